Background: an optimization exercise with open tools, aiming at small area and a short achievable clock period. Do not read the settings as production practice. Only simulation tests tie the RTL to the original design; equivalence was not proved. The runs stand in the order in which they began. Some may have run side by side, so a run need not build on the results above it, and the first need not be the original design. Some runs may be left out. An edit can pass the tests and still lose a function that they never use. Power and IR drop assume default switching activity.

==> flow/design.v <==
package psum_buf_pkg;
  typedef logic [32-1:0] psum_word_t;
  typedef struct packed {
    logic        rsvd_31;
    logic        start;
    logic        soft_reset;
    logic [12:0] rsvd_28_16;
    logic [3:0]  tile_size;
    logic [7:0]  rsvd_11_4;
    logic [3:0]  filter_r;
  } acc_params_t;
  typedef enum logic [1:0] {
    IDLE_BUFFER,
    ISSUE_RD,
    WAIT_RD,
    BUFFER_DONE
  } rd_state_e;
  typedef enum logic [0:0] {
    FEED_IDLE,
    FEEDING
  } feed_state_e;
endpackage
`timescale 1ns/1ns
module burst_reader (
  input  logic        CLK,
  input  logic        rst_n,
  input  logic        buffer_req,
  input  logic        clear_req,
  input  psum_buf_pkg::psum_word_t  base_addr,
  input  psum_buf_pkg::psum_word_t  m_axi_rdata,
  input  logic        m_axi_rvalid_rready,
  input  logic        txn_done,
  input  logic        axi_error,
  output psum_buf_pkg::psum_word_t  m_ar_addr,
  output logic        init_axi_rd_txn,
  output logic        psums_buffered,
  output logic        buffer_error,
  output logic        fill_wr_en,
  output psum_buf_pkg::psum_word_t  fill_wr_data,
  output logic        fill_clear,
  input  logic        fill_full
);
  localparam int BURST_STEP = 16 * 4;
  localparam int CNT_W = $clog2(3 + 1);
  localparam logic [CNT_W-1:0] LAST_CNT = 3;
  psum_buf_pkg::rd_state_e        state;
  psum_buf_pkg::rd_state_e        state_next;
  logic             buffer_req_q;
  logic             clear_req_q;
  logic             buffer_pulse;
  logic [CNT_W-1:0] burst_cnt;
  logic             last_burst;
  psum_buf_pkg::psum_word_t       addr_offset;
  always_ff @(posedge CLK) begin
    if (!rst_n) begin
      buffer_req_q <= 1'b0;
      clear_req_q  <= 1'b0;
    end else begin
      buffer_req_q <= buffer_req;
      clear_req_q  <= clear_req;
    end
  end
  assign buffer_pulse = buffer_req & ~buffer_req_q;
  assign fill_clear   = clear_req & ~clear_req_q;
  assign fill_wr_en   = (state == psum_buf_pkg::WAIT_RD) & m_axi_rvalid_rready;
  assign fill_wr_data = m_axi_rdata;
  assign last_burst = (burst_cnt == LAST_CNT);
  always_comb begin
    state_next = state;
    case (state)
      psum_buf_pkg::IDLE_BUFFER: begin
        if (buffer_pulse) begin
          state_next = psum_buf_pkg::ISSUE_RD;
        end
      end
      psum_buf_pkg::ISSUE_RD: state_next = psum_buf_pkg::WAIT_RD;
      psum_buf_pkg::WAIT_RD: begin
        if (txn_done) begin
          state_next = last_burst ? psum_buf_pkg::BUFFER_DONE : psum_buf_pkg::ISSUE_RD;
        end
      end
      psum_buf_pkg::BUFFER_DONE: state_next = psum_buf_pkg::IDLE_BUFFER;
      default: state_next = psum_buf_pkg::IDLE_BUFFER;
    endcase
  end
  always_ff @(posedge CLK) begin
    if (!rst_n) begin
      state           <= psum_buf_pkg::IDLE_BUFFER;
      burst_cnt       <= '0;
      addr_offset     <= '0;
      init_axi_rd_txn <= 1'b0;
      m_ar_addr       <= 32'h4000_0000;
      psums_buffered  <= 1'b0;
      buffer_error    <= 1'b0;
    end else begin
      state           <= state_next;
      init_axi_rd_txn <= 1'b0;
      case (state)
        psum_buf_pkg::IDLE_BUFFER: begin
          if (buffer_pulse) begin
            burst_cnt      <= '0;
            addr_offset    <= '0;
            psums_buffered <= 1'b0;
            buffer_error   <= 1'b0;
          end
        end
        psum_buf_pkg::ISSUE_RD: begin
          init_axi_rd_txn <= 1'b1;
          m_ar_addr       <= base_addr + addr_offset;
          addr_offset     <= addr_offset + psum_buf_pkg::psum_word_t'(BURST_STEP);
          burst_cnt       <= burst_cnt + 1'b1;
        end
        psum_buf_pkg::WAIT_RD: begin
          if (fill_wr_en && fill_full) begin
            buffer_error <= 1'b1;
          end
          if (txn_done) begin
            if (axi_error) begin
              buffer_error <= 1'b1;
            end
            if (last_burst) begin
              psums_buffered <= 1'b1;
            end
          end
        end
        psum_buf_pkg::BUFFER_DONE: m_ar_addr <= 32'h4000_0000;
        default: ;
      endcase
    end
  end
endmodule
`timescale 1ns/1ns
module psum_fifo (
  input  logic       CLK,
  input  logic       rst_n,
  input  logic       pop,
  output psum_buf_pkg::psum_word_t pop_data,
  output logic       empty,
  input  logic       fill_wr_en,
  input  psum_buf_pkg::psum_word_t fill_wr_data,
  input  logic       fill_clear,
  output logic       fill_full
);
  localparam int AW = $clog2(64);
  localparam logic [AW:0] DEPTH_CNT = 64;
  psum_buf_pkg::psum_word_t    mem [64];
  logic [AW-1:0] wr_ptr;
  logic [AW-1:0] rd_ptr;
  logic [AW:0]   count;
  logic          do_wr;
  logic          do_rd;
  assign fill_full = (count == DEPTH_CNT);
  assign empty     = (count == '0);
  assign do_wr     = fill_wr_en & ~fill_full;
  assign do_rd     = pop & ~empty;
  assign pop_data = mem[rd_ptr];
  always_ff @(posedge CLK) begin
    if (do_wr) begin
      mem[wr_ptr] <= fill_wr_data;
    end
  end
  always_ff @(posedge CLK) begin
    if (!rst_n) begin
      wr_ptr <= '0;
      rd_ptr <= '0;
      count  <= '0;
    end else if (fill_clear) begin
      wr_ptr <= '0;
      rd_ptr <= '0;
      count  <= '0;
    end else begin
      if (do_wr) begin
        wr_ptr <= wr_ptr + 1'b1;
      end
      if (do_rd) begin
        rd_ptr <= rd_ptr + 1'b1;
      end
      case ({do_wr, do_rd})
        2'b10: count <= count + 1'b1;
        2'b01: count <= count - 1'b1;
        default: ;
      endcase
    end
  end
endmodule
`timescale 1ns/1ns
module psum_feeder (
  input  logic       CLK,
  input  logic       rst_n,
  input  logic       start,
  input  logic [3:0] tile_size,
  input  logic [3:0] param_r,
  input  logic       act_valid,
  input  psum_buf_pkg::psum_word_t pop_data,
  input  logic       empty,
  output logic       pop,
  output psum_buf_pkg::psum_word_t in_psum_out,
  output logic       in_psum_valid,
  output logic       feed_done
);
  psum_buf_pkg::feed_state_e state;
  logic        start_q;
  logic        start_pulse;
  logic [7:0]  word_limit;
  logic [7:0]  limit;
  logic [7:0]  feed_cnt;
  logic        last_word;
  assign start_pulse = start & ~start_q;
  assign word_limit  = tile_size * param_r;
  assign last_word   = (feed_cnt == limit - 8'd1);
  assign pop = (state == psum_buf_pkg::FEEDING) & act_valid & ~empty;
  always_ff @(posedge CLK) begin
    if (pop) begin
      in_psum_out <= pop_data;
    end
  end
  always_ff @(posedge CLK) begin
    if (!rst_n) begin
      state         <= psum_buf_pkg::FEED_IDLE;
      start_q       <= 1'b0;
      in_psum_valid <= 1'b0;
      feed_done     <= 1'b0;
      feed_cnt      <= '0;
      limit         <= '0;
    end else begin
      start_q       <= start;
      in_psum_valid <= pop;
      case (state)
        psum_buf_pkg::FEED_IDLE: begin
          if (start_pulse) begin
            feed_cnt <= '0;
            limit    <= word_limit;
            if (word_limit == '0) begin
              feed_done <= 1'b1;
            end else begin
              feed_done <= 1'b0;
              state     <= psum_buf_pkg::FEEDING;
            end
          end
        end
        psum_buf_pkg::FEEDING: begin
          if (pop) begin
            feed_cnt <= feed_cnt + 8'd1;
            if (last_word) begin
              feed_done <= 1'b1;
              state     <= psum_buf_pkg::FEED_IDLE;
            end
          end
        end
        default: state <= psum_buf_pkg::FEED_IDLE;
      endcase
    end
  end
endmodule
`timescale 1ns/1ns
module psum_buffer_top (
  input  logic        CLK,
  input  logic        RESETN,
  input  psum_buf_pkg::acc_params_t acc_params,
  input  psum_buf_pkg::psum_word_t  output_base_addr,
  input  psum_buf_pkg::psum_word_t  mem_ctrl,
  input  logic        act_valid,
  input  psum_buf_pkg::psum_word_t  m_axi_rdata,
  input  logic        m_axi_rvalid_rready,
  input  logic        txn_done,
  input  logic        axi_error,
  output psum_buf_pkg::psum_word_t  pe_status,
  output psum_buf_pkg::psum_word_t  in_psum_out,
  output logic        in_psum_valid,
  output psum_buf_pkg::psum_word_t  m_ar_addr,
  output logic        init_axi_rd_txn
);
  localparam int MEM_BUFFER_PSUMS = 6;
  localparam int MEM_CLEAR_PSUMS  = 7;
  localparam int ST_PSUMS_BUFFERED = 0;
  localparam int ST_FEED_DONE      = 1;
  localparam int ST_PSUM_ERROR     = 16;
  logic       rst_n;
  logic       buffer_req;
  logic       clear_req;
  logic       psums_buffered;
  logic       buffer_error;
  logic       feed_done;
  logic       fifo_pop;
  logic       fifo_empty;
  psum_buf_pkg::psum_word_t fifo_pop_data;
  logic       fill_wr_en;
  psum_buf_pkg::psum_word_t fill_wr_data;
  logic       fill_clear;
  logic       fill_full;
  assign rst_n      = RESETN & ~acc_params.soft_reset;
  assign buffer_req = mem_ctrl[MEM_BUFFER_PSUMS];
  assign clear_req  = mem_ctrl[MEM_CLEAR_PSUMS];
  always_comb begin
    pe_status                    = '0;
    pe_status[ST_PSUMS_BUFFERED] = psums_buffered;
    pe_status[ST_FEED_DONE]      = feed_done;
    pe_status[ST_PSUM_ERROR]     = buffer_error;
  end
  burst_reader u_burst_reader (
    .CLK                 (CLK),
    .rst_n               (rst_n),
    .buffer_req          (buffer_req),
    .clear_req           (clear_req),
    .base_addr           (output_base_addr),
    .m_axi_rdata         (m_axi_rdata),
    .m_axi_rvalid_rready (m_axi_rvalid_rready),
    .txn_done            (txn_done),
    .axi_error           (axi_error),
    .m_ar_addr           (m_ar_addr),
    .init_axi_rd_txn     (init_axi_rd_txn),
    .psums_buffered      (psums_buffered),
    .buffer_error        (buffer_error),
    .fill_wr_en          (fill_wr_en),
    .fill_wr_data        (fill_wr_data),
    .fill_clear          (fill_clear),
    .fill_full           (fill_full)
  );
  psum_fifo u_psum_fifo (
    .CLK      (CLK),
    .rst_n    (rst_n),
    .pop      (fifo_pop),
    .pop_data (fifo_pop_data),
    .empty    (fifo_empty),
    .fill_wr_en   (fill_wr_en),
    .fill_wr_data (fill_wr_data),
    .fill_clear   (fill_clear),
    .fill_full    (fill_full)
  );
  psum_feeder u_psum_feeder (
    .CLK           (CLK),
    .rst_n         (rst_n),
    .start         (acc_params.start),
    .tile_size     (acc_params.tile_size),
    .param_r       (acc_params.filter_r),
    .act_valid     (act_valid),
    .pop_data      (fifo_pop_data),
    .empty         (fifo_empty),
    .pop           (fifo_pop),
    .in_psum_out   (in_psum_out),
    .in_psum_valid (in_psum_valid),
    .feed_done     (feed_done)
  );
endmodule
==> flow/run.sh <==
#!/bin/bash
# synth_recipe.tcl (not shown) runs the flow's synth.tcl, then flattens the netlist and writes it again
# the make line also repeats each setting of config.mk as NAME=value (left out here)
make -C /OpenROAD-flow-scripts/flow DESIGN_CONFIG=/design/flow/config.mk WORK_HOME=/design/flow/orfs CLKGATE_MAP_FILE= SYNTH_SCRIPT=/design/flow/synth_recipe.tcl finish
==> flow/config.mk <==
export PLATFORM = sky130hd
export DESIGN_NAME = psum_buffer_top
export DESIGN_NICKNAME = psum_buffer_top
export VERILOG_FILES = /design/flow/design.v
export SDC_FILE = /design/flow/constraint.sdc
export NUM_CORES = 4
export LEC_CHECK = 0
export CAP_MARGIN = 20
export CORE_MARGIN = 2
export CORE_UTILIZATION = 40
export SLEW_MARGIN = 20
==> flow/constraint.sdc <==
create_clock -name core_clock -period 4.5 [get_ports {CLK}]
set_input_delay 0.9000 -clock core_clock [delete_from_list [all_inputs] [get_ports {CLK}]]
set_output_delay 0.9000 -clock core_clock [all_outputs]
set_load 0.01 [all_outputs]
==> reports/metrics.cfg, run 1 <==
[outcome]
status=complete, no violations

[min_path]
min_path_cells=1
hp-start=m_axi_rdata[3]
hold_end=u_psum_fifo.mem[49][3]
hold_class=in2reg

[timing]
fin_crit_sh=0.7591
finalMaxSlewViolations=0
slew_headroom=0.2709
rsz0062_at_grt=no
max_freq_mhz=292.8
hold_ws_ns=0.4365
layout_min_cycle_time_ns=3.416
hold_viol_final=0
finClkSkew_ns=0.04036
setup_slack_ns=1.084
finalSetupViolations=0
tns_ns=0
tightestPinTransition_ns=1.094

[clock_network]
cts_tree=built
cts.path.max_buffers=3
h-tree-depth=4
hold_buffers=0
cts_resized=0
worstSkewPairLatency_ns=0.86
clkSinkCount=2186
cts_made_buffers=214
cts-root-buf=clkbuf_16
post_cts_buffers=0
clk_pin_slew_worst_paths_ns=0.06

[power]
power.density_nw_per_um2=404.7
power_frac_clock=0.429
swShare=0.2017
p_leak_uw=0.02977
p_switching_uw=8065
internal_power_uw=31910
seqPwrFrac=0.557
ir_worst_vdd_uv=398.0
pwr-share-comb=0.014

[critical_path]
critical_path_class=in2reg
start_kind=input pin
end_kind=flip-flop
r2r_cells=5
r2r_end=u_psum_feeder.in_psum_out[12]
reg2reg_slack_ns=1.09
critPathRequiredTime_ns=5.19
path_max_fanout=4
r2r_start=u_psum_fifo.rd_ptr[1]
worstPathArrival_ns=4.11

[synth]
synth_edf_count=2080
ys.flop_type=edfxtp_1
ys_seq_elements=2186
syn-cell-area_um2=85540
ys_types=64
yosysTopAreaCellShare=0.7302
yosys-top-cells-area=edfxtp_1, mux4_2, dfxtp_1
avgSynthCellArea_um2=21.61
synth_top_cell_by_area=edfxtp_1
ys_warn_count=4
seq_area_frac_synth=0.7550
syn_inst=3959
synthArstFlopShare=0

[final_layout]
layout_common_cells=edfxtp_1, mux4_2, clkbuf_16
syn2layout_area_growth_pct=15.48
multi_input_area_um2=20220
fillCellCount=17480
drive_above_1_share=0.2698
seq_area_um2=64600
final_common_cell=edfxtp_1
fin_nets=4500

[place]
gp_congestion=0.8019
dpl_worst_slack_ns=0.2575
dpl.hpwl_mm=126.1
numPortBuffers=150

[flow_run]
cap_violations=0

[global_routing]
grt_pass1_vias=41820
use_met2=0.3275
grt_max_degree=65
globalRouteTotalUtil=0.2018
grt.met1_usage=0.2816
use_met3=0.04173
grt_overflow=0
grt-busiest-layer=met2
antenna_found_initial=24
grt_pass1_wl_mm=312.3

[floorplanning]
die_width_um=466.4
initial_utilization=0.4029
core_um2=212300
ios=232
fp.dieH_um=466.4
dieArea_um2=217600
rows=169

[routing]
dr.pass1.iters=5
ant_nets=0
drt_iter0_drc=4749
num_vias=41500
route.detailed.wl_per_inst_um=30.12
drt-total-wl_mm=220.2
vias_per_cell=5.674
drc=0

-- registers in the layout (all words and copies together) (netlist names) --
| register | flops |
|---|---|
| u_burst_reader.addr_offset | 26 |
| u_burst_reader.buffer_error | 1 |
| u_burst_reader.buffer_req_q | 1 |
| u_burst_reader.burst_cnt | 2 |
| u_burst_reader.clear_req_q | 1 |
| u_burst_reader.init_axi_rd_txn | 1 |
| u_burst_reader.m_ar_addr | 32 |
| u_burst_reader.psums_buffered | 1 |
| u_burst_reader.state | 2 |
| u_psum_feeder.feed_cnt | 8 |
| u_psum_feeder.feed_done | 1 |
| u_psum_feeder.in_psum_out | 32 |
| u_psum_feeder.in_psum_valid | 1 |
| u_psum_feeder.limit | 8 |
| u_psum_feeder.start_q | 1 |
| u_psum_feeder.state | 1 |
| u_psum_fifo.count | 7 |
| u_psum_fifo.mem | 2048 |
| u_psum_fifo.rd_ptr | 6 |
| u_psum_fifo.wr_ptr | 6 |
-- layer usage --
layer,share of wire,up-vias
met3,0.076,266
li1,-,17170
met5,0.00021,-
met2,0.49,1551
met1,0.42,22500
met4,0.018,8
-- cell families (layout without fill, tap and decap cells) --
kind of cell,Yosys count,after routing,synth area share
compound gates,273,273,0.01964
xor+xnor,72,72,0.007372
fa+ha+maj,54,54,0.008338
buf+inv,272,770,0.01575
flops,2186,2186,0.7550
mux,685,685,0.1709
other cells,1,36,0.00004384
simple gates,416,416,0.02296
-- per-stage QoR --
stage	cell area, um2	std cells	utilization	total power [uW]
6_report	98780	7313	0.4653	39970
5_1_grt	98780	7312	0.4653	41130
4_1_cts	98680	7303	0.4648	40260
3_5_place_dp	91970	6914	0.4332	23240
3_3_place_gp	91970	6914	0.4332	23220
2_1_floorplan	85650	3987	-	22870
-- cells in the mapped netlist (14+ instances only) --
library cell	count
edfxtp_1	2080
clkbuf_1	95
buf_1	24
o21ai_0	49
nor2b_1	57
nand2_1	92
inv_1	35
buf_4	57
xnor2_1	37
a21oi_1	106
xor2_1	35
mux2i_1	62
nand3_1	28
and2_1	16
mux4_2	620
buf_2	54
nor2_1	156
a21o_1	14
a211oi_1	51
ha_1	49
dfxtp_1	106
-- worst max path at each step --
stage	start	end	slack (ns)	cells after the start
after floorplan	act_valid	u_psum_fifo.count[6]	0.55	13
after global placement	acc_params[12]	u_psum_feeder.state	0.17	13
after detailed placement	acc_params[14]	u_psum_feeder.state	0.26	13
after CTS	u_psum_fifo.rd_ptr[1]	u_psum_feeder.in_psum_out[12]	1.11	5
after global routing	acc_params[14]	u_psum_feeder.state	0.89	13
final	acc_params[1]	u_psum_feeder.state	1.08	13
-- critical path: stages --
cell and delay, ns:
clkdlybuf4s50_1 0.52, nand2_1 0.09, fa_1 0.49, fa_1 0.56
inv_1 0.06, ha_1 0.27, a21o_1 0.18, a21oi_1 0.22
o21bai_1 0.10, a21oi_1 0.17, xnor2_1 0.12, o41ai_1 0.31
a21oi_1 0.10
-- power by group through the flow --
stage,logic (uW),clock network [uW],registers (uW)
2_1_floorplan,176,0,22700
3_3_place_gp,516,0,22700
3_5_place_dp,537,0,22700
4_1_cts,538,17400,22300
5_1_grt,607,18300,22300
6_report,544,17200,22300
-- final cells by class --
cell class                 instances  area share
sequential                      2186      0.6540
multi-input combinational       1529      0.2047
tap                             2821     0.03573
clock buffer                     270     0.05707
timing repair buffer             345     0.03612
antenna                            7   0.0001773
inverter                          36    0.001368
clock inverter                   119     0.01088
==> run 2: changes to the inputs <==
--- a/flow/design.v
+++ b/flow/design.v
@@ -52,3 +52,2 @@
   logic             last_burst;
-  psum_buf_pkg::psum_word_t       addr_offset;
   always_ff @(posedge CLK) begin
@@ -89,3 +88,2 @@
       burst_cnt       <= '0;
-      addr_offset     <= '0;
       init_axi_rd_txn <= 1'b0;
@@ -101,3 +99,2 @@
             burst_cnt      <= '0;
-            addr_offset    <= '0;
             psums_buffered <= 1'b0;
@@ -108,4 +105,3 @@
           init_axi_rd_txn <= 1'b1;
-          m_ar_addr       <= base_addr + addr_offset;
-          addr_offset     <= addr_offset + psum_buf_pkg::psum_word_t'(BURST_STEP);
+          m_ar_addr       <= base_addr + psum_buf_pkg::psum_word_t'(burst_cnt * BURST_STEP);
           burst_cnt       <= burst_cnt + 1'b1;
@@ -144,40 +140,70 @@
   localparam int AW = $clog2(64);
+  localparam int DEPTH = 64;
   localparam logic [AW:0] DEPTH_CNT = 64;
-  psum_buf_pkg::psum_word_t    mem [64];
-  logic [AW-1:0] wr_ptr;
-  logic [AW-1:0] rd_ptr;
+  logic [DEPTH-1:0][32-1:0] mem;
+  logic [7:0]    wr_lo;
+  logic [7:0]    wr_hi;
+  logic [7:0]    rd_lo;
+  logic [7:0]    rd_hi;
   logic [AW:0]   count;
+  logic [AW:0]   count_next;
+  logic          full_q;
+  logic          empty_q;
   logic          do_wr;
   logic          do_rd;
-  assign fill_full = (count == DEPTH_CNT);
-  assign empty     = (count == '0);
-  assign do_wr     = fill_wr_en & ~fill_full;
-  assign do_rd     = pop & ~empty;
-  assign pop_data = mem[rd_ptr];
-  always_ff @(posedge CLK) begin
-    if (do_wr) begin
-      mem[wr_ptr] <= fill_wr_data;
+  assign fill_full = full_q;
+  assign empty     = empty_q;
+  assign do_wr     = fill_wr_en & ~full_q;
+  assign do_rd     = pop & ~empty_q;
+  always_ff @(posedge CLK) begin
+    for (int i = 0; i < DEPTH; i++) begin
+      if (do_wr && wr_hi[i / 8] && wr_lo[i % 8]) begin
+        mem[i] <= fill_wr_data;
+      end
+    end
+  end
+  always_comb begin
+    psum_buf_pkg::psum_word_t grp;
+    pop_data = '0;
+    for (int g = 0; g < 8; g++) begin
+      grp = '0;
+      for (int j = 0; j < 8; j++) begin
+        grp = grp | ({32{rd_lo[j]}} & mem[8 * g + j]);
+      end
+      pop_data = pop_data | ({32{rd_hi[g]}} & grp);
     end
   end
+  always_comb begin
+    count_next = count;
+    case ({do_wr, do_rd})
+      2'b10: count_next = count + 1'b1;
+      2'b01: count_next = count - 1'b1;
+      default: ;
+    endcase
+  end
   always_ff @(posedge CLK) begin
-    if (!rst_n) begin
-      wr_ptr <= '0;
-      rd_ptr <= '0;
-      count  <= '0;
-    end else if (fill_clear) begin
-      wr_ptr <= '0;
-      rd_ptr <= '0;
-      count  <= '0;
+    if (!rst_n || fill_clear) begin
+      wr_lo   <= 8'd1;
+      wr_hi   <= 8'd1;
+      rd_lo   <= 8'd1;
+      rd_hi   <= 8'd1;
+      count   <= '0;
+      full_q  <= 1'b0;
+      empty_q <= 1'b1;
     end else begin
       if (do_wr) begin
-        wr_ptr <= wr_ptr + 1'b1;
+        wr_lo <= {wr_lo[6:0], wr_lo[7]};
+        if (wr_lo[7]) begin
+          wr_hi <= {wr_hi[6:0], wr_hi[7]};
+        end
       end
       if (do_rd) begin
-        rd_ptr <= rd_ptr + 1'b1;
+        rd_lo <= {rd_lo[6:0], rd_lo[7]};
+        if (rd_lo[7]) begin
+          rd_hi <= {rd_hi[6:0], rd_hi[7]};
+        end
       end
-      case ({do_wr, do_rd})
-        2'b10: count <= count + 1'b1;
-        2'b01: count <= count - 1'b1;
-        default: ;
-      endcase
+      count   <= count_next;
+      full_q  <= (count_next == DEPTH_CNT);
+      empty_q <= (count_next == '0);
     end
@@ -204,4 +230,3 @@
   logic [7:0]  word_limit;
-  logic [7:0]  limit;
-  logic [7:0]  feed_cnt;
+  logic [7:0]  feed_left;
   logic        last_word;
@@ -209,8 +234,6 @@
   assign word_limit  = tile_size * param_r;
-  assign last_word   = (feed_cnt == limit - 8'd1);
+  assign last_word   = (feed_left == 8'd1);
   assign pop = (state == psum_buf_pkg::FEEDING) & act_valid & ~empty;
   always_ff @(posedge CLK) begin
-    if (pop) begin
-      in_psum_out <= pop_data;
-    end
+    in_psum_out <= pop_data;
   end
@@ -222,4 +245,3 @@
       feed_done     <= 1'b0;
-      feed_cnt      <= '0;
-      limit         <= '0;
+      feed_left     <= '0;
     end else begin
@@ -230,4 +252,3 @@
           if (start_pulse) begin
-            feed_cnt <= '0;
-            limit    <= word_limit;
+            feed_left <= word_limit;
             if (word_limit == '0) begin
@@ -242,3 +263,3 @@
           if (pop) begin
-            feed_cnt <= feed_cnt + 8'd1;
+            feed_left <= feed_left - 8'd1;
             if (last_word) begin
==> run 2 against run 1 <==
  * Clock power hardly changed
  * Via count rose by 11%
  * Wire length up 8.2%
  * Sequential power hardly changed
  * Critical endpoint unchanged
  * Largest power group unchanged
==> reports/metrics.cfg, run 2 <==
[flow_run]
cap_violations=0  ; unchanged

[critical_path]
r2r_start=u_burst_reader.state[0]  ; was u_psum_fifo.rd_ptr[1]
path_max_fanout=4  ; unchanged
cp-endpoint=u_psum_feeder.state  ; unchanged
start_kind=input pin  ; unchanged
crit_start=acc_params[1]  ; unchanged
critical_path_class=in2reg  ; unchanged
critPathRequiredTime_ns=5.25  ; was 5.19 ns
r2r_cells=7  ; was 5
worstPathArrival_ns=4.12  ; was 4.11 ns
r2r_end=u_psum_fifo.mem[1772]  ; was u_psum_feeder.in_psum_out[12]
end_kind=flip-flop  ; unchanged
reg2reg_slack_ns=1.29  ; was 1.09 ns

[synth]
seq_area_frac_synth=0.8121  ; was 0.7550
synth_edf_count=2048  ; was 2080
ys.flop_type=edfxtp_1  ; unchanged
synth_top_cell_by_area=edfxtp_1  ; unchanged
synthTopCellsByCount=edfxtp_1, a22oi_1, nand4_1  ; was edfxtp_1, mux4_2, nor2_1
yosys-top-cells-area=edfxtp_1, a22oi_1, dfxtp_1  ; was edfxtp_1, mux4_2, dfxtp_1
synth_xor_area_frac=0.003555  ; was 0.007372
synth_most_common_cell=edfxtp_1  ; unchanged
synthArstFlopShare=0  ; unchanged
ys_warn_count=4  ; unchanged
syn-cell-area_um2=78840  ; was 85540 um2
yosysTopAreaCellShare=0.7801  ; was 0.7302
synth-simple-area-share=0.04093  ; was 0.02296
synth_mux_area_frac=0.0002539  ; was 0.1709
avgSynthCellArea_um2=17.79  ; was 21.61 um2
synth_comb_area_leader=compound AO/OA/AOI/OAI gates  ; was multiplexers
ys_seq_elements=2174  ; was 2186
ys_types=62  ; was 64
syn_inst=4431  ; was 3959
synth_compound_area_frac=0.1195  ; was 0.01964
yosys.area_share.adder=0.005174  ; was 0.008337

[clock_network]
hold_buffers=0  ; unchanged
cts_made_buffers=212  ; was 214
cts_resized=0  ; unchanged
cts.path.max_buffers=3  ; unchanged
cts_tree=built  ; unchanged
h-tree-depth=4  ; unchanged
cts-root-buf=clkbuf_16  ; unchanged
worstSkewPairLatency_ns=0.88  ; was 0.86 ns
post_cts_buffers=0  ; unchanged
clkSinkCount=2174  ; was 2186
clk_pin_slew_worst_paths_ns=0.06  ; about the same

[final_layout]
fillCellCount=16330  ; was 17.48k
largest_register_ffs=2048  ; unchanged
finalInstanceArea_um2=91440  ; was 98780 um2
reg.largest.list=u_psum_fifo.mem: 2048 flops, u_burst_reader.m_ar_addr: 32 flops, u_psum_feeder.in_psum_out: 32 flops  ; unchanged
finalNonFillerCells=7518  ; was 7313
seq_area_um2=64060  ; was 64600 um2
top_register=u_psum_fifo.mem  ; unchanged
syn2layout_area_growth_pct=15.99  ; was 15.48%
fin_nets=4873  ; was 4500
drive_above_1_share=0.1277  ; was 0.2698
multi_input_area_um2=13550  ; was 20220 um2
final_common_cell=edfxtp_1  ; unchanged
layout_common_cells=edfxtp_1, a22oi_1, nand4_1  ; was edfxtp_1, mux4_2, clkbuf_16

[timing]
fin_crit_sh=0.7473  ; was 0.7591
max_freq_mhz=297.4  ; was 292.8 MHz
layout_min_cycle_time_ns=3.363  ; was 3.416 ns
hold_viol_final=0  ; unchanged
slew_headroom=0.2327  ; was 0.2709
rsz0062_at_grt=no  ; unchanged
tightestPinTransition_ns=1.151  ; was 1.094 ns
finalMaxSlewViolations=0  ; unchanged
finClkSkew_ns=0.06243  ; was 0.04036 ns
tns_ns=0  ; unchanged
setup_slack_ns=1.137  ; was 1.084 ns
finalSetupViolations=0  ; unchanged

[power]
p_switching_uw=8139  ; was 8065 uW
power.density_nw_per_um2=440.0  ; was 404.7 nW/um2
pwr-share-comb=0.015  ; was 0.014
internal_power_uw=32090  ; was 31910 uW
seqPwrFrac=0.550  ; was 0.557
power_frac_clock=0.435  ; was 0.429
swShare=0.2023  ; was 0.2017
p_leak_uw=0.02793  ; was 0.02977 uW
ir_worst_vdd_uv=401.6  ; was 398.0 uV

[routing]
ant_nets=0  ; unchanged
vias_per_cell=6.103  ; was 5.674
drt_iter0_drc=6121  ; was 4749
drt-total-wl_mm=238.3  ; was 220.2 mm
drc=0  ; unchanged
dr.pass1.iters=6  ; was 5
route.detailed.wl_per_inst_um=31.69  ; was 30.12 um
num_vias=45880  ; was 41.50k

[global_routing]
grt.met1_usage=0.3168  ; was 0.2816
use_met3=0.04215  ; was 0.04173
antenna_found_initial=10  ; was 24
grt_pass1_wl_mm=333.4  ; was 312.3 mm
grt_overflow=0  ; unchanged
grt_max_degree=104  ; was 65
grt_pass1_vias=44290  ; was 41.82k
globalRouteTotalUtil=0.2323  ; was 0.2018
use_met2=0.3657  ; was 0.3275
grt-busiest-layer=met2  ; unchanged

[floorplanning]
ios=232  ; unchanged
rows=162  ; was 169
initial_utilization=0.4035  ; was 0.4029
fp.dieH_um=447.9  ; was 466.4 um
core_um2=195400  ; was 212300 um2
dieArea_um2=200700  ; was 217600 um2
die_width_um=447.9  ; was 466.4 um

[place]
dpl.hpwl_mm=140.0  ; was 126.1 mm
dpl_worst_slack_ns=0.2760  ; was 0.2575 ns
dpl_cell_area_um2=84570  ; was 91970 um2
numPortBuffers=150  ; unchanged
gp_congestion=0.8333  ; was 0.8019
dp.cells=7120  ; was 6914

[outcome]
status=complete, no violations  ; unchanged

[min_path]
hold_class=in2reg  ; unchanged

[run 2: cell types whose count changed in the layout (fill, tap and decap cells not counted), moves of 55 or more]
cell	delta
a21oi_1	-55
and3_2	+57
mux4_2	-620
nor2_1	-67
nand4_1	+281
a22oi_1	+1152
mux2i_1	-60
nor2_4	-63
[run 2: cells by family (layout without fill, tap and decap cells)]
kind of cell,Yosys count,in the layout
flip-flops,2174,2174
AO/OA/AOI/OAI,1279,1279
AND/OR/NAND/NOR,565,565
buffers and inverters,349,778
XOR/XNOR,32,32
adder cells (fa/ha/maj),29,29
multiplexers,2,2
other,1,35
[run 2: worst max-delay path: stages]
cell and delay (ns):
clkdlybuf4s50_1 0.51, nand2_1 0.09, fa_1 0.54, inv_1 0.05
fa_1 0.47, fa_1 0.43, a21o_1 0.18, a21oi_1 0.17
xnor2_1 0.11, nor4b_2 0.33, a211oi_1 0.12, a31o_2 0.22
[run 2: layer usage]
layer  wire length, um  up-vias  share of wire
li1                  -    19010              -
met1             94570    23880           0.40
met2            111600     2540           0.47
met3             21180      449          0.089
met4             10900        2          0.046
met5                16        -       0.000067
[run 2: power by group through the flow]
| stage | combinational [uW] | sequential [uW] | clock, uW |
|---|---|---|---|
| floorplan | 158 | 22600 | 0 |
| global placement | 592 | 22500 | 0 |
| detailed placement | 608 | 22500 | 0 |
| CTS | 609 | 22100 | 17700 |
| global route | 657 | 22100 | 18500 |
| finish | 612 | 22100 | 17500 |
[run 2: worst min path at each step]
stage / end / start / slack, ns / cells after the start
after floorplan: u_psum_feeder.feed_done / u_psum_feeder.feed_done / 0.44 / 2
after global placement: u_burst_reader.m_ar_addr[29] / u_burst_reader.m_ar_addr[29] / 0.43 / 2
after detailed placement: u_burst_reader.m_ar_addr[29] / u_burst_reader.m_ar_addr[29] / 0.44 / 2
after CTS: u_psum_fifo.mem[405] / m_axi_rdata[21] / 0.20 / 1
after global routing: u_psum_fifo.mem[405] / m_axi_rdata[21] / 0.23 / 1
final: u_psum_fifo.mem[405] / m_axi_rdata[21] / 0.25 / 1
[run 2: cell type report]
cell class	count	share of cell area
flip-flops and latches	2174	0.7006
multi-input cells	1936	0.1482
clock inverters	126	0.01350
clock buffers	266	0.06149
inverters	25	0.001026
well taps	2624	0.03590
diodes	6	0.0001642
repair buffers	361	0.03913
[run 2: stage by stage]
stage	power (uW)	utilization	hold slack, ns
after floorplan	22710	-	0.4433
after global placement	23140	0.4327	0.4350
after detailed placement	23160	0.4328	0.4368
after CTS	40390	0.4679	0.2003
after global routing	41240	0.4679	0.2261
final	40230	0.4680	0.2503
==> run 3: changes to the inputs <==
--- a/flow/design.v
+++ b/flow/design.v
@@ -45,4 +45,6 @@
   localparam logic [CNT_W-1:0] LAST_CNT = 3;
-  psum_buf_pkg::rd_state_e        state;
-  psum_buf_pkg::rd_state_e        state_next;
+  logic             st_idle;
+  logic             st_issue;
+  logic             st_wait;
+  logic             st_done;
   logic             buffer_req_q;
@@ -63,22 +65,11 @@
   assign fill_clear   = clear_req & ~clear_req_q;
-  assign fill_wr_en   = (state == psum_buf_pkg::WAIT_RD) & m_axi_rvalid_rready;
+  assign fill_wr_en   = st_wait & m_axi_rvalid_rready;
   assign fill_wr_data = m_axi_rdata;
   assign last_burst = (burst_cnt == LAST_CNT);
-  always_comb begin
-    state_next = state;
-    case (state)
-      psum_buf_pkg::IDLE_BUFFER: begin
-        if (buffer_pulse) begin
-          state_next = psum_buf_pkg::ISSUE_RD;
-        end
-      end
-      psum_buf_pkg::ISSUE_RD: state_next = psum_buf_pkg::WAIT_RD;
-      psum_buf_pkg::WAIT_RD: begin
-        if (txn_done) begin
-          state_next = last_burst ? psum_buf_pkg::BUFFER_DONE : psum_buf_pkg::ISSUE_RD;
-        end
-      end
-      psum_buf_pkg::BUFFER_DONE: state_next = psum_buf_pkg::IDLE_BUFFER;
-      default: state_next = psum_buf_pkg::IDLE_BUFFER;
-    endcase
+  always_ff @(posedge CLK) begin
+    if (st_idle && buffer_pulse) begin
+      burst_cnt <= '0;
+    end else if (st_issue) begin
+      burst_cnt <= burst_cnt + 1'b1;
+    end
   end
@@ -86,4 +77,6 @@
     if (!rst_n) begin
-      state           <= psum_buf_pkg::IDLE_BUFFER;
-      burst_cnt       <= '0;
+      st_idle         <= 1'b1;
+      st_issue        <= 1'b0;
+      st_wait         <= 1'b0;
+      st_done         <= 1'b0;
       init_axi_rd_txn <= 1'b0;
@@ -93,33 +86,25 @@
     end else begin
-      state           <= state_next;
-      init_axi_rd_txn <= 1'b0;
-      case (state)
-        psum_buf_pkg::IDLE_BUFFER: begin
-          if (buffer_pulse) begin
-            burst_cnt      <= '0;
-            psums_buffered <= 1'b0;
-            buffer_error   <= 1'b0;
-          end
+      st_idle         <= (st_idle & ~buffer_pulse) | st_done;
+      st_issue        <= (st_idle & buffer_pulse) | (st_wait & txn_done & ~last_burst);
+      st_wait         <= st_issue | (st_wait & ~txn_done);
+      st_done         <= st_wait & txn_done & last_burst;
+      init_axi_rd_txn <= st_issue;
+      if (st_idle && buffer_pulse) begin
+        psums_buffered <= 1'b0;
+        buffer_error   <= 1'b0;
+      end
+      if (st_issue) begin
+        m_ar_addr <= base_addr + psum_buf_pkg::psum_word_t'(burst_cnt * BURST_STEP);
+      end
+      if (st_wait) begin
+        if ((m_axi_rvalid_rready && fill_full) || (txn_done && axi_error)) begin
+          buffer_error <= 1'b1;
         end
-        psum_buf_pkg::ISSUE_RD: begin
-          init_axi_rd_txn <= 1'b1;
-          m_ar_addr       <= base_addr + psum_buf_pkg::psum_word_t'(burst_cnt * BURST_STEP);
-          burst_cnt       <= burst_cnt + 1'b1;
-        end
-        psum_buf_pkg::WAIT_RD: begin
-          if (fill_wr_en && fill_full) begin
-            buffer_error <= 1'b1;
-          end
-          if (txn_done) begin
-            if (axi_error) begin
-              buffer_error <= 1'b1;
-            end
-            if (last_burst) begin
-              psums_buffered <= 1'b1;
-            end
-          end
+        if (txn_done && last_burst) begin
+          psums_buffered <= 1'b1;
         end
-        psum_buf_pkg::BUFFER_DONE: m_ar_addr <= 32'h4000_0000;
-        default: ;
-      endcase
+      end
+      if (st_done) begin
+        m_ar_addr <= 32'h4000_0000;
+      end
     end
@@ -157,5 +142,7 @@
   assign do_rd     = pop & ~empty_q;
+  logic [7:0] we_hi;
+  assign we_hi = {8{do_wr}} & wr_hi;
   always_ff @(posedge CLK) begin
     for (int i = 0; i < DEPTH; i++) begin
-      if (do_wr && wr_hi[i / 8] && wr_lo[i % 8]) begin
+      if (we_hi[i / 8] && wr_lo[i % 8]) begin
         mem[i] <= fill_wr_data;
@@ -206,4 +193,13 @@
       count   <= count_next;
-      full_q  <= (count_next == DEPTH_CNT);
-      empty_q <= (count_next == '0);
+      case ({do_wr, do_rd})
+        2'b10: begin
+          full_q  <= (count == DEPTH_CNT - 1'b1);
+          empty_q <= 1'b0;
+        end
+        2'b01: begin
+          full_q  <= 1'b0;
+          empty_q <= (count == 7'd1);
+        end
+        default: ;
+      endcase
     end
@@ -229,8 +225,12 @@
   logic        start_pulse;
-  logic [7:0]  word_limit;
-  logic [7:0]  feed_left;
+  logic        zero_tile;
+  logic [3:0]  r_left;
+  logic [3:0]  t_left;
+  logic [3:0]  r_load;
+  logic        last_r;
   logic        last_word;
   assign start_pulse = start & ~start_q;
-  assign word_limit  = tile_size * param_r;
-  assign last_word   = (feed_left == 8'd1);
+  assign zero_tile   = (tile_size == 4'd0) | (param_r == 4'd0);
+  assign last_r      = (r_left == 4'd1);
+  assign last_word   = last_r & (t_left == 4'd1);
   assign pop = (state == psum_buf_pkg::FEEDING) & act_valid & ~empty;
@@ -240,2 +240,18 @@
   always_ff @(posedge CLK) begin
+    if (state == psum_buf_pkg::FEED_IDLE) begin
+      if (start_pulse) begin
+        r_left <= param_r;
+        t_left <= tile_size;
+        r_load <= param_r;
+      end
+    end else if (pop) begin
+      if (last_r) begin
+        r_left <= r_load;
+        t_left <= t_left - 4'd1;
+      end else begin
+        r_left <= r_left - 4'd1;
+      end
+    end
+  end
+  always_ff @(posedge CLK) begin
     if (!rst_n) begin
@@ -245,3 +261,2 @@
       feed_done     <= 1'b0;
-      feed_left     <= '0;
     end else begin
@@ -252,4 +267,3 @@
           if (start_pulse) begin
-            feed_left <= word_limit;
-            if (word_limit == '0) begin
+            if (zero_tile) begin
               feed_done <= 1'b1;
@@ -262,8 +276,5 @@
         psum_buf_pkg::FEEDING: begin
-          if (pop) begin
-            feed_left <= feed_left - 8'd1;
-            if (last_word) begin
-              feed_done <= 1'b1;
-              state     <= psum_buf_pkg::FEED_IDLE;
-            end
+          if (pop && last_word) begin
+            feed_done <= 1'b1;
+            state     <= psum_buf_pkg::FEED_IDLE;
           end
--- a/flow/config.mk
+++ b/flow/config.mk
@@ -10,2 +10,3 @@
 export CORE_UTILIZATION = 40
+export SETUP_SLACK_MARGIN = 2.0
 export SLEW_MARGIN = 20
==> run 3 against run 2 <==
  * Sequential cell count grew 6
  * Critical path depth shrank 6
  * Register-to-register slack better by 0.62 ns
  * Die area decreased by 0.26%
  * Clock power barely moved
  * Global-route usage up 1.4 points
  * Clock-buffer cell count fell by 11
  * Via count grew 1.2%
==> reports/metrics.cfg, run 3 <==
[synth]
synth_most_common_cell=edfxtp_1  ; unchanged
synth_top_cell_by_area=edfxtp_1  ; unchanged
yosysTopAreaCellShare=0.7867  ; was 0.7801
synth_edf_count=2060  ; was 2048
seq_area_frac_synth=0.8173  ; was 0.8121
syn_inst=4387  ; was 4431
ys_types=54  ; was 62
synthArstFlopShare=0  ; unchanged
ys.flop_type=edfxtp_1  ; unchanged
avgSynthCellArea_um2=17.92  ; was 17.79 um2
ys_seq_elements=2180  ; was 2174
ys_warn_count=4  ; unchanged
syn-cell-area_um2=78630  ; was 78840 um2
yosys-top-cells-area=edfxtp_1, a22oi_1, dfxtp_1  ; unchanged
synthTopCellsByCount=edfxtp_1, a22oi_1, nand4_1  ; unchanged

[global_routing]
globalRouteTotalUtil=0.2465  ; was 0.2323
grt_overflow=0  ; unchanged
grt_max_degree=67  ; was 104
grt_pass1_wl_mm=346.9  ; was 333.4 mm
grt_pass1_vias=44130  ; was 44.29k
antenna_found_initial=23  ; was 10

[final_layout]
final_common_cell=edfxtp_1  ; unchanged
fin_nets=4858  ; was 4873
syn2layout_area_growth_pct=17.35  ; was 15.99%
reg.largest.list=u_psum_fifo.mem: 2048 flops, u_burst_reader.m_ar_addr: 32 flops, u_psum_feeder.in_psum_out: 32 flops  ; unchanged
fillCellCount=16240  ; was 16.33k
layout_common_cells=edfxtp_1, a22oi_1, nand4_1  ; unchanged
largest_register_ffs=2048  ; unchanged
top_register=u_psum_fifo.mem  ; unchanged
multi_input_area_um2=13420  ; was 13550 um2
finalNonFillerCells=7517  ; was 7518
seq_area_um2=64300  ; was 64060 um2
drive_above_1_share=0.1500  ; was 0.1277

[timing]
finClkSkew_ns=0.04197  ; was 0.06243 ns
tns_ns=0  ; unchanged
layout_min_cycle_time_ns=2.587  ; was 3.363 ns
finalMaxSlewViolations=0  ; unchanged
setup_slack_ns=1.913  ; was 1.137 ns
finalSetupViolations=0  ; unchanged
tightestPinTransition_ns=1.114  ; was 1.151 ns
fin_crit_sh=0.5748  ; was 0.7473
max_freq_mhz=386.6  ; was 297.4 MHz
hold_viol_final=0  ; unchanged
slew_headroom=0.2575  ; was 0.2327
rsz0062_at_grt=yes  ; was no

[routing]
drt-total-wl_mm=251.3  ; was 238.3 mm
route.detailed.wl_per_inst_um=33.42  ; was 31.69 um
num_vias=46440  ; was 45.88k
ant_nets=0  ; unchanged
vias_per_cell=6.177  ; was 6.103
drc=0  ; unchanged
dr.pass1.iters=6  ; unchanged
drt_iter0_drc=7145  ; was 6121

[critical_path]
cp-endpoint=u_psum_fifo.mem[480]  ; was u_psum_feeder.state
path_max_fanout=22  ; was 4
end_kind=flip-flop  ; unchanged
start_kind=input pin  ; unchanged
critPathRequiredTime_ns=5.13  ; was 5.25 ns
critical_path_class=in2reg  ; unchanged
r2r_cells=6  ; was 7
reg2reg_slack_ns=1.91  ; was 1.29 ns
r2r_start=u_psum_fifo.rd_lo[7]  ; was u_burst_reader.state[0]
crit_start=m_axi_rvalid_rready  ; was acc_params[1]
r2r_end=u_psum_feeder.in_psum_out[0]  ; was u_psum_fifo.mem[1772]
worstPathArrival_ns=3.22  ; was 4.12 ns

[clock_network]
h-tree-depth=4  ; unchanged
hold_buffers=0  ; unchanged
clkSinkCount=2180  ; was 2174
cts_made_buffers=209  ; was 212
cts_tree=built  ; unchanged
clk_pin_slew_worst_paths_ns=0.06  ; about the same
worstSkewPairLatency_ns=0.87  ; was 0.88 ns
cts-root-buf=clkbuf_16  ; unchanged
cts.path.max_buffers=3  ; unchanged

[floorplanning]
dieArea_um2=200100  ; was 200700 um2
core_um2=195200  ; was 195400 um2
die_width_um=447.4  ; was 447.9 um
rows=162  ; unchanged
fp.dieH_um=447.4  ; was 447.9 um
ios=232  ; unchanged
initial_utilization=0.4028  ; was 0.4035

[place]
dp.cells=7060  ; was 7120
dpl.hpwl_mm=140.9  ; was 140.0 mm
gp_congestion=0.8740  ; was 0.8333
numPortBuffers=150  ; unchanged
dpl_worst_slack_ns=0.7410  ; was 0.2760 ns

[power]
p_leak_uw=0.02822  ; was 0.02793 uW
power.density_nw_per_um2=434.0  ; was 440.0 nW/um2
ir_worst_vdd_uv=435.3  ; was 401.6 uV

[outcome]
status=complete, no violations  ; unchanged

[min_path]
hold_class=in2reg  ; unchanged

[flow_run]
cap_violations=0  ; unchanged

-- run 3: cell type report --
cell class,count,area share
flip-flops and latches,2180,0.6969
multi-input cells,1881,0.1454
clock buffers,255,0.05934
repair buffers,412,0.04748
well taps,2624,0.03558
clock inverters,125,0.01328
inverters,27,0.001559
diodes,12,0.0003255
repair inverters,1,0.00008136
-- run 3: logic make-up after synthesis --
family / count (synthesis) / share of synthesized area
compound gates: 1270 / 0.1187
fa+ha+maj: 12 / 0.002005
buf+inv: 354 / 0.01846
flops: 2180 / 0.8173
simple gates: 536 / 0.03943
xor+xnor: 20 / 0.002228
mux: 14 / 0.001846
other cells: 1 / 0.00004769
-- run 3: report_power, final --
part	internal (uW)	leakage (uW)	switching, uW
sequential	22200	0.0195	15.7
clock	9610	0.00326	7660
combinational	117	0.00545	455
total	31900	0.0282	8130
-- run 3: stage by stage --
| stage | power [uW] | utilization | area [um2] | hold slack [ns] |
|---|---|---|---|---|
| 6_report | 40040 | 0.4727 | 92270 | 0.2364 |
| 3_5_place_dp | 23200 | 0.4326 | 84440 | 0.4380 |
| 5_1_grt | 40990 | 0.4727 | 92260 | 0.2183 |
| 3_3_place_gp | 23170 | 0.4325 | 84420 | 0.4482 |
| 2_1_floorplan | 22750 | - | 78910 | 0.4258 |
| 4_1_cts | 40190 | 0.4713 | 92000 | 0.1868 |
-- run 3: critical path: stages --
cell and delay, ns:
clkdlybuf4s50_1 0.44, and3b_2 0.30, and2_1 0.30, nand2_1 0.18, clkinvlp_4 0.61, buf_4 0.46
-- run 3: how the worst min path moves through the flow --
stage / cells after the start / end / slack [ns] / startpoint
floorplan: 2 / u_psum_fifo.empty_q / 0.43 / u_psum_fifo.empty_q
global placement: 2 / u_psum_fifo.rd_hi[6] / 0.45 / u_psum_fifo.rd_hi[5]
detailed placement: 2 / u_burst_reader.st_idle / 0.44 / u_burst_reader.st_done
CTS: 1 / u_psum_fifo.mem[1819] / 0.19 / m_axi_rdata[27]
global route: 1 / u_psum_fifo.mem[1819] / 0.22 / m_axi_rdata[27]
finish: 1 / u_psum_fifo.mem[1819] / 0.24 / m_axi_rdata[27]
-- run 3: timing repair --
action,in CTS,in global routing
pin swaps,27,5
setup buffers,47,13
setup endpoints to repair,922,144
gates resized for setup,125,14
cloned,3,1
hold endpoints to repair,0,0
-- run 3: per-layer routing --
layer | track usage | wire, um | vias up
met5 | 0 | 53 | -
met2 | 0.3834 | 116400 | 2758
met4 | 0.09744 | 10500 | 8
met3 | 0.04714 | 25500 | 432
met1 | 0.3426 | 98780 | 24220
li1 | - | - | 19020
==> run 4: changes to the inputs <==
--- a/flow/config.mk
+++ b/flow/config.mk
@@ -9,3 +9,3 @@
 export CORE_MARGIN = 2
-export CORE_UTILIZATION = 40
+export CORE_UTILIZATION = 60
 export SETUP_SLACK_MARGIN = 2.0
==> run 4 against run 3 <==
  * Hold slack better by 0.17 ns
  * Clock power hardly changed
  * First-iteration DRC count is 0.69% higher
  * Via count is 1.2% lower
  * Clock-buffer cell count is 23 higher
  * Cell area is 2.1% lower
  * Clock skew is 0.014 ns lower
  * Synthesized cell count stayed put
  * Global-route usage is 10 points higher
  * Die area is 33% lower
  * Critical path depth is 1 lower
  * Largest cell class unchanged
==> reports/metrics.cfg, run 4 <==
[routing]
drt-total-wl_mm=234.5  ; was 251.3 mm
ant_nets=0  ; unchanged
num_vias=45900  ; was 46.44k
route.detailed.wl_per_inst_um=35.74  ; was 33.42 um
vias_per_cell=6.995  ; was 6.177
dr.pass1.iters=6  ; unchanged
drt_iter0_drc=7194  ; was 7145
drc=0  ; unchanged

[final_layout]
largest_register_ffs=2048  ; unchanged
fillCellCount=8509  ; was 16.24k
top_register=u_psum_fifo.mem  ; unchanged
seq_area_um2=64310  ; was 64300 um2
multi_input_area_um2=13270  ; was 13420 um2
final_common_cell=edfxtp_1  ; unchanged
reg.largest.list=u_psum_fifo.mem: 2048 flops, u_burst_reader.m_ar_addr: 32 flops, u_psum_feeder.in_psum_out: 32 flops  ; unchanged
layout_common_cells=edfxtp_1, a22oi_1, nand4_1  ; unchanged
fin_util=0.6956  ; was 0.4727
fin_nets=4786  ; was 4858
drive_above_1_share=0.1335  ; was 0.1500
syn2layout_area_growth_pct=14.84  ; was 17.35%

[global_routing]
antenna_found_initial=20  ; was 23
grt_pass1_vias=43680  ; was 44.13k
globalRouteTotalUtil=0.3476  ; was 0.2465
grt_pass1_wl_mm=328.4  ; was 346.9 mm
grt_overflow=0  ; unchanged
grt_max_degree=105  ; was 67

[clock_network]
cts-root-buf=clkbuf_16  ; unchanged
worstSkewPairLatency_ns=0.85  ; was 0.87 ns
cts_tree=built  ; unchanged
cts.path.max_buffers=3  ; unchanged
h-tree-depth=4  ; unchanged
cts_made_buffers=210  ; was 209
clkSinkCount=2180  ; unchanged
clk_pin_slew_worst_paths_ns=0.06  ; about the same

[synth]
synth_most_common_cell=edfxtp_1  ; unchanged
yosysTopAreaCellShare=0.7867  ; unchanged
seq_area_frac_synth=0.8173  ; unchanged
yosys-top-cells-area=edfxtp_1, a22oi_1, dfxtp_1  ; unchanged
ys_seq_elements=2180  ; unchanged
ys_warn_count=4  ; unchanged
synth_edf_count=2060  ; unchanged
avgSynthCellArea_um2=17.92  ; unchanged
synthTopCellsByCount=edfxtp_1, a22oi_1, nand4_1  ; unchanged
syn_inst=4387  ; unchanged
ys_types=54  ; unchanged
synthArstFlopShare=0  ; unchanged
syn-cell-area_um2=78630  ; unchanged
ys.flop_type=edfxtp_1  ; unchanged
synth_top_cell_by_area=edfxtp_1  ; unchanged

[timing]
rsz0062_at_grt=yes  ; unchanged
finalSetupViolations=0  ; unchanged
hold_viol_final=0  ; unchanged
layout_min_cycle_time_ns=2.518  ; was 2.587 ns
finClkSkew_ns=0.02807  ; was 0.04197 ns
max_freq_mhz=397.1  ; was 386.6 MHz
tns_ns=0  ; unchanged
finalMaxSlewViolations=0  ; unchanged
slew_headroom=0.2166  ; was 0.2575
tightestPinTransition_ns=1.175  ; was 1.114 ns
fin_crit_sh=0.5596  ; was 0.5748

[outcome]
status=complete, no violations  ; unchanged

[critical_path]
critical_path_class=in2reg  ; unchanged
worstPathArrival_ns=3.04  ; was 3.22 ns
start_kind=input pin  ; unchanged
path_max_fanout=45  ; was 22
critPathRequiredTime_ns=5.02  ; was 5.13 ns
end_kind=flip-flop  ; unchanged

[place]
gp_congestion=0.8326  ; was 0.8740
dpl.hpwl_mm=131.7  ; was 140.9 mm
numPortBuffers=150  ; unchanged

[power]
swShare=0.1947  ; was 0.2031
internal_power_uw=32220  ; was 31910 uW
power.density_nw_per_um2=443.1  ; was 434.0 nW/um2
power_frac_clock=0.431  ; about the same
p_leak_uw=0.02779  ; was 0.02822 uW
pwr-share-comb=0.014  ; about the same
ir_worst_vdd_uv=431.2  ; was 435.3 uV
seqPwrFrac=0.555  ; was 0.554
p_switching_uw=7789  ; was 8132 uW

[flow_run]
cap_violations=0  ; unchanged

[floorplanning]
ios=232  ; unchanged
dieArea_um2=134000  ; was 200100 um2
fp.dieH_um=366.0  ; was 447.4 um
die_width_um=366.0  ; was 447.4 um
initial_utilization=0.6057  ; was 0.4028
core_um2=129800  ; was 195200 um2
rows=132  ; was 162

[min_path]
hold_class=in2reg  ; unchanged

-- run 4: cell counts after synthesis --
No cell type changed its count.
-- run 4: metrics by stage --
stage	cells	hold WS (ns)	cell area, um2	power (uW)	setup slack, ns
2_1_floorplan	4415	0.4258	78910	22750	1.647
3_3_place_gp	6152	0.4606	83240	23160	0.8570
3_5_place_dp	6152	0.4692	83240	23170	0.8293
4_1_cts	6556	0.3660	90200	40100	1.765
5_1_grt	6561	0.3867	90290	40920	1.997
6_report	6562	0.4089	90290	40010	1.982
-- run 4: what timing repair did --
item / 4_1_cts / 5_1_grt
pin swaps: 4 / 6
setup endpoints to repair: 523 / 144
resized for setup: 92 / 14
endpoints found under the hold margin: 0 / 0
setup buffers: 14 / 4
hold buffers: 0 / 0
-- run 4: path summary, 6_finish.rpt --
kind | start | endpoint | slack [ns] | depth (start not counted)
worst max register to register | u_psum_fifo.rd_lo[3] | u_psum_feeder.in_psum_out[19] | 2.00 | 5
worst max-delay path | m_axi_rvalid_rready | u_psum_fifo.mem[79] | 1.98 | 5
worst min register to register | u_psum_fifo.empty_q | u_psum_fifo.empty_q | 0.48 | 2
worst min-delay path | m_axi_rdata[5] | u_psum_fifo.mem[805] | 0.41 | 1
-- run 4: area by class of cell --
cell class | instances | area share
antenna | 2 | 0.00005543
clock buffer | 278 | 0.06376
clock inverter | 112 | 0.01092
inverter | 27 | 0.001594
multi-input combinational | 1881 | 0.1470
sequential | 2180 | 0.7122
tap | 1742 | 0.02414
timing repair buffer | 340 | 0.04038
-- run 4: layer usage --
layer / part of all wire / global-route usage
met4: 0.028 / 0.09956
met5: 0.00046 / 0
met2: 0.47 / 0.5319
met3: 0.11 / 0.07740
met1: 0.39 / 0.5098
-- run 4: critical path: stages --
cell and delay [ns]:
clkdlybuf4s50_1 0.48, and3b_4 0.45, buf_12 0.26, and3_2 0.55, buf_4 0.34
-- run 4: power by group through the flow --
stage / combinational [uW] / clock [uW] / sequential, uW
floorplan: 110 / 0 / 22600
global placement: 527 / 0 / 22600
detailed placement: 540 / 0 / 22600
CTS: 537 / 17400 / 22200
global route: 581 / 18100 / 22200
finish: 547 / 17300 / 22200
-- run 4: logic make-up (layout without fill, tap and decap cells) --
kind of cell / after synthesis / count (layout) / share of synthesized area
flip-flops: 2180 / 2180 / 0.8173
AO/OA/AOI/OAI: 1270 / 1270 / 0.1187
AND/OR/NAND/NOR: 536 / 536 / 0.03943
buffers and inverters: 354 / 757 / 0.01846
XOR/XNOR: 20 / 20 / 0.002228
multiplexers: 14 / 14 / 0.001846
adder cells (fa/ha/maj): 12 / 12 / 0.002005
other: 1 / 31 / 0.00004769
==> run 5: changes to the inputs <==
--- a/flow/design.v
+++ b/flow/design.v
@@ -143,3 +143,3 @@
   logic [7:0] we_hi;
-  assign we_hi = {8{do_wr}} & wr_hi;
+  assign we_hi = {8{fill_wr_en & ~full_q}} & wr_hi;
   always_ff @(posedge CLK) begin
@@ -162,2 +162,6 @@
   end
+  logic [AW:0] count_inc;
+  logic [AW:0] count_dec;
+  assign count_inc = count + 1'b1;
+  assign count_dec = count - 1'b1;
   always_comb begin
@@ -165,4 +169,4 @@
     case ({do_wr, do_rd})
-      2'b10: count_next = count + 1'b1;
-      2'b01: count_next = count - 1'b1;
+      2'b10: count_next = count_inc;
+      2'b01: count_next = count_dec;
       default: ;
==> run 5 against run 4 <==
  * Still clean
  * First-iteration DRC count down 3.8%
  * Sequential cell count unchanged
  * Cell area is 1.4% higher
  * Critical path depth increased by 2
  * Utilization is 1.0 points higher
  * Final cell count is 1.4% higher
  * Sequential power barely moved
  * Hold slack lost 0.10 ns
  * Clock-buffer cell count grew 17
  * Via count increased by 1.0%
  * Largest cell class unchanged
  * Largest power group unchanged
  * Highest routed layer unchanged
==> reports/metrics.cfg, run 5 <==
[floorplanning]
dieArea_um2=134000  ; about the same
core_um2=129800  ; unchanged
fp.dieH_um=366.1  ; was 366.0 um
die_width_um=366.1  ; was 366.0 um
initial_utilization=0.6059  ; was 0.6057
rows=132  ; unchanged
ios=232  ; unchanged

[power]
ir_worst_vdd_uv=446.9  ; was 431.2 uV
power.density_nw_per_um2=432.1  ; was 443.1 nW/um2
p_leak_uw=0.02831  ; was 0.02779 uW
finalPower_uw=39580  ; was 40010 uW

[routing]
num_vias=46370  ; was 45.90k
drt_iter0_drc=6920  ; was 7194
ant_nets=0  ; unchanged
route.detailed.wl_per_inst_um=35.36  ; was 35.74 um
drt-total-wl_mm=235.3  ; was 234.5 mm
dr.pass1.iters=5  ; was 6
vias_per_cell=6.968  ; was 6.995
drc=0  ; unchanged

[timing]
hold_viol_final=0  ; unchanged
fin_crit_sh=0.5864  ; was 0.5596
slew_headroom=0.2587  ; was 0.2166
tightestPinTransition_ns=1.112  ; was 1.175 ns
finalSetupViolations=0  ; unchanged
finClkSkew_ns=0.02844  ; was 0.02807 ns
finalMaxSlewViolations=0  ; unchanged
tns_ns=0  ; unchanged
rsz0062_at_grt=yes  ; unchanged
layout_min_cycle_time_ns=2.639  ; was 2.518 ns
max_freq_mhz=378.9  ; was 397.1 MHz
hold_ws_ns=0.3090  ; was 0.4089 ns

[clock_network]
worstSkewPairLatency_ns=0.82  ; was 0.85 ns
clk_pin_slew_worst_paths_ns=0.06  ; about the same
clkSinkCount=2180  ; unchanged
h-tree-depth=4  ; unchanged
cts_made_buffers=210  ; unchanged
cts-root-buf=clkbuf_16  ; unchanged
cts.path.max_buffers=3  ; unchanged
hold_buffers=0  ; unchanged
cts_tree=built  ; unchanged

[synth]
synth_edf_count=2060  ; unchanged
ys.flop_type=edfxtp_1  ; unchanged
syn-cell-area_um2=78660  ; was 78630 um2
seq_area_frac_synth=0.8170  ; was 0.8173
synthTopCellsByCount=edfxtp_1, a22oi_1, nand4_1  ; unchanged
synthArstFlopShare=0  ; unchanged
synth_mux_area_frac=0.001718  ; was 0.001846
synth_xor_area_frac=0.002227  ; was 0.002228
ys_types=58  ; was 54
yosysTopAreaCellShare=0.7864  ; was 0.7867
synth_most_common_cell=edfxtp_1  ; unchanged
ys_seq_elements=2180  ; unchanged
synth_top_cell_by_area=edfxtp_1  ; unchanged
syn_inst=4389  ; was 4387
yosys.area_share.adder=0.002004  ; was 0.002005
synth_comb_area_leader=compound AO/OA/AOI/OAI gates  ; unchanged
synth-simple-area-share=0.04004  ; was 0.03943
synth_compound_area_frac=0.1186  ; was 0.1187
avgSynthCellArea_um2=17.92  ; about the same
yosys-top-cells-area=edfxtp_1, a22oi_1, dfxtp_1  ; unchanged
ys_warn_count=4  ; unchanged

[final_layout]
layout_common_cells=edfxtp_1, a22oi_1, nand4_1  ; unchanged
fin_nets=4877  ; was 4786
finalNonFillerCells=6654  ; was 6562
largest_register_ffs=2048  ; unchanged
final_common_cell=edfxtp_1  ; unchanged
syn2layout_area_growth_pct=16.45  ; was 14.84%
reg.largest.list=u_psum_fifo.mem: 2048 flops, u_burst_reader.m_ar_addr: 32 flops, u_psum_feeder.in_psum_out: 32 flops  ; unchanged
finalInstanceArea_um2=91600  ; was 90290 um2
drive_above_1_share=0.1555  ; was 0.1335
top_register=u_psum_fifo.mem  ; unchanged

[min_path]
min_path_cells=1  ; unchanged
hp-start=m_axi_rdata[15]  ; was m_axi_rdata[5]
hold_class=in2reg  ; unchanged
hold_end=u_psum_fifo.mem[111]  ; was u_psum_fifo.mem[805]

[critical_path]
r2r_end=u_psum_feeder.in_psum_out[20]  ; was u_psum_feeder.in_psum_out[19]
worstPathArrival_ns=3.19  ; was 3.04 ns
r2r_cells=7  ; was 5
path_cells=clkbuf_16 > buf_12 > buf_4 > a22oi_1 > nand4_1 > a22oi_1 > nand4_1  ; was clkdlybuf4s50_1 > and3b_4 > buf_12 > and3_2 > buf_4
path_max_fanout=14  ; was 45
end_kind=flip-flop  ; unchanged
path_delay_family=compound AO/OA/AOI/OAI gates  ; was buffers and inverters
crit_buf_inv=3  ; unchanged
reg2reg_slack_ns=1.86  ; was 2.00 ns
critPathRequiredTime_ns=5.06  ; was 5.02 ns
crit_slowest_cell=a22oi_1  ; was and3_2
critPathMaxStageDelay_ns=0.55  ; about the same
start_kind=flip-flop  ; was input pin
critical_path_class=reg2reg  ; was in2reg
r2r_start=u_psum_fifo.rd_lo[0]  ; was u_psum_fifo.rd_lo[3]

[global_routing]
grt_overflow=0  ; unchanged
antenna_found_initial=23  ; was 20
grt_pass1_wl_mm=325.2  ; was 328.4 mm
grt_pass1_vias=43690  ; was 43.68k
grt_max_degree=65  ; was 105
globalRouteTotalUtil=0.3418  ; was 0.3476

[flow_run]
cap_violations=0  ; unchanged

[place]
gp_congestion=0.8458  ; was 0.8326
numPortBuffers=150  ; unchanged
dpl_cell_area_um2=83320  ; was 83240 um2
dp.cells=6165  ; was 6152
dpl.hpwl_mm=128.1  ; was 131.7 mm

[outcome]
status=complete, no violations  ; unchanged

run 5: cell types whose count changed in the layout (fill, tap and decap cells not counted), sizes merged, moves of 3 or more:
cell	previous run	this run
and3	58	63
bufbuf	0	4
nor2	36	33
bufinv	17	9
nand3	8	15
clkbuf	278	302
clkinv	87	79
buf	221	293
run 5: kinds of logic after synthesis:
| group | Yosys count |
|---|---|
| and+or+nand+nor | 543 |
| other | 1 |
| buffers and inverters | 351 |
| adders and majority gates | 12 |
| muxes | 13 |
| xor gates and xnor gates | 20 |
| AOI/OAI and AO/OA | 1269 |
| DFF | 2180 |
run 5: worst max-delay path by stage:
stage                             startpoint                            end  slack (ns)  cells past startpoint
2_1_floorplan                      act_valid           u_psum_fifo.count[5]        1.77                      9
3_3_place_gp             m_axi_rvalid_rready           u_psum_fifo.mem[350]        0.93                      6
3_5_place_dp             m_axi_rvalid_rready           u_psum_fifo.mem[325]        0.87                      6
4_1_cts        u_psum_feeder.in_psum_out[10]                in_psum_out[10]        1.77                      1
5_1_grt                 u_psum_fifo.rd_lo[0]   u_psum_feeder.in_psum_out[4]        1.91                      6
6_report                u_psum_fifo.rd_lo[0]  u_psum_feeder.in_psum_out[20]        1.86                      7
run 5: routing by layer:
layer	global-route usage	wire length, um
met1	0.5096	92570
met2	0.5160	108600
met3	0.07534	28180
met4	0.09481	5858
met5	0	81
run 5: final cells by class:
class | count | area (um2)
Sequential cell | 2180 | 64310
Fill cell | 8322 | 38210
Multi-Input combinational cell | 1889 | 13600
Clock buffer | 295 | 5851
Timing Repair Buffer | 422 | 4796
Tap cell | 1742 | 2180
Clock inverter | 94 | 701.9
Inverter | 24 | 121.4
Timing Repair inverter | 4 | 30.03
Antenna cell | 4 | 10.01
run 5: through the flow:
step           utilization  setup WS, ns
6_report            0.7056         1.861
5_1_grt             0.7055         1.906
4_1_cts             0.6989         1.766
3_5_place_dp        0.6418        0.8695
3_3_place_gp        0.6418        0.9265
2_1_floorplan            -         1.773
run 5: power breakdown:
group          switching (uW)  internal (uW)  total [uW]
Clock                    7290           9540       16800
Sequential               21.8          22200       22200
Combinational             424            114         537
run 5: timing repair:
item                       4_1_cts  5_1_grt
gates resized for setup        137       58
setup endpoints to repair      896      670
gates cloned                    11        6
setup buffers                   36       42
pin swaps                       12       30
==> run 6: changes to the inputs <==
==> flow/flow/run.sh (new file) <==
#!/bin/bash
set -euo pipefail
bash standard.sh "BUFFER_PORTS_ARGS=-buffer_cell sky130_fd_sc_hd__buf_4" finish > flow_make.log 2>&1
==> flow/standard.sh (new file) <==
#!/bin/bash
# synth_recipe.tcl (not shown) runs the flow's synth.tcl, then flattens the netlist and writes it again
# the make line also repeats each setting of config.mk as NAME=value (left out here)
make -C /OpenROAD-flow-scripts/flow DESIGN_CONFIG=/design/flow/config.mk WORK_HOME=/design/flow/orfs CLKGATE_MAP_FILE= SYNTH_SCRIPT=/design/flow/synth_recipe.tcl "${@:-finish}"
removed: flow/run.sh
==> run 6 against run 5 <==
  * Still clean on timing, DRC and antenna
  * Clock-buffer cell count decreased by 3
  * Via count down 2.8%
  * Sequential power barely moved
  * Final cell count down 1.7%
  * Largest cell class unchanged
  * Highest routed layer unchanged
==> reports/metrics.cfg, run 6 <==
[global_routing]
grt_pass1_vias=42900  ; was 43.69k
grt_max_degree=90  ; was 65
grt_overflow=0  ; unchanged
antenna_found_initial=9  ; was 23
globalRouteTotalUtil=0.3237  ; was 0.3418
grt_pass1_wl_mm=311.3  ; was 325.2 mm

[clock_network]
cts_tree=built  ; unchanged
clk_pin_slew_worst_paths_ns=0.06  ; about the same
cts-root-buf=clkbuf_16  ; unchanged
cts.path.max_buffers=3  ; unchanged
clkSinkCount=2180  ; unchanged
h-tree-depth=4  ; unchanged
hold_buffers=0  ; unchanged
cts_made_buffers=210  ; unchanged
worstSkewPairLatency_ns=0.83  ; was 0.82 ns

[critical_path]
start_kind=flip-flop  ; unchanged
path_cells=buf_12 > a22oi_1 > nand4_1 > a22oi_1 > nand4_1  ; was clkbuf_16 > buf_12 > buf_4 > a22oi_1 > nand4_1 > a22oi_1 > nand4_1
critical_path_class=reg2reg  ; unchanged
crit_slowest_cell=dfxtp_4  ; was a22oi_1
crit_buf_inv=1  ; was 3
critPathMaxStageDelay_ns=0.54  ; was 0.55 ns
path_delay_family=simple AND/OR/NAND/NOR gates  ; was compound AO/OA/AOI/OAI gates
critPathRequiredTime_ns=5.05  ; was 5.06 ns
path_max_fanout=89  ; was 14
end_kind=flip-flop  ; unchanged
worstPathArrival_ns=3.14  ; was 3.19 ns

[floorplanning]
dieArea_um2=134000  ; unchanged
initial_utilization=0.6059  ; unchanged
rows=132  ; unchanged
ios=232  ; unchanged
die_width_um=366.1  ; unchanged
core_um2=129800  ; unchanged
fp.dieH_um=366.1  ; unchanged

[synth]
ys_types=58  ; unchanged
ys.flop_type=edfxtp_1  ; unchanged
synth_edf_count=2060  ; unchanged
syn_inst=4389  ; unchanged
seq_area_frac_synth=0.8170  ; unchanged
syn-cell-area_um2=78660  ; unchanged
synthTopCellsByCount=edfxtp_1, a22oi_1, nand4_1  ; unchanged
synthArstFlopShare=0  ; unchanged
yosys-top-cells-area=edfxtp_1, a22oi_1, dfxtp_1  ; unchanged
synth_top_cell_by_area=edfxtp_1  ; unchanged
yosysTopAreaCellShare=0.7864  ; unchanged
ys_seq_elements=2180  ; unchanged
ys_warn_count=4  ; unchanged
synth_most_common_cell=edfxtp_1  ; unchanged
avgSynthCellArea_um2=17.92  ; unchanged

[timing]
rsz0062_at_grt=yes  ; unchanged
slew_headroom=0.2552  ; was 0.2587
finClkSkew_ns=0.02307  ; was 0.02844 ns
layout_min_cycle_time_ns=2.595  ; was 2.639 ns
max_freq_mhz=385.3  ; was 378.9 MHz
fin_crit_sh=0.5767  ; was 0.5864
finalMaxSlewViolations=0  ; unchanged
tns_ns=0  ; unchanged
hold_viol_final=0  ; unchanged
tightestPinTransition_ns=1.117  ; was 1.112 ns
finalSetupViolations=0  ; unchanged

[power]
finalPower_uw=39300  ; was 39580 uW
power.density_nw_per_um2=440.6  ; was 432.1 nW/um2
ir_worst_vdd_uv=420.4  ; was 446.9 uV
p_leak_uw=0.02729  ; was 0.02831 uW

[final_layout]
top_register=u_psum_fifo.mem  ; unchanged
syn2layout_area_growth_pct=13.39  ; was 16.45%
finalNonFillerCells=6538  ; was 6654
drive_above_1_share=0.1498  ; was 0.1555
layout_common_cells=edfxtp_1, a22oi_1, nand4_1  ; unchanged
fin_nets=4758  ; was 4877
largest_register_ffs=2048  ; unchanged
final_common_cell=edfxtp_1  ; unchanged
reg.largest.list=u_psum_fifo.mem: 2048 flops, u_burst_reader.m_ar_addr: 32 flops, u_psum_feeder.in_psum_out: 32 flops  ; unchanged

[place]
gp_congestion=0.8440  ; was 0.8458
dpl.hpwl_mm=122.1  ; was 128.1 mm
numPortBuffers=150  ; unchanged
dp.cells=6119  ; was 6165

[routing]
dr.pass1.iters=6  ; was 5
drt_iter0_drc=6514  ; was 6920
route.detailed.wl_per_inst_um=33.56  ; was 35.36 um
drc=0  ; unchanged
drt-total-wl_mm=219.4  ; was 235.3 mm
ant_nets=0  ; unchanged
num_vias=45070  ; was 46.37k
vias_per_cell=6.893  ; was 6.968

[min_path]
hold_class=in2reg  ; unchanged

[outcome]
status=complete, no violations  ; unchanged

[flow_run]
cap_violations=0  ; unchanged

-- run 6: through the flow --
step                      hold WS, ns  instance area [um2]  utilization  setup slack [ns]
final                          0.2892                89190       0.6871             1.905
after global routing           0.2557                89180       0.6870             1.906
after CTS                      0.2387                88880       0.6847             1.881
after detailed placement       0.4570                82200       0.6332             1.225
after global placement         0.4637                82190       0.6332             1.193
after floorplan                0.4258                78960            -             1.773
-- run 6: area by class of cell --
cell class / instances / area (um2)
Multi-Input combinational cell: 1886 / 13390
Fill cell: 8643 / 40630
Clock buffer: 292 / 5788
Timing Repair inverter: 5 / 35.03
Clock inverter: 102 / 679.4
Antenna cell: 2 / 5.005
Inverter: 24 / 125.1
Sequential cell: 2180 / 64310
Tap cell: 1742 / 2180
Timing Repair Buffer: 305 / 2685
-- run 6: power breakdown --
part | leakage, uW | internal (uW) | switching [uW]
registers | 0.0195 | 22200 | 22.9
logic | 0.00461 | 96.6 | 401
clock network | 0.00318 | 9290 | 7290
-- run 6: worst register-to-register path, delay by kind of cell, from the launching register on --
kind            cells  cell delay [ns]
simple gates        2             0.73
flops               1             0.54
buf+inv             1             0.32
compound gates      2             0.74
-- run 6: worst paths after layout --
kind              slack, ns                  from                            end  depth (start not counted)
setup / recovery       1.90  u_psum_fifo.rd_lo[2]  u_psum_feeder.in_psum_out[22]                          5
hold / removal         0.29         acc_params[2]        u_psum_feeder.r_load[2]                          1
setup reg to reg       1.90  u_psum_fifo.rd_lo[2]  u_psum_feeder.in_psum_out[22]                          5
hold reg to reg        0.47   u_psum_fifo.empty_q            u_psum_fifo.empty_q                          2
-- run 6: cell families (layout without fill, tap and decap cells) --
kind of cell    Yosys count  count (layout)  share of synthesized area
compound gates         1269            1269                     0.1186
buf+inv                 351             728                    0.01839
simple gates            543             543                    0.04004
mux                      13              13                   0.001718
xor+xnor                 20              20                   0.002227
other cells               1              31                 0.00004767
fa+ha+maj                12              12                   0.002004
flops                  2180            2180                     0.8170
-- run 6: metal layers --
metal | vias up | wire length (um) | part of all wire | global-route usage
met5 | - | 13 | 0.000059 | 0
met4 | 2 | 3776 | 0.017 | 0.06695
met3 | 301 | 22490 | 0.10 | 0.05915
met2 | 2535 | 103200 | 0.47 | 0.4993
met1 | 23400 | 89980 | 0.41 | 0.4912
li1 | 18840 | - | - | -
-- run 6: what timing repair did --
item	CTS	global route
gates cloned	4	1
endpoints found under the setup margin	687	1103
setup buffers	7	9
pin swaps	3	5
resized for setup	17	33
==> run 7: changes to the inputs <==
--- a/flow/design.v
+++ b/flow/design.v
@@ -130,4 +130,3 @@
   logic [7:0]    wr_hi;
-  logic [7:0]    rd_lo;
-  logic [7:0]    rd_hi;
+  logic [DEPTH-1:0] rd_sel;
   logic [AW:0]   count;
@@ -152,10 +151,5 @@
   always_comb begin
-    psum_buf_pkg::psum_word_t grp;
     pop_data = '0;
-    for (int g = 0; g < 8; g++) begin
-      grp = '0;
-      for (int j = 0; j < 8; j++) begin
-        grp = grp | ({32{rd_lo[j]}} & mem[8 * g + j]);
-      end
-      pop_data = pop_data | ({32{rd_hi[g]}} & grp);
+    for (int i = 0; i < DEPTH; i++) begin
+      pop_data = pop_data | ({32{rd_sel[i]}} & mem[i]);
     end
@@ -178,4 +172,3 @@
       wr_hi   <= 8'd1;
-      rd_lo   <= 8'd1;
-      rd_hi   <= 8'd1;
+      rd_sel  <= DEPTH'(1);
       count   <= '0;
@@ -191,6 +184,3 @@
       if (do_rd) begin
-        rd_lo <= {rd_lo[6:0], rd_lo[7]};
-        if (rd_lo[7]) begin
-          rd_hi <= {rd_hi[6:0], rd_hi[7]};
-        end
+        rd_sel <= {rd_sel[DEPTH-2:0], rd_sel[DEPTH-1]};
       end
==> flow/run.sh (new file) <==
#!/bin/bash
# synth_recipe.tcl (not shown) runs the flow's synth.tcl, then flattens the netlist and writes it again
# the make line also repeats each setting of config.mk as NAME=value (left out here)
make -C /OpenROAD-flow-scripts/flow DESIGN_CONFIG=/design/flow/config.mk WORK_HOME=/design/flow/orfs CLKGATE_MAP_FILE= SYNTH_SCRIPT=/design/flow/synth_recipe.tcl finish
removed: flow/flow/run.sh
removed: flow/standard.sh
==> run 7 against run 6 <==
  * Power rose by 3.2%
  * Clock skew increased by 0.0054 ns
  * Non-clock buffer count up 82
  * Wire length is 45% higher
  * Synthesized cell count decreased by 1.5%
  * Hold slack better by 0.17 ns
  * Cell area grew 3.1%
  * Utilization grew 0.21 points
  * Register-to-register slack worse by 0.05 ns
  * Fmax is 1.8% lower
  * Die area grew 2.6%
  * Clock power rose by 5%
==> reports/metrics.cfg, run 7 <==
[outcome]
status=complete, no violations  ; unchanged

[min_path]
hold_class=reg2reg  ; was in2reg
hp-start=u_burst_reader.st_done  ; was acc_params[2]
min_path_cells=2  ; was 1
hold_end=u_burst_reader.st_idle  ; was u_psum_feeder.r_load[2]

[timing]
layout_min_cycle_time_ns=2.642  ; was 2.595 ns
finalSetupViolations=0  ; unchanged
slew_headroom=0.2019  ; was 0.2552
max_freq_mhz=378.5  ; was 385.3 MHz
finClkSkew_ns=0.02848  ; was 0.02307 ns
setup_slack_ns=1.858  ; was 1.905 ns
fin_crit_sh=0.5872  ; was 0.5767
tns_ns=0  ; unchanged
rsz0062_at_grt=yes  ; unchanged
finalMaxSlewViolations=0  ; unchanged
tightestPinTransition_ns=1.197  ; was 1.117 ns
hold_viol_final=0  ; unchanged

[floorplanning]
ios=232  ; unchanged
die_width_um=370.7  ; was 366.1 um
dieArea_um2=137400  ; was 134000 um2
rows=134  ; was 132
initial_utilization=0.6047  ; was 0.6059
fp.dieH_um=370.7  ; was 366.1 um
core_um2=133500  ; was 129800 um2

[final_layout]
layout_common_cells=edfxtp_1, a22o_1, a221oi_1  ; was edfxtp_1, a22oi_1, nand4_1
final_common_cell=edfxtp_1  ; unchanged
fin_nets=4767  ; was 4758
largest_register_ffs=2048  ; unchanged
drive_above_1_share=0.1563  ; was 0.1498
syn2layout_area_growth_pct=13.97  ; was 13.39%
reg.largest.list=u_psum_fifo.mem: 2048 flops, u_psum_fifo.rd_sel: 64 flops  ; was u_psum_fifo.mem: 2048 flops, u_burst_reader.m_ar_addr: 32 flops, u_psum_feeder.in_psum_out: 32 flops
top_register=u_psum_fifo.mem  ; unchanged

[clock_network]
hold_buffers=0  ; unchanged
clkSinkCount=2228  ; was 2180
clk_pin_slew_worst_paths_ns=0.06  ; about the same
cts_made_buffers=213  ; was 210
cts_tree=built  ; unchanged
cts.path.max_buffers=3  ; unchanged
worstSkewPairLatency_ns=0.85  ; was 0.83 ns
h-tree-depth=4  ; unchanged
cts-root-buf=clkbuf_16  ; unchanged

[routing]
num_vias=51460  ; was 45.07k
dr.pass1.iters=8  ; was 6
drt-total-wl_mm=318.1  ; was 219.4 mm
ant_nets=0  ; unchanged
drc=0  ; unchanged
drt_iter0_drc=11400  ; was 6514
route.detailed.wl_per_inst_um=48.34  ; was 33.56 um
vias_per_cell=7.821  ; was 6.893

[synth]
synthArstFlopShare=0  ; unchanged
synth_most_common_cell=edfxtp_1  ; unchanged
yosysTopAreaCellShare=0.7665  ; was 0.7864
yosys-top-cells-area=edfxtp_1, a22o_1, a221oi_1  ; was edfxtp_1, a22oi_1, dfxtp_1
ys_types=56  ; was 58
synthTopCellsByCount=edfxtp_1, a22o_1, a221oi_1  ; was edfxtp_1, a22oi_1, nand4_1
ys_warn_count=4  ; unchanged
ys_seq_elements=2228  ; was 2180
syn-cell-area_um2=80700  ; was 78660 um2
seq_area_frac_synth=0.8082  ; was 0.8170
avgSynthCellArea_um2=18.66  ; was 17.92 um2
ys.flop_type=edfxtp_1  ; unchanged
syn_inst=4324  ; was 4389
synth_top_cell_by_area=edfxtp_1  ; unchanged
synth_edf_count=2060  ; unchanged

[flow_run]
cap_violations=0  ; unchanged

[critical_path]
path_max_fanout=19  ; was 89
end_kind=flip-flop  ; unchanged
r2r_start=u_psum_fifo.rd_sel[28]  ; was u_psum_fifo.rd_lo[2]
critPathRequiredTime_ns=5.15  ; was 5.05 ns
start_kind=flip-flop  ; unchanged
critical_path_class=reg2reg  ; unchanged
worstPathArrival_ns=3.29  ; was 3.14 ns
r2r_cells=5  ; unchanged
r2r_end=u_psum_feeder.in_psum_out[2]  ; was u_psum_feeder.in_psum_out[22]
reg2reg_slack_ns=1.86  ; was 1.90 ns

[global_routing]
grt_overflow=0  ; unchanged
grt_pass1_vias=46890  ; was 42.90k
grt_pass1_wl_mm=414.0  ; was 311.3 mm
grt_max_degree=66  ; was 90
antenna_found_initial=22  ; was 9
globalRouteTotalUtil=0.4601  ; was 0.3237

[power]
p_leak_uw=0.02946  ; was 0.02729 uW
ir_worst_vdd_uv=406.9  ; was 420.4 uV
power.density_nw_per_um2=440.7  ; was 440.6 nW/um2

[place]
dpl_worst_slack_ns=0.8353  ; was 1.225 ns
dpl.hpwl_mm=172.0  ; was 122.1 mm
numPortBuffers=150  ; unchanged
gp_congestion=0.8679  ; was 0.8440

==> run 7: how the worst max path moves through the flow <==
| stage | start | endpoint | slack, ns |
|---|---|---|---|
| floorplan | act_valid | u_psum_fifo.count[5] | 1.85 |
| global placement | m_axi_rvalid_rready | u_psum_fifo.mem[1208] | 0.85 |
| detailed placement | m_axi_rvalid_rready | u_psum_fifo.mem[1208] | 0.84 |
| CTS | u_psum_fifo.rd_sel[9] | u_psum_feeder.in_psum_out[26] | 2.00 |
| global route | m_axi_rvalid_rready | u_psum_fifo.mem[588] | 1.94 |
| finish | u_psum_fifo.rd_sel[28] | u_psum_feeder.in_psum_out[2] | 1.86 |
==> run 7: report_power, final <==
part | internal, uW | switching [uW]
Sequential | 22600 | 15.4
Combinational | 106 | 385
Clock | 9760 | 7680
Total | 32500 | 8080
==> run 7: layer usage <==
layer,up-vias,GRT usage,part of all wire
met5,-,0,0.00021
met4,12,0.2431,0.064
met1,26120,0.6350,0.34
met3,1081,0.1529,0.17
li1,18790,-,-
met2,5452,0.6555,0.43
==> run 7: area by class of cell <==
cell class | count | area [um2]
Multi-Input combinational cell | 1765 | 13540
Clock buffer | 297 | 5958
Timing Repair Buffer | 387 | 3983
Tap cell | 1768 | 2212
Inverter | 26 | 125.1
Antenna cell | 8 | 20.02
Fill cell | 8793 | 41480
Clock inverter | 101 | 734.5
Sequential cell | 2228 | 65400
==> run 7: logic make-up after synthesis <==
group / share of synthesized area
simple gates: 0.03285
other cells: 0.00004647
flops: 0.8082
fa+ha+maj: 0.001954
xor+xnor: 0.003473
buf+inv: 0.03008
mux: 0.001923
compound gates: 0.1215
==> run 7: through the flow <==
step | hold slack (ns) | utilization | std cells | total power (uW) | area (um2)
2_1_floorplan | 0.4481 | - | 4352 | 23190 | 80970
3_3_place_gp | 0.4416 | 0.6333 | 6132 | 23530 | 84520
3_5_place_dp | 0.4453 | 0.6333 | 6132 | 23550 | 84520
4_1_cts | 0.4680 | 0.6858 | 6544 | 40460 | 91530
5_1_grt | 0.4661 | 0.6891 | 6575 | 41290 | 91960
6_report | 0.4587 | 0.6892 | 6580 | 40540 | 91970
==> run 7: what timing repair did <==
item                                    CTS  global route
resized for setup                       140            24
setup buffers                            14            24
endpoints found under the setup margin  923           117
pin swaps                                 2             3
cloned                                    0             2
==> run 7: critical path, stage by stage, from the launching register on <==
cell,delay [ns]
dfxtp_2,0.61
buf_6,0.39
a22o_1,0.26
a221oi_1,0.31
nand4_1,0.20
or4_1,0.67
==> run 8: changes to the inputs <==
==> flow/flow/run.sh (new file) <==
#!/bin/bash
set -euo pipefail
bash standard.sh "BUFFER_PORTS_ARGS=-buffer_cell sky130_fd_sc_hd__buf_4" MATCH_CELL_FOOTPRINT=0 finish > flow_make.log 2>&1
==> flow/standard.sh (new file) <==
#!/bin/bash
# synth_recipe.tcl (not shown) runs the flow's synth.tcl, then flattens the netlist and writes it again
# the make line also repeats each setting of config.mk as NAME=value (left out here)
make -C /OpenROAD-flow-scripts/flow DESIGN_CONFIG=/design/flow/config.mk WORK_HOME=/design/flow/orfs CLKGATE_MAP_FILE= SYNTH_SCRIPT=/design/flow/synth_recipe.tcl "${@:-finish}"
removed: flow/run.sh
==> run 8 against run 7 <==
  * Combinational power shrank 3%
  * Via count grew 0.14%
  * Largest cell class unchanged
  * Largest power group unchanged
  * Fmax shrank 0.27%
  * Area after synthesis is the same
  * Final cell count grew 0.26%
  * Power grew 1.3%
  * Still clean
==> reports/metrics.cfg, run 8 <==
[timing]
tightestPinTransition_ns=1.124  ; was 1.197 ns
max_freq_mhz=377.4  ; was 378.5 MHz
hold_viol_final=0  ; unchanged
tns_ns=0  ; unchanged
finalMaxSlewViolations=0  ; unchanged
finalSetupViolations=0  ; unchanged
rsz0062_at_grt=yes  ; unchanged
fin_crit_sh=0.5888  ; was 0.5872
slew_headroom=0.2507  ; was 0.2019
layout_min_cycle_time_ns=2.649  ; was 2.642 ns
finClkSkew_ns=0.03350  ; was 0.02848 ns

[final_layout]
syn2layout_area_growth_pct=14.21  ; was 13.97%
final_common_cell=edfxtp_1  ; unchanged
layout_common_cells=edfxtp_1, a22o_1, a221oi_1  ; unchanged
largest_register_ffs=2048  ; unchanged
reg.largest.list=u_psum_fifo.mem: 2048 flops, u_psum_fifo.rd_sel: 64 flops  ; unchanged
finalInstanceArea_um2=92160  ; was 91970 um2
fin_nets=4771  ; was 4767
fillCellCount=8717  ; was 8793
fin_util=0.6906  ; was 0.6892
top_register=u_psum_fifo.mem  ; unchanged
finalNonFillerCells=6597  ; was 6580
drive_above_1_share=0.1821  ; was 0.1563

[synth]
synth_mux_area_frac=0.001923  ; unchanged
synthTopCellsByCount=edfxtp_1, a22o_1, a221oi_1  ; unchanged
synth_top_cell_by_area=edfxtp_1  ; unchanged
synth_edf_count=2060  ; unchanged
synth_most_common_cell=edfxtp_1  ; unchanged
ys_seq_elements=2228  ; unchanged
ys.flop_type=edfxtp_1  ; unchanged
synth_xor_area_frac=0.003473  ; unchanged
yosys.area_share.adder=0.001954  ; unchanged
synthArstFlopShare=0  ; unchanged
seq_area_frac_synth=0.8082  ; unchanged
avgSynthCellArea_um2=18.66  ; unchanged
synth_comb_area_leader=compound AO/OA/AOI/OAI gates  ; unchanged
ys_types=56  ; unchanged
syn-cell-area_um2=80700  ; unchanged
synth_compound_area_frac=0.1215  ; unchanged
yosysTopAreaCellShare=0.7665  ; unchanged
yosys-top-cells-area=edfxtp_1, a22o_1, a221oi_1  ; unchanged
syn_inst=4324  ; unchanged
ys_warn_count=4  ; unchanged
synth-simple-area-share=0.03285  ; unchanged

[routing]
ant_nets=0  ; unchanged
drt-total-wl_mm=315.4  ; was 318.1 mm
drt_iter0_drc=11140  ; was 11.40k
drc=0  ; unchanged
num_vias=51530  ; was 51.46k
dr.pass1.iters=7  ; was 8
route.detailed.wl_per_inst_um=47.81  ; was 48.34 um
vias_per_cell=7.811  ; was 7.821

[clock_network]
cts.path.max_buffers=3  ; unchanged
cts-root-buf=clkbuf_16  ; unchanged
cts_made_buffers=211  ; was 213
clkSinkCount=2228  ; unchanged
worstSkewPairLatency_ns=0.86  ; was 0.85 ns
cts_tree=built  ; unchanged
h-tree-depth=4  ; unchanged
clk_pin_slew_worst_paths_ns=0.06  ; about the same

[flow_run]
cap_violations=0  ; unchanged

[global_routing]
antenna_found_initial=18  ; was 22
use_met2=0.6590  ; was 0.6555
grt_pass1_wl_mm=413.7  ; was 414.0 mm
grt_max_degree=90  ; was 66
grt_overflow=0  ; unchanged
grt_pass1_vias=46580  ; was 46.89k
use_met3=0.1440  ; was 0.1529
grt.met1_usage=0.6371  ; was 0.6350
globalRouteTotalUtil=0.4591  ; was 0.4601
grt-busiest-layer=met2  ; unchanged

[place]
gp_congestion=0.8553  ; was 0.8679
dpl.hpwl_mm=170.1  ; was 172.0 mm
dp.cells=6131  ; was 6132
dpl_cell_area_um2=84270  ; was 84520 um2
numPortBuffers=150  ; unchanged

[floorplanning]
rows=134  ; unchanged
die_width_um=370.7  ; unchanged
fp.dieH_um=370.7  ; unchanged
initial_utilization=0.6047  ; unchanged
ios=232  ; unchanged
dieArea_um2=137400  ; unchanged
core_um2=133500  ; unchanged

[critical_path]
critPathRequiredTime_ns=5.17  ; was 5.15 ns
start_kind=flip-flop  ; unchanged
end_kind=flip-flop  ; unchanged
critical_path_class=reg2reg  ; unchanged
worstPathArrival_ns=3.32  ; was 3.29 ns
path_max_fanout=18  ; was 19
r2r_start=u_psum_fifo.rd_sel[52]  ; was u_psum_fifo.rd_sel[28]
r2r_cells=4  ; was 5
reg2reg_slack_ns=1.85  ; was 1.86 ns
r2r_end=u_psum_feeder.in_psum_out[30]  ; was u_psum_feeder.in_psum_out[2]

[power]
finalPower_uw=41040  ; was 40540 uW
ir_worst_vdd_uv=355.9  ; was 406.9 uV
p_leak_uw=0.02951  ; was 0.02946 uW
power.density_nw_per_um2=445.3  ; was 440.7 nW/um2

[outcome]
status=complete, no violations  ; unchanged

[min_path]
hp-start=acc_params[2]  ; was u_burst_reader.st_done
hold_class=in2reg  ; was reg2reg
min_path_cells=1  ; was 2
hold_end=u_psum_feeder.r_load[2]  ; was u_burst_reader.st_idle

[run 8: cell type report]
cell class                      instances  area, um2  share of cell area
Clock inverter                         86      944.7             0.01025
Timing Repair Buffer                  389       3897             0.04229
Inverter                               26      126.4            0.001371
Sequential cell                      2228      65360              0.7092
Antenna cell                           23      57.56           0.0006245
Clock buffer                          308       5971             0.06478
Multi-Input combinational cell       1769      13590              0.1475
Tap cell                             1768       2212             0.02400
[run 8: repair_timing]
action                      CTS  global route
resized for setup            69            23
hold buffers                  0             0
setup buffers                23            20
hold endpoints to repair      0             0
setup endpoints to repair  1067           647
pin swaps                     1             5
cloned                        6             0
[run 8: metal layers]
metal	up-vias	wire length [um]
li1	18800	-
met1	26270	106800
met2	5407	136500
met3	1041	52210
met4	6	19840
met5	-	46
[run 8: power breakdown]
group / total [uW] / leakage (uW) / internal, uW / switching [uW]
combinational: 477 / 0.00620 / 97.1 / 380
clock: 17900 / 0.00339 / 10200 / 7720
sequential: 22600 / 0.0199 / 22600 / 17.7
total: 41000 / 0.0295 / 32900 / 8120
[run 8: cell families (layout without fill, tap and decap cells)]
group | count (synthesis) | after routing
adder cells (fa/ha/maj) | 12 | 12
AND/OR/NAND/NOR | 501 | 507
AO/OA/AOI/OAI | 1174 | 1174
XOR/XNOR | 32 | 32
other | 1 | 52
buffers and inverters | 361 | 809
multiplexers | 15 | 15
flip-flops | 2228 | 2228
[run 8: worst max path at each step]
stage	slack [ns]	startpoint	to
after CTS	1.85	u_psum_feeder.state	u_psum_fifo.count[5]
after floorplan	1.84	act_valid	u_psum_fifo.count[5]
after global placement	1.15	m_axi_rvalid_rready	u_psum_fifo.mem[1314]
after global routing	1.80	u_psum_feeder.state	u_psum_fifo.count[5]
final	1.85	u_psum_fifo.rd_sel[52]	u_psum_feeder.in_psum_out[30]
after detailed placement	1.11	m_axi_rvalid_rready	u_psum_fifo.mem[1016]
[run 8: per-stage QoR]
| step | hold WS (ns) | setup slack [ns] |
|---|---|---|
| 2_1_floorplan | 0.4481 | 1.845 |
| 4_1_cts | 0.2068 | 1.855 |
| 6_report | 0.2464 | 1.851 |
| 5_1_grt | 0.2220 | 1.802 |
| 3_5_place_dp | 0.4577 | 1.109 |
| 3_3_place_gp | 0.4498 | 1.151 |
[run 8: critical path, cell delays in order (launching register included)]
cell and delay, ns:
dfxtp_2 0.63, buf_6 0.37, a221oi_1 0.64, nand4_1 0.14, or4_1 0.67
==> run 9: changes to the inputs <==
--- a/flow/design.v
+++ b/flow/design.v
@@ -130,3 +130,4 @@
   logic [7:0]    wr_hi;
-  logic [DEPTH-1:0] rd_sel;
+  logic [7:0]    rd_lo;
+  logic [7:0]    rd_hi;
   logic [AW:0]   count;
@@ -151,5 +152,10 @@
   always_comb begin
+    psum_buf_pkg::psum_word_t grp;
     pop_data = '0;
-    for (int i = 0; i < DEPTH; i++) begin
-      pop_data = pop_data | ({32{rd_sel[i]}} & mem[i]);
+    for (int g = 0; g < 8; g++) begin
+      grp = '0;
+      for (int j = 0; j < 8; j++) begin
+        grp = grp | ({32{rd_lo[j]}} & mem[8 * g + j]);
+      end
+      pop_data = pop_data | ({32{rd_hi[g]}} & grp);
     end
@@ -172,3 +178,4 @@
       wr_hi   <= 8'd1;
-      rd_sel  <= DEPTH'(1);
+      rd_lo   <= 8'd1;
+      rd_hi   <= 8'd1;
       count   <= '0;
@@ -184,3 +191,6 @@
       if (do_rd) begin
-        rd_sel <= {rd_sel[DEPTH-2:0], rd_sel[DEPTH-1]};
+        rd_lo <= {rd_lo[6:0], rd_lo[7]};
+        if (rd_lo[7]) begin
+          rd_hi <= {rd_hi[6:0], rd_hi[7]};
+        end
       end
==> flow/flow/run.sh (replaced) <==
#!/bin/bash
set -euo pipefail
bash standard.sh "BUFFER_PORTS_ARGS=-buffer_cell sky130_fd_sc_hd__buf_4" finish > flow_make.log 2>&1
--- a/flow/config.mk
+++ b/flow/config.mk
@@ -10,2 +10,4 @@
 export CORE_UTILIZATION = 60
+export CTS_CLUSTER_DIAMETER = 100
+export CTS_CLUSTER_SIZE = 25
 export SETUP_SLACK_MARGIN = 2.0
==> run 9 against run 8 <==
  * Sequential power is 2% lower
  * Global-route usage is 14 points lower
  * Wire length is 31% lower
  * Final cell count is 4.1% lower
  * Utilization is 3.0 points lower
  * First-iteration DRC count is 45% lower
  * Still clean
  * Via count is 15% lower
==> reports/metrics.cfg, run 9 <==
[min_path]
min_path_cells=1  ; unchanged
hold_class=in2reg  ; unchanged
hold_end=u_psum_feeder.r_load[0]  ; was u_psum_feeder.r_load[2]
hp-start=acc_params[0]  ; was acc_params[2]

[synth]
yosys-top-cells-area=edfxtp_1, a22oi_1, dfxtp_1  ; was edfxtp_1, a22o_1, a221oi_1
ys_warn_count=4  ; unchanged
ys_types=58  ; was 56
synth_most_common_cell=edfxtp_1  ; unchanged
ys_seq_elements=2180  ; was 2228
synthArstFlopShare=0  ; unchanged
ys.flop_type=edfxtp_1  ; unchanged
seq_area_frac_synth=0.8170  ; was 0.8082
avgSynthCellArea_um2=17.92  ; was 18.66 um2
syn-cell-area_um2=78660  ; was 80700 um2
synth_top_cell_by_area=edfxtp_1  ; unchanged
yosysTopAreaCellShare=0.7864  ; was 0.7665
synth_edf_count=2060  ; unchanged
syn_inst=4389  ; was 4324
synthTopCellsByCount=edfxtp_1, a22oi_1, nand4_1  ; was edfxtp_1, a22o_1, a221oi_1

[floorplanning]
core_um2=129800  ; was 133500 um2
ios=232  ; unchanged
die_width_um=366.1  ; was 370.7 um
initial_utilization=0.6059  ; was 0.6047
fp.dieH_um=366.1  ; was 370.7 um
rows=132  ; was 134
dieArea_um2=134000  ; was 137400 um2

[clock_network]
h-tree-depth=3  ; was 4
worstSkewPairLatency_ns=0.74  ; was 0.86 ns
cts-root-buf=clkbuf_16  ; unchanged
cts_made_buffers=97  ; was 211
clk_pin_slew_worst_paths_ns=0.10  ; was 0.06 ns
cts.path.max_buffers=3  ; unchanged
clkSinkCount=2180  ; was 2228
cts_tree=built  ; unchanged

[timing]
max_freq_mhz=389.9  ; was 377.4 MHz
finalMaxSlewViolations=0  ; unchanged
slew_headroom=0.2551  ; was 0.2507
hold_viol_final=0  ; unchanged
rsz0062_at_grt=yes  ; unchanged
finClkSkew_ns=0.03048  ; was 0.03350 ns
tns_ns=0  ; unchanged
fin_crit_sh=0.5700  ; was 0.5888
hold_ws_ns=0.3590  ; was 0.2464 ns
tightestPinTransition_ns=1.117  ; was 1.124 ns
layout_min_cycle_time_ns=2.565  ; was 2.649 ns
finalSetupViolations=0  ; unchanged
setup_slack_ns=1.935  ; was 1.851 ns

[critical_path]
path_max_fanout=21  ; was 18
critPathRequiredTime_ns=4.99  ; was 5.17 ns
reg2reg_slack_ns=1.94  ; was 1.85 ns
start_kind=flip-flop  ; unchanged
r2r_end=u_psum_fifo.mem[1505]  ; was u_psum_feeder.in_psum_out[30]
r2r_start=u_psum_fifo.full_q  ; was u_psum_fifo.rd_sel[52]
end_kind=flip-flop  ; unchanged
r2r_cells=5  ; was 4
worstPathArrival_ns=3.06  ; was 3.32 ns
critical_path_class=reg2reg  ; unchanged

[place]
dp.cells=6119  ; was 6131
numPortBuffers=150  ; unchanged
gp_congestion=0.8440  ; was 0.8553
dpl.hpwl_mm=122.1  ; was 170.1 mm
dpl_worst_slack_ns=1.225  ; was 1.109 ns

[routing]
num_vias=43950  ; was 51.53k
drt-total-wl_mm=218.6  ; was 315.4 mm
route.detailed.wl_per_inst_um=34.56  ; was 47.81 um
dr.pass1.iters=6  ; was 7
ant_nets=0  ; unchanged
drc=0  ; unchanged
vias_per_cell=6.949  ; was 7.811
drt_iter0_drc=6120  ; was 11.14k

[final_layout]
finalNonFillerCells=6325  ; was 6597
syn2layout_area_growth_pct=9.076  ; was 14.21%
top_register=u_psum_fifo.mem  ; unchanged
fillCellCount=8930  ; was 8717
final_common_cell=edfxtp_1  ; unchanged
reg.largest.list=u_psum_fifo.mem: 2048 flops, u_burst_reader.m_ar_addr: 32 flops, u_psum_feeder.in_psum_out: 32 flops  ; was u_psum_fifo.mem: 2048 flops, u_psum_fifo.rd_sel: 64 flops
largest_register_ffs=2048  ; unchanged
drive_above_1_share=0.1216  ; was 0.1821
fin_nets=4665  ; was 4771
seq_area_um2=64300  ; was 65360 um2
layout_common_cells=edfxtp_1, a22oi_1, nand4_1  ; was edfxtp_1, a22o_1, a221oi_1
multi_input_area_um2=13420  ; was 13590 um2

[outcome]
status=complete, no violations  ; unchanged

[power]
p_leak_uw=0.02557  ; was 0.02951 uW
ir_worst_vdd_uv=478.7  ; was 355.9 uV
power.density_nw_per_um2=382.7  ; was 445.3 nW/um2

[flow_run]
cap_violations=0  ; unchanged

[global_routing]
grt_pass1_wl_mm=304.5  ; was 413.7 mm
grt_pass1_vias=41680  ; was 46.58k
grt_overflow=0  ; unchanged
antenna_found_initial=14  ; was 18
globalRouteTotalUtil=0.3174  ; was 0.4591
grt_max_degree=90  ; unchanged

## run 9: changes by cell type in the layout (fill, tap and decap cells not counted), moves of 99 or more
cell,delta
nand4_1,+160
clkbuf_16,-115
a22oi_1,+1136
nand2_1,-99
a221oi_1,-488
a22o_1,-512
## run 9: layout make-up
cell class                      count  area share
Timing Repair inverter              4   0.0003500
Timing Repair Buffer              326     0.03459
Clock inverter                      3   0.0005250
Inverter                           24    0.001458
Sequential cell                  2180      0.7495
Multi-Input combinational cell   1886      0.1564
Clock buffer                      159     0.03175
Antenna cell                        1  0.00002917
Tap cell                         1742     0.02540
## run 9: repair_timing
| item | in CTS | in global routing |
|---|---|---|
| resized for setup | 19 | 42 |
| hold buffers | 0 | 0 |
| cloned | 3 | 2 |
| endpoints found under the hold margin | 0 | 0 |
| setup endpoints to repair | 637 | 1132 |
| pin swaps | 3 | 9 |
| setup buffers | 7 | 30 |
## run 9: per-layer routing
layer	track usage	up-vias	wire length (um)
li1	-	18510	-
met2	0.4839	2332	101400
met3	0.08679	255	25010
met5	0	-	108
met1	0.4634	22840	88020
met4	0.07210	16	4097
## run 9: stage by stage
step,cell area [um2],total power (uW),util
floorplan,78960,22750,-
global placement,82190,23110,0.6332
detailed placement,82200,23130,0.6332
CTS,85190,32890,0.6562
global route,85800,33610,0.6609
finish,85800,32840,0.6609
## run 9: worst max path at each step
stage                                      start               endpoint  slack, ns  depth (start not counted)
after floorplan                        act_valid   u_psum_fifo.count[5]       1.77                          9
after global placement                 act_valid   u_psum_fifo.count[5]       1.19                          8
after detailed placement               act_valid   u_psum_fifo.count[5]       1.22                          8
after CTS                 u_burst_reader.st_wait  u_psum_fifo.mem[1201]       1.88                          3
after global routing          u_psum_fifo.full_q  u_psum_fifo.mem[1507]       1.87                          5
final                         u_psum_fifo.full_q  u_psum_fifo.mem[1505]       1.94                          5
## run 9: power breakdown
| part | internal, uW | switching, uW |
|---|---|---|
| Clock | 4190 | 5970 |
| Combinational | 96.5 | 399 |
| Sequential | 22200 | 23.1 |
## run 9: cells by family after synthesis
logic type,share of synthesized area
flops,0.8170
other cells,0.00004767
compound gates,0.1186
xor+xnor,0.002227
simple gates,0.04004
mux,0.001718
buf+inv,0.01839
fa+ha+maj,0.002004
## run 9: worst max-delay path, stage by stage, from the launching register on
cell and delay [ns]:
dfxtp_1 0.37, and3b_2 0.25, and2_1 0.32, nand2_1 0.20, clkinvlp_4 0.67, buf_4 0.47
==> run 10: changes to the inputs <==
--- a/flow/config.mk
+++ b/flow/config.mk
@@ -7,2 +7,3 @@
 export LEC_CHECK = 0
+export ABC_CLOCK_PERIOD_IN_PS = 1500
 export CAP_MARGIN = 20
==> run 10 against run 9 <==
  * Still clean
  * Area after synthesis unchanged
  * Critical path depth unchanged
  * Clock power barely moved
  * Final cell count unchanged
  * Die area is the same
  * Hold slack stayed put
  * Non-clock buffer count is the same
  * Clock skew unchanged
  * Critical path type unchanged
  * Largest cell class unchanged
  * Largest power group unchanged
==> reports/metrics.cfg, run 10 <==
[timing]
rsz0062_at_grt=yes  ; unchanged
max_freq_mhz=389.9  ; unchanged
setup_slack_ns=1.935  ; unchanged
slew_headroom=0.2551  ; unchanged
layout_min_cycle_time_ns=2.565  ; unchanged
tns_ns=0  ; unchanged
fin_crit_sh=0.5700  ; unchanged
finalMaxSlewViolations=0  ; unchanged
finalSetupViolations=0  ; unchanged
tightestPinTransition_ns=1.117  ; unchanged
hold_viol_final=0  ; unchanged
finClkSkew_ns=0.03048  ; unchanged

[routing]
drc=0  ; unchanged
drt-total-wl_mm=218.6  ; unchanged
num_vias=43950  ; unchanged
route.detailed.wl_per_inst_um=34.56  ; unchanged
vias_per_cell=6.949  ; unchanged
dr.pass1.iters=6  ; unchanged
drt_iter0_drc=6120  ; unchanged
ant_nets=0  ; unchanged

[critical_path]
start_kind=flip-flop  ; unchanged
worstPathArrival_ns=3.06  ; about the same
reg2reg_slack_ns=1.94  ; about the same
r2r_end=u_psum_fifo.mem[1505]  ; unchanged
path_max_fanout=21  ; unchanged
r2r_start=u_psum_fifo.full_q  ; unchanged
end_kind=flip-flop  ; unchanged
r2r_cells=5  ; unchanged
critPathRequiredTime_ns=4.99  ; about the same
critical_path_class=reg2reg  ; unchanged

[final_layout]
reg.largest.list=u_psum_fifo.mem: 2048 flops, u_burst_reader.m_ar_addr: 32 flops, u_psum_feeder.in_psum_out: 32 flops  ; unchanged
finalNonFillerCells=6325  ; unchanged
layout_common_cells=edfxtp_1, a22oi_1, nand4_1  ; unchanged
top_register=u_psum_fifo.mem  ; unchanged
fin_nets=4665  ; unchanged
drive_above_1_share=0.1216  ; unchanged
finalInstanceArea_um2=85800  ; unchanged
final_common_cell=edfxtp_1  ; unchanged
largest_register_ffs=2048  ; unchanged
syn2layout_area_growth_pct=9.076  ; unchanged
fillCellCount=8930  ; unchanged

[global_routing]
grt_max_degree=90  ; unchanged
globalRouteTotalUtil=0.3174  ; unchanged
antenna_found_initial=14  ; unchanged
grt_overflow=0  ; unchanged
grt_pass1_vias=41680  ; unchanged
grt_pass1_wl_mm=304.5  ; unchanged

[synth]
ys_types=58  ; unchanged
synthArstFlopShare=0  ; unchanged
yosys-top-cells-area=edfxtp_1, a22oi_1, dfxtp_1  ; unchanged
avgSynthCellArea_um2=17.92  ; unchanged
synth_edf_count=2060  ; unchanged
syn_inst=4389  ; unchanged
syn-cell-area_um2=78660  ; unchanged
ys_seq_elements=2180  ; unchanged
synth_top_cell_by_area=edfxtp_1  ; unchanged
seq_area_frac_synth=0.8170  ; unchanged
ys.flop_type=edfxtp_1  ; unchanged
yosysTopAreaCellShare=0.7864  ; unchanged
synth_most_common_cell=edfxtp_1  ; unchanged
ys_warn_count=4  ; unchanged
synthTopCellsByCount=edfxtp_1, a22oi_1, nand4_1  ; unchanged

[power]
finalPower_uw=32840  ; unchanged
ir_worst_vdd_uv=478.7  ; unchanged
p_leak_uw=0.02557  ; unchanged
power.density_nw_per_um2=382.7  ; unchanged

[floorplanning]
initial_utilization=0.6059  ; unchanged
fp.dieH_um=366.1  ; unchanged
core_um2=129800  ; unchanged
die_width_um=366.1  ; unchanged
dieArea_um2=134000  ; unchanged
rows=132  ; unchanged
ios=232  ; unchanged

[clock_network]
cts.path.max_buffers=3  ; unchanged
cts_tree=built  ; unchanged
h-tree-depth=3  ; unchanged
cts-root-buf=clkbuf_16  ; unchanged
clk_pin_slew_worst_paths_ns=0.10  ; about the same
clkSinkCount=2180  ; unchanged
cts_made_buffers=97  ; unchanged
worstSkewPairLatency_ns=0.74  ; about the same

[min_path]
min_path_cells=1  ; unchanged
hold_class=in2reg  ; unchanged
hp-start=acc_params[0]  ; unchanged
hold_end=u_psum_feeder.r_load[0]  ; unchanged

[place]
dpl_worst_slack_ns=1.225  ; unchanged
numPortBuffers=150  ; unchanged
dpl_cell_area_um2=82200  ; unchanged
dpl.hpwl_mm=122.1  ; unchanged
gp_congestion=0.8440  ; unchanged
dp.cells=6119  ; unchanged

[flow_run]
cap_violations=0  ; unchanged

[outcome]
status=complete, no violations  ; unchanged

run 10: cell counts after synthesis:
No cell type changed its count.
run 10: through the flow:
| stage | utilization | hold slack (ns) |
|---|---|---|
| after floorplan | - | 0.4258 |
| after CTS | 0.6562 | 0.3267 |
| final | 0.6609 | 0.3590 |
| after global routing | 0.6609 | 0.3449 |
| after detailed placement | 0.6332 | 0.4570 |
| after global placement | 0.6332 | 0.4637 |
run 10: worst max-delay path by stage:
| stage | start | slack, ns | endpoint | cells past startpoint |
|---|---|---|---|---|
| 2_1_floorplan | act_valid | 1.77 | u_psum_fifo.count[5] | 9 |
| 3_3_place_gp | act_valid | 1.19 | u_psum_fifo.count[5] | 8 |
| 3_5_place_dp | act_valid | 1.22 | u_psum_fifo.count[5] | 8 |
| 4_1_cts | u_burst_reader.st_wait | 1.88 | u_psum_fifo.mem[1201] | 3 |
| 5_1_grt | u_psum_fifo.full_q | 1.87 | u_psum_fifo.mem[1507] | 5 |
| 6_report | u_psum_fifo.full_q | 1.94 | u_psum_fifo.mem[1505] | 5 |
run 10: report_power, final:
group	internal [uW]	switching, uW	leakage (uW)
Clock	4190	5970	0.00132
Sequential	22200	23.1	0.0195
Combinational	96.5	399	0.00475
Total	26400	6400	0.0256
run 10: area by class of cell:
type / instances / area [um2] / area share
sequential: 2180 / 64300 / 0.7495
multi-input combinational: 1886 / 13420 / 0.1564
timing repair buffer: 326 / 2968 / 0.03459
clock buffer: 159 / 2724 / 0.03175
tap: 1742 / 2180 / 0.02540
inverter: 24 / 125.1 / 0.001458
clock inverter: 3 / 45.04 / 0.0005250
timing repair inverter: 4 / 30.03 / 0.0003500
antenna: 1 / 2.502 / 0.00002917
run 10: routing by layer:
| metal | global-route usage | part of all wire |
|---|---|---|
| met2 | 0.4839 | 0.46 |
| met1 | 0.4634 | 0.40 |
| met3 | 0.08679 | 0.11 |
| met4 | 0.07210 | 0.019 |
| met5 | 0 | 0.00049 |
run 10: cells by family (layout without fill, tap and decap cells):
| logic type | count (synthesis) | in the layout | synth area share |
|---|---|---|---|
| AOI/OAI and AO/OA | 1269 | 1269 | 0.1186 |
| buffers and inverters | 351 | 516 | 0.01839 |
| and+or+nand+nor | 543 | 543 | 0.04004 |
| adders and majority gates | 12 | 12 | 0.002004 |
| xor gates and xnor gates | 20 | 20 | 0.002227 |
| other | 1 | 30 | 0.00004767 |
| muxes | 13 | 13 | 0.001718 |
| DFF | 2180 | 2180 | 0.8170 |
run 10: repair_timing:
item                                    CTS  global route
gates cloned                              3             2
endpoints found under the hold margin     0             0
pin swaps                                 3             9
hold buffers                              0             0
resized for setup                        19            42
setup buffers                             7            30
endpoints found under the setup margin  637          1132
run 10: worst max-delay path: stages (launching register included):
cell,delay (ns)
dfxtp_1,0.37
and3b_2,0.25
and2_1,0.32
nand2_1,0.20
clkinvlp_4,0.67
buf_4,0.47
==> run 11: changes to the inputs <==
--- a/flow/design.v
+++ b/flow/design.v
@@ -38,2 +38,3 @@
   output logic        fill_wr_en,
+  output logic        fill_wait_next,
   output psum_buf_pkg::psum_word_t  fill_wr_data,
@@ -67,2 +68,3 @@
   assign fill_wr_data = m_axi_rdata;
+  assign fill_wait_next = rst_n & (st_issue | (st_wait & ~txn_done));
   assign last_burst = (burst_cnt == LAST_CNT);
@@ -88,3 +90,3 @@
       st_issue        <= (st_idle & buffer_pulse) | (st_wait & txn_done & ~last_burst);
-      st_wait         <= st_issue | (st_wait & ~txn_done);
+      st_wait         <= fill_wait_next;
       st_done         <= st_wait & txn_done & last_burst;
@@ -119,3 +121,4 @@
   output logic       empty,
-  input  logic       fill_wr_en,
+  input  logic       fill_beat,
+  input  logic       fill_wait_next,
   input  psum_buf_pkg::psum_word_t fill_wr_data,
@@ -127,2 +130,3 @@
   localparam logic [AW:0] DEPTH_CNT = 64;
+  localparam int NCOPY = 4;
   logic [DEPTH-1:0][32-1:0] mem;
@@ -130,3 +134,7 @@
   logic [7:0]    wr_hi;
-  logic [7:0]    rd_lo;
+  logic [7:0]    wr_hi_next;
+  logic          wr_arm;
+  logic          wr_arm_next;
+  logic [7:0]    arm_hi;
+  logic [NCOPY-1:0][7:0] rd_lo_cp;
   logic [7:0]    rd_hi;
@@ -135,2 +143,3 @@
   logic          full_q;
+  logic          full_next;
   logic          empty_q;
@@ -140,9 +149,7 @@
   assign empty     = empty_q;
-  assign do_wr     = fill_wr_en & ~full_q;
+  assign do_wr     = fill_beat & wr_arm;
   assign do_rd     = pop & ~empty_q;
-  logic [7:0] we_hi;
-  assign we_hi = {8{fill_wr_en & ~full_q}} & wr_hi;
   always_ff @(posedge CLK) begin
     for (int i = 0; i < DEPTH; i++) begin
-      if (we_hi[i / 8] && wr_lo[i % 8]) begin
+      if (fill_beat && arm_hi[i / 8] && wr_lo[i % 8]) begin
         mem[i] <= fill_wr_data;
@@ -153,2 +160,3 @@
     psum_buf_pkg::psum_word_t grp;
+    logic [7:0] sel_lo;
     pop_data = '0;
@@ -157,3 +165,4 @@
       for (int j = 0; j < 8; j++) begin
-        grp = grp | ({32{rd_lo[j]}} & mem[8 * g + j]);
+        sel_lo = rd_lo_cp[g % NCOPY];
+        grp = grp | ({32{sel_lo[(j + g % NCOPY) % 8]}} & mem[8 * g + j]);
       end
@@ -168,7 +177,31 @@
     count_next = count;
+    full_next  = full_q;
     case ({do_wr, do_rd})
-      2'b10: count_next = count_inc;
-      2'b01: count_next = count_dec;
+      2'b10: begin
+        count_next = count_inc;
+        full_next  = (count == DEPTH_CNT - 1'b1);
+      end
+      2'b01: begin
+        count_next = count_dec;
+        full_next  = 1'b0;
+      end
       default: ;
     endcase
+    if (fill_clear) begin
+      full_next = 1'b0;
+    end
+  end
+  always_comb begin
+    wr_hi_next = wr_hi;
+    if (!rst_n || fill_clear) begin
+      wr_hi_next = 8'd1;
+    end else if (do_wr && wr_lo[7]) begin
+      wr_hi_next = {wr_hi[6:0], wr_hi[7]};
+    end
+  end
+  assign wr_arm_next = fill_wait_next & ~full_next;
+  always_ff @(posedge CLK) begin
+    wr_hi  <= wr_hi_next;
+    wr_arm <= wr_arm_next;
+    arm_hi <= {8{wr_arm_next}} & wr_hi_next;
   end
@@ -176,9 +209,10 @@
     if (!rst_n || fill_clear) begin
-      wr_lo   <= 8'd1;
-      wr_hi   <= 8'd1;
-      rd_lo   <= 8'd1;
-      rd_hi   <= 8'd1;
-      count   <= '0;
-      full_q  <= 1'b0;
-      empty_q <= 1'b1;
+      wr_lo    <= 8'd1;
+      for (int c = 0; c < NCOPY; c++) begin
+        rd_lo_cp[c] <= 8'd1 << c;
+      end
+      rd_hi    <= 8'd1;
+      count    <= '0;
+      full_q   <= 1'b0;
+      empty_q  <= 1'b1;
     end else begin
@@ -186,9 +220,8 @@
         wr_lo <= {wr_lo[6:0], wr_lo[7]};
-        if (wr_lo[7]) begin
-          wr_hi <= {wr_hi[6:0], wr_hi[7]};
-        end
       end
       if (do_rd) begin
-        rd_lo <= {rd_lo[6:0], rd_lo[7]};
-        if (rd_lo[7]) begin
+        for (int c = 0; c < NCOPY; c++) begin
+          rd_lo_cp[c] <= {rd_lo_cp[c][6:0], rd_lo_cp[c][7]};
+        end
+        if (rd_lo_cp[0][7]) begin
           rd_hi <= {rd_hi[6:0], rd_hi[7]};
@@ -197,11 +230,6 @@
       count   <= count_next;
+      full_q  <= full_next;
       case ({do_wr, do_rd})
-        2'b10: begin
-          full_q  <= (count == DEPTH_CNT - 1'b1);
-          empty_q <= 1'b0;
-        end
-        2'b01: begin
-          full_q  <= 1'b0;
-          empty_q <= (count == 7'd1);
-        end
+        2'b10: empty_q <= 1'b0;
+        2'b01: empty_q <= (count == 7'd1);
         default: ;
@@ -323,2 +351,3 @@
   logic       fill_wr_en;
+  logic       fill_wait_next;
   psum_buf_pkg::psum_word_t fill_wr_data;
@@ -350,2 +379,3 @@
     .fill_wr_en          (fill_wr_en),
+    .fill_wait_next      (fill_wait_next),
     .fill_wr_data        (fill_wr_data),
@@ -360,3 +390,4 @@
     .empty    (fifo_empty),
-    .fill_wr_en   (fill_wr_en),
+    .fill_beat      (m_axi_rvalid_rready),
+    .fill_wait_next (fill_wait_next),
     .fill_wr_data (fill_wr_data),
--- a/flow/config.mk
+++ b/flow/config.mk
@@ -7,3 +7,2 @@
 export LEC_CHECK = 0
-export ABC_CLOCK_PERIOD_IN_PS = 1500
 export CAP_MARGIN = 20
==> run 11 against run 10 <==
  * Clock-buffer cell count rose by 12
  * Largest cell class unchanged
  * Power increased by 1.8%
  * Critical endpoint is now u_psum_feeder.in_psum_out[29]
  * Clock power barely moved
  * Register-to-register slack is essentially flat
==> reports/metrics.cfg, run 11 <==
[power]
ir_worst_vdd_uv=322.0  ; was 478.7 uV
power.density_nw_per_um2=388.2  ; was 382.7 nW/um2
finalPower_uw=33420  ; was 32840 uW
p_leak_uw=0.02569  ; was 0.02557 uW

[critical_path]
critPathMaxStageDelay_ns=0.56  ; was 0.67 ns
r2r_start=u_psum_fifo.rd_lo_cp[8]  ; was u_psum_fifo.full_q
crit_slowest_cell=a22oi_1  ; was clkinvlp_4
reg2reg_slack_ns=1.93  ; was 1.94 ns
r2r_end=u_psum_feeder.in_psum_out[29]  ; was u_psum_fifo.mem[1505]
critPathRequiredTime_ns=4.94  ; was 4.99 ns
path_max_fanout=19  ; was 21
worstPathArrival_ns=3.01  ; was 3.06 ns
path_cells=buf_4 > a22oi_1 > nand4_1 > a22oi_1 > nand4_1  ; was and3b_2 > and2_1 > nand2_1 > clkinvlp_4 > buf_4
end_kind=flip-flop  ; unchanged
r2r_cells=5  ; unchanged
start_kind=flip-flop  ; unchanged
critical_path_class=reg2reg  ; unchanged

[routing]
dr.pass1.iters=5  ; was 6
drt_iter0_drc=6278  ; was 6120
drc=0  ; unchanged
ant_nets=0  ; unchanged
num_vias=45020  ; was 43.95k
vias_per_cell=7.023  ; was 6.949
route.detailed.wl_per_inst_um=35.18  ; was 34.56 um
drt-total-wl_mm=225.5  ; was 218.6 mm

[floorplanning]
initial_utilization=0.6057  ; was 0.6059
core_um2=131600  ; was 129800 um2
rows=133  ; was 132
ios=232  ; unchanged
die_width_um=368.5  ; was 366.1 um
fp.dieH_um=368.5  ; was 366.1 um
dieArea_um2=135800  ; was 134000 um2

[final_layout]
layout_common_cells=edfxtp_1, a22oi_1, nand4_1  ; unchanged
final_common_cell=edfxtp_1  ; unchanged
drive_above_1_share=0.1109  ; was 0.1216
top_register=u_psum_fifo.mem  ; unchanged
largest_register_ffs=2048  ; unchanged
syn2layout_area_growth_pct=7.992  ; was 9.076%
fillCellCount=9113  ; was 8930
fin_nets=4728  ; was 4665

[synth]
synth_most_common_cell=edfxtp_1  ; unchanged
ys_seq_elements=2213  ; was 2180
syn_inst=4511  ; was 4389
synth_top_cell_by_area=edfxtp_1  ; unchanged
synth_edf_count=2060  ; unchanged
ys_types=56  ; was 58
yosysTopAreaCellShare=0.7759  ; was 0.7864
syn-cell-area_um2=79720  ; was 78660 um2
ys_warn_count=4  ; unchanged
seq_area_frac_synth=0.8144  ; was 0.8170
avgSynthCellArea_um2=17.67  ; was 17.92 um2
ys.flop_type=edfxtp_1  ; unchanged
synthTopCellsByCount=edfxtp_1, a22oi_1, nand4_1  ; unchanged
synthArstFlopShare=0  ; unchanged
yosys-top-cells-area=edfxtp_1, a22oi_1, dfxtp_1  ; unchanged

[timing]
layout_min_cycle_time_ns=2.571  ; was 2.565 ns
tns_ns=0  ; unchanged
max_freq_mhz=388.9  ; was 389.9 MHz
finalMaxSlewViolations=0  ; unchanged
finClkSkew_ns=0.02450  ; was 0.03048 ns
fin_crit_sh=0.5714  ; was 0.5700
slew_headroom=0.2152  ; was 0.2551
hold_viol_final=0  ; unchanged
tightestPinTransition_ns=1.177  ; was 1.117 ns
rsz0062_at_grt=yes  ; unchanged
finalSetupViolations=0  ; unchanged

[clock_network]
hold_buffers=0  ; unchanged
worstSkewPairLatency_ns=0.75  ; was 0.74 ns
cts_tree=built  ; unchanged
cts-root-buf=clkbuf_16  ; unchanged
clk_pin_slew_worst_paths_ns=0.10  ; about the same
clkSinkCount=2213  ; was 2180
cts.path.max_buffers=3  ; unchanged
cts_made_buffers=98  ; was 97
h-tree-depth=3  ; unchanged

[global_routing]
grt_pass1_vias=42640  ; was 41.68k
grt_overflow=0  ; unchanged
grt_pass1_wl_mm=315.7  ; was 304.5 mm
grt_max_degree=69  ; was 90
antenna_found_initial=8  ; was 14
globalRouteTotalUtil=0.3279  ; was 0.3174

[place]
gp_congestion=0.8194  ; was 0.8440
dpl.hpwl_mm=126.8  ; was 122.1 mm
numPortBuffers=150  ; unchanged

[min_path]
hold_end=u_psum_feeder.r_load[0]  ; unchanged
hp-start=acc_params[0]  ; unchanged
min_path_cells=1  ; unchanged
hold_class=in2reg  ; unchanged

[flow_run]
cap_violations=0  ; unchanged

[outcome]
status=complete, no violations  ; unchanged

## run 11: cell types whose count changed after synthesis, moves of 3 or more
cell,change
a21oi_1,+21
and3_1,+5
or4_1,+3
xor2_1,-5
nand3b_1,-3
inv_1,-5
dfxtp_1,+33
buf_1,+62
nand2_1,+55
nor3_1,-3
xnor2_1,+4
and2_1,+11
clkbuf_1,-60
## run 11: power by group
part           internal (uW)  switching [uW]
logic                   94.7             433
registers              22400            15.5
clock network           4330            6110
## run 11: cell type report
type	instances	area (um2)	area share
antenna	1	2.502	0.00002907
tap	1755	2196	0.02551
inverter	20	76.32	0.0008865
sequential	2213	65020	0.7553
multi-input combinational	1977	13690	0.1590
clock buffer	171	2833	0.03290
timing repair buffer	271	2251	0.02614
clock inverter	2	25.02	0.0002907
## run 11: how the worst max path moves through the flow
stage                                          to  depth (start not counted)                startpoint
detailed placement          u_psum_fifo.arm_hi[3]                          7       m_axi_rvalid_rready
global route                u_psum_fifo.mem[1762]                          2      u_psum_fifo.wr_lo[7]
floorplan            u_burst_reader.m_ar_addr[24]                          8       output_base_addr[6]
global placement            u_psum_fifo.arm_hi[2]                          8       m_axi_rvalid_rready
CTS                  u_psum_feeder.in_psum_out[1]                          5  u_psum_fifo.rd_lo_cp[18]
finish              u_psum_feeder.in_psum_out[29]                          5   u_psum_fifo.rd_lo_cp[8]
## run 11: metal layers
| metal | up-vias | part of all wire | wire (um) | GRT usage |
|---|---|---|---|---|
| met2 | 2642 | 0.46 | 103100 | 0.4948 |
| met4 | 4 | 0.037 | 8321 | 0.1131 |
| met5 | - | 0.000093 | 21 | 0 |
| li1 | 18770 | - | - | - |
| met3 | 308 | 0.10 | 22690 | 0.05225 |
| met1 | 23300 | 0.41 | 91330 | 0.4938 |
## run 11: logic make-up after synthesis
group	Yosys count	synth area share
buffers and inverters	349	0.01805
and+or+nand+nor	616	0.04368
DFF	2213	0.8144
muxes	13	0.001679
other	1	0.00004704
AOI/OAI and AO/OA	1287	0.1180
xor gates and xnor gates	19	0.002087
adders and majority gates	13	0.002134
## run 11: through the flow
step	area [um2]	hold WS [ns]	setup WS, ns	instances	utilization
floorplan	79950	0.4326	1.738	4539	-
global placement	82990	0.4563	1.175	6228	0.6305
detailed placement	82990	0.4539	1.187	6228	0.6305
CTS	85870	0.3066	1.968	6401	0.6524
global route	86090	0.3136	1.997	6410	0.6541
finish	86090	0.3506	1.929	6410	0.6541
## run 11: what timing repair did
action	4_1_cts	5_1_grt
resized for setup	8	16
endpoints found under the setup margin	18	39
pin swaps	0	5
setup buffers	0	3
cloned	0	0
## run 11: worst max-delay path: cells and delay by family, from the launching register on
kind / cells / cell delay, ns
AO/OA/AOI/OAI: 2 / 0.75
AND/OR/NAND/NOR: 2 / 0.65
flip-flops: 1 / 0.54
buffers and inverters: 1 / 0.32
==> run 12: changes to the inputs <==
==> flow/design.v: back to that of run 5 <==
--- a/flow/config.mk
+++ b/flow/config.mk
@@ -9,5 +9,6 @@
 export CORE_MARGIN = 2
-export CORE_UTILIZATION = 60
+export CORE_UTILIZATION = 70
 export CTS_CLUSTER_DIAMETER = 100
 export CTS_CLUSTER_SIZE = 25
+export PLACE_DENSITY = 0.78
 export SETUP_SLACK_MARGIN = 2.0
==> run 12 against run 11 <==
  * Cell area shrank 0.55%
  * Critical endpoint is now u_psum_feeder.in_psum_out[28]
  * Register-to-register slack lost 0.13 ns
  * Critical path type unchanged
  * Utilization grew 12 points
  * Via count grew 2.7%
  * Setup slack lost 0.13 ns
  * Still clean
==> reports/metrics.cfg, run 12 <==
[critical_path]
critical_path_class=reg2reg  ; unchanged
reg2reg_slack_ns=1.80  ; was 1.93 ns
crit_start=u_psum_fifo.rd_lo[3]  ; was u_psum_fifo.rd_lo_cp[8]
path_cells=buf_12 > a22oi_1 > nand4_1 > a22oi_2 > nand4_1  ; was buf_4 > a22oi_1 > nand4_1 > a22oi_1 > nand4_1
r2r_start=u_psum_fifo.rd_lo[3]  ; was u_psum_fifo.rd_lo_cp[8]
r2r_cells=5  ; unchanged
r2r_end=u_psum_feeder.in_psum_out[28]  ; was u_psum_feeder.in_psum_out[29]
crit_buf_inv=1  ; unchanged
critPathMostFrequentCell=nand4_1
end_kind=flip-flop  ; unchanged
critPathMaxStageDelay_ns=0.51  ; was 0.56 ns
critPathRequiredTime_ns=4.94  ; about the same
start_kind=flip-flop  ; unchanged
worstPathArrival_ns=3.14  ; was 3.01 ns
path_max_fanout=91  ; was 19
crit_slowest_cell=dfxtp_4  ; was a22oi_1
path_delay_family=simple AND/OR/NAND/NOR gates  ; was compound AO/OA/AOI/OAI gates

[synth]
syn_inst=4389  ; was 4511
synth_edf_count=2060  ; unchanged
ys_warn_count=4  ; unchanged
syn-cell-area_um2=78660  ; was 79720 um2
ys_seq_elements=2180  ; was 2213
yosysTopAreaCellShare=0.7864  ; was 0.7759
synthArstFlopShare=0  ; unchanged
yosys-top-cells-area=edfxtp_1, a22oi_1, dfxtp_1  ; unchanged
ys.flop_type=edfxtp_1  ; unchanged
synth_top_cell_by_area=edfxtp_1  ; unchanged
seq_area_frac_synth=0.8170  ; was 0.8144
synthTopCellsByCount=edfxtp_1, a22oi_1, nand4_1  ; unchanged
ys_types=58  ; was 56
avgSynthCellArea_um2=17.92  ; was 17.67 um2
synth_most_common_cell=edfxtp_1  ; unchanged

[routing]
ant_nets=0  ; unchanged
route.detailed.wl_per_inst_um=36.16  ; was 35.18 um
drt-total-wl_mm=219.9  ; was 225.5 mm
dr.pass1.iters=9  ; was 5
drt_iter0_drc=9078  ; was 6278
num_vias=46240  ; was 45.02k
vias_per_cell=7.603  ; was 7.023
drc=0  ; unchanged

[min_path]
hold_class=in2reg  ; unchanged
hp-start=acc_params[0]  ; unchanged
min_path_cells=1  ; unchanged
hold_end=u_psum_feeder.r_load[0]  ; unchanged

[timing]
rsz0062_at_grt=yes  ; unchanged
tightestPinTransition_ns=1.077  ; was 1.177 ns
setup_slack_ns=1.800  ; was 1.929 ns
finClkSkew_ns=0.03144  ; was 0.02450 ns
finalSetupViolations=0  ; unchanged
tns_ns=0  ; unchanged
finalMaxSlewViolations=0  ; unchanged
fin_crit_sh=0.6001  ; was 0.5714
hold_viol_final=0  ; unchanged
max_freq_mhz=370.3  ; was 388.9 MHz
hold_ws_ns=0.3523  ; was 0.3506 ns
layout_min_cycle_time_ns=2.700  ; was 2.571 ns
slew_headroom=0.2817  ; was 0.2152

[floorplanning]
initial_utilization=0.7078  ; was 0.6057
ios=232  ; unchanged
dieArea_um2=115100  ; was 135800 um2
core_um2=111100  ; was 131600 um2
die_width_um=339.2  ; was 368.5 um
rows=122  ; was 133
fp.dieH_um=339.2  ; was 368.5 um

[power]
p_leak_uw=0.02555  ; was 0.02569 uW
ir_worst_vdd_uv=343.5  ; was 322.0 uV
finalPower_uw=32860  ; was 33420 uW
swShare=0.1924  ; was 0.1963
pwr-share-comb=0.015  ; was 0.016
internal_power_uw=26540  ; was 26860 uW
power.density_nw_per_um2=383.7  ; was 388.2 nW/um2
seqPwrFrac=0.675  ; was 0.672
power_frac_clock=0.310  ; was 0.312
p_switching_uw=6321  ; was 6562 uW

[clock_network]
cts_tree=built  ; unchanged
h-tree-depth=3  ; unchanged
worstSkewPairLatency_ns=0.74  ; was 0.75 ns
cts.path.max_buffers=3  ; unchanged
clk_pin_slew_worst_paths_ns=0.10  ; about the same
cts-root-buf=clkbuf_16  ; unchanged
cts_made_buffers=97  ; was 98
clkSinkCount=2180  ; was 2213

[final_layout]
fillCellCount=5989  ; was 9113
final_common_cell=edfxtp_1  ; unchanged
reg.largest.list=u_psum_fifo.mem: 2048 flops, u_burst_reader.m_ar_addr: 32 flops, u_psum_feeder.in_psum_out: 32 flops
syn2layout_area_growth_pct=8.850  ; was 7.992%
fin_nets=4651  ; was 4728
drive_above_1_share=0.1216  ; was 0.1109
top_register=u_psum_fifo.mem  ; unchanged
finalInstanceArea_um2=85620  ; was 86090 um2
largest_register_ffs=2048  ; unchanged
layout_common_cells=edfxtp_1, a22oi_1, nand4_1  ; unchanged

[outcome]
status=complete, no violations  ; unchanged

[place]
dpl_worst_slack_ns=1.189  ; was 1.187 ns
numPortBuffers=150  ; unchanged
dpl.hpwl_mm=121.3  ; was 126.8 mm
dpl_cell_area_um2=81850  ; was 82990 um2
gp_congestion=0.9260  ; was 0.8194

[global_routing]
grt_pass1_vias=43540  ; was 42.64k
antenna_found_initial=15  ; was 8
grt_overflow=0  ; unchanged
globalRouteTotalUtil=0.3743  ; was 0.3279
grt_max_degree=92  ; was 69
grt_pass1_wl_mm=308.1  ; was 315.7 mm

[flow_run]
cap_violations=0  ; unchanged

-- run 12: worst max-delay path by stage --
stage / to / slack, ns / cells after the start
after global placement: u_psum_fifo.mem[235] / 1.21 / 5
final: u_psum_feeder.in_psum_out[28] / 1.80 / 5
after floorplan: u_psum_fifo.count[5] / 1.77 / 9
after CTS: u_psum_fifo.mem[1875] / 1.88 / 3
after global routing: u_psum_fifo.mem[1377] / 1.94 / 4
after detailed placement: u_psum_fifo.mem[243] / 1.19 / 5
-- run 12: repair_timing --
action	4_1_cts	5_1_grt
hold endpoints to repair	0	0
gates resized for setup	66	18
gates cloned	8	1
hold buffers	0	0
setup endpoints to repair	1257	406
setup buffers	13	18
pin swaps	12	11
-- run 12: final cells by class --
| type | instances | area (um2) | area share |
|---|---|---|---|
| Sequential cell | 2180 | 64310 | 0.7511 |
| Antenna cell | 4 | 10.01 | 0.0001169 |
| Timing Repair Buffer | 310 | 2927 | 0.03418 |
| Clock inverter | 4 | 42.54 | 0.0004969 |
| Inverter | 24 | 125.1 | 0.001461 |
| Timing Repair inverter | 6 | 45.04 | 0.0005261 |
| Clock buffer | 179 | 2820 | 0.03294 |
| Multi-Input combinational cell | 1886 | 13480 | 0.1575 |
| Tap cell | 1488 | 1862 | 0.02174 |
-- run 12: kinds of logic after synthesis --
group / count (synthesis) / share of synthesized area
AOI/OAI and AO/OA: 1269 / 0.1186
xor gates and xnor gates: 20 / 0.002227
adders and majority gates: 12 / 0.002004
buffers and inverters: 351 / 0.01839
DFF: 2180 / 0.8170
muxes: 13 / 0.001718
other: 1 / 0.00004767
and+or+nand+nor: 543 / 0.04004
-- run 12: per-layer routing --
metal  global-route usage  routed length, um
met4               0.1325               8335
met2               0.5740             102400
met3               0.1030              35360
met5                    0                 48
met1               0.5288              73730
-- run 12: stage by stage --
step / std cells / util
floorplan: 4417 / -
global placement: 5854 / 0.7366
CTS: 6058 / 0.7676
finish: 6081 / 0.7705
global route: 6077 / 0.7704
detailed placement: 5854 / 0.7366
-- run 12: power groups by stage --
| stage | Sequential [uW] | Combinational, uW | Clock [uW] |
|---|---|---|---|
| 2_1_floorplan | 22600 | 111 | 0 |
| 3_3_place_gp | 22600 | 460 | 0 |
| 3_5_place_dp | 22600 | 484 | 0 |
| 4_1_cts | 22200 | 484 | 10200 |
| 5_1_grt | 22200 | 531 | 10800 |
| 6_report | 22200 | 497 | 10200 |
==> run 13: changes to the inputs <==
--- a/flow/design.v
+++ b/flow/design.v
@@ -38,2 +38,3 @@
   output logic        fill_wr_en,
+  output logic        fill_wait_next,
   output psum_buf_pkg::psum_word_t  fill_wr_data,
@@ -67,3 +68,17 @@
   assign fill_wr_data = m_axi_rdata;
+  assign fill_wait_next = rst_n & (st_issue | (st_wait & ~txn_done));
   assign last_burst = (burst_cnt == LAST_CNT);
+  localparam int STEP_LSB = $clog2(BURST_STEP);
+  psum_buf_pkg::psum_word_t burst_addr;
+  logic [32-1:STEP_LSB]   base_inc1;
+  logic [32-1:STEP_LSB+1] base_inc2;
+  assign base_inc1 = base_addr[32-1:STEP_LSB] + 1'b1;
+  assign base_inc2 = base_addr[32-1:STEP_LSB+1] + 1'b1;
+  always_comb begin
+    case (burst_cnt)
+      2'd1:    burst_addr = {base_inc1, base_addr[STEP_LSB-1:0]};
+      2'd2:    burst_addr = {base_inc2, base_addr[STEP_LSB:0]};
+      default: burst_addr = base_addr;
+    endcase
+  end
   always_ff @(posedge CLK) begin
@@ -88,3 +103,3 @@
       st_issue        <= (st_idle & buffer_pulse) | (st_wait & txn_done & ~last_burst);
-      st_wait         <= st_issue | (st_wait & ~txn_done);
+      st_wait         <= fill_wait_next;
       st_done         <= st_wait & txn_done & last_burst;
@@ -96,3 +111,3 @@
       if (st_issue) begin
-        m_ar_addr <= base_addr + psum_buf_pkg::psum_word_t'(burst_cnt * BURST_STEP);
+        m_ar_addr <= burst_addr;
       end
@@ -119,3 +134,4 @@
   output logic       empty,
-  input  logic       fill_wr_en,
+  input  logic       fill_beat,
+  input  logic       fill_wait_next,
   input  psum_buf_pkg::psum_word_t fill_wr_data,
@@ -127,2 +143,3 @@
   localparam logic [AW:0] DEPTH_CNT = 64;
+  localparam int NCOPY = 4;
   logic [DEPTH-1:0][32-1:0] mem;
@@ -130,3 +147,7 @@
   logic [7:0]    wr_hi;
-  logic [7:0]    rd_lo;
+  logic [7:0]    wr_hi_next;
+  logic          wr_arm;
+  logic          wr_arm_next;
+  logic [7:0]    arm_hi;
+  logic [NCOPY-1:0][7:0] rd_lo_cp;
   logic [7:0]    rd_hi;
@@ -135,2 +156,3 @@
   logic          full_q;
+  logic          full_next;
   logic          empty_q;
@@ -140,9 +162,7 @@
   assign empty     = empty_q;
-  assign do_wr     = fill_wr_en & ~full_q;
+  assign do_wr     = fill_beat & wr_arm;
   assign do_rd     = pop & ~empty_q;
-  logic [7:0] we_hi;
-  assign we_hi = {8{fill_wr_en & ~full_q}} & wr_hi;
   always_ff @(posedge CLK) begin
     for (int i = 0; i < DEPTH; i++) begin
-      if (we_hi[i / 8] && wr_lo[i % 8]) begin
+      if (fill_beat && arm_hi[i / 8] && wr_lo[i % 8]) begin
         mem[i] <= fill_wr_data;
@@ -153,2 +173,3 @@
     psum_buf_pkg::psum_word_t grp;
+    logic [7:0] sel_lo;
     pop_data = '0;
@@ -157,3 +178,4 @@
       for (int j = 0; j < 8; j++) begin
-        grp = grp | ({32{rd_lo[j]}} & mem[8 * g + j]);
+        sel_lo = rd_lo_cp[g % NCOPY];
+        grp = grp | ({32{sel_lo[(j + g % NCOPY) % 8]}} & mem[8 * g + j]);
       end
@@ -168,7 +190,31 @@
     count_next = count;
+    full_next  = full_q;
     case ({do_wr, do_rd})
-      2'b10: count_next = count_inc;
-      2'b01: count_next = count_dec;
+      2'b10: begin
+        count_next = count_inc;
+        full_next  = (count == DEPTH_CNT - 1'b1);
+      end
+      2'b01: begin
+        count_next = count_dec;
+        full_next  = 1'b0;
+      end
       default: ;
     endcase
+    if (fill_clear) begin
+      full_next = 1'b0;
+    end
+  end
+  always_comb begin
+    wr_hi_next = wr_hi;
+    if (!rst_n || fill_clear) begin
+      wr_hi_next = 8'd1;
+    end else if (do_wr && wr_lo[7]) begin
+      wr_hi_next = {wr_hi[6:0], wr_hi[7]};
+    end
+  end
+  assign wr_arm_next = fill_wait_next & ~full_next;
+  always_ff @(posedge CLK) begin
+    wr_hi  <= wr_hi_next;
+    wr_arm <= wr_arm_next;
+    arm_hi <= {8{wr_arm_next}} & wr_hi_next;
   end
@@ -176,9 +222,10 @@
     if (!rst_n || fill_clear) begin
-      wr_lo   <= 8'd1;
-      wr_hi   <= 8'd1;
-      rd_lo   <= 8'd1;
-      rd_hi   <= 8'd1;
-      count   <= '0;
-      full_q  <= 1'b0;
-      empty_q <= 1'b1;
+      wr_lo    <= 8'd1;
+      for (int c = 0; c < NCOPY; c++) begin
+        rd_lo_cp[c] <= 8'd1 << c;
+      end
+      rd_hi    <= 8'd1;
+      count    <= '0;
+      full_q   <= 1'b0;
+      empty_q  <= 1'b1;
     end else begin
@@ -186,9 +233,8 @@
         wr_lo <= {wr_lo[6:0], wr_lo[7]};
-        if (wr_lo[7]) begin
-          wr_hi <= {wr_hi[6:0], wr_hi[7]};
-        end
       end
       if (do_rd) begin
-        rd_lo <= {rd_lo[6:0], rd_lo[7]};
-        if (rd_lo[7]) begin
+        for (int c = 0; c < NCOPY; c++) begin
+          rd_lo_cp[c] <= {rd_lo_cp[c][6:0], rd_lo_cp[c][7]};
+        end
+        if (rd_lo_cp[0][7]) begin
           rd_hi <= {rd_hi[6:0], rd_hi[7]};
@@ -197,11 +243,6 @@
       count   <= count_next;
+      full_q  <= full_next;
       case ({do_wr, do_rd})
-        2'b10: begin
-          full_q  <= (count == DEPTH_CNT - 1'b1);
-          empty_q <= 1'b0;
-        end
-        2'b01: begin
-          full_q  <= 1'b0;
-          empty_q <= (count == 7'd1);
-        end
+        2'b10: empty_q <= 1'b0;
+        2'b01: empty_q <= (count == 7'd1);
         default: ;
@@ -323,2 +364,3 @@
   logic       fill_wr_en;
+  logic       fill_wait_next;
   psum_buf_pkg::psum_word_t fill_wr_data;
@@ -350,2 +392,3 @@
     .fill_wr_en          (fill_wr_en),
+    .fill_wait_next      (fill_wait_next),
     .fill_wr_data        (fill_wr_data),
@@ -360,3 +403,4 @@
     .empty    (fifo_empty),
-    .fill_wr_en   (fill_wr_en),
+    .fill_beat      (m_axi_rvalid_rready),
+    .fill_wait_next (fill_wait_next),
     .fill_wr_data (fill_wr_data),
--- a/flow/config.mk
+++ b/flow/config.mk
@@ -9,7 +9,6 @@
 export CORE_MARGIN = 2
-export CORE_UTILIZATION = 70
+export CORE_UTILIZATION = 60
 export CTS_CLUSTER_DIAMETER = 100
 export CTS_CLUSTER_SIZE = 25
-export PLACE_DENSITY = 0.78
-export SETUP_SLACK_MARGIN = 2.0
+export SETUP_SLACK_MARGIN = 2.4
 export SLEW_MARGIN = 20
==> run 13 against run 12 <==
  * Critical path depth unchanged
  * Sequential share of layout area down 4.1 points
  * Sequential cell count up 33
  * Hold slack worse by 0.0018 ns
  * First-iteration DRC count down 20%
  * Wire length up 13%
  * Synthesized cell count up 5.0%
  * Critical path type unchanged
  * Critical endpoint is now u_psum_feeder.in_psum_out[29]
==> reports/metrics.cfg, run 13 <==
[synth]
synthTopCellsByCount=edfxtp_1, a22oi_1, nand4_1  ; unchanged
ys.flop_type=edfxtp_1  ; unchanged
yosysTopAreaCellShare=0.7711  ; was 0.7864
synth_most_common_cell=edfxtp_1  ; unchanged
synth-simple-area-share=0.04604  ; was 0.04004
ys_warn_count=4  ; unchanged
avgSynthCellArea_um2=17.40  ; was 17.92 um2
synth_mux_area_frac=0.001825  ; was 0.001718
yosys-top-cells-area=edfxtp_1, a22oi_1, dfxtp_1  ; unchanged
synth_edf_count=2060  ; unchanged
synth_comb_area_leader=compound AO/OA/AOI/OAI gates  ; unchanged
synth_top_cell_by_area=edfxtp_1  ; unchanged
syn-cell-area_um2=80220  ; was 78660 um2
synth_xor_area_frac=0.001310  ; was 0.002227
ys_types=70  ; was 58
synth_compound_area_frac=0.1209  ; was 0.1186
synthArstFlopShare=0  ; unchanged
yosys.area_share.adder=0.002184  ; was 0.002004
seq_area_frac_synth=0.8093  ; was 0.8170
syn_inst=4610  ; was 4389
ys_seq_elements=2213  ; was 2180

[final_layout]
finalNonFillerCells=6748  ; was 6081
finalInstanceArea_um2=91780  ; was 85620 um2
fin_nets=5042  ; was 4651
top_register=u_psum_fifo.mem  ; unchanged
final_common_cell=edfxtp_1  ; unchanged
largest_register_ffs=2048  ; unchanged
fillCellCount=8834  ; was 5989
fin_util=0.6894  ; was 0.7705
drive_above_1_share=0.2064  ; was 0.1216
layout_common_cells=edfxtp_1, a22oi_1, nand4_1  ; unchanged
syn2layout_area_growth_pct=14.41  ; was 8.850%

[global_routing]
grt_pass1_vias=43760  ; was 43.54k
globalRouteTotalUtil=0.3578  ; was 0.3743
grt_overflow=0  ; unchanged
grt_pass1_wl_mm=340.1  ; was 308.1 mm
grt_max_degree=68  ; was 92
antenna_found_initial=9  ; was 15

[critical_path]
path_delay_family=simple AND/OR/NAND/NOR gates  ; unchanged
crit_buf_inv=1  ; unchanged
path_cells=buf_12 > a22oi_2 > nand4_1 > a22oi_2 > nand4_1  ; was buf_12 > a22oi_1 > nand4_1 > a22oi_2 > nand4_1
start_kind=flip-flop  ; unchanged
path_max_fanout=4  ; was 91
reg2reg_slack_ns=2.12  ; was 1.80 ns
critPathRequiredTime_ns=5.05  ; was 4.94 ns
r2r_end=u_psum_feeder.in_psum_out[29]  ; was u_psum_feeder.in_psum_out[28]
end_kind=flip-flop  ; unchanged
critical_path_class=reg2reg  ; unchanged
worstPathArrival_ns=2.93  ; was 3.14 ns
r2r_start=u_psum_fifo.rd_lo_cp[27]  ; was u_psum_fifo.rd_lo[3]
r2r_cells=5  ; unchanged
critPathMaxStageDelay_ns=0.59  ; was 0.51 ns
crit_slowest_cell=a22oi_2  ; was dfxtp_4

[power]
internal_power_uw=26900  ; was 26540 uW
ir_worst_vdd_uv=447.2  ; was 343.5 uV
p_switching_uw=6732  ; was 6321 uW
power_frac_clock=0.312  ; was 0.310
power.density_nw_per_um2=366.5  ; was 383.7 nW/um2
p_leak_uw=0.02772  ; was 0.02555 uW
seqPwrFrac=0.668  ; was 0.675
pwr-share-comb=0.020  ; was 0.015
swShare=0.2001  ; was 0.1924

[routing]
dr_wl_met3_mm=27.77  ; was 35.36 mm
wl_met2_mm=113.7  ; was 102.4 mm
vias_per_cell=7.072  ; was 7.603
drc=0  ; unchanged
route.detailed.wl_per_inst_um=36.93  ; was 36.16 um
ant_nets=0  ; unchanged
wl_met1_mm=96.00  ; was 73.73 mm
dr.pass1.iters=6  ; was 9
drt-total-wl_mm=249.2  ; was 219.9 mm
maxUsedRoutingLayer=met5  ; unchanged
num_vias=47720  ; was 46.24k
drt_iter0_drc=7298  ; was 9078

[min_path]
hp-start=acc_params[2]  ; was acc_params[0]
hold_end=u_psum_feeder.r_load[2]  ; was u_psum_feeder.r_load[0]
min_path_cells=1  ; unchanged
hold_class=in2reg  ; unchanged

[timing]
finalSetupViolations=0  ; unchanged
finalMaxSlewViolations=0  ; unchanged
finClkSkew_ns=0.02813  ; was 0.03144 ns
setup_slack_ns=2.122  ; was 1.800 ns
hold_viol_final=0  ; unchanged
rsz0062_at_grt=yes  ; unchanged
tightestPinTransition_ns=1.037  ; was 1.077 ns
slew_headroom=0.3085  ; was 0.2817
max_freq_mhz=420.6  ; was 370.3 MHz
fin_crit_sh=0.5284  ; was 0.6001
layout_min_cycle_time_ns=2.378  ; was 2.700 ns
tns_ns=0  ; unchanged

[floorplanning]
core_um2=133100  ; was 111100 um2
die_width_um=369.7  ; was 339.2 um
fp.dieH_um=369.7  ; was 339.2 um
dieArea_um2=136600  ; was 115100 um2
ios=232  ; unchanged
rows=134  ; was 122
initial_utilization=0.6026  ; was 0.7078

[place]
dpl_worst_slack_ns=1.180  ; was 1.189 ns
dpl.hpwl_mm=130.7  ; was 121.3 mm
gp_congestion=0.9400  ; was 0.9260
dpl_cell_area_um2=83540  ; was 81850 um2
dp.cells=6317  ; was 5854
numPortBuffers=150  ; unchanged

[clock_network]
clkSinkCount=2213  ; was 2180
worstSkewPairLatency_ns=0.76  ; was 0.74 ns
clk_pin_slew_worst_paths_ns=0.10  ; about the same
cts_made_buffers=98  ; was 97
cts.path.max_buffers=3  ; unchanged
cts_tree=built  ; unchanged
hold_buffers=0  ; unchanged
h-tree-depth=3  ; unchanged
cts-root-buf=clkbuf_16  ; unchanged

[outcome]
status=complete, no violations  ; unchanged

[flow_run]
cap_violations=0  ; unchanged

-- run 13: power groups by stage --
stage	clock, uW	sequential [uW]	combinational (uW)
3_5_place_dp	0	22900	647
3_3_place_gp	0	22900	631
5_1_grt	11200	22500	716
2_1_floorplan	0	22900	181
6_report	10500	22500	679
4_1_cts	10500	22500	661
-- run 13: logic make-up (layout without fill, tap and decap cells) --
kind of cell             count (synthesis)  in the layout
adder cells (fa/ha/maj)                 14             14
AO/OA/AOI/OAI                         1329           1329
multiplexers                            14             14
XOR/XNOR                                12             12
other                                    1             33
AND/OR/NAND/NOR                        671            674
buffers and inverters                  356            691
flip-flops                            2213           2213
-- run 13: how the worst max path moves through the flow --
stage / startpoint / to / slack [ns] / cells after the start
after CTS: m_axi_rvalid_rready / u_psum_fifo.mem[1883] / 2.17 / 3
after detailed placement: m_axi_rvalid_rready / u_psum_fifo.arm_hi[1] / 1.18 / 8
after floorplan: act_valid / u_psum_fifo.arm_hi[0] / 2.06 / 9
final: u_psum_fifo.rd_lo_cp[27] / u_psum_feeder.in_psum_out[29] / 2.12 / 5
after global routing: u_psum_fifo.rd_lo_cp[14] / u_psum_feeder.in_psum_out[2] / 2.17 / 5
after global placement: m_axi_rvalid_rready / u_psum_fifo.arm_hi[0] / 1.20 / 8
-- run 13: layer usage --
| metal | vias to the layer above | track usage |
|---|---|---|
| li1 | 19630 | - |
| met1 | 24810 | 0.5153 |
| met2 | 2862 | 0.5373 |
| met3 | 408 | 0.07906 |
| met4 | 6 | 0.1442 |
| met5 | - | 0 |
-- run 13: cell type report --
class,count,area (um2),share of cell area
diodes,4,10.01,0.0001091
clock buffers,179,2851,0.03107
clock inverters,3,30.03,0.0003272
inverters,17,95.09,0.001036
multi-input cells,2072,15510,0.1690
flip-flops and latches,2213,65140,0.7098
well taps,1768,2212,0.02410
repair buffers,492,5927,0.06458
-- run 13: what timing repair did --
action | 4_1_cts | 5_1_grt
resized for setup | 467 | 155
pin swaps | 155 | 135
setup buffers | 152 | 53
setup endpoints to repair | 1340 | 1063
cloned | 27 | 13
endpoints found under the hold margin | 0 | 0
-- run 13: metrics by stage --
stage	hold WS (ns)	total power [uW]
floorplan	0.4409	23120
global placement	0.4602	23570
detailed placement	0.4639	23590
CTS	0.3039	33610
global route	0.3226	34360
finish	0.3505	33630
==> run 14: changes to the inputs <==
==> flow/design.v: back to that of run 5 <==
==> run 14 against run 13 <==
  * Setup slack better by 0.065 ns
  * Global-route usage increased by 3.6 points
  * Non-clock buffer count shrank 45
==> reports/metrics.cfg, run 14 <==
[clock_network]
h-tree-depth=3  ; unchanged
cts.path.max_buffers=3  ; unchanged
worstSkewPairLatency_ns=0.77  ; was 0.76 ns
cts_made_buffers=97  ; was 98
cts_tree=built  ; unchanged
clk_pin_slew_worst_paths_ns=0.11  ; was 0.10 ns
hold_buffers=0  ; unchanged
clkSinkCount=2180  ; was 2213
cts-root-buf=clkbuf_16  ; unchanged

[critical_path]
critPathRequiredTime_ns=4.95  ; was 5.05 ns
crit_buf_inv=3  ; was 1
end_kind=flip-flop  ; unchanged
path_cells=buf_12 > buf_12 > buf_16 > a22oi_2 > nand4_1 > a22oi_2 > nand4_1  ; was buf_12 > a22oi_2 > nand4_1 > a22oi_2 > nand4_1
crit_slowest_cell=dfxtp_4  ; was a22oi_2
critical_path_class=reg2reg  ; unchanged
worstPathArrival_ns=2.76  ; was 2.93 ns
start_kind=flip-flop  ; unchanged
path_max_fanout=12  ; was 4
critPathMaxStageDelay_ns=0.45  ; was 0.59 ns
path_delay_family=simple AND/OR/NAND/NOR gates  ; unchanged

[routing]
drc=0  ; unchanged
route.detailed.wl_per_inst_um=41.81  ; was 36.93 um
ant_nets=0  ; unchanged
dr.pass1.iters=6  ; unchanged
drt-total-wl_mm=272.4  ; was 249.2 mm
vias_per_cell=7.353  ; was 7.072
num_vias=47910  ; was 47.72k
drt_iter0_drc=9035  ; was 7298

[timing]
fin_crit_sh=0.5140  ; was 0.5284
max_freq_mhz=432.3  ; was 420.6 MHz
layout_min_cycle_time_ns=2.313  ; was 2.378 ns
slew_headroom=0.3038  ; was 0.3085
finalMaxSlewViolations=0  ; unchanged
rsz0062_at_grt=yes  ; unchanged
hold_viol_final=0  ; unchanged
tns_ns=0  ; unchanged
finClkSkew_ns=0.05051  ; was 0.02813 ns
finalSetupViolations=0  ; unchanged
tightestPinTransition_ns=1.044  ; was 1.037 ns

[floorplanning]
fp.dieH_um=366.1  ; was 369.7 um
core_um2=129800  ; was 133100 um2
rows=132  ; was 134
initial_utilization=0.6059  ; was 0.6026
die_width_um=366.1  ; was 369.7 um
ios=232  ; unchanged
dieArea_um2=134000  ; was 136600 um2

[power]
finalPower_uw=33070  ; was 33630 uW
ir_worst_vdd_uv=376.5  ; was 447.2 uV
power.density_nw_per_um2=368.1  ; was 366.5 nW/um2
p_leak_uw=0.02706  ; was 0.02772 uW

[final_layout]
final_common_cell=edfxtp_1  ; unchanged
layout_common_cells=edfxtp_1, a22oi_1, nand4_1  ; unchanged
drive_above_1_share=0.1887  ; was 0.2064
largest_register_ffs=2048  ; unchanged
fin_nets=4831  ; was 5042
top_register=u_psum_fifo.mem  ; unchanged
fin_util=0.6921  ; was 0.6894
reg.largest.list=u_psum_fifo.mem: 2048 flops, u_burst_reader.m_ar_addr: 32 flops, u_psum_feeder.in_psum_out: 32 flops
syn2layout_area_growth_pct=14.22  ; was 14.41%

[synth]
ys_types=58  ; was 70
synth_top_cell_by_area=edfxtp_1  ; unchanged
synth_most_common_cell=edfxtp_1  ; unchanged
syn_inst=4389  ; was 4610
synth_edf_count=2060  ; unchanged
ys.flop_type=edfxtp_1  ; unchanged
synthArstFlopShare=0  ; unchanged
yosysTopAreaCellShare=0.7864  ; was 0.7711
avgSynthCellArea_um2=17.92  ; was 17.40 um2
yosys-top-cells-area=edfxtp_1, a22oi_1, dfxtp_1  ; unchanged
ys_warn_count=4  ; unchanged
syn-cell-area_um2=78660  ; was 80220 um2
ys_seq_elements=2180  ; was 2213
synthTopCellsByCount=edfxtp_1, a22oi_1, nand4_1  ; unchanged
seq_area_frac_synth=0.8170  ; was 0.8093

[global_routing]
grt_pass1_vias=43760  ; about the same
antenna_found_initial=24  ; was 9
globalRouteTotalUtil=0.3934  ; was 0.3578
grt_pass1_wl_mm=360.4  ; was 340.1 mm
grt_overflow=0  ; unchanged
grt_max_degree=106  ; was 68

[place]
dpl.hpwl_mm=118.1  ; was 130.7 mm
numPortBuffers=150  ; unchanged
gp_congestion=0.7915  ; was 0.9400

[flow_run]
cap_violations=0  ; unchanged

[min_path]
hold_class=in2reg  ; unchanged

[outcome]
status=complete, no violations  ; unchanged

==> run 14: final cells by class <==
cell class | instances | area (um2)
diodes | 10 | 25.02
clock buffers | 176 | 2809
fillers | 8488 | 39970
repair buffers | 447 | 5678
clock inverters | 2 | 40.04
well taps | 1742 | 2180
inverters | 24 | 132.6
flip-flops and latches | 2180 | 64440
multi-input cells | 1935 | 14540
==> run 14: metal layers <==
layer	vias to the layer above	share of wire	track usage	wire length, um
met2	3705	0.44	0.5869	120900
met5	-	0.00055	0	150
met4	22	0.058	0.1824	15840
li1	18970	-	-	-
met3	683	0.14	0.1117	38800
met1	24540	0.36	0.5433	96720
==> run 14: report_power, final <==
group	internal (uW)	total [uW]	switching (uW)
combinational	106	474	367
sequential	22100	22200	23.1
clock	4280	10400	6140
total	26500	33100	6530
==> run 14: cell families after synthesis <==
| group | after synthesis | synth area share |
|---|---|---|
| other | 1 | 0.00004767 |
| AOI/OAI and AO/OA | 1269 | 0.1186 |
| adders and majority gates | 12 | 0.002004 |
| and+or+nand+nor | 543 | 0.04004 |
| DFF | 2180 | 0.8170 |
| xor gates and xnor gates | 20 | 0.002227 |
| muxes | 13 | 0.001718 |
| buffers and inverters | 351 | 0.01839 |
==> run 14: metrics by stage <==
step                      hold slack [ns]  instance area [um2]  instances  setup WS [ns]
final                              0.3357                89840       6516          2.187
after floorplan                    0.4258                79290       4417          1.913
after global routing               0.3337                89830       6511          2.174
after CTS                          0.2980                87850       6400          2.211
after global placement             0.4667                82250       6076          1.262
after detailed placement           0.4779                82250       6076          1.238
==> run 14: what timing repair did <==
item	CTS	global route
resized for setup	294	100
gates cloned	59	13
setup endpoints to repair	2168	1225
pin swaps	38	55
setup buffers	87	93
==> run 14: final timing paths <==
| kind | cells after the start | endpoint | from | slack (ns) |
|---|---|---|---|---|
| setup / recovery | 7 | u_psum_feeder.in_psum_out[28] | u_psum_fifo.rd_lo[0] | 2.19 |
| hold / removal | 1 | u_psum_feeder.r_load[2] | acc_params[2] | 0.34 |
| setup reg to reg | 7 | u_psum_feeder.in_psum_out[28] | u_psum_fifo.rd_lo[0] | 2.19 |
| hold reg to reg | 2 | u_burst_reader.m_ar_addr[9] | u_burst_reader.m_ar_addr[9] | 0.50 |
==> run 15: changes to the inputs <==
--- a/flow/config.mk
+++ b/flow/config.mk
@@ -12,3 +12,4 @@
 export CTS_CLUSTER_SIZE = 25
-export SETUP_SLACK_MARGIN = 2.4
+export SETUP_SLACK_MARGIN = 2.5
 export SLEW_MARGIN = 20
+export TNS_END_PERCENT = 0
==> run 15 against run 14 <==
  * Still clean
  * Cell area fell by 1.6%
  * Area after synthesis unchanged
  * Synthesized cell count unchanged
  * Final cell count is 1.2% lower
  * Non-clock buffer count down 13
  * Power shrank 0.62%
  * Critical path type unchanged
==> reports/metrics.cfg, run 15 <==
[routing]
num_vias=45770  ; was 47.91k
vias_per_cell=7.111  ; was 7.353
dr.pass1.iters=6  ; unchanged
drt-total-wl_mm=245.2  ; was 272.4 mm
drc=0  ; unchanged
drt_iter0_drc=7085  ; was 9035
route.detailed.wl_per_inst_um=38.10  ; was 41.81 um
ant_nets=0  ; unchanged

[clock_network]
hold_buffers=0  ; unchanged
cts_tree=built  ; unchanged
cts-root-buf=clkbuf_16  ; unchanged
cts_made_buffers=97  ; unchanged
worstSkewPairLatency_ns=0.75  ; was 0.77 ns
clk_pin_slew_worst_paths_ns=0.10  ; was 0.11 ns
h-tree-depth=3  ; unchanged
cts.path.max_buffers=3  ; unchanged
clkSinkCount=2180  ; unchanged

[critical_path]
crit_start=u_psum_fifo.rd_lo[4]  ; was u_psum_fifo.rd_lo[0]
start_kind=flip-flop  ; unchanged
worstPathArrival_ns=2.99  ; was 2.76 ns
critPathRequiredTime_ns=4.91  ; was 4.95 ns
end_kind=flip-flop  ; unchanged
path_max_fanout=5  ; was 12
critical_path_class=reg2reg  ; unchanged
r2r_cells=9  ; was 7
r2r_start=u_psum_fifo.rd_lo[4]  ; was u_psum_fifo.rd_lo[0]

[synth]
yosysTopAreaCellShare=0.7864  ; unchanged
syn-cell-area_um2=78660  ; unchanged
synthArstFlopShare=0  ; unchanged
yosys-top-cells-area=edfxtp_1, a22oi_1, dfxtp_1  ; unchanged
ys_seq_elements=2180  ; unchanged
ys_types=58  ; unchanged
seq_area_frac_synth=0.8170  ; unchanged
syn_inst=4389  ; unchanged
synth_top_cell_by_area=edfxtp_1  ; unchanged
ys_warn_count=4  ; unchanged
synth_edf_count=2060  ; unchanged
synth_most_common_cell=edfxtp_1  ; unchanged
synthTopCellsByCount=edfxtp_1, a22oi_1, nand4_1  ; unchanged
ys.flop_type=edfxtp_1  ; unchanged
avgSynthCellArea_um2=17.92  ; unchanged

[timing]
fin_crit_sh=0.5745  ; was 0.5140
slew_headroom=0.2164  ; was 0.3038
rsz0062_at_grt=yes  ; unchanged
finalMaxSlewViolations=0  ; unchanged
finClkSkew_ns=0.02335  ; was 0.05051 ns
tns_ns=0  ; unchanged
hold_viol_final=0  ; unchanged
finalSetupViolations=0  ; unchanged
hold_ws_ns=0.3526  ; was 0.3357 ns
layout_min_cycle_time_ns=2.585  ; was 2.313 ns
tightestPinTransition_ns=1.175  ; was 1.044 ns
max_freq_mhz=386.8  ; was 432.3 MHz

[place]
gp_congestion=0.8451  ; was 0.7915
dpl.hpwl_mm=131.8  ; was 118.1 mm
numPortBuffers=150  ; unchanged

[power]
ir_worst_vdd_uv=369.3  ; was 376.5 uV
p_leak_uw=0.02665  ; was 0.02706 uW
power.density_nw_per_um2=371.9  ; was 368.1 nW/um2

[floorplanning]
die_width_um=366.1  ; unchanged
fp.dieH_um=366.1  ; unchanged
core_um2=129800  ; unchanged
dieArea_um2=134000  ; unchanged
ios=232  ; unchanged
rows=132  ; unchanged
initial_utilization=0.6059  ; unchanged

[min_path]
hp-start=acc_params[1]  ; was acc_params[2]
hold_class=in2reg  ; unchanged
min_path_cells=1  ; unchanged

[final_layout]
layout_common_cells=edfxtp_1, a22oi_1, nand4_1  ; unchanged
top_register=u_psum_fifo.mem  ; unchanged
fin_util=0.6808  ; was 0.6921
fillCellCount=8676  ; was 8488
fin_nets=4769  ; was 4831
syn2layout_area_growth_pct=12.36  ; was 14.22%
drive_above_1_share=0.1546  ; was 0.1887
largest_register_ffs=2048  ; unchanged
seq_area_um2=64310  ; was 64440 um2
multi_input_area_um2=13760  ; was 14540 um2
final_common_cell=edfxtp_1  ; unchanged
reg.largest.list=u_psum_fifo.mem: 2048 flops, u_burst_reader.m_ar_addr: 32 flops, u_psum_feeder.in_psum_out: 32 flops  ; unchanged

[global_routing]
globalRouteTotalUtil=0.3625  ; was 0.3934
grt_pass1_wl_mm=338.5  ; was 360.4 mm
grt_overflow=0  ; unchanged
antenna_found_initial=15  ; was 24
grt_pass1_vias=42580  ; was 43.76k
grt_max_degree=102  ; was 106

[flow_run]
cap_violations=0  ; unchanged

[outcome]
status=complete, no violations  ; unchanged

-- run 15: cell types whose count changed in the layout (fill, tap and decap cells not counted), moves of 15 or more --
cell / change
buf_4: +65
dfxtp_2: -67
and3_4: -58
buf_6: -63
buf_12: -21
dfxtp_1: +78
clkbuf_16: -15
-- run 15: worst paths after layout --
| path | slack [ns] | to |
|---|---|---|
| worst min register to register | 0.49 | u_burst_reader.m_ar_addr[10] |
| worst max register to register | 1.91 | u_psum_feeder.in_psum_out[21] |
| worst min-delay path | 0.35 | u_psum_feeder.r_load[1] |
| worst max-delay path | 1.91 | u_psum_feeder.in_psum_out[21] |
-- run 15: worst max-delay path, cell delays in order, from the launching register on --
cell and delay (ns):
dfxtp_4 0.38, buf_4 0.15, buf_6 0.12, buf_6 0.14, buf_12 0.14, buf_4 0.15, a22oi_1 0.17, nand4_1 0.24
a22oi_2 0.23, nand4_1 0.52
-- run 15: final cells by class --
class,count,area share
antenna,3,0.00008494
clock buffer,162,0.03071
clock inverter,5,0.0005663
inverter,24,0.001147
multi-input combinational,1886,0.1557
sequential,2180,0.7277
tap,1742,0.02466
timing repair buffer,434,0.05945
-- run 15: per-layer routing --
metal	wire length, um	track usage	vias up
met3	27350	0.07568	461
met2	112700	0.5511	2948
met4	13390	0.1676	16
li1	-	-	18720
met5	104	0	-
met1	91720	0.5106	23630
-- run 15: timing repair --
| action | in CTS | in global routing |
|---|---|---|
| gates resized for setup | 216 | 11 |
| setup buffers | 93 | 8 |
| pin swaps | 73 | 10 |
| cloned | 21 | 0 |
| endpoints found under the setup margin | 2174 | 1943 |
-- run 15: power by group --
group | switching [uW] | leakage, uW | internal (uW)
Combinational | 408 | 0.00583 | 94.8
Sequential | 21.2 | 0.0195 | 22200
Clock | 6020 | 0.00132 | 4170
Total | 6440 | 0.0266 | 26400
-- run 15: per-stage QoR --
stage	power, uW	std cells	setup WS, ns	instance area, um2
4_1_cts	32870	6425	2.178	88240
3_5_place_dp	23130	6144	1.096	82860
3_3_place_gp	23120	6143	1.121	82850
5_1_grt	33570	6433	1.976	88370
6_report	32870	6436	1.915	88380
2_1_floorplan	22750	4417	1.913	78880
-- run 15: logic make-up after synthesis --
kind of cell    Yosys count  share of synthesized area
fa+ha+maj                12                   0.002004
xor+xnor                 20                   0.002227
buf+inv                 351                    0.01839
simple gates            543                    0.04004
flops                  2180                     0.8170
mux                      13                   0.001718
other cells               1                 0.00004767
compound gates         1269                     0.1186
==> run 16: changes to the inputs <==
==> flow/design.v: back to that of run 13 <==
==> run 16 against run 15 <==
  * Wire length fell by 3.7%
  * Sequential power barely moved
  * Clock power barely moved
  * Sequential cell count rose by 33
  * Clock skew rose by 0.022 ns
  * Sequential share of layout area rose by 1.5 points
  * Non-clock buffer count fell by 124
  * Clock-buffer cell count fell by 2
  * Critical endpoint is now u_psum_feeder.in_psum_out[4]
  * Utilization fell by 2.3 points
==> reports/metrics.cfg, run 16 <==
[global_routing]
grt_overflow=0  ; unchanged
grt_max_degree=68  ; was 102
grt_pass1_wl_mm=324.4  ; was 338.5 mm
globalRouteTotalUtil=0.3393  ; was 0.3625
antenna_found_initial=20  ; was 15
grt_pass1_vias=41950  ; was 42.58k

[clock_network]
cts_made_buffers=98  ; was 97
clk_pin_slew_worst_paths_ns=0.10  ; about the same
cts_tree=built  ; unchanged
clkSinkCount=2213  ; was 2180
cts.path.max_buffers=3  ; unchanged
cts-root-buf=clkbuf_16  ; unchanged
worstSkewPairLatency_ns=0.77  ; was 0.75 ns
h-tree-depth=3  ; unchanged

[place]
dp.cells=6317  ; was 6144
gp_congestion=0.9716  ; was 0.8451
dpl_cell_area_um2=83350  ; was 82860 um2
dpl.hpwl_mm=129.9  ; was 131.8 mm
numPortBuffers=150  ; unchanged
dpl_worst_slack_ns=1.194  ; was 1.096 ns

[floorplanning]
dieArea_um2=136600  ; was 134000 um2
core_um2=133100  ; was 129800 um2
initial_utilization=0.6026  ; was 0.6059
rows=134  ; was 132
ios=232  ; unchanged
fp.dieH_um=369.7  ; was 366.1 um
die_width_um=369.7  ; was 366.1 um

[final_layout]
fin_nets=4858  ; was 4769
fillCellCount=9145  ; was 8676
layout_common_cells=edfxtp_1, a22oi_1, nand4_1  ; unchanged
drive_above_1_share=0.1288  ; was 0.1546
finalInstanceArea_um2=87530  ; was 88380 um2
multi_input_area_um2=14470  ; was 13760 um2
syn2layout_area_growth_pct=9.113  ; was 12.36%
finalNonFillerCells=6545  ; was 6436
final_common_cell=edfxtp_1  ; unchanged
seq_area_um2=65050  ; was 64310 um2
top_register=u_psum_fifo.mem  ; unchanged
largest_register_ffs=2048  ; unchanged

[power]
power.density_nw_per_um2=382.9  ; was 371.9 nW/um2
seqPwrFrac=0.670  ; was 0.675
p_switching_uw=6645  ; was 6445 uW
ir_worst_vdd_uv=431.9  ; was 369.3 uV
power_frac_clock=0.310  ; about the same
pwr-share-comb=0.020  ; was 0.015
p_leak_uw=0.02621  ; was 0.02665 uW
internal_power_uw=26870  ; was 26420 uW
swShare=0.1983  ; was 0.1961

[synth]
ys_warn_count=4  ; unchanged
synth_most_common_cell=edfxtp_1  ; unchanged
seq_area_frac_synth=0.8093  ; was 0.8170
yosysTopAreaCellShare=0.7711  ; was 0.7864
synthArstFlopShare=0  ; unchanged
synthTopCellsByCount=edfxtp_1, a22oi_1, nand4_1  ; unchanged
syn_inst=4610  ; was 4389
syn-cell-area_um2=80220  ; was 78660 um2
yosys-top-cells-area=edfxtp_1, a22oi_1, dfxtp_1  ; unchanged
synth_edf_count=2060  ; unchanged
ys.flop_type=edfxtp_1  ; unchanged
avgSynthCellArea_um2=17.40  ; was 17.92 um2
ys_types=70  ; was 58
synth_top_cell_by_area=edfxtp_1  ; unchanged
ys_seq_elements=2213  ; was 2180

[timing]
setup_slack_ns=1.973  ; was 1.915 ns
slew_headroom=0.2454  ; was 0.2164
tightestPinTransition_ns=1.132  ; was 1.175 ns
hold_viol_final=0  ; unchanged
max_freq_mhz=395.7  ; was 386.8 MHz
finalSetupViolations=0  ; unchanged
finClkSkew_ns=0.04551  ; was 0.02335 ns
tns_ns=0  ; unchanged
layout_min_cycle_time_ns=2.527  ; was 2.585 ns
finalMaxSlewViolations=0  ; unchanged
rsz0062_at_grt=yes  ; unchanged
fin_crit_sh=0.5616  ; was 0.5745

[routing]
drc=0  ; unchanged
drt-total-wl_mm=236.2  ; was 245.2 mm
ant_nets=0  ; unchanged
vias_per_cell=7.050  ; was 7.111
drt_iter0_drc=6740  ; was 7085
dr.pass1.iters=7  ; was 6
num_vias=46140  ; was 45.77k
route.detailed.wl_per_inst_um=36.09  ; was 38.10 um

[flow_run]
cap_violations=0  ; unchanged

[min_path]
hold_class=in2reg  ; unchanged

[critical_path]
start_kind=flip-flop  ; unchanged
path_max_fanout=21  ; was 5
worstPathArrival_ns=2.98  ; was 2.99 ns
critical_path_class=reg2reg  ; unchanged
end_kind=flip-flop  ; unchanged
critPathRequiredTime_ns=4.95  ; was 4.91 ns

[outcome]
status=complete, no violations  ; unchanged

## run 16: logic make-up (layout without fill, tap and decap cells)
family          Yosys count  after routing  synth area share
xor+xnor                 12             12          0.001310
compound gates         1329           1329            0.1209
buf+inv                 356            491           0.01842
flops                  2213           2213            0.8093
other cells               1             32        0.00004675
fa+ha+maj                14             14          0.002184
simple gates            671            672           0.04604
mux                      14             14          0.001825
## run 16: cell type report
| class | instances | share of cell area |
|---|---|---|
| clock buffer | 160 | 0.03165 |
| inverter | 17 | 0.0009291 |
| timing repair buffer | 310 | 0.03299 |
| tap | 1768 | 0.02527 |
| multi-input combinational | 2070 | 0.1653 |
| clock inverter | 4 | 0.0006718 |
| sequential | 2213 | 0.7431 |
| antenna | 3 | 0.00008577 |
## run 16: worst max-delay path: stages, from the launching register on
cell,delay [ns]
dfxtp_4,0.43
buf_12,0.19
a22oi_1,0.20
nand4_1,0.33
a22oi_2,0.52
nand4_1,0.51
## run 16: power by group through the flow
stage / Combinational [uW] / Clock, uW / Sequential (uW)
6_report: 661 / 10400 / 22500
5_1_grt: 700 / 11100 / 22500
4_1_cts: 651 / 10400 / 22500
3_5_place_dp: 644 / 0 / 22900
3_3_place_gp: 627 / 0 / 22900
2_1_floorplan: 174 / 0 / 22900
## run 16: repair_timing
action / 4_1_cts / 5_1_grt
resized for setup: 125 / 23
hold buffers: 0 / 0
cloned: 3 / 0
endpoints found under the setup margin: 2186 / 2048
pin swaps: 25 / 43
setup buffers: 26 / 31
## run 16: layer usage
metal / part of all wire / GRT usage / routed length [um]
met5: 0.00085 / 0 / 200
met3: 0.12 / 0.08570 / 27650
met1: 0.39 / 0.4962 / 92660
met4: 0.035 / 0.1109 / 8382
met2: 0.45 / 0.5055 / 107300
## run 16: metrics by stage
step / hold WS (ns) / util / total power, uW
5_1_grt: 0.3275 / 0.6575 / 34240
3_5_place_dp: 0.4624 / 0.6262 / 23580
6_report: 0.3434 / 0.6575 / 33510
3_3_place_gp: 0.4554 / 0.6261 / 23570
2_1_floorplan: 0.4409 / - / 23110
4_1_cts: 0.2971 / 0.6541 / 33520
## run 16: path summary, 6_finish.rpt
path | start | end | slack (ns) | cells after the start
max | u_psum_fifo.rd_lo_cp[1] | u_psum_feeder.in_psum_out[4] | 1.97 | 5
min | acc_params[2] | u_psum_feeder.r_load[2] | 0.34 | 1
max reg2reg | u_psum_fifo.rd_lo_cp[1] | u_psum_feeder.in_psum_out[4] | 1.97 | 5
min reg2reg | u_psum_fifo.wr_hi[6] | u_psum_fifo.wr_hi[7] | 0.48 | 2
==> run 17: changes to the inputs <==
==> flow/design.v: back to that of run 5 <==
--- a/flow/config.mk
+++ b/flow/config.mk
@@ -14,2 +14 @@
 export SLEW_MARGIN = 20
-export TNS_END_PERCENT = 0
==> run 17 against run 16 <==
  * Still clean on timing, DRC and antenna
  * Utilization grew 7.7 points
  * Cell area increased by 9.0%
  * Clock power hardly changed
  * Global-route usage up 8.2 points
  * Final cell count rose by 3.3%
  * Synthesized cell count decreased by 4.8%
  * Largest power group unchanged
  * Highest routed layer unchanged
==> reports/metrics.cfg, run 17 <==
[synth]
ys_warn_count=4  ; unchanged
syn-cell-area_um2=78660  ; was 80220 um2
seq_area_frac_synth=0.8170  ; was 0.8093
synthArstFlopShare=0  ; unchanged
syn_inst=4389  ; was 4610
avgSynthCellArea_um2=17.92  ; was 17.40 um2
synthTopCellsByCount=edfxtp_1, a22oi_1, nand4_1  ; unchanged
synth_edf_count=2060  ; unchanged
ys.flop_type=edfxtp_1  ; unchanged
synth_most_common_cell=edfxtp_1  ; unchanged
ys_types=58  ; was 70
yosysTopAreaCellShare=0.7864  ; was 0.7711
synth_top_cell_by_area=edfxtp_1  ; unchanged
yosys-top-cells-area=edfxtp_1, a22oi_1, dfxtp_1  ; unchanged
ys_seq_elements=2180  ; was 2213

[timing]
slew_headroom=0.1958  ; was 0.2454
layout_min_cycle_time_ns=2.411  ; was 2.527 ns
fin_crit_sh=0.5357  ; was 0.5616
finalMaxSlewViolations=0  ; unchanged
max_freq_mhz=414.8  ; was 395.7 MHz
rsz0062_at_grt=yes  ; unchanged
tightestPinTransition_ns=1.206  ; was 1.132 ns
hold_viol_final=0  ; unchanged
tns_ns=0  ; unchanged
finalSetupViolations=0  ; unchanged
finClkSkew_ns=0.04735  ; was 0.04551 ns

[global_routing]
antenna_found_initial=31  ; was 20
grt_max_degree=98  ; was 68
grt_pass1_vias=46110  ; was 41.95k
grt_pass1_wl_mm=384.7  ; was 324.4 mm
grt_overflow=0  ; unchanged
globalRouteTotalUtil=0.4209  ; was 0.3393

[power]
ir_worst_vdd_uv=398.9  ; was 431.9 uV
p_leak_uw=0.02915  ; was 0.02621 uW
power.density_nw_per_um2=347.3  ; was 382.9 nW/um2

[critical_path]
crit_start=u_psum_fifo.rd_hi[6]  ; was u_psum_fifo.rd_lo_cp[1]
critPathMaxStageDelay_ns=0.88  ; was 0.52 ns
crit_slowest_cell=dfxtp_2  ; was a22oi_2
start_kind=flip-flop  ; unchanged
critical_path_class=reg2reg  ; unchanged
path_max_fanout=18  ; was 21
worstPathArrival_ns=3.00  ; was 2.98 ns
path_cells=buf_4 > a22oi_1 > nand4_1  ; was buf_12 > a22oi_1 > nand4_1 > a22oi_2 > nand4_1
end_kind=flip-flop  ; unchanged
r2r_start=u_psum_fifo.rd_hi[6]  ; was u_psum_fifo.rd_lo_cp[1]
critPathRequiredTime_ns=5.09  ; was 4.95 ns

[clock_network]
clk_pin_slew_worst_paths_ns=0.11  ; was 0.10 ns
h-tree-depth=3  ; unchanged
worstSkewPairLatency_ns=0.79  ; was 0.77 ns
cts-root-buf=clkbuf_16  ; unchanged
cts.path.max_buffers=3  ; unchanged
clkSinkCount=2180  ; was 2213
cts_made_buffers=97  ; was 98
cts_tree=built  ; unchanged

[final_layout]
syn2layout_area_growth_pct=21.28  ; was 9.113%
finalInstanceArea_um2=95390  ; was 87530 um2
final_common_cell=edfxtp_1  ; unchanged
fin_nets=5070  ; was 4858
top_register=u_psum_fifo.mem  ; unchanged
finalNonFillerCells=6758  ; was 6545
fillCellCount=7699  ; was 9145
layout_common_cells=edfxtp_1, a22oi_1, nand4_1  ; unchanged
reg.largest.list=u_psum_fifo.mem: 2048 flops, u_burst_reader.m_ar_addr: 32 flops, u_psum_feeder.in_psum_out: 32 flops
largest_register_ffs=2048  ; unchanged
drive_above_1_share=0.2624  ; was 0.1288

[place]
numPortBuffers=150  ; unchanged
dpl.hpwl_mm=115.1  ; was 129.9 mm
dp.cells=6063  ; was 6317
dpl_cell_area_um2=82110  ; was 83350 um2
gp_congestion=0.7750  ; was 0.9716

[floorplanning]
dieArea_um2=134000  ; was 136600 um2
core_um2=129800  ; was 133100 um2
rows=132  ; was 134
die_width_um=366.1  ; was 369.7 um
fp.dieH_um=366.1  ; was 369.7 um
initial_utilization=0.6059  ; was 0.6026
ios=232  ; unchanged

[routing]
ant_nets=0  ; unchanged
vias_per_cell=7.571  ; was 7.050
drt-total-wl_mm=295.7  ; was 236.2 mm
route.detailed.wl_per_inst_um=43.76  ; was 36.09 um
num_vias=51170  ; was 46.14k
drt_iter0_drc=9799  ; was 6740
dr.pass1.iters=8  ; was 7
drc=0  ; unchanged

[flow_run]
cap_violations=0  ; unchanged

[min_path]
hold_class=in2reg  ; unchanged
hp-start=acc_params[0]  ; was acc_params[2]

[outcome]
status=complete, no violations  ; unchanged

-- run 17: what timing repair did --
item,4_1_cts,5_1_grt
endpoints found under the setup margin,2184,1809
pin swaps,117,213
gates resized for setup,423,281
hold buffers,0,0
gates cloned,103,29
setup buffers,317,55
-- run 17: logic make-up (layout without fill, tap and decap cells) --
logic type                 Yosys count  in the layout  synth area share
xor gates and xnor gates            20             20          0.002227
AOI/OAI and AO/OA                 1269           1269            0.1186
DFF                               2180           2180            0.8170
other                                1             37        0.00004767
adders and majority gates           12             12          0.002004
and+or+nand+nor                    543            600           0.04004
muxes                               13             13          0.001718
buffers and inverters              351            885           0.01839
-- run 17: per-stage QoR --
step	utilization	hold slack (ns)	total power, uW	setup slack, ns
2_1_floorplan	-	0.4258	22750	1.913
3_3_place_gp	0.6325	0.4598	23070	1.232
3_5_place_dp	0.6325	0.4646	23090	1.220
4_1_cts	0.7166	0.3070	32980	2.233
5_1_grt	0.7348	0.3121	33810	2.163
6_report	0.7348	0.3395	33130	2.089
-- run 17: cell type report --
cell class                 count  area, um2  share of cell area
clock buffer                 177       2770             0.02904
timing repair inverter         1      7.507          0.00007870
inverter                      24      128.9            0.001351
clock inverter                 6      90.09           0.0009444
antenna                        8      20.02           0.0002099
timing repair buffer         677      10240              0.1073
multi-input combinational   1943      15530              0.1628
sequential                  2180      64430              0.6754
tap                         1742       2180             0.02285
-- run 17: routing by layer --
layer  track usage  vias up  share of wire
met3        0.1449      974           0.15
met4        0.2231       31          0.069
met2        0.6207     4558           0.44
met1        0.5572    26120           0.34
met5      0.004274        -         0.0019
li1              -    19480              -
-- run 17: power by group --
| group | leakage (uW) | switching (uW) | internal [uW] |
|---|---|---|---|
| logic | 0.00827 | 390 | 112 |
| registers | 0.0195 | 16.1 | 22200 |
| clock network | 0.00135 | 6220 | 4250 |
| total | 0.0292 | 6620 | 26500 |
-- run 17: critical path, delay by kind of cell (launching register included) --
family          cells  cell delay (ns)
compound gates      1             0.21
simple gates        1             0.53
buf+inv             1             0.55
flops               1             0.88
-- run 17: final timing paths --
check,cells past startpoint,endpoint,slack (ns)
worst max register to register,3,u_psum_feeder.in_psum_out[14],2.09
worst min-delay path,1,u_psum_feeder.r_load[0],0.34
worst max-delay path,3,u_psum_feeder.in_psum_out[14],2.09
worst min register to register,2,u_psum_fifo.empty_q,0.48
==> run 18: changes to the inputs <==
--- a/flow/config.mk
+++ b/flow/config.mk
@@ -12,3 +12,3 @@
 export CTS_CLUSTER_SIZE = 25
-export SETUP_SLACK_MARGIN = 2.5
+export SETUP_SLACK_MARGIN = 2.3
 export SLEW_MARGIN = 20
==> run 18 against run 17 <==
  * Critical path type unchanged
  * Clock skew is 0.0041 ns lower
  * Sequential cell count unchanged
  * Clock-buffer cell count is 1 lower
  * Largest power group unchanged
  * Highest routed layer unchanged
  * Still clean on timing, DRC and antenna
==> reports/metrics.cfg, run 18 <==
[outcome]
status=complete, no violations  ; unchanged

[clock_network]
cts_made_buffers=97  ; unchanged
cts-root-buf=clkbuf_16  ; unchanged
h-tree-depth=3  ; unchanged
worstSkewPairLatency_ns=0.77  ; was 0.79 ns
cts_tree=built  ; unchanged
clk_pin_slew_worst_paths_ns=0.10  ; was 0.11 ns
clkSinkCount=2180  ; unchanged
hold_buffers=0  ; unchanged
cts.path.max_buffers=3  ; unchanged

[power]
p_leak_uw=0.02605  ; was 0.02915 uW
finalPower_uw=32970  ; was 33130 uW
power.density_nw_per_um2=377.7  ; was 347.3 nW/um2
ir_worst_vdd_uv=405.2  ; was 398.9 uV

[place]
numPortBuffers=150  ; unchanged
gp_congestion=0.7817  ; was 0.7750
dpl_worst_slack_ns=1.128  ; was 1.220 ns
dpl_cell_area_um2=82190  ; was 82110 um2
dpl.hpwl_mm=115.7  ; was 115.1 mm

[critical_path]
path_depth=1  ; was 3
crit_start=u_psum_fifo.wr_lo[2]  ; was u_psum_fifo.rd_hi[6]
path_delay_family=flip-flops  ; unchanged
cp-endpoint=u_psum_fifo.mem[69]  ; was u_psum_feeder.in_psum_out[14]
path_cells=and3_4  ; was buf_4 > a22oi_1 > nand4_1
r2r_cells=1  ; was 3
path_max_fanout=32  ; was 18
critPathMaxStageDelay_ns=1.01  ; was 0.88 ns
r2r_start=u_psum_fifo.wr_lo[2]  ; was u_psum_fifo.rd_hi[6]
worstPathArrival_ns=2.85  ; was 3.00 ns
crit_slowest_cell=dfxtp_1  ; was dfxtp_2
crit_buf_inv=0  ; was 1
reg2reg_slack_ns=2.03  ; was 2.09 ns
end_kind=flip-flop  ; unchanged
critical_path_class=reg2reg  ; unchanged
critPathRequiredTime_ns=4.88  ; was 5.09 ns
r2r_end=u_psum_fifo.mem[69]  ; was u_psum_feeder.in_psum_out[14]
start_kind=flip-flop  ; unchanged

[timing]
hold_viol_final=0  ; unchanged
hold_ws_ns=0.3467  ; was 0.3395 ns
finalMaxSlewViolations=0  ; unchanged
max_freq_mhz=404.7  ; was 414.8 MHz
rsz0062_at_grt=yes  ; unchanged
tightestPinTransition_ns=1.091  ; was 1.206 ns
finClkSkew_ns=0.04325  ; was 0.04735 ns
tns_ns=0  ; unchanged
setup_slack_ns=2.029  ; was 2.089 ns
slew_headroom=0.2725  ; was 0.1958
fin_crit_sh=0.5491  ; was 0.5357
finalSetupViolations=0  ; unchanged
layout_min_cycle_time_ns=2.471  ; was 2.411 ns

[final_layout]
drive_above_1_share=0.1389  ; was 0.2624
seq_area_um2=64360  ; was 64430 um2
reg.largest.list=u_psum_fifo.mem: 2048 flops, u_burst_reader.m_ar_addr: 32 flops, u_psum_feeder.in_psum_out: 32 flops  ; unchanged
multi_input_area_um2=14090  ; was 15530 um2
syn2layout_area_growth_pct=10.96  ; was 21.28%
fin_nets=4704  ; was 5070
top_register=u_psum_fifo.mem  ; unchanged
fillCellCount=8803  ; was 7699
layout_common_cells=edfxtp_1, a22oi_1, nand4_1  ; unchanged
largest_register_ffs=2048  ; unchanged
finalInstanceArea_um2=87280  ; was 95390 um2
final_common_cell=edfxtp_1  ; unchanged

[synth]
ys_seq_elements=2180  ; unchanged
synth_edf_count=2060  ; unchanged
synthTopCellsByCount=edfxtp_1, a22oi_1, nand4_1  ; unchanged
synthArstFlopShare=0  ; unchanged
avgSynthCellArea_um2=17.92  ; unchanged
syn-cell-area_um2=78660  ; unchanged
syn_inst=4389  ; unchanged
ys.flop_type=edfxtp_1  ; unchanged
yosysTopAreaCellShare=0.7864  ; unchanged
synth_top_cell_by_area=edfxtp_1  ; unchanged
ys_warn_count=4  ; unchanged
yosys-top-cells-area=edfxtp_1, a22oi_1, dfxtp_1  ; unchanged
synth_most_common_cell=edfxtp_1  ; unchanged
seq_area_frac_synth=0.8170  ; unchanged
ys_types=58  ; unchanged

[global_routing]
grt_pass1_vias=42490  ; was 46.11k
grt_overflow=0  ; unchanged
grt-busiest-layer=met2  ; unchanged
grt.met1_usage=0.5157  ; was 0.5572
grt_max_degree=87  ; was 98
globalRouteTotalUtil=0.3583  ; was 0.4209
grt_pass1_wl_mm=335.5  ; was 384.7 mm
antenna_found_initial=27  ; was 31
use_met3=0.07884  ; was 0.1449
use_met2=0.5578  ; was 0.6207

[floorplanning]
rows=132  ; unchanged
initial_utilization=0.6059  ; unchanged
die_width_um=366.1  ; unchanged
core_um2=129800  ; unchanged
ios=232  ; unchanged
dieArea_um2=134000  ; unchanged
fp.dieH_um=366.1  ; unchanged

[routing]
dr.pass1.iters=6  ; was 8
drc=0  ; unchanged
drt-total-wl_mm=262.1  ; was 295.7 mm
vias_per_cell=7.353  ; was 7.571
ant_nets=0  ; unchanged
num_vias=46950  ; was 51.17k
drt_iter0_drc=8834  ; was 9799
route.detailed.wl_per_inst_um=41.04  ; was 43.76 um

[flow_run]
cap_violations=0  ; unchanged

[min_path]
hold_class=in2reg  ; unchanged

==> run 18: cell counts after synthesis <==
No cell type changed its count.
==> run 18: kinds of logic after synthesis <==
group | Yosys count | synth area share
other cells | 1 | 0.00004767
xor+xnor | 20 | 0.002227
buf+inv | 351 | 0.01839
mux | 13 | 0.001718
compound gates | 1269 | 0.1186
fa+ha+maj | 12 | 0.002004
simple gates | 543 | 0.04004
flops | 2180 | 0.8170
==> run 18: worst min-delay path by stage <==
stage / from / end / slack [ns] / cells after the start
detailed placement: u_psum_fifo.empty_q / u_psum_fifo.empty_q / 0.46 / 2
finish: acc_params[0] / u_psum_feeder.r_load[0] / 0.35 / 1
global route: acc_params[0] / u_psum_feeder.r_load[0] / 0.32 / 1
global placement: u_burst_reader.st_idle / u_burst_reader.st_idle / 0.46 / 2
floorplan: u_psum_fifo.empty_q / u_psum_fifo.empty_q / 0.43 / 2
CTS: acc_params[0] / u_psum_feeder.r_load[0] / 0.32 / 1
==> run 18: area by class of cell <==
| type | instances | area share |
|---|---|---|
| inverter | 24 | 0.001433 |
| timing repair inverter | 1 | 0.00008601 |
| tap | 1742 | 0.02497 |
| antenna | 6 | 0.0001720 |
| multi-input combinational | 1926 | 0.1614 |
| clock buffer | 176 | 0.03169 |
| timing repair buffer | 328 | 0.04235 |
| clock inverter | 3 | 0.0005591 |
| sequential | 2180 | 0.7373 |
==> run 18: power breakdown <==
group          total (uW)  switching, uW  internal [uW]
Sequential          22200           22.4          22100
Combinational         461            362           98.7
Clock               10300           6110           4220
Total               33000           6500          26500
==> run 18: timing repair <==
item                                    in CTS  in global routing
pin swaps                                   21                 34
setup buffers                               43                 40
cloned                                      13                 40
endpoints found under the setup margin    1963               1644
gates resized for setup                     72                 97
==> run 18: layer usage <==
layer  up-vias  share of wire
met5         -         0.0013
met4        26          0.044
met3       568           0.14
met2      3437           0.45
met1     24220           0.36
li1      18700              -
==> run 18: stage by stage <==
step / utilization / std cells
floorplan: - / 4417
global placement: 0.6331 / 6065
detailed placement: 0.6331 / 6065
CTS: 0.6634 / 6300
global route: 0.6724 / 6385
finish: 0.6724 / 6386
==> run 19: changes to the inputs <==
--- a/flow/config.mk
+++ b/flow/config.mk
@@ -9,6 +9,6 @@
 export CORE_MARGIN = 2
-export CORE_UTILIZATION = 60
+export CORE_UTILIZATION = 55
 export CTS_CLUSTER_DIAMETER = 100
 export CTS_CLUSTER_SIZE = 25
-export SETUP_SLACK_MARGIN = 2.3
+export SETUP_SLACK_MARGIN = 2.4
 export SLEW_MARGIN = 20
==> run 19 against run 18 <==
  * Still clean
  * Setup slack improved by 0.086 ns
  * Non-clock buffer count increased by 40
  * First-iteration DRC count decreased by 11%
  * Via count increased by 0.40%
  * Clock power about the same
  * Hold slack got worse by 0.017 ns
  * Global-route usage decreased by 1.0 points
  * Clock-buffer cell count decreased by 7
  * Critical path type unchanged
  * Critical endpoint is now u_psum_fifo.mem[11]
  * Largest power group unchanged
  * Highest routed layer unchanged
==> reports/metrics.cfg, run 19 <==
[synth]
yosysTopAreaCellShare=0.7864  ; unchanged
ys_seq_elements=2180  ; unchanged
yosys-top-cells-area=edfxtp_1, a22oi_1, dfxtp_1  ; unchanged
synthArstFlopShare=0  ; unchanged
synth_edf_count=2060  ; unchanged
synthTopCellsByCount=edfxtp_1, a22oi_1, nand4_1  ; unchanged
syn-cell-area_um2=78660  ; unchanged
ys_warn_count=4  ; unchanged
ys_types=58  ; unchanged
synth_top_cell_by_area=edfxtp_1  ; unchanged
synth_most_common_cell=edfxtp_1  ; unchanged
syn_inst=4389  ; unchanged
seq_area_frac_synth=0.8170  ; unchanged
ys.flop_type=edfxtp_1  ; unchanged
avgSynthCellArea_um2=17.92  ; unchanged

[routing]
drc=0  ; unchanged
drt_iter0_drc=7871  ; was 8834
ant_nets=0  ; unchanged
dr.pass1.iters=7  ; was 6
vias_per_cell=7.175  ; was 7.353
drt-total-wl_mm=266.1  ; was 262.1 mm
num_vias=47140  ; was 46.95k
route.detailed.wl_per_inst_um=40.50  ; was 41.04 um

[critical_path]
critPathRequiredTime_ns=4.86  ; was 4.88 ns
critical_path_class=reg2reg  ; unchanged
path_cells=and3_4  ; unchanged
path_max_fanout=32  ; unchanged
critPathMaxStageDelay_ns=1.01  ; about the same
end_kind=flip-flop  ; unchanged
start_kind=flip-flop  ; unchanged
crit_buf_inv=0  ; unchanged
path_delay_family=simple AND/OR/NAND/NOR gates  ; was flip-flops
worstPathArrival_ns=2.75  ; was 2.85 ns
crit_slowest_cell=and3_4  ; was dfxtp_1

[final_layout]
fin_nets=4746  ; was 4704
top_register=u_psum_fifo.mem  ; unchanged
reg.largest.list=u_psum_fifo.mem: 2048 flops, u_burst_reader.m_ar_addr: 32 flops, u_psum_feeder.in_psum_out: 32 flops  ; unchanged
syn2layout_area_growth_pct=12.87  ; was 10.96%
largest_register_ffs=2048  ; unchanged
drive_above_1_share=0.1719  ; was 0.1389
final_common_cell=edfxtp_1  ; unchanged
layout_common_cells=edfxtp_1, a22oi_1, nand4_1  ; unchanged
finalNonFillerCells=6570  ; was 6386

[clock_network]
clk_pin_slew_worst_paths_ns=0.10  ; about the same
cts_made_buffers=97  ; unchanged
h-tree-depth=3  ; unchanged
cts-root-buf=clkbuf_16  ; unchanged
clkSinkCount=2180  ; unchanged
cts.path.max_buffers=3  ; unchanged
worstSkewPairLatency_ns=0.76  ; was 0.77 ns
hold_buffers=0  ; unchanged
cts_tree=built  ; unchanged

[power]
ir_worst_vdd_uv=289.7  ; was 405.2 uV
p_leak_uw=0.02650  ; was 0.02605 uW
finalPower_uw=33070  ; was 32970 uW
power.density_nw_per_um2=372.4  ; was 377.7 nW/um2

[global_routing]
globalRouteTotalUtil=0.3483  ; was 0.3583
antenna_found_initial=23  ; was 27
grt_max_degree=79  ; was 87
grt_pass1_vias=43010  ; was 42.49k
grt_pass1_wl_mm=350.4  ; was 335.5 mm
grt_overflow=0  ; unchanged

[timing]
layout_min_cycle_time_ns=2.385  ; was 2.471 ns
finalSetupViolations=0  ; unchanged
hold_ws_ns=0.3297  ; was 0.3467 ns
slew_headroom=0.2808  ; was 0.2725
rsz0062_at_grt=yes  ; unchanged
finClkSkew_ns=0.02960  ; was 0.04325 ns
tns_ns=0  ; unchanged
tightestPinTransition_ns=1.077  ; was 1.091 ns
fin_crit_sh=0.5299  ; was 0.5491
setup_slack_ns=2.115  ; was 2.029 ns
max_freq_mhz=419.4  ; was 404.7 MHz
finalMaxSlewViolations=0  ; unchanged
hold_viol_final=0  ; unchanged

[floorplanning]
rows=138  ; was 132
core_um2=141800  ; was 129800 um2
initial_utilization=0.5549  ; was 0.6059
fp.dieH_um=382.2  ; was 366.1 um
ios=232  ; unchanged
dieArea_um2=146100  ; was 134000 um2
die_width_um=382.2  ; was 366.1 um

[place]
dp.cells=6215  ; was 6065
numPortBuffers=150  ; unchanged
dpl.hpwl_mm=118.2  ; was 115.7 mm
gp_congestion=0.7898  ; was 0.7817
dpl_worst_slack_ns=0.9570  ; was 1.128 ns

[outcome]
status=complete, no violations  ; unchanged

[flow_run]
cap_violations=0  ; unchanged

[min_path]
hold_class=in2reg  ; unchanged

-- run 19: cell count changes in the layout (fill, tap and decap cells not counted), sizes merged, moves of 2 or more --
cell      previous run  this run
buf                315       352
bufbuf               6         2
and3b                2         4
clkinvlp             9         7
diode                6         8
-- run 19: repair_timing --
item	4_1_cts	5_1_grt
gates resized for setup	251	117
setup endpoints to repair	2152	704
endpoints found under the hold margin	0	0
gates cloned	46	20
setup buffers	80	30
pin swaps	48	72
-- run 19: through the flow --
stage / util / instance area (um2)
floorplan: - / 79290
global placement: 0.5807 / 82320
detailed placement: 0.5808 / 82330
CTS: 0.6175 / 87540
global route: 0.6262 / 88770
finish: 0.6263 / 88780
-- run 19: cells by family (layout without fill, tap and decap cells) --
kind of cell,count (synthesis),count (layout),share of synthesized area
adders and majority gates,12,12,0.002004
buffers and inverters,351,563,0.01839
muxes,13,13,0.001718
xor gates and xnor gates,20,20,0.002227
other,1,37,0.00004767
DFF,2180,2180,0.8170
AOI/OAI and AO/OA,1269,1269,0.1186
and+or+nand+nor,543,586,0.04004
-- run 19: area by class of cell --
| class | count | area [um2] |
|---|---|---|
| clock buffers | 169 | 2814 |
| fillers | 10100 | 52980 |
| flip-flops and latches | 2180 | 64420 |
| inverters | 24 | 128.9 |
| diodes | 8 | 20.02 |
| repair buffers | 368 | 4557 |
| well taps | 1890 | 2365 |
| clock inverters | 2 | 36.28 |
| multi-input cells | 1929 | 14440 |
-- run 19: final timing paths --
check / start / end / slack [ns] / cells past startpoint
setup reg to reg: u_psum_fifo.wr_lo[0] / u_psum_fifo.mem[11] / 2.12 / 1
setup / recovery: u_psum_fifo.wr_lo[0] / u_psum_fifo.mem[11] / 2.12 / 1
hold / removal: acc_params[2] / u_psum_feeder.r_load[2] / 0.33 / 1
hold reg to reg: u_burst_reader.m_ar_addr[7] / u_burst_reader.m_ar_addr[7] / 0.49 / 2
-- run 19: where the power goes --
part | internal, uW | leakage, uW | switching (uW) | total [uW]
Combinational | 106 | 0.00561 | 378 | 484
Clock | 4300 | 0.00136 | 6100 | 10400
Sequential | 22200 | 0.0195 | 22.5 | 22200
Total | 26600 | 0.0265 | 6500 | 33100
-- run 19: metal layers --
metal	track usage	share of wire
met5	0.01025	0.00057
met1	0.4935	0.37
met2	0.5248	0.45
met3	0.08661	0.13
met4	0.1340	0.050
==> run 20: changes to the inputs <==
--- a/flow/config.mk
+++ b/flow/config.mk
@@ -9,3 +9,3 @@
 export CORE_MARGIN = 2
-export CORE_UTILIZATION = 55
+export CORE_UTILIZATION = 60
 export CTS_CLUSTER_DIAMETER = 100
@@ -14 +14,2 @@
 export SLEW_MARGIN = 20
+export TNS_END_PERCENT = 50
==> run 20 against run 19 <==
  * Critical path depth unchanged
  * Critical endpoint is now u_psum_fifo.mem[545]
  * Clock-buffer cell count increased by 4
  * Final cell count shrank 1.6%
  * Clock skew fell by 0.0013 ns
  * Sequential power about the same
  * Via count down 0.29%
==> reports/metrics.cfg, run 20 <==
[clock_network]
cts-root-buf=clkbuf_16  ; unchanged
cts_tree=built  ; unchanged
clk_pin_slew_worst_paths_ns=0.11  ; was 0.10 ns
worstSkewPairLatency_ns=0.76  ; about the same
cts_made_buffers=97  ; unchanged
clkSinkCount=2180  ; unchanged
cts.path.max_buffers=3  ; unchanged
h-tree-depth=3  ; unchanged
hold_buffers=0  ; unchanged

[critical_path]
path_depth=1  ; unchanged
crit_buf_inv=0  ; unchanged
worstPathArrival_ns=2.76  ; was 2.75 ns
path_max_fanout=32  ; unchanged
critical_path_class=reg2reg  ; unchanged
r2r_cells=1  ; unchanged
path_cells=and3_4  ; unchanged
critPathRequiredTime_ns=4.88  ; was 4.86 ns
path_delay_family=flip-flops  ; was simple AND/OR/NAND/NOR gates
end_kind=flip-flop  ; unchanged
crit_slowest_cell=dfxtp_1  ; was and3_4
start_kind=flip-flop  ; unchanged
critPathMaxStageDelay_ns=0.98  ; was 1.01 ns

[final_layout]
reg.largest.list=u_psum_fifo.mem: 2048 flops, u_burst_reader.m_ar_addr: 32 flops, u_psum_feeder.in_psum_out: 32 flops  ; unchanged
fin_util=0.6849  ; was 0.6263
largest_register_ffs=2048  ; unchanged
layout_common_cells=edfxtp_1, a22oi_1, nand4_1  ; unchanged
top_register=u_psum_fifo.mem  ; unchanged
fin_nets=4787  ; was 4746
final_common_cell=edfxtp_1  ; unchanged
drive_above_1_share=0.1535  ; was 0.1719
syn2layout_area_growth_pct=13.03  ; was 12.87%

[synth]
synth_xor_area_frac=0.002227  ; unchanged
synth_compound_area_frac=0.1186  ; unchanged
synth_comb_area_leader=compound AO/OA/AOI/OAI gates  ; unchanged
seq_area_frac_synth=0.8170  ; unchanged
synthArstFlopShare=0  ; unchanged
syn-cell-area_um2=78660  ; unchanged
ys.flop_type=edfxtp_1  ; unchanged
synthTopCellsByCount=edfxtp_1, a22oi_1, nand4_1  ; unchanged
synth_most_common_cell=edfxtp_1  ; unchanged
synth_mux_area_frac=0.001718  ; unchanged
yosysTopAreaCellShare=0.7864  ; unchanged
ys_seq_elements=2180  ; unchanged
yosys-top-cells-area=edfxtp_1, a22oi_1, dfxtp_1  ; unchanged
ys_types=58  ; unchanged
synth_top_cell_by_area=edfxtp_1  ; unchanged
ys_warn_count=4  ; unchanged
yosys.area_share.adder=0.002004  ; unchanged
syn_inst=4389  ; unchanged
avgSynthCellArea_um2=17.92  ; unchanged
synth-simple-area-share=0.04004  ; unchanged
synth_edf_count=2060  ; unchanged

[timing]
slew_headroom=0.2381  ; was 0.2808
tns_ns=0  ; unchanged
hold_viol_final=0  ; unchanged
layout_min_cycle_time_ns=2.371  ; was 2.385 ns
rsz0062_at_grt=yes  ; unchanged
fin_crit_sh=0.5269  ; was 0.5299
max_freq_mhz=421.8  ; was 419.4 MHz
finalSetupViolations=0  ; unchanged
setup_slack_ns=2.129  ; was 2.115 ns
tightestPinTransition_ns=1.143  ; was 1.077 ns
finalMaxSlewViolations=0  ; unchanged
hold_ws_ns=0.3334  ; was 0.3297 ns
finClkSkew_ns=0.02827  ; was 0.02960 ns

[place]
dpl.hpwl_mm=120.3  ; was 118.2 mm
gp_congestion=0.7933  ; was 0.7898
numPortBuffers=150  ; unchanged
dpl_worst_slack_ns=1.251  ; was 0.9570 ns

[min_path]
min_path_cells=1  ; unchanged
hold_class=in2reg  ; unchanged

[flow_run]
cap_violations=0  ; unchanged

[routing]
route.detailed.wl_per_inst_um=39.74  ; was 40.50 um
drc=0  ; unchanged
num_vias=47000  ; was 47.14k
vias_per_cell=7.267  ; was 7.175
dr.pass1.iters=6  ; was 7
ant_nets=0  ; unchanged
drt-total-wl_mm=257.0  ; was 266.1 mm
drt_iter0_drc=7921  ; was 7871

[power]
power.density_nw_per_um2=370.7  ; was 372.4 nW/um2
ir_worst_vdd_uv=456.1  ; was 289.7 uV
p_leak_uw=0.02674  ; was 0.02650 uW

[floorplanning]
ios=232  ; unchanged
initial_utilization=0.6059  ; was 0.5549
rows=132  ; was 138
core_um2=129800  ; was 141800 um2
fp.dieH_um=366.1  ; was 382.2 um
die_width_um=366.1  ; was 382.2 um
dieArea_um2=134000  ; was 146100 um2

[global_routing]
grt_pass1_wl_mm=347.0  ; was 350.4 mm
grt_pass1_vias=43560  ; was 43.01k
grt_overflow=0  ; unchanged
globalRouteTotalUtil=0.3725  ; was 0.3483
grt_max_degree=78  ; was 79
antenna_found_initial=17  ; was 23

[outcome]
status=complete, no violations  ; unchanged

[run 20: cell counts after synthesis]
Identical to the previous run, type by type.
[run 20: metal layers]
| metal | global-route usage | up-vias | routed length (um) |
|---|---|---|---|
| met3 | 0.09043 | 542 | 33900 |
| met2 | 0.5593 | 3413 | 116100 |
| met1 | 0.5294 | 24200 | 94260 |
| met4 | 0.1561 | 18 | 12640 |
| met5 | 0 | - | 120 |
| li1 | - | 18830 | - |
[run 20: through the flow]
step                      cells  total power (uW)  area, um2
after floorplan            4417             22750      79080
after global placement     6088             23080      82410
after detailed placement   6088             23090      82410
after CTS                  6432             32940      88360
after global routing       6467             33650      88900
final                      6468             32960      88910
[run 20: logic make-up (layout without fill, tap and decap cells)]
group,after synthesis,in the layout
buf+inv,351,627
other cells,1,33
xor+xnor,20,20
mux,13,13
flops,2180,2180
simple gates,543,572
fa+ha+maj,12,12
compound gates,1269,1269
[run 20: path summary, 6_finish.rpt]
kind              slack [ns]                   start                      end
setup / recovery        2.13    u_psum_fifo.wr_lo[1]     u_psum_fifo.mem[545]
hold / removal          0.33           acc_params[0]  u_psum_feeder.r_load[0]
setup reg to reg        2.13    u_psum_fifo.wr_lo[1]     u_psum_fifo.mem[545]
hold reg to reg         0.48  u_burst_reader.st_idle   u_burst_reader.st_idle
[run 20: power breakdown]
part	switching (uW)	internal [uW]
combinational	378	102
sequential	21.4	22100
clock	6110	4200
[run 20: what timing repair did]
action / 4_1_cts / 5_1_grt
pin swaps: 31 / 15
setup buffers: 135 / 22
setup endpoints to repair: 2021 / 739
gates resized for setup: 129 / 80
cloned: 29 / 10
[run 20: final cells by class]
type	count	area, um2
flip-flops and latches	2180	64370
fillers	8582	40910
multi-input cells	1915	13890
repair buffers	423	5484
clock buffers	173	2734
well taps	1742	2180
inverters	24	146.4
clock inverters	7	95.09
diodes	4	10.01
==> run 21: changes to the inputs <==
--- a/flow/config.mk
+++ b/flow/config.mk
@@ -12,4 +12,4 @@
 export CTS_CLUSTER_SIZE = 25
+export PLACE_DENSITY = 0.7
 export SETUP_SLACK_MARGIN = 2.4
 export SLEW_MARGIN = 20
-export TNS_END_PERCENT = 50
==> run 21 against run 20 <==
  * Still clean on timing, DRC and antenna
  * Highest routed layer unchanged
  * Clock power about the same
  * Power is 0.28% lower
  * Largest power group unchanged
  * Critical path depth is the same
  * Clock skew rose by 0.0053 ns
  * First-iteration DRC count rose by 15%
==> reports/metrics.cfg, run 21 <==
[outcome]
status=complete, no violations  ; unchanged

[clock_network]
worstSkewPairLatency_ns=0.75  ; was 0.76 ns
h-tree-depth=3  ; unchanged
clk_pin_slew_worst_paths_ns=0.10  ; was 0.11 ns
cts_made_buffers=97  ; unchanged
clkSinkCount=2180  ; unchanged
cts.path.max_buffers=3  ; unchanged
cts-root-buf=clkbuf_16  ; unchanged
cts_tree=built  ; unchanged

[min_path]
hp-start=acc_params[1]  ; was acc_params[0]
min_path_cells=1  ; unchanged
hold_end=u_psum_feeder.r_load[1]  ; was u_psum_feeder.r_load[0]
hold_class=in2reg  ; unchanged

[floorplanning]
initial_utilization=0.6059  ; unchanged
die_width_um=366.1  ; unchanged
fp.dieH_um=366.1  ; unchanged
ios=232  ; unchanged
dieArea_um2=134000  ; unchanged
core_um2=129800  ; unchanged
rows=132  ; unchanged

[synth]
yosysTopAreaCellShare=0.7864  ; unchanged
ys.flop_type=edfxtp_1  ; unchanged
seq_area_frac_synth=0.8170  ; unchanged
synth_top_cell_by_area=edfxtp_1  ; unchanged
synth_most_common_cell=edfxtp_1  ; unchanged
yosys-top-cells-area=edfxtp_1, a22oi_1, dfxtp_1  ; unchanged
synthArstFlopShare=0  ; unchanged
ys_warn_count=4  ; unchanged
ys_types=58  ; unchanged
synth_edf_count=2060  ; unchanged
synthTopCellsByCount=edfxtp_1, a22oi_1, nand4_1  ; unchanged
ys_seq_elements=2180  ; unchanged
syn-cell-area_um2=78660  ; unchanged
syn_inst=4389  ; unchanged
avgSynthCellArea_um2=17.92  ; unchanged

[timing]
finalSetupViolations=0  ; unchanged
tns_ns=0  ; unchanged
slew_headroom=0.2438  ; was 0.2381
max_freq_mhz=406.5  ; was 421.8 MHz
tightestPinTransition_ns=1.133  ; was 1.143 ns
rsz0062_at_grt=yes  ; unchanged
finClkSkew_ns=0.03358  ; was 0.02827 ns
finalMaxSlewViolations=0  ; unchanged
layout_min_cycle_time_ns=2.460  ; was 2.371 ns
fin_crit_sh=0.5466  ; was 0.5269
hold_viol_final=0  ; unchanged

[power]
p_leak_uw=0.02674  ; about the same
finalPower_uw=32870  ; was 32960 uW
ir_worst_vdd_uv=411.0  ; was 456.1 uV
power.density_nw_per_um2=369.2  ; was 370.7 nW/um2

[final_layout]
syn2layout_area_growth_pct=13.19  ; was 13.03%
reg.largest.list=u_psum_fifo.mem: 2048 flops, u_burst_reader.m_ar_addr: 32 flops, u_psum_feeder.in_psum_out: 32 flops  ; unchanged
seq_area_um2=64420  ; was 64370 um2
final_common_cell=edfxtp_1  ; unchanged
multi_input_area_um2=14420  ; was 13890 um2
top_register=u_psum_fifo.mem  ; unchanged
fillCellCount=8258  ; was 8582
largest_register_ffs=2048  ; unchanged
drive_above_1_share=0.1780  ; was 0.1535
fin_nets=4794  ; was 4787
layout_common_cells=edfxtp_1, a22oi_1, nand4_1  ; unchanged

[critical_path]
path_cells=and3_2  ; was and3_4
start_kind=flip-flop  ; unchanged
path_max_fanout=17  ; was 32
end_kind=flip-flop  ; unchanged
worstPathArrival_ns=2.83  ; was 2.76 ns
r2r_start=u_psum_fifo.wr_lo[6]  ; was u_psum_fifo.wr_lo[1]
crit_buf_inv=0  ; unchanged
path_delay_family=flip-flops  ; unchanged
reg2reg_slack_ns=2.04  ; was 2.13 ns
r2r_cells=1  ; unchanged
critical_path_class=reg2reg  ; unchanged
r2r_end=u_psum_fifo.mem[1481]  ; was u_psum_fifo.mem[545]
critPathMaxStageDelay_ns=1.05  ; was 0.98 ns
crit_slowest_cell=dfxtp_1  ; unchanged
critPathRequiredTime_ns=4.87  ; was 4.88 ns

[routing]
drt_iter0_drc=9140  ; was 7921
num_vias=47770  ; was 47.00k
ant_nets=0  ; unchanged
drc=0  ; unchanged
drt-total-wl_mm=252.4  ; was 257.0 mm
route.detailed.wl_per_inst_um=39.03  ; was 39.74 um
dr.pass1.iters=6  ; unchanged
vias_per_cell=7.387  ; was 7.267

[global_routing]
grt.met1_usage=0.4907  ; was 0.5294
use_met2=0.5384  ; was 0.5593
antenna_found_initial=17  ; unchanged
grt-busiest-layer=met2  ; unchanged
grt_pass1_wl_mm=334.7  ; was 347.0 mm
grt_max_degree=71  ; was 78
globalRouteTotalUtil=0.3575  ; was 0.3725
grt_pass1_vias=44060  ; was 43.56k
use_met3=0.1081  ; was 0.09043
grt_overflow=0  ; unchanged

[place]
gp_congestion=0.8043  ; was 0.7933
dpl.hpwl_mm=113.7  ; was 120.3 mm
numPortBuffers=150  ; unchanged

[flow_run]
cap_violations=0  ; unchanged

-- run 21: cell count changes in the layout (fill, tap and decap cells not counted), sizes merged --
| cell | change |
|---|---|
| bufinv | -1 |
| clkinv | -4 |
| and3 | +18 |
| clkbuf | -2 |
| clkinvlp | +10 |
| inv | -6 |
| buf | -18 |
| diode | +2 |
-- run 21: per-stage QoR --
stage	hold WS (ns)	cells	area, um2	util	setup slack (ns)
after floorplan	0.4258	4417	79290	-	1.913
after global placement	0.4602	6078	82260	0.6336	1.203
after detailed placement	0.4739	6078	82260	0.6336	1.169
after CTS	0.3406	6356	86920	0.6695	2.225
after global routing	0.3470	6462	89020	0.6858	2.148
final	0.3576	6467	89040	0.6859	2.040
-- run 21: how the worst max path moves through the flow --
| stage | start | to | slack, ns | depth (start not counted) |
|---|---|---|---|---|
| final | u_psum_fifo.wr_lo[6] | u_psum_fifo.mem[1481] | 2.04 | 1 |
| after global routing | u_psum_fifo.full_q | u_psum_fifo.mem[1502] | 2.15 | 4 |
| after CTS | u_psum_fifo.wr_lo[5] | u_psum_fifo.mem[1703] | 2.22 | 2 |
| after detailed placement | m_axi_rvalid_rready | u_psum_fifo.mem[483] | 1.17 | 6 |
| after global placement | m_axi_rvalid_rready | u_psum_fifo.mem[484] | 1.20 | 6 |
| after floorplan | act_valid | u_psum_fifo.count[5] | 1.91 | 9 |
-- run 21: final cells by class --
class | instances | share of cell area
Multi-Input combinational cell | 1933 | 0.1619
Timing Repair inverter | 1 | 0.00008432
Sequential cell | 2180 | 0.7235
Inverter | 24 | 0.001447
Clock inverter | 5 | 0.0005762
Tap cell | 1742 | 0.02448
Antenna cell | 6 | 0.0001686
Timing Repair Buffer | 411 | 0.05697
Clock buffer | 165 | 0.03085
-- run 21: cell families (layout without fill, tap and decap cells) --
kind of cell    after synthesis  count (layout)  share of synthesized area
simple gates                543             590                    0.04004
buf+inv                     351             606                    0.01839
flops                      2180            2180                     0.8170
other cells                   1              35                 0.00004767
xor+xnor                     20              20                   0.002227
mux                          13              13                   0.001718
fa+ha+maj                    12              12                   0.002004
compound gates             1269            1269                     0.1186
-- run 21: what timing repair did --
action	CTS	global route
pin swaps	18	50
setup buffers	59	92
hold buffers	0	0
setup endpoints to repair	2108	1051
gates resized for setup	211	138
gates cloned	49	13
-- run 21: report_power, final --
group	switching (uW)	internal, uW
logic	367	108
clock network	6010	4210
registers	22.9	22200
total	6400	26500
-- run 21: metal layers --
layer	vias to the layer above	wire length [um]
li1	18870	-
met1	24190	86790
met2	3996	113400
met3	699	38350
met4	16	13700
met5	-	220
==> run 22: changes to the inputs <==
--- a/flow/design.v
+++ b/flow/design.v
@@ -38,2 +38,3 @@
   output logic        fill_wr_en,
+  output logic        fill_wait_next,
   output psum_buf_pkg::psum_word_t  fill_wr_data,
@@ -67,3 +68,17 @@
   assign fill_wr_data = m_axi_rdata;
+  assign fill_wait_next = rst_n & (st_issue | (st_wait & ~txn_done));
   assign last_burst = (burst_cnt == LAST_CNT);
+  localparam int STEP_LSB = $clog2(BURST_STEP);
+  psum_buf_pkg::psum_word_t burst_addr;
+  logic [32-1:STEP_LSB]   base_inc1;
+  logic [32-1:STEP_LSB+1] base_inc2;
+  assign base_inc1 = base_addr[32-1:STEP_LSB] + 1'b1;
+  assign base_inc2 = base_addr[32-1:STEP_LSB+1] + 1'b1;
+  always_comb begin
+    case (burst_cnt)
+      2'd1:    burst_addr = {base_inc1, base_addr[STEP_LSB-1:0]};
+      2'd2:    burst_addr = {base_inc2, base_addr[STEP_LSB:0]};
+      default: burst_addr = base_addr;
+    endcase
+  end
   always_ff @(posedge CLK) begin
@@ -88,3 +103,3 @@
       st_issue        <= (st_idle & buffer_pulse) | (st_wait & txn_done & ~last_burst);
-      st_wait         <= st_issue | (st_wait & ~txn_done);
+      st_wait         <= fill_wait_next;
       st_done         <= st_wait & txn_done & last_burst;
@@ -96,3 +111,3 @@
       if (st_issue) begin
-        m_ar_addr <= base_addr + psum_buf_pkg::psum_word_t'(burst_cnt * BURST_STEP);
+        m_ar_addr <= burst_addr;
       end
@@ -119,3 +134,4 @@
   output logic       empty,
-  input  logic       fill_wr_en,
+  input  logic       fill_beat,
+  input  logic       fill_wait_next,
   input  psum_buf_pkg::psum_word_t fill_wr_data,
@@ -127,2 +143,3 @@
   localparam logic [AW:0] DEPTH_CNT = 64;
+  localparam int NCOPY = 1;
   logic [DEPTH-1:0][32-1:0] mem;
@@ -130,3 +147,7 @@
   logic [7:0]    wr_hi;
-  logic [7:0]    rd_lo;
+  logic [7:0]    wr_hi_next;
+  logic          wr_arm;
+  logic          wr_arm_next;
+  logic [7:0]    arm_hi;
+  logic [NCOPY-1:0][7:0] rd_lo_cp;
   logic [7:0]    rd_hi;
@@ -135,2 +156,3 @@
   logic          full_q;
+  logic          full_next;
   logic          empty_q;
@@ -140,9 +162,7 @@
   assign empty     = empty_q;
-  assign do_wr     = fill_wr_en & ~full_q;
+  assign do_wr     = fill_beat & wr_arm;
   assign do_rd     = pop & ~empty_q;
-  logic [7:0] we_hi;
-  assign we_hi = {8{fill_wr_en & ~full_q}} & wr_hi;
   always_ff @(posedge CLK) begin
     for (int i = 0; i < DEPTH; i++) begin
-      if (we_hi[i / 8] && wr_lo[i % 8]) begin
+      if (fill_beat && arm_hi[i / 8] && wr_lo[i % 8]) begin
         mem[i] <= fill_wr_data;
@@ -153,2 +173,3 @@
     psum_buf_pkg::psum_word_t grp;
+    logic [7:0] sel_lo;
     pop_data = '0;
@@ -157,3 +178,4 @@
       for (int j = 0; j < 8; j++) begin
-        grp = grp | ({32{rd_lo[j]}} & mem[8 * g + j]);
+        sel_lo = rd_lo_cp[g % NCOPY];
+        grp = grp | ({32{sel_lo[(j + g % NCOPY) % 8]}} & mem[8 * g + j]);
       end
@@ -168,7 +190,31 @@
     count_next = count;
+    full_next  = full_q;
     case ({do_wr, do_rd})
-      2'b10: count_next = count_inc;
-      2'b01: count_next = count_dec;
+      2'b10: begin
+        count_next = count_inc;
+        full_next  = (count == DEPTH_CNT - 1'b1);
+      end
+      2'b01: begin
+        count_next = count_dec;
+        full_next  = 1'b0;
+      end
       default: ;
     endcase
+    if (fill_clear) begin
+      full_next = 1'b0;
+    end
+  end
+  always_comb begin
+    wr_hi_next = wr_hi;
+    if (!rst_n || fill_clear) begin
+      wr_hi_next = 8'd1;
+    end else if (do_wr && wr_lo[7]) begin
+      wr_hi_next = {wr_hi[6:0], wr_hi[7]};
+    end
+  end
+  assign wr_arm_next = fill_wait_next & ~full_next;
+  always_ff @(posedge CLK) begin
+    wr_hi  <= wr_hi_next;
+    wr_arm <= wr_arm_next;
+    arm_hi <= {8{wr_arm_next}} & wr_hi_next;
   end
@@ -176,9 +222,10 @@
     if (!rst_n || fill_clear) begin
-      wr_lo   <= 8'd1;
-      wr_hi   <= 8'd1;
-      rd_lo   <= 8'd1;
-      rd_hi   <= 8'd1;
-      count   <= '0;
-      full_q  <= 1'b0;
-      empty_q <= 1'b1;
+      wr_lo    <= 8'd1;
+      for (int c = 0; c < NCOPY; c++) begin
+        rd_lo_cp[c] <= 8'd1 << c;
+      end
+      rd_hi    <= 8'd1;
+      count    <= '0;
+      full_q   <= 1'b0;
+      empty_q  <= 1'b1;
     end else begin
@@ -186,9 +233,8 @@
         wr_lo <= {wr_lo[6:0], wr_lo[7]};
-        if (wr_lo[7]) begin
-          wr_hi <= {wr_hi[6:0], wr_hi[7]};
-        end
       end
       if (do_rd) begin
-        rd_lo <= {rd_lo[6:0], rd_lo[7]};
-        if (rd_lo[7]) begin
+        for (int c = 0; c < NCOPY; c++) begin
+          rd_lo_cp[c] <= {rd_lo_cp[c][6:0], rd_lo_cp[c][7]};
+        end
+        if (rd_lo_cp[0][7]) begin
           rd_hi <= {rd_hi[6:0], rd_hi[7]};
@@ -197,11 +243,6 @@
       count   <= count_next;
+      full_q  <= full_next;
       case ({do_wr, do_rd})
-        2'b10: begin
-          full_q  <= (count == DEPTH_CNT - 1'b1);
-          empty_q <= 1'b0;
-        end
-        2'b01: begin
-          full_q  <= 1'b0;
-          empty_q <= (count == 7'd1);
-        end
+        2'b10: empty_q <= 1'b0;
+        2'b01: empty_q <= (count == 7'd1);
         default: ;
@@ -323,2 +364,3 @@
   logic       fill_wr_en;
+  logic       fill_wait_next;
   psum_buf_pkg::psum_word_t fill_wr_data;
@@ -350,2 +392,3 @@
     .fill_wr_en          (fill_wr_en),
+    .fill_wait_next      (fill_wait_next),
     .fill_wr_data        (fill_wr_data),
@@ -360,3 +403,4 @@
     .empty    (fifo_empty),
-    .fill_wr_en   (fill_wr_en),
+    .fill_beat      (m_axi_rvalid_rready),
+    .fill_wait_next (fill_wait_next),
     .fill_wr_data (fill_wr_data),
--- a/flow/config.mk
+++ b/flow/config.mk
@@ -12,3 +12,2 @@
 export CTS_CLUSTER_SIZE = 25
-export PLACE_DENSITY = 0.7
 export SETUP_SLACK_MARGIN = 2.4
==> run 22 against run 21 <==
  * Still clean
  * Die area rose by 0.98%
  * Fmax rose by 8.8%
  * Sequential cell count rose by 9
  * Area after synthesis rose by 0.99%
  * Setup slack improved by 0.20 ns
  * Power rose by 0.54%
  * Clock skew rose by 0.0054 ns
  * Via count fell by 2.9%
  * Utilization fell by 1.8 points
  * Global-route usage fell by 1.1 points
  * Critical endpoint is now u_psum_feeder.in_psum_out[12]
  * Largest power group unchanged
==> reports/metrics.cfg, run 22 <==
[synth]
avgSynthCellArea_um2=17.62  ; was 17.92 um2
synthArstFlopShare=0  ; unchanged
synth_compound_area_frac=0.1216  ; was 0.1186
synth-simple-area-share=0.04404  ; was 0.04004
synth_most_common_cell=edfxtp_1  ; unchanged
seq_area_frac_synth=0.8112  ; was 0.8170
synth_edf_count=2060  ; unchanged
ys_warn_count=4  ; unchanged
synth_xor_area_frac=0.001103  ; was 0.002227
yosysTopAreaCellShare=0.7787  ; was 0.7864
synth_mux_area_frac=0.001292  ; was 0.001718
yosys.area_share.adder=0.002205  ; was 0.002004
synth_comb_area_leader=compound AO/OA/AOI/OAI gates  ; unchanged
yosys-top-cells-area=edfxtp_1, a22oi_1, dfxtp_1  ; unchanged
ys.flop_type=edfxtp_1  ; unchanged
ys_types=67  ; was 58
syn_inst=4508  ; was 4389
ys_seq_elements=2189  ; was 2180
syn-cell-area_um2=79440  ; was 78660 um2
synthTopCellsByCount=edfxtp_1, a22oi_1, nand4_1  ; unchanged
synth_top_cell_by_area=edfxtp_1  ; unchanged

[routing]
route.detailed.wl_per_inst_um=37.86  ; was 39.03 um
vias_per_cell=7.221  ; was 7.387
drt_iter0_drc=7814  ; was 9140
drc=0  ; unchanged
num_vias=46400  ; was 47.77k
ant_nets=0  ; unchanged
dr.pass1.iters=6  ; unchanged
drt-total-wl_mm=243.2  ; was 252.4 mm

[clock_network]
clkSinkCount=2189  ; was 2180
cts.path.max_buffers=3  ; unchanged
clk_pin_slew_worst_paths_ns=0.10  ; about the same
h-tree-depth=3  ; unchanged
cts_made_buffers=97  ; unchanged
cts_tree=built  ; unchanged
worstSkewPairLatency_ns=0.75  ; about the same
hold_buffers=0  ; unchanged
cts-root-buf=clkbuf_16  ; unchanged

[final_layout]
top_register=u_psum_fifo.mem  ; unchanged
syn2layout_area_growth_pct=10.47  ; was 13.19%
multi_input_area_um2=14390  ; was 14420 um2
layout_common_cells=edfxtp_1, a22oi_1, nand4_1  ; unchanged
largest_register_ffs=2048  ; unchanged
drive_above_1_share=0.1390  ; was 0.1780
fillCellCount=8897  ; was 8258
fin_nets=4747  ; was 4794
final_common_cell=edfxtp_1  ; unchanged
reg.largest.list=u_psum_fifo.mem: 2048 flops, u_burst_reader.m_ar_addr: 32 flops, u_psum_feeder.in_psum_out: 32 flops  ; unchanged
seq_area_um2=64610  ; was 64420 um2

[global_routing]
grt_overflow=0  ; unchanged
grt_pass1_wl_mm=330.1  ; was 334.7 mm
grt_pass1_vias=43590  ; was 44.06k
antenna_found_initial=8  ; was 17
grt_max_degree=86  ; was 71
globalRouteTotalUtil=0.3468  ; was 0.3575

[timing]
tightestPinTransition_ns=1.162  ; was 1.133 ns
fin_crit_sh=0.5025  ; was 0.5466
slew_headroom=0.2250  ; was 0.2438
tns_ns=0  ; unchanged
hold_ws_ns=0.3513  ; was 0.3576 ns
layout_min_cycle_time_ns=2.261  ; was 2.460 ns
finalSetupViolations=0  ; unchanged
max_freq_mhz=442.2  ; was 406.5 MHz
finClkSkew_ns=0.03894  ; was 0.03358 ns
finalMaxSlewViolations=0  ; unchanged
hold_viol_final=0  ; unchanged
rsz0062_at_grt=yes  ; unchanged

[place]
dpl.hpwl_mm=113.4  ; was 113.7 mm
numPortBuffers=150  ; unchanged
gp_congestion=0.8091  ; was 0.8043

[power]
power_frac_clock=0.310  ; was 0.311
pwr-share-comb=0.017  ; was 0.014
swShare=0.1981  ; was 0.1947
p_switching_uw=6545  ; was 6398 uW
p_leak_uw=0.02608  ; was 0.02674 uW
power.density_nw_per_um2=376.6  ; was 369.2 nW/um2
internal_power_uw=26500  ; was 26470 uW
seqPwrFrac=0.673  ; was 0.675
ir_worst_vdd_uv=293.1  ; was 411.0 uV

[critical_path]
critical_path_class=reg2reg  ; unchanged
reg2reg_slack_ns=2.24  ; was 2.04 ns
worstPathArrival_ns=2.68  ; was 2.83 ns
path_cells=buf_12 > buf_16 > a22oi_1 > nand4_1 > a22oi_2 > nand4_1  ; was and3_2
path_delay_family=simple AND/OR/NAND/NOR gates  ; was flip-flops
end_kind=flip-flop  ; unchanged
critPathMostFrequentCell=nand4_1
path_max_fanout=15  ; was 17
critPathRequiredTime_ns=4.92  ; was 4.87 ns
crit_buf_inv=2  ; was 0
critPathMaxStageDelay_ns=0.47  ; was 1.05 ns
start_kind=flip-flop  ; unchanged
crit_slowest_cell=nand4_1  ; was dfxtp_1

[flow_run]
cap_violations=0  ; unchanged

[floorplanning]
initial_utilization=0.6043  ; was 0.6059
rows=133  ; was 132
dieArea_um2=135300  ; was 134000 um2
ios=232  ; unchanged
core_um2=131500  ; was 129800 um2
fp.dieH_um=367.9  ; was 366.1 um
die_width_um=367.9  ; was 366.1 um

[outcome]
status=complete, no violations  ; unchanged

[min_path]
hold_class=in2reg  ; unchanged

-- run 22: cell types whose count changed after synthesis, sizes merged, moves of 6 or more --
cell    previous run  this run
nor2              33        58
nand2b             4        11
or4                9         3
inv               23        17
clkbuf           273       282
and2               3        14
nand2             79        91
nand4            293       305
dfxtp            120       129
a21oi             50        69
and3              60        72
-- run 22: area by class of cell --
cell class / instances / area share
Inverter: 19 / 0.0009696
Clock inverter: 5 / 0.0005703
Antenna cell: 2 / 0.00005703
Tap cell: 1755 / 0.02502
Timing Repair Buffer: 303 / 0.04245
Multi-Input combinational cell: 1989 / 0.1639
Clock buffer: 163 / 0.03073
Sequential cell: 2189 / 0.7363
-- run 22: stage by stage --
step	cell area [um2]	worst slack, ns	instances	utilization	power [uW]
2_1_floorplan	79950	1.781	4536	-	22900
3_3_place_gp	82650	0.9624	6170	0.6287	23230
3_5_place_dp	82650	0.8993	6170	0.6287	23250
4_1_cts	86700	2.237	6383	0.6595	33020
5_1_grt	87750	2.214	6423	0.6675	33770
6_report	87750	2.239	6425	0.6675	33040
-- run 22: final timing paths --
kind,start,endpoint,cells past startpoint
hold reg to reg,u_psum_fifo.wr_hi[1],u_psum_fifo.wr_hi[2],2
setup / recovery,u_psum_fifo.rd_lo_cp[5],u_psum_feeder.in_psum_out[12],6
hold / removal,acc_params[1],u_psum_feeder.r_load[1],1
setup reg to reg,u_psum_fifo.rd_lo_cp[5],u_psum_feeder.in_psum_out[12],6
-- run 22: per-layer routing --
| metal | global-route usage | share of wire | vias to the layer above |
|---|---|---|---|
| li1 | - | - | 18890 |
| met1 | 0.5232 | 0.40 | 24170 |
| met2 | 0.5263 | 0.46 | 2943 |
| met3 | 0.06491 | 0.11 | 391 |
| met4 | 0.09388 | 0.031 | 8 |
| met5 | 0 | 0.00021 | - |
-- run 22: power groups by stage --
stage               clock network [uW]  logic (uW)  registers [uW]
detailed placement                   0         535           22700
finish                           10200         569           22200
global placement                     0         516           22700
floorplan                            0         179           22700
CTS                              10200         549           22200
global route                     10900         618           22200
-- run 22: cells by family (layout without fill, tap and decap cells) --
group,Yosys count,after routing
multiplexers,10,10
adder cells (fa/ha/maj),14,14
flip-flops,2189,2189
buffers and inverters,358,490
XOR/XNOR,10,10
AO/OA/AOI/OAI,1314,1314
AND/OR/NAND/NOR,612,612
other,1,31
-- run 22: worst register-to-register path, stage by stage (launching register included) --
cell and delay, ns:
dfxtp_4 0.42, buf_12 0.17, buf_16 0.18, a22oi_1 0.18, nand4_1 0.27, a22oi_2 0.26
nand4_1 0.47
-- run 22: repair_timing --
item,4_1_cts,5_1_grt
gates resized for setup,194,92
endpoints found under the setup margin,280,114
cloned,6,17
hold endpoints to repair,0,0
setup buffers,39,23
pin swaps,9,43
==> run 23: changes to the inputs <==
==> flow/design.v: back to that of run 5 <==
==> flow/run.sh (new file) <==
#!/bin/bash
# synth_recipe.tcl (not shown) runs the flow's synth.tcl, then flattens the netlist and writes it again
# the make line also repeats each setting of config.mk as NAME=value (left out here)
make -C /OpenROAD-flow-scripts/flow DESIGN_CONFIG=/design/flow/config.mk WORK_HOME=/design/flow/orfs CLKGATE_MAP_FILE= SYNTH_SCRIPT=/design/flow/synth_recipe.tcl finish
removed: flow/flow/run.sh
removed: flow/standard.sh
==> run 23 against run 22 <==
  * First-iteration DRC count is 22% higher
  * Die area is 0.97% lower
  * Clock power hardly changed
  * Setup slack better by 0.0015 ns
  * Fmax hardly changed
  * Cell area is 6.4% higher
  * Global-route usage is 5.2 points higher
  * Power is 0.18% lower
  * Highest routed layer unchanged
==> reports/metrics.cfg, run 23 <==
[critical_path]
r2r_end=u_psum_feeder.in_psum_out[1]  ; was u_psum_feeder.in_psum_out[12]
path_depth=7  ; was 6
crit_start=u_psum_fifo.rd_lo[1]  ; was u_psum_fifo.rd_lo_cp[5]
cp-endpoint=u_psum_feeder.in_psum_out[1]  ; was u_psum_feeder.in_psum_out[12]
crit_slowest_cell=nand4_1  ; unchanged
r2r_cells=7  ; was 6
path_cells=buf_12 > buf_12 > buf_4 > a22oi_1 > nand4_1 > a22oi_2 > nand4_1  ; was buf_12 > buf_16 > a22oi_1 > nand4_1 > a22oi_2 > nand4_1
path_delay_family=simple AND/OR/NAND/NOR gates  ; unchanged
reg2reg_slack_ns=2.24  ; about the same
end_kind=flip-flop  ; unchanged
critPathMaxStageDelay_ns=0.51  ; was 0.47 ns
r2r_start=u_psum_fifo.rd_lo[1]  ; was u_psum_fifo.rd_lo_cp[5]
path_max_fanout=6  ; was 15
critical_path_class=reg2reg  ; unchanged
worstPathArrival_ns=2.67  ; was 2.68 ns
crit_buf_inv=3  ; was 2
critPathRequiredTime_ns=4.91  ; was 4.92 ns
start_kind=flip-flop  ; unchanged

[timing]
fin_crit_sh=0.5021  ; was 0.5025
hold_viol_final=0  ; unchanged
tightestPinTransition_ns=1.191  ; was 1.162 ns
finalMaxSlewViolations=0  ; unchanged
rsz0062_at_grt=yes  ; unchanged
layout_min_cycle_time_ns=2.260  ; was 2.261 ns
max_freq_mhz=442.5  ; was 442.2 MHz
tns_ns=0  ; unchanged
slew_headroom=0.2062  ; was 0.2250
finalSetupViolations=0  ; unchanged
finClkSkew_ns=0.04542  ; was 0.03894 ns

[routing]
vias_per_cell=7.428  ; was 7.221
ant_nets=0  ; unchanged
drt_iter0_drc=9546  ; was 7814
drc=0  ; unchanged
num_vias=49520  ; was 46.40k
drt-total-wl_mm=279.7  ; was 243.2 mm
route.detailed.wl_per_inst_um=41.96  ; was 37.86 um
dr.pass1.iters=8  ; was 6

[floorplanning]
fp.dieH_um=366.1  ; was 367.9 um
core_um2=129800  ; was 131500 um2
rows=132  ; was 133
dieArea_um2=134000  ; was 135300 um2
ios=232  ; unchanged
die_width_um=366.1  ; was 367.9 um
initial_utilization=0.6059  ; was 0.6043

[synth]
synth_xor_area_frac=0.002227  ; was 0.001103
syn_inst=4389  ; was 4508
avgSynthCellArea_um2=17.92  ; was 17.62 um2
ys_seq_elements=2180  ; was 2189
synthTopCellsByCount=edfxtp_1, a22oi_1, nand4_1  ; unchanged
synth_most_common_cell=edfxtp_1  ; unchanged
synth_comb_area_leader=compound AO/OA/AOI/OAI gates  ; unchanged
ys_types=58  ; was 67
synth_compound_area_frac=0.1186  ; was 0.1216
synth_edf_count=2060  ; unchanged
yosys.area_share.adder=0.002004  ; was 0.002205
ys_warn_count=4  ; unchanged
synth-simple-area-share=0.04004  ; was 0.04404
synth_mux_area_frac=0.001718  ; was 0.001292
synth_top_cell_by_area=edfxtp_1  ; unchanged
seq_area_frac_synth=0.8170  ; was 0.8112
syn-cell-area_um2=78660  ; was 79440 um2
ys.flop_type=edfxtp_1  ; unchanged
yosysTopAreaCellShare=0.7864  ; was 0.7787
yosys-top-cells-area=edfxtp_1, a22oi_1, dfxtp_1  ; unchanged
synthArstFlopShare=0  ; unchanged

[power]
p_leak_uw=0.02839  ; was 0.02608 uW
seqPwrFrac=0.672  ; was 0.673
p_switching_uw=6572  ; was 6545 uW
pwr-share-comb=0.015  ; was 0.017
power.density_nw_per_um2=353.2  ; was 376.6 nW/um2
ir_worst_vdd_uv=506.5  ; was 293.1 uV
internal_power_uw=26410  ; was 26500 uW
power_frac_clock=0.312  ; was 0.310
swShare=0.1992  ; was 0.1981

[clock_network]
cts_made_buffers=97  ; unchanged
clk_pin_slew_worst_paths_ns=0.11  ; was 0.10 ns
cts-root-buf=clkbuf_16  ; unchanged
cts.path.max_buffers=3  ; unchanged
h-tree-depth=3  ; unchanged
clkSinkCount=2180  ; was 2189
cts_tree=built  ; unchanged
worstSkewPairLatency_ns=0.78  ; was 0.75 ns

[flow_run]
cap_violations=0  ; unchanged

[final_layout]
final_common_cell=edfxtp_1  ; unchanged
drive_above_1_share=0.2259  ; was 0.1390
largest_register_ffs=2048  ; unchanged
top_register=u_psum_fifo.mem  ; unchanged
fin_nets=4985  ; was 4747
layout_common_cells=edfxtp_1, a22oi_1, nand4_1  ; unchanged
syn2layout_area_growth_pct=18.74  ; was 10.47%
reg.largest.list=u_psum_fifo.mem: 2048 flops, u_burst_reader.m_ar_addr: 32 flops, u_psum_feeder.in_psum_out: 32 flops  ; unchanged
fin_util=0.7195  ; was 0.6675

[global_routing]
globalRouteTotalUtil=0.3983  ; was 0.3468
grt_pass1_wl_mm=367.8  ; was 330.1 mm
grt_overflow=0  ; unchanged
grt_pass1_vias=45130  ; was 43.59k
grt_max_degree=65  ; was 86
antenna_found_initial=26  ; was 8

[min_path]
min_path_cells=2  ; was 1
hold_class=reg2reg  ; was in2reg

[place]
numPortBuffers=150  ; unchanged
gp_congestion=0.7848  ; was 0.8091
dpl.hpwl_mm=122.0  ; was 113.4 mm

[outcome]
status=complete, no violations  ; unchanged

run 23: cell types whose count changed after synthesis, moves of 7 or more:
cell / delta
a21oi_1: -18
and2_1: -11
and3_1: -12
clkbuf_1: -10
dfxtp_1: -9
nand2_1: -12
nand2b_1: -7
nand4_1: -12
nor2_1: -25
run 23: final cells by class:
class                           instances  area [um2]
Tap cell                             1742        2180
Timing Repair Buffer                  601        8750
Antenna cell                           11       27.53
Inverter                               24       128.9
Clock buffer                          165        2684
Sequential cell                      2180       64410
Fill cell                            7971       36420
Multi-Input combinational cell       1935       15120
Clock inverter                          8       96.34
run 23: worst min-delay path by stage:
stage,start,to,slack [ns]
floorplan,u_psum_fifo.empty_q,u_psum_fifo.empty_q,0.43
global placement,u_psum_fifo.empty_q,u_psum_fifo.empty_q,0.45
detailed placement,u_psum_fifo.empty_q,u_psum_fifo.empty_q,0.45
CTS,u_psum_fifo.empty_q,u_psum_fifo.empty_q,0.48
global route,u_burst_reader.m_ar_addr[7],u_burst_reader.m_ar_addr[7],0.51
finish,u_psum_fifo.empty_q,u_psum_fifo.empty_q,0.49
run 23: timing repair:
item                        CTS  global route
resized for setup           628           227
pin swaps                    92           136
hold buffers                  0             0
gates cloned                 74            26
setup endpoints to repair  2187           906
setup buffers               227            60
run 23: worst min-delay path: cells and delay by family, from the launching register on:
family | cells | cell delay (ns)
DFF | 1 | 0.34
and+or+nand+nor | 1 | 0.07
AOI/OAI and AO/OA | 1 | 0.05
run 23: layer usage:
metal / wire (um) / track usage / vias up
met5: 109 / 0 / -
li1: - / - / 19300
met1: 99000 / 0.5591 / 25380
met2: 124900 / 0.5986 / 4101
met3: 40770 / 0.1096 / 716
met4: 14960 / 0.1599 / 16
run 23: power groups by stage:
stage / Combinational, uW / Clock [uW] / Sequential, uW
CTS: 474 / 10300 / 22200
floorplan: 114 / 0 / 22600
finish: 498 / 10300 / 22200
detailed placement: 466 / 0 / 22600
global placement: 447 / 0 / 22600
global route: 535 / 10900 / 22200
run 23: through the flow:
stage | worst slack, ns | area (um2) | instances | power (uW) | hold WS [ns]
detailed placement | 0.9296 | 82680 | 6095 | 23110 | 0.4513
global route | 2.265 | 93380 | 6660 | 33670 | 0.5131
global placement | 0.9804 | 82680 | 6095 | 23090 | 0.4507
floorplan | 1.913 | 79290 | 4417 | 22750 | 0.4258
CTS | 2.080 | 90990 | 6569 | 32920 | 0.4801
finish | 2.240 | 93400 | 6666 | 32980 | 0.4913
run 23: cell families (layout without fill, tap and decap cells):
logic type,Yosys count,in the layout
fa+ha+maj,12,12
mux,13,13
simple gates,543,592
compound gates,1269,1269
buf+inv,351,798
xor+xnor,20,20
flops,2180,2180
other cells,1,40
==> run 24: changes to the inputs <==
==> flow/design.v: back to that of run 22 <==
==> run 24 against run 23 <==
  * Still clean
  * Synthesized cell count grew 2.7%
  * Clock-buffer cell count down 1
  * Hold slack got worse by 0.014 ns
  * Setup slack lost 0.060 ns
  * Final cell count down 3.2%
  * Critical path type unchanged
  * Critical endpoint is now u_psum_feeder.in_psum_out[4]
==> reports/metrics.cfg, run 24 <==
[timing]
max_freq_mhz=431.0  ; was 442.5 MHz
hold_viol_final=0  ; unchanged
finClkSkew_ns=0.03340  ; was 0.04542 ns
layout_min_cycle_time_ns=2.320  ; was 2.260 ns
tns_ns=0  ; unchanged
tightestPinTransition_ns=1.132  ; was 1.191 ns
finalSetupViolations=0  ; unchanged
finalMaxSlewViolations=0  ; unchanged
rsz0062_at_grt=yes  ; unchanged
slew_headroom=0.2455  ; was 0.2062
fin_crit_sh=0.5156  ; was 0.5021
setup_slack_ns=2.180  ; was 2.240 ns

[synth]
synthTopCellsByCount=edfxtp_1, a22oi_1, nand4_1  ; unchanged
ys_types=67  ; was 58
ys.flop_type=edfxtp_1  ; unchanged
synth_edf_count=2060  ; unchanged
ys_seq_elements=2189  ; was 2180
yosysTopAreaCellShare=0.7787  ; was 0.7864
avgSynthCellArea_um2=17.62  ; was 17.92 um2
ys_warn_count=4  ; unchanged
syn_inst=4508  ; was 4389
seq_area_frac_synth=0.8112  ; was 0.8170
synth_most_common_cell=edfxtp_1  ; unchanged
synthArstFlopShare=0  ; unchanged
syn-cell-area_um2=79440  ; was 78660 um2
synth_top_cell_by_area=edfxtp_1  ; unchanged
yosys-top-cells-area=edfxtp_1, a22oi_1, dfxtp_1  ; unchanged

[min_path]
hold_class=reg2reg  ; unchanged

[power]
p_leak_uw=0.02622  ; was 0.02839 uW
internal_power_uw=26570  ; was 26410 uW
power_frac_clock=0.311  ; was 0.312
power.density_nw_per_um2=376.1  ; was 353.2 nW/um2
swShare=0.1976  ; was 0.1992
seqPwrFrac=0.672  ; about the same
pwr-share-comb=0.017  ; was 0.015
ir_worst_vdd_uv=332.1  ; was 506.5 uV
p_switching_uw=6545  ; was 6572 uW

[flow_run]
cap_violations=0  ; unchanged

[routing]
ant_nets=0  ; unchanged
num_vias=46850  ; was 49.52k
vias_per_cell=7.260  ; was 7.428
route.detailed.wl_per_inst_um=38.14  ; was 41.96 um
dr.pass1.iters=8  ; unchanged
drt_iter0_drc=7983  ; was 9546
drt-total-wl_mm=246.2  ; was 279.7 mm
drc=0  ; unchanged

[critical_path]
critical_path_class=reg2reg  ; unchanged
crit_slowest_cell=dfxtp_2  ; was nand4_1
critPathMaxStageDelay_ns=0.99  ; was 0.51 ns
worstPathArrival_ns=2.94  ; was 2.67 ns
start_kind=flip-flop  ; unchanged
end_kind=flip-flop  ; unchanged
path_max_fanout=19  ; was 6
critPathRequiredTime_ns=5.12  ; was 4.91 ns
path_cells=buf_4 > a22oi_1 > nand4_1  ; was buf_12 > buf_12 > buf_4 > a22oi_1 > nand4_1 > a22oi_2 > nand4_1

[global_routing]
grt_pass1_vias=43970  ; was 45.13k
grt_max_degree=67  ; was 65
use_met2=0.5339  ; was 0.5986
grt_overflow=0  ; unchanged
antenna_found_initial=15  ; was 26
globalRouteTotalUtil=0.3563  ; was 0.3983
use_met3=0.06896  ; was 0.1096
grt-busiest-layer=met1  ; was met2
grt.met1_usage=0.5340  ; was 0.5591
grt_pass1_wl_mm=337.8  ; was 367.8 mm

[floorplanning]
ios=232  ; unchanged
fp.dieH_um=367.9  ; was 366.1 um
dieArea_um2=135300  ; was 134000 um2
die_width_um=367.9  ; was 366.1 um
initial_utilization=0.6043  ; was 0.6059
rows=133  ; was 132
core_um2=131500  ; was 129800 um2

[final_layout]
drive_above_1_share=0.1355  ; was 0.2259
fillCellCount=8868  ; was 7971
seq_area_um2=64590  ; was 64410 um2
multi_input_area_um2=14450  ; was 15120 um2
finalNonFillerCells=6454  ; was 6666
layout_common_cells=edfxtp_1, a22oi_1, nand4_1  ; unchanged
syn2layout_area_growth_pct=10.85  ; was 18.74%
top_register=u_psum_fifo.mem  ; unchanged
final_common_cell=edfxtp_1  ; unchanged
largest_register_ffs=2048  ; unchanged
fin_nets=4773  ; was 4985
finalInstanceArea_um2=88060  ; was 93400 um2
reg.largest.list=u_psum_fifo.mem: 2048 flops, u_burst_reader.m_ar_addr: 32 flops, u_psum_feeder.in_psum_out: 32 flops  ; unchanged

[place]
dpl_worst_slack_ns=1.016  ; was 0.9296 ns
gp_congestion=0.8220  ; was 0.7848
dp.cells=6178  ; was 6095
dpl_cell_area_um2=82910  ; was 82680 um2
numPortBuffers=150  ; unchanged
dpl.hpwl_mm=113.8  ; was 122.0 mm

[clock_network]
h-tree-depth=3  ; unchanged
cts-root-buf=clkbuf_16  ; unchanged
cts.path.max_buffers=3  ; unchanged
cts_made_buffers=97  ; unchanged
clkSinkCount=2189  ; was 2180
cts_tree=built  ; unchanged
clk_pin_slew_worst_paths_ns=0.11  ; about the same
worstSkewPairLatency_ns=0.75  ; was 0.78 ns

[outcome]
status=complete, no violations  ; unchanged

-- run 24: final cells by class --
| type | instances | share of cell area |
|---|---|---|
| sequential | 2189 | 0.7335 |
| antenna | 5 | 0.0001421 |
| timing repair buffer | 326 | 0.04477 |
| clock inverter | 4 | 0.0004547 |
| tap | 1755 | 0.02494 |
| multi-input combinational | 1992 | 0.1640 |
| inverter | 19 | 0.0009520 |
| clock buffer | 164 | 0.03115 |
-- run 24: cell families (layout without fill, tap and decap cells) --
| kind of cell | after synthesis | count (layout) | synth area share |
|---|---|---|---|
| multiplexers | 10 | 10 | 0.001292 |
| adder cells (fa/ha/maj) | 14 | 14 | 0.002205 |
| AND/OR/NAND/NOR | 612 | 614 | 0.04404 |
| flip-flops | 2189 | 2189 | 0.8112 |
| AO/OA/AOI/OAI | 1314 | 1315 | 0.1216 |
| other | 1 | 34 | 0.00004721 |
| buffers and inverters | 358 | 513 | 0.01849 |
| XOR/XNOR | 10 | 10 | 0.001103 |
-- run 24: worst paths after layout --
check	to	start	slack (ns)	cells past startpoint
min	u_burst_reader.m_ar_addr[18]	u_burst_reader.m_ar_addr[18]	0.48	2
min reg2reg	u_burst_reader.m_ar_addr[18]	u_burst_reader.m_ar_addr[18]	0.48	2
max reg2reg	u_psum_feeder.in_psum_out[4]	u_psum_fifo.rd_hi[4]	2.18	3
max	u_psum_feeder.in_psum_out[4]	u_psum_fifo.rd_hi[4]	2.18	3
-- run 24: worst max-delay path, delay by kind of cell, from the launching register on --
| family | cells | cell delay [ns] |
|---|---|---|
| flip-flops | 1 | 0.99 |
| buffers and inverters | 1 | 0.52 |
| AND/OR/NAND/NOR | 1 | 0.36 |
| AO/OA/AOI/OAI | 1 | 0.25 |
-- run 24: routing by layer --
metal / wire length (um) / part of all wire
met5: 84 / 0.00034
met4: 9103 / 0.037
met3: 30250 / 0.12
met2: 111300 / 0.45
met1: 95440 / 0.39
-- run 24: power by group through the flow --
stage / logic (uW) / registers [uW] / clock network (uW)
final: 572 / 22200 / 10300
after global routing: 621 / 22300 / 11000
after CTS: 544 / 22200 / 10300
after detailed placement: 539 / 22700 / 0
after global placement: 523 / 22700 / 0
after floorplan: 179 / 22700 / 0
-- run 24: metrics by stage --
step | total power [uW] | hold WS (ns) | util
final | 33120 | 0.4776 | 0.6698
after global routing | 33860 | 0.4982 | 0.6698
after CTS | 33070 | 0.4775 | 0.6652
after detailed placement | 23260 | 0.4590 | 0.6307
after global placement | 23240 | 0.4556 | 0.6305
after floorplan | 22900 | 0.4409 | -
-- run 24: timing repair --
action | in CTS | in global routing
hold buffers | 0 | 0
setup buffers | 72 | 6
resized for setup | 521 | 104
setup endpoints to repair | 279 | 1744
cloned | 14 | 6
pin swaps | 29 | 64

## port drivers added, routing unchanged
How much do the figures lean on ideal ports? The routed layouts below were timed once more, with nothing changed but the port constraints.
Step 1, drivers: a clkbuf_16 drives CLK and a buf_2 each remaining input, both assumed.
Step 2, shift: input delay + t, output delay - t, t = (earliest + latest rising clock arrival at the registers) / 2. This alone moves slack from input paths to output paths.
a / b / c = ideal / step 1 / step 2; a / b = the first two.
run | shift t [ns] | slack for setup (ns) | worst setup path after step 2 | worst register clock-pin slew, ns
run 1 | 0.938 | 1.084 / 1.091 / 0.212 | input to register | 0.07 / 0.07
run 2 | 0.939 | 1.137 / 1.191 / 0.252 | input to register | 0.07 / 0.07
run 3 | 0.949 | 1.913 / 1.914 / 1.012 | input to register | 0.07 / 0.07
run 4 | 0.915 | 1.982 / 2.002 / 1.099 | input to register | 0.07 / 0.07
run 5 | 0.895 | 1.861 / 1.861 / 1.096 | input to register | 0.07 / 0.07
run 6 | 0.894 | 1.905 / 1.905 / 1.305 | input to register | 0.07 / 0.07
run 7 | 0.919 | 1.858 / 1.858 / 1.025 | input to register | 0.07 / 0.07
run 8 | 0.926 | 1.851 / 1.851 / 1.368 | input to register | 0.07 / 0.07
run 9 | 0.814 | 1.935 / 1.935 / 1.290 | input to register | 0.10 / 0.10
run 10 | 0.814 | 1.935 / 1.935 / 1.290 | input to register | 0.10 / 0.10
run 11 | 0.819 | 1.929 / 1.929 / 1.395 | input to register | 0.10 / 0.10
run 12 | 0.811 | 1.800 / 1.800 / 1.366 | input to register | 0.11 / 0.11
run 13 | 0.829 | 2.122 / 2.122 / 1.745 | input to register | 0.11 / 0.11
run 14 | 0.831 | 2.187 / 2.187 / 1.718 | input to register | 0.11 / 0.11
run 15 | 0.823 | 1.915 / 1.915 / 1.610 | input to register | 0.11 / 0.11
run 16 | 0.834 | 1.973 / 1.973 / 1.489 | input to register | 0.11 / 0.11
run 17 | 0.857 | 2.089 / 2.089 / 1.646 | input to register | 0.13 / 0.13
run 18 | 0.831 | 2.029 / 2.029 / 1.548 | input to register | 0.11 / 0.11
run 19 | 0.833 | 2.115 / 2.115 / 1.582 | input to register | 0.11 / 0.11
run 20 | 0.831 | 2.129 / 2.129 / 1.643 | input to register | 0.11 / 0.11
run 21 | 0.821 | 2.040 / 2.040 / 1.440 | input to register | 0.11 / 0.11
run 22 | 0.821 | 2.239 / 2.159 / 1.697 | input to register | 0.11 / 0.11
run 23 | 0.838 | 2.240 / 2.240 / 1.584 | input to register | 0.12 / 0.12
run 24 | 0.821 | 2.180 / 2.180 / 1.628 | input to register | 0.11 / 0.11
After both steps every run listed still meets setup and hold. The setup slack of run 3, which loses most, moves by +0.001 ns with the drivers and by -0.901 ns with both steps.
